This design comes from an exercise in tuning for small area, a short achievable clock period and few clock cycles on the open sky130 flow, not from production work. Where RTL was checked, it was by simulation tests only, not by an equivalence proof against the original. Runs are listed by start time; runs that overlapped did not see each other's results, and the first one shown may already differ from the original design. The series may have gaps, and a smaller design here may also do less where the tests do not look. Function not checked in runs 2 to 4, 8 to 13, 24 and 25: the RTL went through the layout flow alone. Power and IR drop assume default switching activity.

==> design/flow/config.mk <==
export PLATFORM = sky130hd
export DESIGN_NAME = dma_backend
export DESIGN_NICKNAME = dma_backend
export VERILOG_FILES = /design/flow/design.v
export SDC_FILE = /design/flow/constraint.sdc
export NUM_CORES = 4
export LEC_CHECK = 0
export CAP_MARGIN = 20
export CORE_MARGIN = 2
export CORE_UTILIZATION = 40
export PLACE_DENSITY = 0.6
export SLEW_MARGIN = 20
==> design/flow/constraint.sdc <==
create_clock -name core_clock -period 8.5 [get_ports {clk_i}]
set_input_delay 1.7000 -clock core_clock [delete_from_list [all_inputs] [get_ports {clk_i}]]
set_output_delay 1.7000 -clock core_clock [all_outputs]
set_load 0.01 [all_outputs]
==> design/flow/design.v <==
`timescale 1ns/10ps
module dma_backend #(
  parameter int unsigned BufDepth = 4,   
  parameter int unsigned MaxOut   = 4    
) (
  input  logic        clk_i,
  input  logic        rst_ni,
  input  logic        valid_i,
  input  logic [31:0] req_src_i,
  input  logic [31:0] req_dst_i,
  input  logic [31:0] req_num_bytes_i,
  input  logic        req_serialize_i,
  output logic        ready_o,
  output logic [31:0] ar_addr_o,
  output logic [7:0]  ar_len_o,
  output logic        ar_valid_o,
  input  logic        ar_ready_i,
  output logic [31:0] aw_addr_o,
  output logic [7:0]  aw_len_o,
  output logic        aw_valid_o,
  input  logic        aw_ready_i,
  output logic [31:0] w_data_o,
  output logic        w_last_o,
  output logic        w_valid_o,
  input  logic        w_ready_i,
  input  logic [31:0] r_data_i,
  input  logic        r_last_i,
  input  logic        r_valid_i,
  output logic        r_ready_o,
  input  logic        b_valid_i,
  output logic        b_ready_o,
  output logic        backend_idle_o,
  output logic        trans_complete_o
);
  localparam int unsigned FifoDepth = BufDepth - 1;
  localparam int unsigned FPtrW     = (FifoDepth > 1) ? $clog2(FifoDepth) : 1;
  localparam int unsigned FCntW     = $clog2(FifoDepth + 1);
  localparam int unsigned BPtrW     = (MaxOut > 1) ? $clog2(MaxOut) : 1;
  localparam int unsigned BCntW     = $clog2(MaxOut + 1);
  localparam int unsigned PendW     = $clog2(MaxOut + 3);
  logic              rdy_q;      
  logic              calc_q;     
  logic              ser_q;      
  logic              ar_vld_q;
  logic              aw_vld_q;
  logic [29:0]       src_q;
  logic [29:0]       dst_q;
  logic [29:0]       left_q;
  logic [3:0]        len_q;      
  logic              last_q;     
  logic [3:0]        cap_s;
  logic [3:0]        cap_d;
  logic [3:0]        cap_l;
  logic [3:0]        cap_sd;
  logic [3:0]        len_d;
  logic              last_d;
  logic [4:0]        beats;
  logic              req_nz;
  logic              accept;
  logic              issue;
  logic              advance;
  logic              ar_vld_d;
  logic              aw_vld_d;
  logic              bl_mem_q [MaxOut];
  logic [BPtrW-1:0]  bl_wp_q;
  logic [BPtrW-1:0]  bl_rp_q;
  logic [BCntW-1:0]  bl_cnt_q;
  logic              bl_full;
  logic              bl_empty;
  logic              b_fire;
  logic [PendW-1:0]  pend_q;
  logic [PendW-1:0]  pend_d;
  logic              cmp_q;
  logic              cmp_d;
  logic              idle_q;
  logic              ser_ok;
  assign cap_s  = (&src_q[9:4]) ? ~src_q[3:0] : 4'hf;
  assign cap_d  = (&dst_q[9:4]) ? ~dst_q[3:0] : 4'hf;
  assign cap_l  = (|left_q[29:4]) ? 4'hf : left_q[3:0] - 4'd1;
  assign cap_sd = (cap_s < cap_d) ? cap_s : cap_d;
  assign len_d  = (cap_l < cap_sd) ? cap_l : cap_sd;
  assign last_d = ~(|left_q[29:5]) & (left_q[4:0] <= {1'b0, cap_sd} + 5'd1);
  assign beats  = {1'b0, len_q} + 5'd1;
  assign req_nz  = |req_num_bytes_i[31:2];
  assign accept  = rdy_q & valid_i & req_nz;
  assign ser_ok  = ~ser_q | (pend_q == PendW'(1) + PendW'(cmp_q));
  assign issue   = calc_q & ~bl_full & ser_ok;
  assign advance = ~rdy_q & ~calc_q & ~ar_vld_q & ~aw_vld_q;
  assign ar_vld_d = issue | (ar_vld_q & ~ar_ready_i);
  assign aw_vld_d = issue | (aw_vld_q & ~aw_ready_i);
  always_ff @(posedge clk_i or negedge rst_ni) begin
    if (!rst_ni) begin
      rdy_q    <= 1'b1;
      calc_q   <= 1'b0;
      ar_vld_q <= 1'b0;
      aw_vld_q <= 1'b0;
    end else begin
      ar_vld_q <= ar_vld_d;
      aw_vld_q <= aw_vld_d;
      if (rdy_q) begin
        rdy_q  <= ~accept;
        calc_q <= accept;
      end else if (calc_q) begin
        calc_q <= ~issue;
      end else if (ar_vld_q | aw_vld_q) begin
        rdy_q  <= last_q & ~ar_vld_d & ~aw_vld_d;
      end else begin
        calc_q <= 1'b1;
      end
    end
  end
  always_ff @(posedge clk_i) begin
    if (rdy_q) begin
      src_q  <= req_src_i[31:2];
      dst_q  <= req_dst_i[31:2];
      left_q <= req_num_bytes_i[31:2];
      ser_q  <= req_serialize_i;
    end else if (advance) begin
      src_q  <= src_q + 30'(beats);
      dst_q  <= dst_q + 30'(beats);
      left_q <= left_q - 30'(beats);
    end else if (issue) begin
      ser_q  <= 1'b0;
    end
    if (issue) begin
      len_q  <= len_d;
      last_q <= last_d;
    end
  end
  assign ar_addr_o  = {src_q, 2'b00};
  assign aw_addr_o  = {dst_q, 2'b00};
  assign ar_len_o   = {4'd0, len_q};
  assign aw_len_o   = {4'd0, len_q};
  assign ar_valid_o = ar_vld_q;
  assign aw_valid_o = aw_vld_q;
  assign ready_o    = rdy_q;
  assign b_ready_o = 1'b1;
  assign bl_full   = (bl_cnt_q == BCntW'(MaxOut));
  assign bl_empty  = (bl_cnt_q == '0);
  assign b_fire    = b_valid_i & ~bl_empty;
  assign cmp_d     = b_fire & bl_mem_q[bl_rp_q];
  assign pend_d    = pend_q + PendW'(accept) - PendW'(cmp_q);
  always_ff @(posedge clk_i or negedge rst_ni) begin
    if (!rst_ni) begin
      bl_wp_q  <= '0;
      bl_rp_q  <= '0;
      bl_cnt_q <= '0;
      pend_q   <= '0;
      cmp_q    <= 1'b0;
      idle_q   <= 1'b1;
    end else begin
      if (issue) begin
        bl_wp_q <= (bl_wp_q == BPtrW'(MaxOut - 1)) ? '0 : bl_wp_q + 1'b1;
      end
      if (b_fire) begin
        bl_rp_q <= (bl_rp_q == BPtrW'(MaxOut - 1)) ? '0 : bl_rp_q + 1'b1;
      end
      bl_cnt_q <= bl_cnt_q + BCntW'(issue) - BCntW'(b_fire);
      pend_q   <= pend_d;
      cmp_q    <= cmp_d;
      idle_q   <= (pend_d == PendW'(cmp_d));
    end
  end
  always_ff @(posedge clk_i) begin
    for (int unsigned i = 0; i < MaxOut; i++) begin
      if (issue && bl_wp_q == BPtrW'(i)) begin
        bl_mem_q[i] <= last_d;
      end
    end
  end
  assign trans_complete_o = cmp_q;
  assign backend_idle_o   = idle_q;
  logic              w_vld_q;
  logic [31:0]       w_dat_q;
  logic              w_lst_q;
  logic              r_rdy_q;
  logic [32:0]       f_mem_q [FifoDepth];
  logic [FPtrW-1:0]  f_wp_q;
  logic [FPtrW-1:0]  f_rp_q;
  logic [FCntW-1:0]  f_cnt_q;
  logic [FCntW-1:0]  f_cnt_d;
  logic              f_empty;
  logic              f_full;
  logic              out_free;
  logic              r_fire;
  logic              f_push;
  logic              f_pop;
  logic              w_vld_d;
  assign f_empty  = (f_cnt_q == '0);
  assign f_full   = (f_cnt_q == FCntW'(FifoDepth));
  assign out_free = ~w_vld_q | w_ready_i;
  assign r_fire   = r_valid_i & r_rdy_q;
  assign f_pop    = out_free & ~f_empty;
  assign f_push   = r_fire & ~(out_free & f_empty);
  assign w_vld_d  = ~out_free | ~f_empty | r_fire;
  assign f_cnt_d  = f_cnt_q + FCntW'(f_push) - FCntW'(f_pop);
  always_ff @(posedge clk_i or negedge rst_ni) begin
    if (!rst_ni) begin
      w_vld_q <= 1'b0;
      r_rdy_q <= 1'b0;
      f_wp_q  <= '0;
      f_rp_q  <= '0;
      f_cnt_q <= '0;
    end else begin
      w_vld_q <= w_vld_d;
      r_rdy_q <= (f_cnt_d != FCntW'(FifoDepth));
      f_cnt_q <= f_cnt_d;
      if (f_push) begin
        f_wp_q <= (f_wp_q == FPtrW'(FifoDepth - 1)) ? '0 : f_wp_q + 1'b1;
      end
      if (f_pop) begin
        f_rp_q <= (f_rp_q == FPtrW'(FifoDepth - 1)) ? '0 : f_rp_q + 1'b1;
      end
    end
  end
  always_ff @(posedge clk_i) begin
    for (int unsigned i = 0; i < FifoDepth; i++) begin
      if (!f_full && f_wp_q == FPtrW'(i)) begin
        f_mem_q[i] <= {r_last_i, r_data_i};
      end
    end
    if (out_free) begin
      if (!f_empty) begin
        {w_lst_q, w_dat_q} <= f_mem_q[f_rp_q];
      end else begin
        {w_lst_q, w_dat_q} <= {r_last_i, r_data_i};
      end
    end
  end
  assign w_valid_o = w_vld_q;
  assign w_data_o  = w_dat_q;
  assign w_last_o  = w_lst_q;
  assign r_ready_o = r_rdy_q;
endmodule
==> design/flow/run.sh <==
#!/bin/bash
# synth_recipe.tcl (not shown) runs the flow's synth.tcl, then flattens the netlist and writes it again
# the make line also repeats each setting of config.mk as NAME=value (left out here)
make -C /OpenROAD-flow-scripts/flow DESIGN_CONFIG=/design/flow/config.mk WORK_HOME=/design/flow/orfs CLKGATE_MAP_FILE= SYNTH_SCRIPT=/design/flow/synth_recipe.tcl finish
==> run summary, run 1 <==
FF-to-FF End: bl_mem_q[3]
Worst slew margin: 39.7%
Routed Antenna Nets: 0
net load switching power: 2.32 mW
Yosys top cell by area: edfxtp_1
share of cells above drive strength 1: 7.19%
GR Util All Layers: 18.4%
CTS tree: done
Critical Path RT: 8830 ps
First-pass DRT Iterations: 5
final hold violations: 0
die width: 184 µm
setup TNS: 0 ps
# clock sinks: 256
Root Driver: clkbuf_16
top_reg_cell synth: edfxtp_1
synthesized cell area: 0.0129 mm²
Worst Hold Depth: 1
CP endpoint kind: flop
RR Startpoint: src_q[5]
Via-to-Cell Ratio: 5.09
EDFF count, synth: 232
CP Launch Point: src_q[5]
Logic pwr share: 40.0%
Final Skew: 13.7 ps
clock buffer depth: 3
Post-Syn Instances: 1128
clk slew on worst S/H paths: 60 ps
Area Growth Syn to Fin: 28.3%
period utilisation layout: 48.7%
top-level I/O count: 259
Pleak: 5.97 nW
H-Tree Depth: 1
CP startpoint kind: flop
FP Rows: 65
RSZ-0062 raised after global routing: no
postcts setup bufs: 0
vias in the first global route: 8967
Switching Fraction: 36.4%
DP HPWL: 21300 µm
global-route wire length before repair: 48800 µm
worst slack at placement: 4350 ps
Wirelength per Cell: 17.4 µm
Max IR drop VDD: 0.000176 V
register area share after synthesis: 58.7%
Min-Delay Path Class: reg2reg
Hold Crit Start: bl_cnt_q[2]
max-cap viol count: 0
Clock Power Share: 18.8%
internal power: 4.06 mW
grt total ovfl: 0
post-CTS resize count: 0
WHS: 496 ps
initial antenna violation count: 5
Clk Latency, worst-skew pair: 560 ps
First DRT Iteration DRCs: 535
R2R depth: 16
pwr dens: 386 mW/mm²
Syn Area/Cell: 11.4 µm²
Worst Max-Slew Pin Slew: 905 ps
sequential cell fraction of total power: 41.2%
Slew Limit Fails: 0
Die Ht: 184 µm
Vias: 9067
PortBufs: 239
Hold EP: bl_cnt_q[2]
Routed WL: 30900 µm
Tmin final: 4140 ps
GPL Wtd Cong: 0.840
Post-route DRC: 0
FMAX: 241 MHz
top cell type's share of synthesized area: 54.0%
R2R Setup Slk: 4360 ps
core area: 0.0316 mm²
largest net degree at the start of global routing: 101
post-synthesis register bit count: 256
synth top area cells: edfxtp_1 54%, o21ai_0 5.8%, nand2_1 5.3%
Die ar.: 0.0337 mm²
Distinct cells, synth: 65
Yosys warnings: 3
CP arrival: 4480 ps
final setup fails: 0
run status: timing/DRC/antenna clean
initial core utilization: 40.8%
Hold Buf Count CTS: 0
most frequent cell after synthesis: edfxtp_1
worst-path fanout max: 7
Fillers: 2774
Num CTS Buffers: 29
most frequent cells after synthesis: 232 x edfxtp_1, 183 x nand2_1, 150 x o21ai_0
Final #Nets: 1543
kind of critical path: reg2reg
asr flop ratio synth: 9.38%
Final WS setup: 4360 ps
## metrics by stage
stage | total power [mW] | instances | cell area, µm² | util (%)
4_1_cts | 6.47 | 1779 | 16500 | 52.3
5_1_grt | 6.89 | 1779 | 16500 | 52.3
3_5_place_dp | 5.24 | 1726 | 15600 | 49.4
6_report | 6.39 | 1780 | 16500 | 52.3
3_3_place_gp | 5.18 | 1726 | 15600 | 49.4
2_1_floorplan | 4.16 | 1139 | 12900 | -
## kinds of logic after synthesis
group / count (synthesis) / share of synthesized area (%)
xor+xnor: 95 / 6.45
simple gates: 363 / 13.7
fa+ha+maj: 50 / 5.14
flops: 256 / 58.7
mux: 18 / 1.56
compound gates: 236 / 10.7
other cells: 2 / 0.0582
buf+inv: 108 / 3.66
## worst max path at each step
stage	cells after the start	slack, ps	end
6_report	16	4360	bl_mem_q[3]
5_1_grt	16	4000	bl_mem_q[3]
4_1_cts	16	4330	bl_mem_q[1]
3_5_place_dp	10	4350	idle_q
3_3_place_gp	10	4380	idle_q
2_1_floorplan	17	4830	bl_mem_q[0]
## final cells by class
cell class / count / area (µm²) / share of cell area [%]
sequential: 256 / 7570 / 45.8
multi-input combinational: 775 / 4930 / 29.8
timing repair buffer: 249 / 2460 / 14.9
clock buffer: 34 / 754 / 4.56
tap: 402 / 503 / 3.04
inverter: 44 / 165 / 0.998
clock inverter: 19 / 158 / 0.953
antenna: 1 / 2.50 / 0.0151
## worst max-delay path: stages (launching register included)
cell      delay, ps
edfxtp_1        430
and3_1          250
and4_1          370
nand2_1         130
ha_1            330
a311oi_2        380
a21bo_2         230
mux2i_2         440
xnor2_1         170
ha_1            250
nor2b_1         130
o21a_1          160
o21ai_0         130
nand2b_1         70
a21oi_1         130
a31oi_1          50
nor2_1          260
## sequential cells by signal, summed over array words and instances, names as in the netlist, 2 cells and up
name and count:
bl_cnt_q 3, f_wp_q 2, bl_mem_q 4, dst_q 30, bl_rp_q 2, len_q 4
left_q 30, w_dat_q 32, f_mem_q 99, bl_wp_q 2, src_q 30, f_rp_q 2
pend_q 3, f_cnt_q 2
## power by group through the flow
stage	clock network, mW	logic, mW	registers (mW)
6_report	1.20	2.55	2.63
5_1_grt	1.30	2.88	2.71
4_1_cts	1.24	2.59	2.64
3_5_place_dp	0	2.58	2.65
3_3_place_gp	0	2.54	2.64
2_1_floorplan	0	1.50	2.66
## placed cells by master (no fill, tap or decap), types with 6 or more instances in the layout
master           instances
nand4_1                 11
inv_1                   44
nor2b_1                  6
a21oi_1                 17
mux2_2                  14
xor2_1                  48
ha_1                    43
nand3_1                 28
conb_1                  13
nand2b_1                 8
o21ai_0                150
nor3_1                  12
clkinv_1                 7
nor4_1                   8
and3_1                  15
clkdlybuf4s50_1        238
nor2_1                  41
xnor2_1                 47
buf_4                   10
and4_1                   7
edfxtp_1               232
dfrtp_1                 22
and2_1                   8
clkbuf_16               29
nand2_1                183
clkinv_2                 7
a22oi_1                 33
## per-layer routing
| layer | vias up | global-route usage, % | routed length [µm] |
|---|---|---|---|
| met4 | 8 | 4.22 | 554 |
| met1 | 4297 | 24.0 | 13600 |
| met3 | 43 | 6.20 | 2480 |
| li1 | 4491 | - | - |
| met5 | - | 0 | 55 |
| met2 | 228 | 29.6 | 14200 |
Testbench counts, summed over its fixed seeds: cycles 34,478.
==> run 2, diff against run 1 <==
==> design/flow/design.v (replaced) <==
`timescale 1ns/10ps
module dma_backend #(
  parameter int unsigned MaxOut = 4    
) (
  input  logic        clk_i,
  input  logic        rst_ni,
  input  logic        valid_i,
  input  logic [31:0] req_src_i,
  input  logic [31:0] req_dst_i,
  input  logic [31:0] req_num_bytes_i,
  input  logic        req_serialize_i,
  output logic        ready_o,
  output logic [31:0] ar_addr_o,
  output logic [7:0]  ar_len_o,
  output logic        ar_valid_o,
  input  logic        ar_ready_i,
  output logic [31:0] aw_addr_o,
  output logic [7:0]  aw_len_o,
  output logic        aw_valid_o,
  input  logic        aw_ready_i,
  output logic [31:0] w_data_o,
  output logic        w_last_o,
  output logic        w_valid_o,
  input  logic        w_ready_i,
  input  logic [31:0] r_data_i,
  input  logic        r_last_i,
  input  logic        r_valid_i,
  output logic        r_ready_o,
  input  logic        b_valid_i,
  output logic        b_ready_o,
  output logic        backend_idle_o,
  output logic        trans_complete_o
);
  localparam int unsigned BPtrW = (MaxOut > 1) ? $clog2(MaxOut) : 1;
  localparam int unsigned PendW = $clog2(MaxOut + 3);
  logic              rdy_q;      
  logic              calc_q;     
  logic              ser_q;      
  logic              ar_vld_q;
  logic              aw_vld_q;
  logic [29:0]       src_q;
  logic [29:0]       dst_q;
  logic [29:0]       left_q;
  logic [3:0]        len_q;      
  logic              last_q;     
  logic              ge16_q;     
  logic              gt16_q;     
  logic              ge16_nx;
  logic              gt16_nx;
  logic [5:0]        beats16;
  logic [3:0]        cap_s;
  logic [3:0]        cap_d;
  logic [3:0]        cap_l;
  logic              s_le_d;
  logic              s_le_l;
  logic              d_le_l;
  logic              l_le_s;
  logic              l_le_d;
  logic [3:0]        len_d;
  logic              last_d;
  logic [4:0]        beats;
  logic              src_c4;
  logic              dst_c4;
  logic              src_c10;
  logic              dst_c10;
  logic              left_b5;
  logic [5:0]        src_mid_inc;
  logic [5:0]        dst_mid_inc;
  logic [19:0]       src_hi_inc;
  logic [19:0]       dst_hi_inc;
  logic [24:0]       left_hi_dec;
  logic [29:0]       src_nx;
  logic [29:0]       dst_nx;
  logic [29:0]       left_nx;
  logic              req_nz;
  logic              accept;
  logic              issue;
  logic              advance;
  logic              ar_vld_d;
  logic              aw_vld_d;
  logic              bl_mem_q [MaxOut];
  logic [BPtrW:0]    bl_wp_q;
  logic [BPtrW:0]    bl_rp_q;
  logic [BPtrW:0]    bl_wp_inc;
  logic [BPtrW:0]    bl_rp_inc;
  logic              bl_full;
  logic              bl_empty;
  logic              b_fire;
  logic [PendW-1:0]  pend_q;
  logic [PendW-1:0]  pend_x;
  logic [PendW-1:0]  pend_x1;
  logic              pend_is0;
  logic              pend_is1;
  logic              cmp_q;
  logic              cmp_d;
  logic              idle_q;
  logic              ser_ok;
  assign cap_s  = (&src_q[9:4]) ? ~src_q[3:0] : 4'hf;
  assign cap_d  = (&dst_q[9:4]) ? ~dst_q[3:0] : 4'hf;
  assign cap_l  = ge16_q ? 4'hf : left_q[3:0] - 4'd1;
  assign s_le_d = (cap_s <= cap_d);
  assign s_le_l = (cap_s <= cap_l);
  assign d_le_l = (cap_d <= cap_l);
  assign l_le_s = (cap_l <= cap_s);
  assign l_le_d = (cap_l <= cap_d);
  assign len_d  = (s_le_d & s_le_l) ? cap_s : (~s_le_d & d_le_l) ? cap_d : cap_l;
  assign last_d = ~gt16_q & l_le_s & l_le_d;
  assign beats  = {1'b0, len_q} + 5'd1;
  assign src_c4  = (len_q >= ~src_q[3:0]);
  assign dst_c4  = (len_q >= ~dst_q[3:0]);
  assign src_c10 = src_c4 & (&src_q[9:4]);
  assign dst_c10 = dst_c4 & (&dst_q[9:4]);
  assign left_b5 = ({1'b0, left_q[3:0]} <= {1'b0, len_q}) & ~left_q[4];
  always_comb begin
    for (int i = 0; i < 6; i++) begin
      src_mid_inc[i] = src_q[4+i] ^ (&(src_q[9:4] | ~((6'd1 << i) - 6'd1)));
      dst_mid_inc[i] = dst_q[4+i] ^ (&(dst_q[9:4] | ~((6'd1 << i) - 6'd1)));
    end
    for (int i = 0; i < 20; i++) begin
      src_hi_inc[i] = src_q[10+i] ^ (&(src_q[29:10] | ~((20'd1 << i) - 20'd1)));
      dst_hi_inc[i] = dst_q[10+i] ^ (&(dst_q[29:10] | ~((20'd1 << i) - 20'd1)));
    end
    for (int i = 0; i < 25; i++) begin
      left_hi_dec[i] = left_q[5+i] ^ ~(|(left_q[29:5] & ((25'd1 << i) - 25'd1)));
    end
  end
  assign src_nx  = {src_c10 ? src_hi_inc : src_q[29:10],
                    src_c4 ? src_mid_inc : src_q[9:4],
                    src_q[3:0] + len_q + 4'd1};
  assign dst_nx  = {dst_c10 ? dst_hi_inc : dst_q[29:10],
                    dst_c4 ? dst_mid_inc : dst_q[9:4],
                    dst_q[3:0] + len_q + 4'd1};
  assign left_nx = {left_b5 ? left_hi_dec : left_q[29:5],
                    left_q[4:0] - {1'b0, len_q} - 5'd1};
  assign beats16 = {1'b0, beats} + 6'd16;
  assign ge16_nx = (|left_q[29:6]) | (left_q[5:0] >= beats16);
  assign gt16_nx = (|left_q[29:6]) | (left_q[5:0] >  beats16);
  assign req_nz  = |req_num_bytes_i[31:2];
  assign accept  = rdy_q & valid_i & req_nz;
  assign ser_ok  = ~ser_q | pend_is1;
  assign issue   = calc_q & ~bl_full & ser_ok;
  assign advance = ~rdy_q & ~calc_q & ~ar_vld_q & ~aw_vld_q;
  assign ar_vld_d = issue | (ar_vld_q & ~ar_ready_i);
  assign aw_vld_d = issue | (aw_vld_q & ~aw_ready_i);
  always_ff @(posedge clk_i or negedge rst_ni) begin
    if (!rst_ni) begin
      rdy_q    <= 1'b1;
      calc_q   <= 1'b0;
      ar_vld_q <= 1'b0;
      aw_vld_q <= 1'b0;
    end else begin
      ar_vld_q <= ar_vld_d;
      aw_vld_q <= aw_vld_d;
      if (rdy_q) begin
        rdy_q  <= ~accept;
        calc_q <= accept;
      end else if (calc_q) begin
        calc_q <= ~issue;
      end else if (ar_vld_q | aw_vld_q) begin
        rdy_q  <= last_q & ~ar_vld_d & ~aw_vld_d;
      end else begin
        calc_q <= 1'b1;
      end
    end
  end
  always_ff @(posedge clk_i) begin
    if (rdy_q) begin
      src_q  <= req_src_i[31:2];
      dst_q  <= req_dst_i[31:2];
      left_q <= req_num_bytes_i[31:2];
      ge16_q <= |req_num_bytes_i[31:6];
      gt16_q <= (|req_num_bytes_i[31:7]) | (req_num_bytes_i[6] & (|req_num_bytes_i[5:2]));
      ser_q  <= req_serialize_i;
    end else if (advance) begin
      src_q  <= src_nx;
      dst_q  <= dst_nx;
      left_q <= left_nx;
      ge16_q <= ge16_nx;
      gt16_q <= gt16_nx;
    end else if (issue) begin
      ser_q  <= 1'b0;
    end
    if (issue) begin
      len_q  <= len_d;
      last_q <= last_d;
    end
  end
  assign ar_addr_o  = {src_q, 2'b00};
  assign aw_addr_o  = {dst_q, 2'b00};
  assign ar_len_o   = {4'd0, len_q};
  assign aw_len_o   = {4'd0, len_q};
  assign ar_valid_o = ar_vld_q;
  assign aw_valid_o = aw_vld_q;
  assign ready_o    = rdy_q;
  assign b_ready_o = 1'b1;
  assign bl_full   = (bl_wp_q == (bl_rp_q ^ {1'b1, BPtrW'(0)}));
  assign bl_empty  = (bl_wp_q == bl_rp_q);
  assign bl_wp_inc = bl_wp_q + 1'b1;
  assign bl_rp_inc = bl_rp_q + 1'b1;
  assign b_fire    = b_valid_i & ~bl_empty;
  assign cmp_d     = b_fire & bl_mem_q[bl_rp_q[BPtrW-1:0]];
  assign pend_x    = pend_q - PendW'(cmp_q);
  assign pend_x1   = pend_x + 1'b1;
  assign pend_is0  = (pend_x == '0);
  assign pend_is1  = (pend_x == PendW'(1));
  always_ff @(posedge clk_i or negedge rst_ni) begin
    if (!rst_ni) begin
      bl_wp_q  <= '0;
      bl_rp_q  <= '0;
      pend_q   <= '0;
      cmp_q    <= 1'b0;
      idle_q   <= 1'b1;
    end else begin
      if (issue) begin
        bl_wp_q <= bl_wp_inc;
      end
      if (b_fire) begin
        bl_rp_q <= bl_rp_inc;
      end
      pend_q   <= accept ? pend_x1 : pend_x;
      cmp_q    <= cmp_d;
      idle_q   <= ~accept & (cmp_d ? pend_is1 : pend_is0);
    end
  end
  always_ff @(posedge clk_i) begin
    for (int unsigned i = 0; i < MaxOut; i++) begin
      if (issue && bl_wp_q[BPtrW-1:0] == BPtrW'(i)) begin
        bl_mem_q[i] <= last_d;
      end
    end
  end
  assign trans_complete_o = cmp_q;
  assign backend_idle_o   = idle_q;
  logic              w_vld_q;
  logic [32:0]       w_q;
  logic              r_rdy_q;
  logic [32:0]       skid_q;
  logic              out_free;
  logic              r_fire;
  assign out_free = ~w_vld_q | w_ready_i;
  assign r_fire   = r_valid_i & r_rdy_q;
  always_ff @(posedge clk_i or negedge rst_ni) begin
    if (!rst_ni) begin
      w_vld_q <= 1'b0;
      r_rdy_q <= 1'b1;
    end else begin
      w_vld_q <= ~out_free | ~r_rdy_q | r_fire;
      r_rdy_q <= r_rdy_q ? (out_free | ~r_valid_i) : out_free;
    end
  end
  always_ff @(posedge clk_i) begin
    if (r_rdy_q) begin
      skid_q <= {r_last_i, r_data_i};
    end
    if (out_free) begin
      w_q <= r_rdy_q ? {r_last_i, r_data_i} : skid_q;
    end
  end
  assign w_valid_o = w_vld_q;
  assign w_data_o  = w_q[31:0];
  assign w_last_o  = w_q[32];
  assign r_ready_o = r_rdy_q;
endmodule
==> run 2 against run 1 <==
Net effect:
- sequential power is 35% lower
- still clean
- clock skew up 4.0 ps
- synthesized cell count fell by 26%
- design area is 22% lower
- sequential cell count down 71
- final cell count shrank 21%
- total power down 36%
==> run summary, run 2 <==
run status: timing/DRC/antenna clean
initial antenna violation count: 4
Worst slew margin: 36.1%
post-synthesis register bit count: 185
die width: 159 µm
Yosys warnings: 2
pwr dens: 316 mW/mm²
Critical Path RT: 6800 ps
top_reg_cell synth: edfxtp_1
EDFF count, synth: 135
Tmin final: 3900 ps
vias in the first global route: 6930
top cell type's share of synthesized area: 42.1%
CP startpoint kind: flop
Pleak: 5.08 nW
Yosys top cell by area: edfxtp_1
Routed Antenna Nets: 0
worst stage delay on the critical path: 1080 ps
most frequent cells in the layout: 239 x clkdlybuf4s50_1, 135 x edfxtp_1, 99 x nand2_1
most frequent cell after synthesis: edfxtp_1
Hold Buf Count CTS: 0
Slew Limit Fails: 0
Fillers: 2088
synth top area cells: edfxtp_1 42%, ha_1 8.4%, dfxtp_1 6.9%
FP Rows: 56
top-level I/O count: 259
initial core utilization: 40.9%
First DRT Iteration DRCs: 323
Area Growth Syn to Fin: 34.2%
Post-Syn Instances: 838
Distinct cells, synth: 58
kind of critical path: reg2out
commonest non-fill, non-tap cell in the layout: clkdlybuf4s50_1
PortBufs: 239
clock buffer depth: 2
register area share after synthesis: 53.4%
Worst Max-Slew Pin Slew: 959 ps
FMAX: 256 MHz
critical-path cell list: clkdlybuf4s50_1
placed insts: 1367
global-route wire length before repair: 37300 µm
core area: 0.0235 mm²
Die Ht: 159 µm
GPL Wtd Cong: 0.810
Vias: 6837
slowest cell on the critical path: dfstp_2
First-pass DRT Iterations: 4
Die ar.: 0.0253 mm²
Non-Filler Instances: 1403
# clock sinks: 185
final setup fails: 0
Num CTS Buffers: 17
setup TNS: 0 ps
Final Skew: 17.7 ps
most frequent cells after synthesis: 135 x edfxtp_1, 99 x nand2_1, 72 x o21ai_0
GR Util All Layers: 18.8%
largest net degree at the start of global routing: 76
CP arrival: 2200 ps
routed wl met3: 1690 µm
share of cells above drive strength 1: 9.44%
Post-Route Utilization: 54.9%
Crit path max-delay family: flip-flops
asr flop ratio synth: 9.19%
Routed WL: 23600 µm
top routing layer in use: met4
Post-route DRC: 0
post-CTS resize count: 0
Buffers & Inverters on Critical Path: 1
Post-DP Area: 0.0123 mm²
max-cap viol count: 0
Syn Area/Cell: 11.5 µm²
postcts setup bufs: 0
period utilisation layout: 45.9%
met2 wire len: 11200 µm
final hold violations: 0
RSZ-0062 raised after global routing: no
Min-Delay Path Class: reg2reg
CP endpoint kind: output pin
DP HPWL: 17700 µm
Root Driver: clkbuf_16
synthesized cell area: 0.00963 mm²
Wirelength per Cell: 16.8 µm
Clk Latency, worst-skew pair: 450 ps
Via-to-Cell Ratio: 4.87
Post-Layout Inst Area: 0.0129 mm²
CTS tree: done
H-Tree Depth: 4
worst-path fanout max: 36
Final #Nets: 1273
clk slew on worst S/H paths: 80 ps
Max IR drop VDD: 0.000156 V
Metal-1 WL: 10400 µm
grt total ovfl: 0
run 2: worst paths after layout:
path	slack [ps]	start	endpoint	depth (start not counted)
min reg2reg	480	skid_q[10]	skid_q[10]	1
min in group asynchronous	1720	rst_ni	bl_wp_q[2]	1
max in group asynchronous	6290	rst_ni	pend_q[1]	1
max	4600	r_rdy_q	r_ready_o	1
max reg2reg	4950	len_q[0]	src_q[19]	8
min	480	skid_q[10]	skid_q[10]	1
run 2: layout make-up:
| class | instances | area [µm²] | share of cell area (%) |
|---|---|---|---|
| antenna | 4 | 10.0 | 0.0774 |
| clock buffer | 17 | 425 | 3.29 |
| clock inverter | 15 | 231 | 1.79 |
| inverter | 55 | 206 | 1.60 |
| multi-input combinational | 566 | 4090 | 31.7 |
| sequential | 185 | 5150 | 39.8 |
| tap | 319 | 399 | 3.09 |
| timing repair buffer | 242 | 2410 | 18.7 |
run 2: logic make-up (layout without fill, tap and decap cells):
kind of cell	Yosys count	count (layout)	synth area share, %
XOR/XNOR	70	70	6.37
other	2	17	0.0780
flip-flops	185	185	53.4
multiplexers	63	63	7.24
adder cells (fa/ha/maj)	71	71	9.38
AND/OR/NAND/NOR	223	223	11.2
AO/OA/AOI/OAI	126	126	7.80
buffers and inverters	98	329	4.52
run 2: per-layer routing:
layer	up-vias	GRT usage, %
li1	3416	-
met1	3236	23.7
met2	167	31.0
met3	18	6.41
met4	0	5.21
met5	-	0
run 2: power by group:
group / switching, mW / internal [mW]
clock network: 0.446 / 0.421
registers: 0.275 / 1.42
logic: 0.769 / 0.747
total: 1.49 / 2.59
run 2: through the flow:
step	power [mW]	setup slack [ps]	hold WS [ps]
2_1_floorplan	2.59	5470	447
3_3_place_gp	3.23	4570	452
3_5_place_dp	3.25	4560	461
4_1_cts	4.14	4540	484
5_1_grt	4.38	4490	495
6_report	4.08	4600	477
==> run 3, diff against run 2 <==
==> design/flow/flow/run.sh (new file) <==
#!/bin/bash
# standard layout; timing repair aims below the clock period, ports buffered with buf_2
bash standard.sh SETUP_SLACK_MARGIN=6.0 "BUFFER_PORTS_ARGS=-buffer_cell sky130_fd_sc_hd__buf_2" finish > standard.log 2>&1
==> design/flow/standard.sh (new file) <==
#!/bin/bash
# synth_recipe.tcl (not shown) runs the flow's synth.tcl, then flattens the netlist and writes it again
# the make line also repeats each setting of config.mk as NAME=value (left out here)
make -C /OpenROAD-flow-scripts/flow DESIGN_CONFIG=/design/flow/config.mk WORK_HOME=/design/flow/orfs CLKGATE_MAP_FILE= SYNTH_SCRIPT=/design/flow/synth_recipe.tcl "${@:-finish}"
removed: design/flow/run.sh
==> run 3 against run 2 <==
Net effect:
- critical endpoint is now ready_o
- setup slack improved by 1000 ps
- combinational power rose by 27%
- clock power fell by 1%
- worst hold slack got worse by 0.50 ps
- final cell count rose by 8.1%
- area after synthesis did not move
- still clean
==> run summary, run 3 <==
run status: timing/DRC/antenna clean
Root Driver: clkbuf_16
period utilisation layout: 33.9%
Die Ht: 159 µm
FMAX: 347 MHz
EDFF count, synth: 135
Worst Hold Depth: 1
Pleak: 5.79 nW
Post-DP Area: 0.0112 mm²
Post-Layout Inst Area: 0.0134 mm²
most frequent cell after synthesis: edfxtp_1
Worst slew margin: 61.5%
First-pass DRT Iterations: 4
RR Startpoint: src_q[4]
Fillers: 2051
Worst Max-Slew Pin Slew: 578 ps
Yosys warnings: 2
kind of critical path: reg2out
Via-to-Cell Ratio: 4.92
Syn Area/Cell: 11.5 µm²
share of cells above drive strength 1: 43.3%
final hold violations: 0
H-Tree Depth: 4
Die ar.: 0.0253 mm²
slowest cell on the critical path: dfstp_4
CP Launch Point: rdy_q
vias in the first global route: 7148
GR Util All Layers: 19.6%
First DRT Iteration DRCs: 452
Area Growth Syn to Fin: 38.6%
Vias: 7460
top cell type's share of synthesized area: 42.1%
Yosys top cell by area: edfxtp_1
Clk Latency, worst-skew pair: 440 ps
R2R depth: 13
most frequent cells after synthesis: 135 x edfxtp_1, 99 x nand2_1, 72 x o21ai_0
Distinct cells, synth: 58
CTS tree: done
initial core utilization: 40.9%
top_reg_cell synth: edfxtp_1
Hold Crit Start: skid_q[29]
total power: 4.40 mW
post-synthesis register bit count: 185
Num CTS Buffers: 17
Critical Path Stages: 1
FP Rows: 56
CP endpoint kind: output pin
CP arrival: 1190 ps
global-route wire length before repair: 38900 µm
Tmin final: 2890 ps
clk slew on worst S/H paths: 80 ps
Final Skew: 16.7 ps
Final WS setup: 5610 ps
# clock sinks: 185
asr flop ratio synth: 9.19%
Hold EP: skid_q[29]
synthesized cell area: 0.00963 mm²
commonest non-fill, non-tap cell in the layout: buf_2
synth top area cells: edfxtp_1 42%, ha_1 8.4%, dfxtp_1 6.9%
top-level I/O count: 259
FF-to-FF End: len_q[2]
Post-route DRC: 0
CP startpoint kind: flop
core area: 0.0235 mm²
DP HPWL: 16700 µm
Wirelength per Cell: 16.8 µm
GPL Wtd Cong: 0.806
worst stage delay on the critical path: 640 ps
die width: 159 µm
Crit path max-delay family: flip-flops
largest net degree at the start of global routing: 86
setup TNS: 0 ps
most frequent cells in the layout: 208 x buf_2, 135 x edfxtp_1, 100 x buf_4
Critical Path RT: 6800 ps
final setup fails: 0
Post-Route Utilization: 56.7%
Routed Antenna Nets: 0
Buffers & Inverters on Critical Path: 1
worst slack at placement: 5210 ps
register area share after synthesis: 53.4%
max-cap viol count: 0
Min-Delay Path Class: reg2reg
PortBufs: 239
Final #Nets: 1390
pwr dens: 329 mW/mm²
RSZ-0062 raised after global routing: yes
Post-Syn Instances: 838
grt total ovfl: 0
Max IR drop VDD: 0.000172 V
R2R Setup Slk: 5820 ps
critical-path cell list: buf_6
Routed WL: 25400 µm
initial antenna violation count: 3
worst-path fanout max: 2
clock buffer depth: 2
Hold Buf Count CTS: 0
Slew Limit Fails: 0
[run 3: cell counts after synthesis]
Identical to the previous run, type by type.
[run 3: final cells by class]
class                      instances  area, µm²  share of cell area [%]
sequential                       185       5150                    38.6
multi-input combinational        571       4590                    34.4
timing repair buffer             354       2340                    17.5
clock buffer                      17        425                    3.19
tap                              319        399                    2.99
clock inverter                    15        228                    1.71
inverter                          55        213                    1.59
antenna                            1       2.50                  0.0187
[run 3: timing repair]
action	in CTS	in global routing
gates resized for setup	78	46
pin swaps	25	25
setup endpoints to repair	226	174
cloned	2	3
setup buffers	82	32
[run 3: power by group]
part	switching (mW)	internal [mW]
Clock	0.436	0.419
Sequential	0.197	1.41
Combinational	1.01	0.924
[run 3: worst max path at each step]
stage,endpoint,slack [ps]
after floorplan,pend_q[1],5620
after global placement,pend_q[1],5200
after detailed placement,pend_q[1],5210
after CTS,ready_o,5590
after global routing,ready_o,5580
final,ready_o,5610
[run 3: cell families after synthesis]
family,after synthesis,share of synthesized area [%]
flops,185,53.4
mux,63,7.24
fa+ha+maj,71,9.38
compound gates,126,7.80
xor+xnor,70,6.37
other cells,2,0.0780
simple gates,223,11.2
buf+inv,98,4.52
[run 3: metal layers]
layer  vias up  wire (µm)  track usage [%]
met3        33       1700             5.31
met1      3559      10700             25.4
met2       202      12600             32.8
li1       3662          -                -
met4         4        350             4.79
met5         -         18                0
[run 3: stage by stage]
step           std cells  hold slack, ps
5_1_grt             1516             488
3_3_place_gp        1365             452
2_1_floorplan        849             447
3_5_place_dp        1365             461
4_1_cts             1481             481
6_report            1517             477
==> run 4, diff against run 3 <==
==> design/flow/flow/run.sh (replaced) <==
#!/bin/bash
# standard layout; timing repair aims below the clock period, ports buffered with buf_1
bash standard.sh SETUP_SLACK_MARGIN=6.0 "BUFFER_PORTS_ARGS=-buffer_cell sky130_fd_sc_hd__buf_1" finish > standard.log 2>&1
==> run 4 against run 3 <==
Net effect:
- die area unchanged
- first-iteration DRC count is 11% lower
- largest cell class unchanged
- setup slack better by 15 ps
- global-route usage down 0.44 points
- total power is 0.43% higher
- fmax increased by 0.51%
==> run summary, run 4 <==
CP arrival: 1170 ps
Worst Max-Slew Pin Slew: 675 ps
synthesized cell area: 0.00963 mm²
WHS: 479 ps
Slew Limit Fails: 0
Min-Delay Path Class: reg2reg
die width: 159 µm
Buffers & Inverters on Critical Path: 1
Post-Syn Instances: 838
grt total ovfl: 0
critical-path cell list: buf_6
Clk Latency, worst-skew pair: 440 ps
sequential cell fraction of total power: 36.5%
H-Tree Depth: 4
Yosys warnings: 2
Tmin final: 2870 ps
max-cap viol count: 0
Post-Route Utilization: 55.8%
share of cells above drive strength 1: 31.7%
Non-Filler Instances: 1528
Worst slew margin: 55.0%
pwr dens: 336 mW/mm²
register area share after synthesis: 53.4%
post-synthesis register bit count: 185
Distinct cells, synth: 58
Die ar.: 0.0253 mm²
R2R depth: 12
Crit path max-delay family: flip-flops
clk slew on worst S/H paths: 80 ps
kind of critical path: reg2out
Via-to-Cell Ratio: 4.88
Fillers: 2114
First DRT Iteration DRCs: 401
total power: 4.41 mW
multi-input logic area: 0.00451 mm²
Area Growth Syn to Fin: 36.4%
final setup fails: 0
net load switching power: 1.64 mW
most frequent cells in the layout: 135 x edfxtp_1, 135 x buf_1, 113 x buf_4
Max IR drop VDD: 0.000148 V
clock buffer depth: 2
run status: timing/DRC/antenna clean
CP endpoint kind: output pin
top-level I/O count: 259
RSZ-0062 raised after global routing: yes
PortBufs: 239
Vias: 7464
Root Driver: clkbuf_16
Syn Area/Cell: 11.5 µm²
core area: 0.0235 mm²
Logic pwr share: 44.1%
Critical Path RT: 6800 ps
most frequent cell after synthesis: edfxtp_1
CTS tree: done
synth top area cells: edfxtp_1 42%, ha_1 8.4%, dfxtp_1 6.9%
Worst Hold Depth: 1
top cell type's share of synthesized area: 42.1%
slowest cell on the critical path: dfstp_4
Pleak: 5.46 nW
DP HPWL: 16600 µm
Post-route DRC: 0
FMAX: 348 MHz
largest net degree at the start of global routing: 100
placed insts: 1365
top_reg_cell synth: edfxtp_1
# clock sinks: 185
Routed Antenna Nets: 0
First-pass DRT Iterations: 5
Routed WL: 25200 µm
global-route wire length before repair: 38100 µm
Final #Nets: 1402
worst stage delay on the critical path: 630 ps
Die Ht: 159 µm
Critical Path Stages: 1
initial antenna violation count: 0
CP startpoint kind: flop
Final Skew: 14.0 ps
Yosys top cell by area: edfxtp_1
antenna cells: 0
worst-path fanout max: 2
Num CTS Buffers: 17
FF/Latch Area: 0.00515 mm²
EDFF count, synth: 135
final hold violations: 0
GPL Wtd Cong: 0.800
Hold Buf Count CTS: 0
asr flop ratio synth: 9.19%
most frequent cells after synthesis: 135 x edfxtp_1, 99 x nand2_1, 72 x o21ai_0
Wirelength per Cell: 16.5 µm
Switching Fraction: 37.1%
GR Util All Layers: 19.2%
internal power: 2.78 mW
setup TNS: 0 ps
initial core utilization: 40.9%
vias in the first global route: 7194
FP Rows: 56
period utilisation layout: 33.8%
Clock Power Share: 19.5%
-- run 4: cells by family (layout without fill, tap and decap cells) --
group	after synthesis	in the layout	share of synthesized area [%]
flip-flops	185	185	53.4
other	2	13	0.0780
AND/OR/NAND/NOR	223	224	11.2
XOR/XNOR	70	70	6.37
AO/OA/AOI/OAI	126	130	7.80
buffers and inverters	98	453	4.52
multiplexers	63	63	7.24
adder cells (fa/ha/maj)	71	71	9.38
-- run 4: power by group through the flow --
stage          sequential [mW]  clock [mW]  combinational [mW]
3_3_place_gp              1.72           0                1.29
4_1_cts                   1.61       0.878                1.74
2_1_floorplan             1.69           0               0.930
6_report                  1.61       0.859                1.95
3_5_place_dp              1.73           0                1.32
5_1_grt                   1.65       0.909                2.16
-- run 4: layout make-up --
| type | count | area share (%) |
|---|---|---|
| Clock inverter | 15 | 1.75 |
| Sequential cell | 185 | 39.2 |
| Multi-Input combinational cell | 571 | 34.3 |
| Tap cell | 319 | 3.04 |
| Inverter | 55 | 1.61 |
| Clock buffer | 17 | 3.24 |
| Timing Repair Buffer | 366 | 16.8 |
-- run 4: timing repair --
item,in CTS,in global routing
pin swaps,21,18
setup buffers,80,45
resized for setup,103,96
gates cloned,1,4
setup endpoints to repair,220,209
-- run 4: metal layers --
metal  vias to the layer above  wire (µm)  track usage [%]
met2                       202      12300             31.7
met1                      3559      10900             24.8
met5                         -          0                0
met3                        28       1540             4.87
li1                       3675          -                -
met4                         0        437             6.16
-- run 4: worst paths after layout --
kind,start,end,slack [ps]
setup / recovery,r_rdy_q,r_ready_o,5630
hold / removal,skid_q[24],skid_q[24],480
setup reg to reg,src_q[5],len_q[2],5820
hold reg to reg,skid_q[24],skid_q[24],480
max in group asynchronous,rst_ni,rdy_q,6900
min in group asynchronous,rst_ni,cmp_q,1110
-- run 4: stage by stage --
step,cell area (µm²),setup slack (ps)
2_1_floorplan,9800,5620
3_3_place_gp,10900,5230
3_5_place_dp,10900,5210
4_1_cts,12500,5600
5_1_grt,13100,5590
6_report,13100,5630
==> run 5, diff against run 4 <==
--- a/design/flow/design.v
+++ b/design/flow/design.v
@@ -93,7 +93,7 @@
   logic              pend_is1;
   logic              cmp_q;
   logic              cmp_d;
-  logic              idle_q;
+  logic              busy_q;     
   logic              ser_ok;
   assign cap_s  = (&src_q[9:4]) ? ~src_q[3:0] : 4'hf;
   assign cap_d  = (&dst_q[9:4]) ? ~dst_q[3:0] : 4'hf;
@@ -144,8 +144,9 @@
   assign aw_vld_d = issue | (aw_vld_q & ~aw_ready_i);
   always_ff @(posedge clk_i or negedge rst_ni) begin
     if (!rst_ni) begin
-      rdy_q    <= 1'b1;
+      rdy_q    <= 1'b0;
       calc_q   <= 1'b0;
+      last_q   <= 1'b1;
       ar_vld_q <= 1'b0;
       aw_vld_q <= 1'b0;
     end else begin
@@ -159,7 +160,11 @@
       end else if (ar_vld_q | aw_vld_q) begin
         rdy_q  <= last_q & ~ar_vld_d & ~aw_vld_d;
       end else begin
-        calc_q <= 1'b1;
+        rdy_q  <= last_q;
+        calc_q <= ~last_q;
+      end
+      if (issue) begin
+        last_q <= last_d;
       end
     end
   end
@@ -182,7 +187,6 @@
     end
     if (issue) begin
       len_q  <= len_d;
-      last_q <= last_d;
     end
   end
   assign ar_addr_o  = {src_q, 2'b00};
@@ -209,7 +213,7 @@
       bl_rp_q  <= '0;
       pend_q   <= '0;
       cmp_q    <= 1'b0;
-      idle_q   <= 1'b1;
+      busy_q   <= 1'b0;
     end else begin
       if (issue) begin
         bl_wp_q <= bl_wp_inc;
@@ -219,7 +223,7 @@
       end
       pend_q   <= accept ? pend_x1 : pend_x;
       cmp_q    <= cmp_d;
-      idle_q   <= ~accept & (cmp_d ? pend_is1 : pend_is0);
+      busy_q   <= accept | ~(cmp_d ? pend_is1 : pend_is0);
     end
   end
   always_ff @(posedge clk_i) begin
@@ -230,34 +234,34 @@
     end
   end
   assign trans_complete_o = cmp_q;
-  assign backend_idle_o   = idle_q;
+  assign backend_idle_o   = ~busy_q;
   logic              w_vld_q;
   logic [32:0]       w_q;
-  logic              r_rdy_q;
+  logic              skid_vld_q;
   logic [32:0]       skid_q;
   logic              out_free;
   logic              r_fire;
   assign out_free = ~w_vld_q | w_ready_i;
-  assign r_fire   = r_valid_i & r_rdy_q;
+  assign r_fire   = r_valid_i & ~skid_vld_q;
   always_ff @(posedge clk_i or negedge rst_ni) begin
     if (!rst_ni) begin
       w_vld_q <= 1'b0;
-      r_rdy_q <= 1'b1;
+      skid_vld_q <= 1'b0;
     end else begin
-      w_vld_q <= ~out_free | ~r_rdy_q | r_fire;
-      r_rdy_q <= r_rdy_q ? (out_free | ~r_valid_i) : out_free;
+      w_vld_q <= ~out_free | skid_vld_q | r_fire;
+      skid_vld_q <= skid_vld_q ? ~out_free : (r_valid_i & ~out_free);
     end
   end
   always_ff @(posedge clk_i) begin
-    if (r_rdy_q) begin
+    if (!skid_vld_q) begin
       skid_q <= {r_last_i, r_data_i};
     end
     if (out_free) begin
-      w_q <= r_rdy_q ? {r_last_i, r_data_i} : skid_q;
+      w_q <= skid_vld_q ? skid_q : {r_last_i, r_data_i};
     end
   end
   assign w_valid_o = w_vld_q;
   assign w_data_o  = w_q[31:0];
   assign w_last_o  = w_q[32];
-  assign r_ready_o = r_rdy_q;
+  assign r_ready_o = ~skid_vld_q;
 endmodule
==> run 5 against run 4 <==
Net effect:
- still clean
- final cell count increased by 0.26%
- routed wire length fell by 1.1%
- worst hold slack got worse by 1.9 ps
- combinational power is 51% lower
- largest cell class unchanged
- highest routed layer unchanged
==> run summary, run 5 <==
initial core utilization: 40.8%
Worst slew margin: 32.6%
clk slew on worst S/H paths: 80 ps
critical-path cell list: buf_6
pwr dens: 228 mW/mm²
max-cap viol count: 0
Post-Layout Inst Area: 0.0134 mm²
multiplexer share of the synthesized area: 7.81%
Syn Area/Cell: 11.5 µm²
Routed Antenna Nets: 0
Post-DP Area: 0.0109 mm²
vias in the first global route: 7286
simple-gate share of the synthesized area: 10.9%
Min-Delay Path Class: reg2reg
GR Util All Layers: 19.0%
Slew Limit Fails: 0
CP endpoint kind: output pin
Crit path max-delay family: flip-flops
Post-Syn Instances: 832
Compound-Gate Fraction of Synth Area: 7.39%
period utilisation layout: 33.5%
GPL Wtd Cong: 0.805
global-route wire length before repair: 37800 µm
Final Skew: 13.7 ps
run status: timing/DRC/antenna clean
EDFF count, synth: 134
DP HPWL: 15900 µm
final setup fails: 0
Adder-Cell Fraction of Synth Area: 9.25%
initial antenna violation count: 1
Non-Filler Instances: 1532
synthesized cell area: 0.00958 mm²
# clock sinks: 185
grt total ovfl: 0
H-Tree Depth: 4
Hold Buf Count CTS: 0
most frequent cell after synthesis: edfxtp_1
Routed WL: 24900 µm
Final WS setup: 5650 ps
Worst Max-Slew Pin Slew: 1000 ps
clock buffer depth: 2
Max IR drop VDD: 0.000136 V
register area share after synthesis: 53.6%
most frequent cells after synthesis: 134 x edfxtp_1, 90 x nand2_1, 71 x o21ai_0
Die ar.: 0.0252 mm²
First-pass DRT Iterations: 5
total power: 3.06 mW
top_reg_cell synth: edfxtp_1
Clk Latency, worst-skew pair: 450 ps
Yosys warnings: 2
top cell type's share of synthesized area: 42.0%
WHS: 477 ps
Num CTS Buffers: 17
CTS tree: done
placed insts: 1364
worst-path fanout max: 3
top-level I/O count: 259
XOR/XNOR share of the synthesized area: 6.22%
largest family of logic cells by synthesized area: simple AND/OR/NAND/NOR gates
Vias: 7506
Die Ht: 159 µm
Pleak: 5.32 nW
post-synthesis register bit count: 185
First DRT Iteration DRCs: 453
CP arrival: 1150 ps
RSZ-0062 raised after global routing: yes
Tmin final: 2850 ps
FMAX: 351 MHz
Via-to-Cell Ratio: 4.90
largest net degree at the start of global routing: 70
worst slack at placement: 5240 ps
Distinct cells, synth: 55
Area Growth Syn to Fin: 39.9%
PortBufs: 239
worst stage delay on the critical path: 520 ps
synth top area cells: edfxtp_1 42%, ha_1 8.6%, dfxtp_1 6.9%
Post-Route Utilization: 57.1%
final hold violations: 0
Final #Nets: 1406
Post-route DRC: 0
die width: 159 µm
share of cells above drive strength 1: 34.7%
Buffers & Inverters on Critical Path: 1
Wirelength per Cell: 16.3 µm
asr flop ratio synth: 9.73%
setup TNS: 0 ps
most frequent cells in the layout: 134 x edfxtp_1, 134 x buf_1, 115 x buf_4
kind of critical path: reg2out
CP startpoint kind: flop
Yosys top cell by area: edfxtp_1
core area: 0.0235 mm²
Root Driver: clkbuf_16
Critical Path RT: 6800 ps
slowest cell on the critical path: edfxtp_1
FP Rows: 56
run 5: power by group:
part | internal [mW] | leakage [nW] | total [mW] | switching [mW]
registers | 1.15 | 1.67 | 1.22 | 0.0780
logic | 0.459 | 3.33 | 0.956 | 0.496
clock network | 0.425 | 0.319 | 0.880 | 0.455
run 5: kinds of logic (layout without fill, tap and decap cells):
logic type,after synthesis,in the layout
flops,185,185
fa+ha+maj,69,69
mux,68,68
other cells,2,14
buf+inv,103,464
compound gates,122,130
xor+xnor,68,68
simple gates,215,215
run 5: routing by layer:
layer  wire (µm)  global-route usage, %  vias to the layer above
met5           0                      0                        -
met1       10600                   24.1                     3584
li1            -                      -                     3675
met3        1920                   6.48                       26
met4         343                   5.42                        0
met2       12100                   30.8                      221
run 5: final cells by class:
type / instances / area (µm²)
Fill cell: 2042 / 10100
Antenna cell: 1 / 2.50
Timing Repair Buffer: 370 / 2240
Clock buffer: 17 / 425
Tap cell: 319 / 399
Multi-Input combinational cell: 563 / 4720
Clock inverter: 15 / 236
Sequential cell: 185 / 5140
Inverter: 62 / 240
run 5: final timing paths:
check | startpoint | endpoint | slack [ps] | cells after the start
max | len_q[0] | ar_len_o[0] | 5650 | 1
min | skid_q[27] | skid_q[27] | 480 | 1
max reg2reg | len_q[0] | gt16_q | 5790 | 12
min reg2reg | skid_q[27] | skid_q[27] | 480 | 1
max in group asynchronous | rst_ni | rdy_q | 6940 | 1
min in group asynchronous | rst_ni | bl_rp_q[0] | 1200 | 1
run 5: timing repair:
action                                  4_1_cts  5_1_grt
pin swaps                                    19       33
resized for setup                           101      150
cloned                                        4        4
setup buffers                                91       36
endpoints found under the setup margin      225      208
Testbench counts for the RTL of run 5, summed over its fixed seeds: cycles 36,136.
==> run 6, diff against run 5 <==
==> design/flow/flow/run.sh (replaced) <==
#!/bin/bash
# standard layout; timing repair aims below the clock period, ports buffered with buf_1
bash standard.sh SETUP_SLACK_MARGIN=5.7 "BUFFER_PORTS_ARGS=-buffer_cell sky130_fd_sc_hd__buf_1" finish > standard.log 2>&1
==> run 6 against run 5 <==
Net effect:
- critical path depth is 1 higher
- final cell count is 5.0% lower
- sequential cell count stayed put
- critical endpoint is now ready_o
- largest cell class unchanged
- largest power group unchanged
==> run summary, run 6 <==
FMAX: 341 MHz
antenna cells: 0
PortBufs: 239
Yosys top cell by area: edfxtp_1
vias in the first global route: 7063
synthesized cell area: 0.00958 mm²
core area: 0.0235 mm²
sequential cell fraction of total power: 44.6%
R2R depth: 13
Clock Power Share: 29.6%
CP startpoint kind: flop
# clock sinks: 185
internal power: 1.87 mW
final setup fails: 0
Worst slew margin: 38.9%
asr flop ratio synth: 9.73%
CP Launch Point: rdy_q
top_reg_cell synth: edfxtp_1
CTS tree: done
initial core utilization: 40.8%
Critical Path RT: 6800 ps
Final #Nets: 1331
Logic pwr share: 25.9%
top-level I/O count: 259
most frequent cell after synthesis: edfxtp_1
top cell type's share of synthesized area: 42.0%
Final WS setup: 5570 ps
Root Driver: clkbuf_16
Worst Hold Depth: 1
R2R Setup Slk: 5830 ps
Yosys warnings: 2
placed insts: 1365
pwr dens: 227 mW/mm²
Vias: 7030
net load switching power: 0.908 mW
most frequent cells after synthesis: 134 x edfxtp_1, 90 x nand2_1, 71 x o21ai_0
run status: timing/DRC/antenna clean
share of cells above drive strength 1: 18.1%
Num CTS Buffers: 17
Switching Fraction: 32.7%
global-route wire length before repair: 36200 µm
max-cap viol count: 0
Area Growth Syn to Fin: 27.9%
grt total ovfl: 0
FF-to-FF End: len_q[1]
largest net degree at the start of global routing: 75
Max IR drop VDD: 0.000120 V
die width: 159 µm
commonest non-fill, non-tap cell in the layout: buf_1
kind of critical path: reg2out
final hold violations: 0
Routed Antenna Nets: 0
RR Startpoint: dst_q[4]
EDFF count, synth: 134
Final Skew: 14.6 ps
CP arrival: 1230 ps
Wirelength per Cell: 16.1 µm
Hold Crit Start: skid_q[14]
clock buffer depth: 2
Tmin final: 2930 ps
FP Rows: 56
Worst Max-Slew Pin Slew: 916 ps
Non-Filler Instances: 1456
Die ar.: 0.0252 mm²
worst-path fanout max: 5
Pleak: 4.58 nW
setup TNS: 0 ps
Clk Latency, worst-skew pair: 440 ps
initial antenna violation count: 0
Hold EP: skid_q[14]
Post-route DRC: 0
DP HPWL: 16200 µm
register area share after synthesis: 53.6%
RSZ-0062 raised after global routing: yes
Die Ht: 159 µm
post-synthesis register bit count: 185
Min-Delay Path Class: reg2reg
First DRT Iteration DRCs: 416
First-pass DRT Iterations: 4
Post-Syn Instances: 832
Slew Limit Fails: 0
GPL Wtd Cong: 0.808
period utilisation layout: 34.5%
H-Tree Depth: 4
Distinct cells, synth: 55
Syn Area/Cell: 11.5 µm²
worst slack at placement: 5040 ps
Via-to-Cell Ratio: 4.83
most frequent cells in the layout: 230 x buf_1, 134 x edfxtp_1, 88 x nand2_1
clk slew on worst S/H paths: 80 ps
synth top area cells: edfxtp_1 42%, ha_1 8.6%, dfxtp_1 6.9%
CP endpoint kind: output pin
total power: 2.78 mW
Routed WL: 23400 µm
GR Util All Layers: 18.1%
==> run 6: changes by cell type in the layout (fill, tap and decap cells not counted), moves of 5 or more <==
| cell | before | now |
|---|---|---|
| ha_1 | 54 | 60 |
| o21a_4 | 8 | 2 |
| inv_2 | 7 | 1 |
| inv_1 | 54 | 60 |
| o21ai_0 | 63 | 68 |
| buf_6 | 37 | 11 |
| o21ai_2 | 7 | 2 |
| buf_1 | 134 | 230 |
| buf_2 | 15 | 1 |
| clkbuf_2 | 66 | 2 |
| buf_4 | 115 | 51 |
| ha_4 | 10 | 5 |
==> run 6: area by class of cell <==
cell class | instances | area [µm²]
clock buffers | 17 | 425
clock inverters | 15 | 199
fillers | 2136 | 11200
inverters | 62 | 238
multi-input cells | 556 | 4290
flip-flops and latches | 185 | 5140
well taps | 319 | 399
repair buffers | 302 | 1560
==> run 6: cells by family after synthesis <==
| family | share of synthesized area (%) |
|---|---|
| simple gates | 10.9 |
| flops | 53.6 |
| compound gates | 7.39 |
| buf+inv | 4.70 |
| fa+ha+maj | 9.25 |
| xor+xnor | 6.22 |
| mux | 7.81 |
| other cells | 0.0784 |
==> run 6: power groups by stage <==
stage / Sequential (mW) / Combinational (mW) / Clock (mW)
6_report: 1.24 / 0.719 / 0.821
4_1_cts: 1.24 / 0.679 / 0.838
3_5_place_dp: 1.26 / 0.638 / 0
2_1_floorplan: 1.26 / 0.441 / 0
5_1_grt: 1.26 / 0.809 / 0.875
3_3_place_gp: 1.26 / 0.628 / 0
==> run 6: worst max path at each step <==
stage | slack (ps) | end | cells past startpoint
6_report | 5570 | ready_o | 2
5_1_grt | 5530 | ready_o | 2
4_1_cts | 5480 | ready_o | 2
3_5_place_dp | 5040 | busy_q | 6
3_3_place_gp | 5050 | busy_q | 6
2_1_floorplan | 5550 | busy_q | 4
==> run 6: worst max-delay path, cell delays in order (launching register included) <==
cell	delay [ps]
dfrtp_4	530
buf_16	150
buf_6	110
==> run 6: through the flow <==
| step | instance area, µm² | hold WS, ps | utilization (%) |
|---|---|---|---|
| global placement | 10800 | 451 | 45.8 |
| CTS | 11700 | 476 | 50.0 |
| floorplan | 9630 | 446 | - |
| finish | 12200 | 473 | 52.2 |
| detailed placement | 10800 | 458 | 45.8 |
| global route | 12200 | 489 | 52.2 |
==> run 6: repair_timing <==
item                                    CTS  global route
hold buffers                              0             0
gates cloned                              1             3
gates resized for setup                  35            50
setup buffers                            23            32
endpoints found under the hold margin     0             0
pin swaps                                 6            14
endpoints found under the setup margin   69            55
==> run 6: routing by layer <==
metal | vias up | global-route usage (%) | part of all wire (%)
li1 | 3495 | - | -
met1 | 3322 | 22.0 | 43
met2 | 181 | 30.8 | 49
met3 | 32 | 5.88 | 6.9
met4 | 0 | 4.92 | 1.8
met5 | - | 0 | 0
==> run 7, diff against run 6 <==
==> design/flow/flow/run.sh (replaced) <==
#!/bin/bash
# standard layout; timing repair aims below the clock period, ports buffered with buf_1
bash standard.sh SETUP_SLACK_MARGIN=5.4 "BUFFER_PORTS_ARGS=-buffer_cell sky130_fd_sc_hd__buf_1" finish > standard.log 2>&1
==> run 7 against run 6 <==
Net effect:
- final cell count is 3.7% lower
- utilization is 3.2 points lower
- design area down 6.0%
- fmax decreased by 2.6%
- worst hold slack improved by 1.8 ps
- first-iteration DRC count is 13% lower
- die area stayed put
- global-route usage fell by 0.41 points
- combinational power down 8.9%
- critical endpoint is now busy_q
- largest power group unchanged
- highest routed layer is now met5
==> run summary, run 7 <==
DP HPWL: 16500 µm
met2 wire len: 10700 µm
top routing layer in use: met5
Via-to-Cell Ratio: 4.82
Min-Delay Path Class: reg2reg
sequential cell fraction of total power: 44.7%
commonest non-fill, non-tap cell in the layout: buf_1
grt total ovfl: 0
# clock sinks: 185
asr flop ratio synth: 9.73%
internal power: 1.85 mW
Hold Buf Count CTS: 0
worst-path fanout max: 7
Post-route DRC: 0
CP Launch Point: req_num_bytes_i[26]
run status: timing/DRC/antenna clean
clock buffer depth: 2
slowest cell on the critical path: or3_1
Routed Antenna Nets: 0
Switching Fraction: 33.2%
Hold Crit Start: skid_q[30]
clk slew on worst S/H paths: 80 ps
Routed WL: 22000 µm
Non-Filler Instances: 1402
GR Util All Layers: 17.7%
H-Tree Depth: 4
RSZ-0062 raised after global routing: no
Max IR drop VDD: 0.000127 V
post-synthesis register bit count: 185
Final Skew: 17.2 ps
FMAX: 332 MHz
top-level I/O count: 259
global-route wire length before repair: 35100 µm
Final #Nets: 1277
top cell type's share of synthesized area: 42.0%
Yosys warnings: 2
placed insts: 1366
Syn Area/Cell: 11.5 µm²
Clk Latency, worst-skew pair: 450 ps
final setup fails: 0
PortBufs: 239
First DRT Iteration DRCs: 363
net load switching power: 0.917 mW
kind of critical path: in2reg
Pleak: 4.22 nW
most frequent cell after synthesis: edfxtp_1
synthesized cell area: 0.00958 mm²
Yosys top cell by area: edfxtp_1
top_reg_cell synth: edfxtp_1
Tmin final: 3010 ps
pwr dens: 240 mW/mm²
final hold violations: 0
GPL Wtd Cong: 0.810
core area: 0.0235 mm²
antenna cells: 0
FF/Latch Area: 0.00514 mm²
setup TNS: 0 ps
worst slack at placement: 4720 ps
Area Growth Syn to Fin: 20.1%
Die ar.: 0.0252 mm²
multi-input logic area: 0.00409 mm²
Wirelength per Cell: 15.7 µm
die width: 159 µm
Post-Route Utilization: 49.0%
register area share after synthesis: 53.6%
Num CTS Buffers: 17
initial antenna violation count: 1
Post-Syn Instances: 832
Fillers: 2212
CTS tree: done
Root Driver: clkbuf_16
First-pass DRT Iterations: 4
vias in the first global route: 6828
most frequent cells after synthesis: 134 x edfxtp_1, 90 x nand2_1, 71 x o21ai_0
Metal-1 WL: 9320 µm
max-cap viol count: 0
period utilisation layout: 35.4%
Slew Limit Fails: 0
CP startpoint kind: primary input
FP Rows: 56
routed wl met3: 1470 µm
CP arrival: 3330 ps
Logic pwr share: 23.7%
largest net degree at the start of global routing: 88
RR Startpoint: src_q[4]
CP endpoint kind: flop
Critical Path RT: 8820 ps
Worst Max-Slew Pin Slew: 849 ps
worst stage delay on the critical path: 410 ps
Clock Power Share: 31.6%
Final WS setup: 5490 ps
Distinct cells, synth: 55
Die Ht: 159 µm
EDFF count, synth: 134
WHS: 475 ps
share of cells above drive strength 1: 11.0%
Worst slew margin: 43.4%
synth top area cells: edfxtp_1 42%, ha_1 8.6%, dfxtp_1 6.9%
initial core utilization: 40.8%
most frequent cells in the layout: 239 x buf_1, 134 x edfxtp_1, 88 x nand2_1
critical-path cell list: buf_1, nor4_2, nand4_1, nor3_2, a21oi_2, or3_1
Vias: 6760
[run 7: cell counts after synthesis]
Identical to the previous run, type by type.
[run 7: final timing paths]
| kind | endpoint | slack, ps | depth (start not counted) |
|---|---|---|---|
| max in group asynchronous | last_q | 7030 | 2 |
| min in group asynchronous | busy_q | 1190 | 2 |
| worst min-delay path | skid_q[30] | 470 | 1 |
| worst min register to register | skid_q[30] | 470 | 1 |
| worst max-delay path | busy_q | 5490 | 6 |
| worst max register to register | len_q[0] | 5590 | 11 |
[run 7: layout make-up]
cell class                      count  share of cell area (%)
Sequential cell                   185                    44.7
Multi-Input combinational cell    555                    35.6
Timing Repair Buffer              249                    8.48
Clock buffer                       17                    3.70
Tap cell                          319                    3.47
Clock inverter                     15                    2.09
Inverter                           62                    2.02
[run 7: stage by stage]
stage | power, mW | cell area [µm²]
2_1_floorplan | 1.70 | 9620
5_1_grt | 2.93 | 11500
4_1_cts | 2.79 | 11400
6_report | 2.77 | 11500
3_5_place_dp | 1.91 | 10700
3_3_place_gp | 1.89 | 10700
[run 7: critical path: cells and delay by family]
kind                   cells  cell delay, ps
and+or+nand+nor            4            1340
AOI/OAI and AO/OA          1             170
buffers and inverters      1             120
[run 7: power groups by stage]
stage                     clock network (mW)  logic (mW)  registers (mW)
after CTS                              0.894       0.658            1.24
after floorplan                            0       0.440            1.26
after global placement                     0       0.639            1.25
final                                  0.874       0.655            1.24
after global routing                   0.925       0.750            1.26
after detailed placement                   0       0.651            1.26
[run 7: cell families (layout without fill, tap and decap cells)]
family	count (synthesis)	in the layout	share of synthesized area, %
and+or+nand+nor	215	215	10.9
DFF	185	185	53.6
AOI/OAI and AO/OA	122	122	7.39
buffers and inverters	103	343	4.70
adders and majority gates	69	69	9.25
xor gates and xnor gates	68	68	6.22
muxes	68	68	7.81
other	2	13	0.0784
[run 7: what timing repair did]
item | CTS | global route
setup buffers | 0 | 4
pin swaps | 0 | 1
resized for setup | 8 | 9
endpoints found under the setup margin | 43 | 51
hold endpoints to repair | 0 | 0
[run 7: per-layer routing]
layer	global-route usage (%)	vias to the layer above
li1	-	3389
met1	20.7	3158
met2	30.3	177
met3	5.75	34
met4	6.26	2
met5	0	-
==> run 8, diff against run 7 <==
--- a/design/flow/design.v
+++ b/design/flow/design.v
@@ -33,7 +33,9 @@
 );
   localparam int unsigned BPtrW = (MaxOut > 1) ? $clog2(MaxOut) : 1;
   localparam int unsigned PendW = $clog2(MaxOut + 3);
+  logic              free_q;     
   logic              rdy_q;      
+  logic              free_d;
   logic              calc_q;     
   logic              ser_q;      
   logic              ar_vld_q;
@@ -43,14 +45,12 @@
   logic [29:0]       left_q;
   logic [3:0]        len_q;      
   logic              last_q;     
-  logic              ge16_q;     
-  logic              gt16_q;     
-  logic              ge16_nx;
-  logic              gt16_nx;
-  logic [5:0]        beats16;
+  logic              ge16;       
+  logic              gt16;       
   logic [3:0]        cap_s;
   logic [3:0]        cap_d;
   logic [3:0]        cap_l;
+  logic [3:0]        cap_lr;
   logic              s_le_d;
   logic              s_le_l;
   logic              d_le_l;
@@ -95,16 +95,19 @@
   logic              cmp_d;
   logic              busy_q;     
   logic              ser_ok;
+  assign ge16   = |left_q[29:4];
+  assign gt16   = (|left_q[29:5]) | (left_q[4] & (|left_q[3:0]));
   assign cap_s  = (&src_q[9:4]) ? ~src_q[3:0] : 4'hf;
   assign cap_d  = (&dst_q[9:4]) ? ~dst_q[3:0] : 4'hf;
-  assign cap_l  = ge16_q ? 4'hf : left_q[3:0] - 4'd1;
+  assign cap_lr = left_q[3:0] - 4'd1;
+  assign cap_l  = ge16 ? 4'hf : cap_lr;
   assign s_le_d = (cap_s <= cap_d);
-  assign s_le_l = (cap_s <= cap_l);
-  assign d_le_l = (cap_d <= cap_l);
-  assign l_le_s = (cap_l <= cap_s);
-  assign l_le_d = (cap_l <= cap_d);
+  assign s_le_l = ge16 | (cap_s <= cap_lr);
+  assign d_le_l = ge16 | (cap_d <= cap_lr);
+  assign l_le_s = ge16 ? (cap_s == 4'hf) : (cap_lr <= cap_s);
+  assign l_le_d = ge16 ? (cap_d == 4'hf) : (cap_lr <= cap_d);
   assign len_d  = (s_le_d & s_le_l) ? cap_s : (~s_le_d & d_le_l) ? cap_d : cap_l;
-  assign last_d = ~gt16_q & l_le_s & l_le_d;
+  assign last_d = ~gt16 & l_le_s & l_le_d;
   assign beats  = {1'b0, len_q} + 5'd1;
   assign src_c4  = (len_q >= ~src_q[3:0]);
   assign dst_c4  = (len_q >= ~dst_q[3:0]);
@@ -132,61 +135,58 @@
                     dst_q[3:0] + len_q + 4'd1};
   assign left_nx = {left_b5 ? left_hi_dec : left_q[29:5],
                     left_q[4:0] - {1'b0, len_q} - 5'd1};
-  assign beats16 = {1'b0, beats} + 6'd16;
-  assign ge16_nx = (|left_q[29:6]) | (left_q[5:0] >= beats16);
-  assign gt16_nx = (|left_q[29:6]) | (left_q[5:0] >  beats16);
   assign req_nz  = |req_num_bytes_i[31:2];
   assign accept  = rdy_q & valid_i & req_nz;
   assign ser_ok  = ~ser_q | pend_is1;
   assign issue   = calc_q & ~bl_full & ser_ok;
-  assign advance = ~rdy_q & ~calc_q & ~ar_vld_q & ~aw_vld_q;
+  assign advance = ~free_q & ~calc_q & ~ar_vld_q & ~aw_vld_q;
   assign ar_vld_d = issue | (ar_vld_q & ~ar_ready_i);
   assign aw_vld_d = issue | (aw_vld_q & ~aw_ready_i);
+  always_comb begin
+    free_d = free_q;
+    if (free_q) begin
+      free_d = ~accept;
+    end else if (ar_vld_q | aw_vld_q) begin
+      free_d = last_q & ~ar_vld_d & ~aw_vld_d;
+    end
+  end
   always_ff @(posedge clk_i or negedge rst_ni) begin
     if (!rst_ni) begin
+      free_q   <= 1'b1;
       rdy_q    <= 1'b0;
       calc_q   <= 1'b0;
-      last_q   <= 1'b1;
       ar_vld_q <= 1'b0;
       aw_vld_q <= 1'b0;
     end else begin
+      free_q   <= free_d;
+      rdy_q    <= free_d;
       ar_vld_q <= ar_vld_d;
       aw_vld_q <= aw_vld_d;
-      if (rdy_q) begin
-        rdy_q  <= ~accept;
+      if (free_q) begin
         calc_q <= accept;
       end else if (calc_q) begin
         calc_q <= ~issue;
-      end else if (ar_vld_q | aw_vld_q) begin
-        rdy_q  <= last_q & ~ar_vld_d & ~aw_vld_d;
-      end else begin
-        rdy_q  <= last_q;
-        calc_q <= ~last_q;
-      end
-      if (issue) begin
-        last_q <= last_d;
+      end else if (!ar_vld_q && !aw_vld_q) begin
+        calc_q <= 1'b1;
       end
     end
   end
   always_ff @(posedge clk_i) begin
-    if (rdy_q) begin
+    if (free_q) begin
       src_q  <= req_src_i[31:2];
       dst_q  <= req_dst_i[31:2];
       left_q <= req_num_bytes_i[31:2];
-      ge16_q <= |req_num_bytes_i[31:6];
-      gt16_q <= (|req_num_bytes_i[31:7]) | (req_num_bytes_i[6] & (|req_num_bytes_i[5:2]));
       ser_q  <= req_serialize_i;
     end else if (advance) begin
       src_q  <= src_nx;
       dst_q  <= dst_nx;
       left_q <= left_nx;
-      ge16_q <= ge16_nx;
-      gt16_q <= gt16_nx;
     end else if (issue) begin
       ser_q  <= 1'b0;
     end
     if (issue) begin
       len_q  <= len_d;
+      last_q <= last_d;
     end
   end
   assign ar_addr_o  = {src_q, 2'b00};
@@ -238,18 +238,23 @@
   logic              w_vld_q;
   logic [32:0]       w_q;
   logic              skid_vld_q;
+  logic              skid_vld_d;
+  logic              r_rdy_q;    
   logic [32:0]       skid_q;
   logic              out_free;
   logic              r_fire;
   assign out_free = ~w_vld_q | w_ready_i;
-  assign r_fire   = r_valid_i & ~skid_vld_q;
+  assign r_fire   = r_valid_i & r_rdy_q;
+  assign skid_vld_d = skid_vld_q ? ~out_free : (r_fire & ~out_free);
   always_ff @(posedge clk_i or negedge rst_ni) begin
     if (!rst_ni) begin
-      w_vld_q <= 1'b0;
+      w_vld_q    <= 1'b0;
       skid_vld_q <= 1'b0;
+      r_rdy_q    <= 1'b0;
     end else begin
-      w_vld_q <= ~out_free | skid_vld_q | r_fire;
-      skid_vld_q <= skid_vld_q ? ~out_free : (r_valid_i & ~out_free);
+      w_vld_q    <= ~out_free | skid_vld_q | r_fire;
+      skid_vld_q <= skid_vld_d;
+      r_rdy_q    <= ~skid_vld_d;
     end
   end
   always_ff @(posedge clk_i) begin
@@ -263,5 +268,5 @@
   assign w_valid_o = w_vld_q;
   assign w_data_o  = w_q[31:0];
   assign w_last_o  = w_q[32];
-  assign r_ready_o = ~skid_vld_q;
+  assign r_ready_o = r_rdy_q;
 endmodule
==> run 8 against run 7 <==
Net effect:
- global-route usage decreased by 0.95 points
- clock-buffer cell count unchanged
- highest routed layer unchanged
- worst hold slack improved by 0.59 ps
- fmax increased by 0.13%
- still clean
- critical path depth increased by 3
- design area decreased by 1.2%
- area after synthesis decreased by 1.6%
- die area decreased by 1.5%
- critical endpoint is now len_q[3]
- first-iteration DRC count decreased by 15%
- clock skew decreased by 2.4 ps
- critical path type is now reg2reg
- via count decreased by 2.0%
- combinational power increased by 110%
==> run summary, run 8 <==
Worst Max-Slew Pin Slew: 766 ps
asr flop ratio synth: 10.3%
Fillers: 2233
Via-to-Cell Ratio: 4.81
GPL Wtd Cong: 0.792
Yosys warnings: 2
post-synthesis register bit count: 185
pwr dens: 347 mW/mm²
Distinct cells, synth: 52
RSZ-0062 raised after global routing: no
EDFF count, synth: 133
most frequent cell after synthesis: edfxtp_1
top cell type's share of synthesized area: 42.4%
Vias: 6623
synth top area cells: edfxtp_1 42%, ha_1 7.7%, dfxtp_1 7.0%
# clock sinks: 185
clock buffer depth: 2
Die Ht: 158 µm
FP Rows: 56
largest net degree at the start of global routing: 104
Area Growth Syn to Fin: 20.6%
final setup fails: 0
GR Util All Layers: 16.7%
Tmin final: 3000 ps
Final Skew: 14.8 ps
Slew Limit Fails: 0
initial core utilization: 40.4%
register area share after synthesis: 54.4%
commonest non-fill, non-tap cell in the layout: buf_1
most frequent cells in the layout: 238 x buf_1, 133 x edfxtp_1, 94 x nand2_1
Pleak: 4.29 nW
final hold violations: 0
Post-Syn Instances: 809
Die ar.: 0.0248 mm²
First DRT Iteration DRCs: 310
Min-Delay Path Class: reg2reg
run status: timing/DRC/antenna clean
initial antenna violation count: 1
core area: 0.0233 mm²
Root Driver: clkbuf_16
Syn Area/Cell: 11.7 µm²
Worst slew margin: 48.9%
H-Tree Depth: 4
Clock Power Share: 21.5%
grt total ovfl: 0
share of cells above drive strength 1: 11.2%
Post-Layout Inst Area: 0.0114 mm²
die width: 158 µm
top-level I/O count: 259
Num CTS Buffers: 17
Final #Nets: 1245
global-route wire length before repair: 32200 µm
internal power: 2.44 mW
CTS tree: done
Logic pwr share: 35.2%
vias in the first global route: 6351
most frequent cells after synthesis: 133 x edfxtp_1, 97 x nand2_1, 58 x ha_1
First-pass DRT Iterations: 4
Wirelength per Cell: 15.2 µm
CP startpoint kind: flop
kind of critical path: reg2reg
Critical Path RT: 8660 ps
Post-route DRC: 0
CP endpoint kind: flop
sequential cell fraction of total power: 43.2%
antenna cells: 0
top_reg_cell synth: edfxtp_1
CP arrival: 3160 ps
net load switching power: 1.51 mW
setup TNS: 0 ps
FMAX: 333 MHz
worst-path fanout max: 8
Post-DP Area: 0.0106 mm²
max-cap viol count: 0
Yosys top cell by area: edfxtp_1
Max IR drop VDD: 0.000147 V
synthesized cell area: 0.00943 mm²
clk slew on worst S/H paths: 80 ps
Routed WL: 21000 µm
PortBufs: 239
period utilisation layout: 35.3%
Switching Fraction: 38.3%
DP HPWL: 15200 µm
Routed Antenna Nets: 0
Clk Latency, worst-skew pair: 430 ps
==> run 8: cell count changes in the layout (fill, tap and decap cells not counted), sizes merged, moves of 6 or more <==
cell,previous run,this run
nor2,28,18
nor3,15,9
inv,73,64
nand2b,11,3
ha,66,58
nand3,19,12
nor4,9,18
nand2,90,97
==> run 8: cell families (layout without fill, tap and decap cells) <==
logic type | count (synthesis) | after routing | share of synthesized area, %
AO/OA/AOI/OAI | 125 | 125 | 8.10
other | 2 | 13 | 0.0797
buffers and inverters | 96 | 335 | 4.50
flip-flops | 185 | 185 | 54.4
adder cells (fa/ha/maj) | 61 | 61 | 8.34
multiplexers | 65 | 65 | 7.65
XOR/XNOR | 68 | 68 | 6.32
AND/OR/NAND/NOR | 207 | 207 | 10.6
==> run 8: repair_timing <==
item | in CTS | in global routing
gates resized for setup | 6 | 12
endpoints found under the setup margin | 76 | 36
pin swaps | 1 | 7
cloned | 0 | 0
setup buffers | 2 | 4
hold buffers | 0 | 0
endpoints found under the hold margin | 0 | 0
==> run 8: path summary, 6_finish.rpt <==
check,startpoint,endpoint,slack (ps),depth (start not counted)
worst max register to register,left_q[0],len_q[3],5500,9
worst min register to register,skid_q[31],skid_q[31],480,1
worst min-delay path,skid_q[31],skid_q[31],480,1
max in group asynchronous,rst_ni,free_q,6910,1
min in group asynchronous,rst_ni,bl_wp_q[2],1230,1
worst max-delay path,left_q[0],len_q[3],5500,9
==> run 8: layer usage <==
metal / up-vias / wire (µm) / GRT usage (%)
met1: 3124 / 9440 / 21.8
met5: - / 13 / 0
li1: 3338 / - / -
met4: 2 / 174 / 3.98
met2: 145 / 10100 / 27.0
met3: 14 / 1280 / 5.53
==> run 8: per-stage QoR <==
stage                     cells  utilization, %  hold WS (ps)  worst slack, ps  power [mW]
after floorplan             820               -           446             5450        2.65
after global placement     1340            45.3           451             4770        3.05
after detailed placement   1340            45.3           458             4780        3.08
after CTS                  1374            48.3           477             5410        3.95
after global routing       1378            48.7           491             5400        4.25
final                      1378            48.7           475             5500        3.95
==> run 8: cell type report <==
type	count	area [µm²]	area share (%)
tap	319	399	3.51
timing repair buffer	249	993	8.74
inverter	54	203	1.78
clock inverter	15	228	2.00
sequential	185	5130	45.2
clock buffer	17	425	3.74
multi-input combinational	539	3980	35.0
==> run 8: critical path, cell delays in order (launching register included) <==
cell	delay (ps)
edfxtp_1	510
inv_1	110
ha_1	260
xor2_2	400
ha_1	310
and2_1	200
a2111oi_4	430
mux2_1	370
nand2_1	70
o21ai_1	100
==> run 8: power groups by stage <==
stage	Sequential, mW	Combinational, mW	Clock, mW
finish	1.71	1.39	0.849
global route	1.76	1.58	0.908
CTS	1.73	1.35	0.871
detailed placement	1.75	1.33	0
global placement	1.74	1.30	0
floorplan	1.70	0.956	0
==> run 9, diff against run 8 <==
--- a/design/flow/config.mk
+++ b/design/flow/config.mk
@@ -7,6 +7,6 @@
 export LEC_CHECK = 0
 export CAP_MARGIN = 20
 export CORE_MARGIN = 2
-export CORE_UTILIZATION = 40
-export PLACE_DENSITY = 0.6
+export CORE_UTILIZATION = 65
+export PLACE_DENSITY = 0.75
 export SLEW_MARGIN = 20
==> run 9 against run 8 <==
Net effect:
- critical path depth grew 2
- via count increased by 3.7%
- first-iteration DRC count up 48%
- die area fell by 38%
- register-to-register slack gained 30 ps
- still clean
- total power shrank 0.61%
- largest cell class unchanged
- design area fell by 1.8%
==> run summary, run 9 <==
Routed Antenna Nets: 0
die width: 124 µm
First-pass DRT Iterations: 4
top cell type's share of synthesized area: 42.4%
WHS: 477 ps
Root Driver: clkbuf_16
antenna cells: 0
max-cap viol count: 0
share of cells above drive strength 1: 11.3%
worst slack at placement: 5000 ps
PortBufs: 239
EDFF count, synth: 133
synthesized cell area: 0.00943 mm²
Worst Max-Slew Pin Slew: 783 ps
clock buffer depth: 2
pwr dens: 352 mW/mm²
Post-Route Utilization: 77.7%
Die Ht: 124 µm
Area Growth Syn to Fin: 18.4%
Clk Latency, worst-skew pair: 440 ps
Yosys top cell by area: edfxtp_1
Compound-Gate Fraction of Synth Area: 8.10%
# clock sinks: 185
Post-Syn Instances: 809
FMAX: 337 MHz
Adder-Cell Fraction of Synth Area: 8.34%
Final #Nets: 1247
Worst slew margin: 47.8%
CTS tree: done
run status: timing/DRC/antenna clean
Routed WL: 21300 µm
global-route wire length before repair: 33500 µm
R2R depth: 11
Syn Area/Cell: 11.7 µm²
Tmin final: 2970 ps
Max IR drop VDD: 0.000208 V
First DRT Iteration DRCs: 460
Post-route DRC: 0
Pleak: 4.29 nW
final hold violations: 0
CP arrival: 3150 ps
synth top area cells: edfxtp_1 42%, ha_1 7.7%, dfxtp_1 7.0%
Final Skew: 11.8 ps
worst-path fanout max: 6
most frequent cell after synthesis: edfxtp_1
Die ar.: 0.0155 mm²
top-level I/O count: 259
register area share after synthesis: 54.4%
largest net degree at the start of global routing: 89
top_reg_cell synth: edfxtp_1
Vias: 6866
vias in the first global route: 6841
Critical Path RT: 8670 ps
core area: 0.0144 mm²
Post-DP Area: 0.0104 mm²
Distinct cells, synth: 52
simple-gate share of the synthesized area: 10.6%
setup TNS: 0 ps
clk slew on worst S/H paths: 80 ps
H-Tree Depth: 4
GR Util All Layers: 27.5%
RSZ-0062 raised after global routing: no
GPL Wtd Cong: 0.830
multiplexer share of the synthesized area: 7.65%
initial antenna violation count: 0
Via-to-Cell Ratio: 5.51
initial core utilization: 65.6%
Wirelength per Cell: 17.1 µm
final setup fails: 0
CP endpoint kind: flop
Fillers: 992
Post-Layout Inst Area: 0.0112 mm²
most frequent cells after synthesis: 133 x edfxtp_1, 97 x nand2_1, 58 x ha_1
Slew Limit Fails: 0
CP startpoint kind: flop
FP Rows: 44
Worst Hold Depth: 1
Min-Delay Path Class: reg2reg
period utilisation layout: 34.9%
commonest non-fill, non-tap cell in the layout: buf_1
Yosys warnings: 2
DP HPWL: 15000 µm
Num CTS Buffers: 17
XOR/XNOR share of the synthesized area: 6.32%
asr flop ratio synth: 10.3%
Final WS setup: 5530 ps
post-synthesis register bit count: 185
largest family of logic cells by synthesized area: simple AND/OR/NAND/NOR gates
kind of critical path: reg2reg
grt total ovfl: 0
most frequent cells in the layout: 238 x buf_1, 133 x edfxtp_1, 96 x nand2_1
-- run 9: logic make-up after synthesis --
logic type / after synthesis
and+or+nand+nor: 207
DFF: 185
AOI/OAI and AO/OA: 125
buffers and inverters: 96
xor gates and xnor gates: 68
muxes: 65
adders and majority gates: 61
other: 2
-- run 9: timing repair --
| item | in CTS | in global routing |
|---|---|---|
| endpoints found under the setup margin | 26 | 53 |
| pin swaps | 1 | 4 |
| setup buffers | 1 | 7 |
| cloned | 0 | 0 |
| hold buffers | 0 | 0 |
| resized for setup | 3 | 12 |
-- run 9: through the flow --
step / cells / power (mW)
2_1_floorplan: 820 / 2.65
3_3_place_gp: 1205 / 3.03
3_5_place_dp: 1205 / 3.07
4_1_cts: 1238 / 3.90
5_1_grt: 1245 / 4.19
6_report: 1245 / 3.92
-- run 9: final timing paths --
kind,start,end,slack (ps)
min,skid_q[0],skid_q[0],480
max reg2reg,dst_q[4],len_q[1],5530
min in group asynchronous,rst_ni,busy_q,1200
max in group asynchronous,rst_ni,free_q,6950
min reg2reg,skid_q[0],skid_q[0],480
max,dst_q[4],len_q[1],5530
-- run 9: cell type report --
type | count | area, µm² | share of cell area, %
Timing Repair Buffer | 251 | 1000 | 9.00
Sequential cell | 185 | 5130 | 46.0
Multi-Input combinational cell | 539 | 3970 | 35.6
Inverter | 54 | 203 | 1.82
Clock inverter | 14 | 165 | 1.48
Tap cell | 184 | 230 | 2.06
Clock buffer | 18 | 450 | 4.04
-- run 9: layer usage --
layer / up-vias / routed length [µm] / GRT usage, %
met5: - / 0 / 0
met4: 0 / 365 / 7.93
met3: 30 / 1670 / 9.97
met2: 223 / 10800 / 48.2
met1: 3277 / 8430 / 31.8
li1: 3336 / - / -
-- run 9: critical path, cell delays in order, from the launching register on --
cell	delay, ps
edfxtp_1	410
ha_2	210
and3_2	250
and3_4	210
and2_1	180
ha_1	290
nor2b_1	140
o211ai_1	220
a21oi_2	90
nor3_4	230
mux2i_2	300
o221ai_1	170
-- run 9: power by group --
| part | internal, mW | switching, mW | leakage (nW) |
|---|---|---|---|
| registers | 1.43 | 0.275 | 1.77 |
| clock network | 0.415 | 0.395 | 0.301 |
| logic | 0.591 | 0.821 | 2.22 |
==> run 10, diff against run 9 <==
==> design/flow/flow/run.sh (replaced) <==
#!/bin/bash
# standard layout; timing repair aims below the clock period, ports buffered with buf_1
bash standard.sh SETUP_SLACK_MARGIN=5.1 "BUFFER_PORTS_ARGS=-buffer_cell sky130_fd_sc_hd__buf_1" finish > standard.log 2>&1
--- a/design/flow/config.mk
+++ b/design/flow/config.mk
@@ -7,6 +7,6 @@
 export LEC_CHECK = 0
 export CAP_MARGIN = 20
 export CORE_MARGIN = 2
-export CORE_UTILIZATION = 65
-export PLACE_DENSITY = 0.75
+export CORE_UTILIZATION = 40
+export PLACE_DENSITY = 0.6
 export SLEW_MARGIN = 20
==> run 10 against run 9 <==
Net effect:
- worst hold slack worse by 2.0 ps
- routed wire length down 3.9%
- sequential cell count stayed put
- non-clock buffer count is 8 lower
- register-to-register slack lost 140 ps
- largest cell class unchanged
- sequential share of layout area decreased by 0.32 points
- critical path depth decreased by 5
- setup slack lost 200 ps
- combinational power shrank 7%
- via count decreased by 4.3%
- largest power group unchanged
- highest routed layer is now met5
- global-route usage decreased by 11 points
==> run summary, run 10 <==
top_reg_cell synth: edfxtp_1
Wirelength per Cell: 14.9 µm
Post-Syn Instances: 809
FP Rows: 56
Metal-1 WL: 9240 µm
post-CTS resize count: 0
Area Growth Syn to Fin: 19.2%
synth top area cells: edfxtp_1 42%, ha_1 7.7%, dfxtp_1 7.0%
run status: timing/DRC/antenna clean
top cell type's share of synthesized area: 42.4%
clk slew on worst S/H paths: 80 ps
final setup fails: 0
CP startpoint kind: primary input
most frequent cell after synthesis: edfxtp_1
R2R depth: 11
largest net degree at the start of global routing: 104
Worst slew margin: 35.9%
Final Skew: 14.6 ps
Hold Crit Start: skid_q[31]
Num CTS Buffers: 17
DP HPWL: 15200 µm
initial antenna violation count: 1
period utilisation layout: 37.2%
CP arrival: 3440 ps
kind of critical path: in2reg
vias in the first global route: 6324
Min-Delay Path Class: reg2reg
EDFF count, synth: 133
most frequent cells after synthesis: 133 x edfxtp_1, 97 x nand2_1, 58 x ha_1
synthesized cell area: 0.00943 mm²
most frequent cells in the layout: 238 x buf_1, 133 x edfxtp_1, 97 x nand2_1
Hold Buf Count CTS: 0
global-route wire length before repair: 32100 µm
Slew Limit Fails: 0
Routed WL: 20400 µm
max-cap viol count: 0
Via-to-Cell Ratio: 4.79
Final #Nets: 1239
Pleak: 4.26 nW
initial core utilization: 40.4%
met2 wire len: 9720 µm
share of cells above drive strength 1: 9.59%
register area share after synthesis: 54.4%
PortBufs: 239
top-level I/O count: 259
First DRT Iteration DRCs: 304
net load switching power: 1.48 mW
Max IR drop VDD: 0.000147 V
core area: 0.0233 mm²
Die Ht: 158 µm
total power: 3.89 mW
Root Driver: clkbuf_16
pwr dens: 346 mW/mm²
top routing layer in use: met5
worst-path fanout max: 6
Worst Max-Slew Pin Slew: 962 ps
clock buffer depth: 2
FMAX: 316 MHz
Post-route DRC: 0
Switching Fraction: 38.1%
final hold violations: 0
RR Startpoint: src_q[4]
Yosys warnings: 2
Vias: 6569
Yosys top cell by area: edfxtp_1
asr flop ratio synth: 10.3%
Worst Hold Depth: 1
First-pass DRT Iterations: 4
routed wl met3: 1290 µm
CP endpoint kind: flop
commonest non-fill, non-tap cell in the layout: buf_1
Clk Latency, worst-skew pair: 430 ps
postcts setup bufs: 0
# clock sinks: 185
Syn Area/Cell: 11.7 µm²
Logic pwr share: 33.7%
Hold EP: skid_q[31]
sequential cell fraction of total power: 44.4%
FF-to-FF End: len_q[3]
Tmin final: 3170 ps
Routed Antenna Nets: 0
Die ar.: 0.0248 mm²
setup TNS: 0 ps
grt total ovfl: 0
GPL Wtd Cong: 0.792
CTS tree: done
GR Util All Layers: 16.7%
Distinct cells, synth: 52
R2R Setup Slk: 5390 ps
internal power: 2.41 mW
antenna cells: 0
H-Tree Depth: 4
Critical Path RT: 8770 ps
RSZ-0062 raised after global routing: no
Clock Power Share: 21.9%
die width: 158 µm
post-synthesis register bit count: 185
-- run 10: cell counts after synthesis --
Identical to the previous run, type by type.
-- run 10: cell families after synthesis --
family                   share of synthesized area [%]
AND/OR/NAND/NOR                                   10.6
flip-flops                                        54.4
AO/OA/AOI/OAI                                     8.10
buffers and inverters                             4.50
XOR/XNOR                                          6.32
multiplexers                                      7.65
adder cells (fa/ha/maj)                           8.34
other                                           0.0797
-- run 10: worst max-delay path by stage --
stage	start	end	slack, ps	cells after the start
3_3_place_gp	req_num_bytes_i[19]	rdy_q	4770	6
6_report	req_num_bytes_i[19]	rdy_q	5330	6
5_1_grt	req_num_bytes_i[19]	rdy_q	5120	6
4_1_cts	dst_q[4]	last_q	5130	11
3_5_place_dp	req_num_bytes_i[19]	rdy_q	4780	6
2_1_floorplan	w_ready_i	r_rdy_q	5450	2
-- run 10: metrics by stage --
stage / util (%) / cell area (µm²) / std cells / setup slack [ps] / hold slack (ps)
6_report: 48.2 / 11200 / 1372 / 5330 / 475
3_3_place_gp: 45.3 / 10600 / 1340 / 4770 / 451
2_1_floorplan: - / 9470 / 820 / 5450 / 446
3_5_place_dp: 45.3 / 10600 / 1340 / 4780 / 458
4_1_cts: 48.1 / 11200 / 1372 / 5130 / 477
5_1_grt: 48.2 / 11200 / 1372 / 5120 / 491
-- run 10: critical path, stage by stage --
cell	delay, ps
buf_1	80
nor4_1	500
nand4_1	320
o211ai_1	540
nand2_1	160
o41ai_1	140
-- run 10: routing by layer --
layer  GRT usage, %  vias up
met4           3.98        2
met3           5.53       14
met1           21.7     3082
met2           26.9      146
li1               -     3325
met5              0        -
-- run 10: layout make-up --
cell class	instances	area (µm²)
fillers	2237	12100
flip-flops and latches	185	5130
multi-input cells	539	3920
repair buffers	243	928
clock buffers	17	425
well taps	319	399
clock inverters	15	228
inverters	54	203
-- run 10: power by group through the flow --
stage / Combinational (mW) / Clock, mW / Sequential, mW
global placement: 1.30 / 0 / 1.74
floorplan: 0.956 / 0 / 1.70
finish: 1.31 / 0.851 / 1.73
detailed placement: 1.33 / 0 / 1.75
CTS: 1.34 / 0.871 / 1.73
global route: 1.50 / 0.908 / 1.78
==> run 11, diff against run 10 <==
==> design/flow/flow/run.sh (replaced) <==
#!/bin/bash
# standard layout; timing repair aims below the clock period, ports buffered with buf_1
bash standard.sh SETUP_SLACK_MARGIN=5.6 "BUFFER_PORTS_ARGS=-buffer_cell sky130_fd_sc_hd__buf_1" finish > standard.log 2>&1
--- a/design/flow/config.mk
+++ b/design/flow/config.mk
@@ -7,6 +7,6 @@
 export LEC_CHECK = 0
 export CAP_MARGIN = 20
 export CORE_MARGIN = 2
-export CORE_UTILIZATION = 40
-export PLACE_DENSITY = 0.6
+export CORE_UTILIZATION = 65
+export PLACE_DENSITY = 0.75
 export SLEW_MARGIN = 20
==> run 11 against run 10 <==
Net effect:
- sequential share of layout area is 0.50 points lower
- still clean
- final cell count is 8.5% lower
- worst hold slack hardly changed
- register-to-register slack better by 280 ps
==> run summary, run 11 <==
Final #Nets: 1257
global-route wire length before repair: 34300 µm
initial core utilization: 65.6%
slowest cell on the critical path: edfxtp_1
max-cap viol count: 0
Adder-Cell Fraction of Synth Area: 8.34%
clock buffer depth: 2
met2 wire len: 10800 µm
H-Tree Depth: 4
Vias: 6839
Final Skew: 12.6 ps
FMAX: 349 MHz
Hold EP: skid_q[29]
Fillers: 926
Buffers & Inverters on Critical Path: 1
Distinct cells, synth: 52
register area share after synthesis: 54.4%
top routing layer in use: met4
PortBufs: 239
worst slack at placement: 4980 ps
Compound-Gate Fraction of Synth Area: 8.10%
Routed Antenna Nets: 0
Post-Syn Instances: 809
top-level I/O count: 259
Metal-1 WL: 8440 µm
FP Rows: 44
vias in the first global route: 7064
largest family of logic cells by synthesized area: simple AND/OR/NAND/NOR gates
clk slew on worst S/H paths: 80 ps
Root Driver: clkbuf_16
worst-path fanout max: 5
CTS tree: done
DP HPWL: 15200 µm
Clk Latency, worst-skew pair: 440 ps
Via-to-Cell Ratio: 5.45
Post-route DRC: 0
total power: 4.01 mW
die width: 124 µm
Hold Crit Start: skid_q[29]
Slew Limit Fails: 0
Pleak: 4.36 nW
run status: timing/DRC/antenna clean
most frequent cell after synthesis: edfxtp_1
Crit path max-delay family: flip-flops
final hold violations: 0
commonest non-fill, non-tap cell in the layout: buf_1
initial antenna violation count: 0
Routed WL: 21600 µm
CP arrival: 1160 ps
pwr dens: 353 mW/mm²
top_reg_cell synth: edfxtp_1
share of cells above drive strength 1: 13.8%
Area Growth Syn to Fin: 20.5%
Post-Route Utilization: 79.1%
R2R Setup Slk: 5670 ps
# clock sinks: 185
Num CTS Buffers: 17
core area: 0.0144 mm²
FF-to-FF End: len_q[2]
asr flop ratio synth: 10.3%
Die ar.: 0.0155 mm²
top cell type's share of synthesized area: 42.4%
largest net degree at the start of global routing: 87
CP startpoint kind: flop
Post-DP Area: 0.0104 mm²
Yosys top cell by area: edfxtp_1
final setup fails: 0
critical-path cell list: buf_1
EDFF count, synth: 133
setup TNS: 0 ps
antenna cells: 0
Min-Delay Path Class: reg2reg
grt total ovfl: 0
Worst Hold Depth: 1
CP endpoint kind: output pin
Critical Path RT: 6800 ps
First DRT Iteration DRCs: 470
R2R depth: 11
Yosys warnings: 2
First-pass DRT Iterations: 5
Worst slew margin: 40.0%
Post-Layout Inst Area: 0.0114 mm²
routed wl met3: 1660 µm
period utilisation layout: 33.7%
worst stage delay on the critical path: 540 ps
synthesized cell area: 0.00943 mm²
simple-gate share of the synthesized area: 10.6%
Final WS setup: 5640 ps
XOR/XNOR share of the synthesized area: 6.32%
most frequent cells after synthesis: 133 x edfxtp_1, 97 x nand2_1, 58 x ha_1
multiplexer share of the synthesized area: 7.65%
most frequent cells in the layout: 238 x buf_1, 133 x edfxtp_1, 94 x nand2_1
Max IR drop VDD: 0.000243 V
Die Ht: 124 µm
Worst Max-Slew Pin Slew: 900 ps
GR Util All Layers: 27.9%
Tmin final: 2860 ps
RSZ-0062 raised after global routing: yes
post-synthesis register bit count: 185
kind of critical path: reg2out
synth top area cells: edfxtp_1 42%, ha_1 7.7%, dfxtp_1 7.0%
Syn Area/Cell: 11.7 µm²
RR Startpoint: src_q[4]
Wirelength per Cell: 17.2 µm
GPL Wtd Cong: 0.849
run 11: metrics by stage:
stage	hold WS [ps]	cells
3_5_place_dp	458	1204
2_1_floorplan	446	820
5_1_grt	489	1255
3_3_place_gp	450	1204
4_1_cts	476	1244
6_report	475	1255
run 11: cell type report:
class                           instances  area [µm²]  share of cell area, %
Inverter                               54         203                   1.78
Timing Repair Buffer                  261        1080                   9.50
Sequential cell                       185        5130                   45.2
Clock buffer                           17         425                   3.74
Tap cell                              184         230                   2.03
Clock inverter                         15         198                   1.74
Multi-Input combinational cell        539        4090                   36.0
run 11: power by group:
part           leakage, nW  internal (mW)  total, mW  switching (mW)
Combinational         2.29          0.635       1.48           0.847
Clock                0.300          0.427      0.821           0.394
Sequential            1.77           1.43       1.71           0.281
Total                 4.36           2.49       4.01            1.52
run 11: repair_timing:
item / in CTS / in global routing
setup buffers: 8 / 11
hold buffers: 0 / 0
pin swaps: 5 / 7
endpoints found under the setup margin: 68 / 63
gates resized for setup: 18 / 19
run 11: how the worst max path moves through the flow:
stage	start	slack [ps]	cells after the start	end
finish	len_q[3]	5640	1	aw_len_o[3]
global route	dst_q[4]	5490	12	len_q[2]
CTS	src_q[4]	5570	11	len_q[2]
detailed placement	free_q	4980	3	src_q[20]
global placement	free_q	5020	3	src_q[10]
floorplan	dst_q[4]	5610	12	len_q[1]
run 11: worst register-to-register path, delay by kind of cell, from the launching register on:
kind	cells	cell delay, ps
AOI/OAI and AO/OA	3	820
and+or+nand+nor	4	690
adders and majority gates	2	430
DFF	1	370
buffers and inverters	1	190
muxes	1	80
run 11: logic make-up after synthesis:
family                     count (synthesis)
muxes                                     65
buffers and inverters                     96
DFF                                      185
and+or+nand+nor                          207
other                                      2
xor gates and xnor gates                  68
adders and majority gates                 61
AOI/OAI and AO/OA                        125
run 11: routing by layer:
metal,GRT usage [%],vias to the layer above
li1,-,3355
met1,32.3,3204
met2,47.6,230
met3,9.58,50
met4,11.2,0
met5,0,-
==> run 12, diff against run 11 <==
==> design/flow/flow/run.sh (replaced) <==
#!/bin/bash
# standard layout; timing repair aims below the clock period, ports buffered with buf_1
bash standard.sh SETUP_SLACK_MARGIN=5.4 "BUFFER_PORTS_ARGS=-buffer_cell sky130_fd_sc_hd__buf_1" finish > standard.log 2>&1
--- a/design/flow/config.mk
+++ b/design/flow/config.mk
@@ -7,6 +7,6 @@
 export LEC_CHECK = 0
 export CAP_MARGIN = 20
 export CORE_MARGIN = 2
-export CORE_UTILIZATION = 65
-export PLACE_DENSITY = 0.75
+export CORE_UTILIZATION = 75
+export PLACE_DENSITY = 0.85
 export SLEW_MARGIN = 20
==> run 12 against run 11 <==
Net effect:
- global-route usage rose by 7.2 points
- still clean
- first-iteration DRC count is 16% higher
- largest cell class unchanged
- sequential cell count unchanged
==> run summary, run 12 <==
run status: timing/DRC/antenna clean
final setup fails: 0
Final Skew: 10.8 ps
Slew Limit Fails: 0
grt total ovfl: 0
clk slew on worst S/H paths: 70 ps
FP Rows: 40
top-level I/O count: 259
Hold Crit Start: skid_q[32]
Post-DP Area: 0.0104 mm²
initial core utilization: 77.5%
synth top area cells: edfxtp_1 42%, ha_1 7.7%, dfxtp_1 7.0%
antenna cells: 0
Die Ht: 116 µm
kind of critical path: reg2reg
initial antenna violation count: 0
Yosys warnings: 2
Vias: 7315
RR Startpoint: left_q[0]
Distinct cells, synth: 52
synthesized cell area: 0.00943 mm²
max-cap viol count: 0
worst-path fanout max: 8
Hold EP: skid_q[32]
period utilisation layout: 35.9%
worst stage delay on the critical path: 500 ps
GPL Wtd Cong: 0.880
cell mode on critical path: ha_1
setup TNS: 0 ps
PortBufs: 239
most frequent cells in the layout: 238 x buf_1, 133 x edfxtp_1, 94 x nand2_1
Non-Filler Instances: 1227
Min-Delay Path Class: reg2reg
pwr dens: 356 mW/mm²
CP endpoint kind: flop
CP arrival: 3240 ps
R2R Setup Slk: 5450 ps
Final #Nets: 1245
GR Util All Layers: 35.1%
DP HPWL: 15900 µm
First DRT Iteration DRCs: 546
vias in the first global route: 7071
global-route wire length before repair: 35200 µm
core area: 0.0122 mm²
clock buffer depth: 2
First-pass DRT Iterations: 6
Max IR drop VDD: 0.000215 V
Routed Antenna Nets: 0
Syn Area/Cell: 11.7 µm²
Num CTS Buffers: 17
die width: 116 µm
largest net degree at the start of global routing: 103
slowest cell on the critical path: edfxtp_1
top_reg_cell synth: edfxtp_1
Area Growth Syn to Fin: 18.2%
Worst slew margin: 46.2%
Critical Path Stages: 9
post-synthesis register bit count: 185
Critical Path RT: 8690 ps
placed insts: 1189
Root Driver: clkbuf_16
final hold violations: 0
top cell type's share of synthesized area: 42.4%
Clk Latency, worst-skew pair: 430 ps
Worst Hold Depth: 1
Yosys top cell by area: edfxtp_1
CP startpoint kind: flop
commonest non-fill, non-tap cell in the layout: buf_1
Routed WL: 24200 µm
FMAX: 328 MHz
Post-Syn Instances: 809
critical-path cell list: inv_1, ha_1, xor2_2, ha_1, and2_1, a2111oi_4, mux2_1, nand2_1, o21ai_1
Die ar.: 0.0135 mm²
Hold Buf Count CTS: 0
Via-to-Cell Ratio: 5.96
RSZ-0062 raised after global routing: yes
H-Tree Depth: 4
CTS tree: done
FF-to-FF End: len_q[3]
Wirelength per Cell: 19.7 µm
Pleak: 4.27 nW
EDFF count, synth: 133
R2R depth: 9
most frequent cells after synthesis: 133 x edfxtp_1, 97 x nand2_1, 58 x ha_1
asr flop ratio synth: 10.3%
Post-Layout Inst Area: 0.0111 mm²
# clock sinks: 185
most frequent cell after synthesis: edfxtp_1
Worst Max-Slew Pin Slew: 807 ps
worst slack at placement: 5070 ps
share of cells above drive strength 1: 11.4%
Crit path max-delay family: adder cells
register area share after synthesis: 54.4%
Tmin final: 3050 ps
Buffers & Inverters on Critical Path: 1
Final WS setup: 5450 ps
Post-route DRC: 0
## run 12: cell counts after synthesis
Identical to the previous run, type by type.
## run 12: worst register-to-register path, cell delays in order (launching register included)
cell and delay (ps):
edfxtp_1 500, inv_1 100, ha_1 260, xor2_2 420, ha_1 320, and2_1 210, a2111oi_4 500, mux2_1 370
nand2_1 70, o21ai_1 60
## run 12: metrics by stage
| step | util (%) | hold slack (ps) | power [mW] |
|---|---|---|---|
| finish | 91.6 | 477 | 3.97 |
| detailed placement | 85.4 | 461 | 3.08 |
| floorplan | - | 446 | 2.65 |
| global route | 91.6 | 488 | 4.18 |
| global placement | 85.4 | 450 | 3.01 |
| CTS | 90.5 | 478 | 3.89 |
## run 12: final cells by class
| class | instances | area, µm² |
|---|---|---|
| fill | 478 | 1020 |
| inverter | 54 | 203 |
| tap | 168 | 210 |
| multi-input combinational | 539 | 4020 |
| clock buffer | 19 | 464 |
| clock inverter | 13 | 125 |
| sequential | 185 | 5130 |
| timing repair buffer | 249 | 988 |
## run 12: per-layer routing
layer / wire length [µm] / share of wire (%) / up-vias / track usage (%)
met1: 8680 / 36 / 3498 / 40.8
li1: - / - / 3329 / -
met5: 0 / 0 / - / 0
met2: 12400 / 51 / 397 / 60.6
met4: 1030 / 4.2 / 0 / 15.7
met3: 2140 / 8.8 / 91 / 10.6
## run 12: cell families after synthesis
group / synth area share [%]
adder cells (fa/ha/maj): 8.34
AO/OA/AOI/OAI: 8.10
other: 0.0797
flip-flops: 54.4
multiplexers: 7.65
XOR/XNOR: 6.32
AND/OR/NAND/NOR: 10.6
buffers and inverters: 4.50
## run 12: repair_timing
item / 4_1_cts / 5_1_grt
pin swaps: 1 / 5
setup buffers: 1 / 4
resized for setup: 5 / 23
endpoints found under the setup margin: 29 / 49
## run 12: worst max path at each step
stage              start        end
6_report       left_q[0]   len_q[3]
2_1_floorplan  w_ready_i    r_rdy_q
5_1_grt        left_q[0]   len_q[3]
3_3_place_gp      free_q  src_q[26]
4_1_cts         dst_q[4]   len_q[2]
3_5_place_dp      free_q  src_q[10]
## run 12: power by group
group	leakage, nW	total [mW]	internal, mW	switching, mW
clock network	0.288	0.789	0.413	0.375
registers	1.77	1.72	1.43	0.299
logic	2.22	1.45	0.594	0.858
total	4.27	3.97	2.43	1.53
==> run 13, diff against run 12 <==
==> design/flow/flow/run.sh (replaced) <==
#!/bin/bash
# standard layout; timing repair aims below the clock period, ports buffered with buf_1
bash standard.sh SETUP_SLACK_MARGIN=5.8 "BUFFER_PORTS_ARGS=-buffer_cell sky130_fd_sc_hd__buf_1" finish > standard.log 2>&1
--- a/design/flow/config.mk
+++ b/design/flow/config.mk
@@ -7,6 +7,6 @@
 export LEC_CHECK = 0
 export CAP_MARGIN = 20
 export CORE_MARGIN = 2
-export CORE_UTILIZATION = 75
-export PLACE_DENSITY = 0.85
+export CORE_UTILIZATION = 65
+export PLACE_DENSITY = 0.75
 export SLEW_MARGIN = 20
==> run 13 against run 12 <==
Net effect:
- clock-buffer cell count fell by 1
- worst hold slack got worse by 3.6 ps
- global-route usage down 5.5 points
- clock power is essentially flat
- highest routed layer unchanged
==> run summary, run 13 <==
run status: timing/DRC/antenna clean
met2 wire len: 13300 µm
Vias: 7576
CTS tree: done
Critical Path Stages: 2
Metal-1 WL: 9360 µm
Yosys top cell by area: edfxtp_1
register area share after synthesis: 54.4%
core area: 0.0144 mm²
Tmin final: 2830 ps
worst-path fanout max: 2
max-cap viol count: 0
Routed Antenna Nets: 0
Min-Delay Path Class: reg2reg
Hold Crit Start: skid_q[20]
total power: 4.41 mW
slowest cell on the critical path: edfxtp_1
Slew Limit Fails: 0
final hold violations: 0
most frequent cells in the layout: 179 x buf_1, 133 x edfxtp_1, 97 x buf_4
Yosys warnings: 2
die width: 124 µm
FMAX: 353 MHz
cell mode on critical path: buf_6
R2R depth: 11
Via-to-Cell Ratio: 5.67
Non-Filler Instances: 1335
Post-Route Utilization: 85.9%
Hold Buf Count CTS: 0
Pleak: 5.00 nW
vias in the first global route: 7275
global-route wire length before repair: 36100 µm
setup TNS: 0 ps
First-pass DRT Iterations: 5
Die Ht: 124 µm
PortBufs: 239
Final Skew: 10.9 ps
Buffers & Inverters on Critical Path: 2
critical-path cell list: buf_6, buf_6
RR Startpoint: dst_q[4]
CP Launch Point: dst_q[4]
Worst Max-Slew Pin Slew: 792 ps
synthesized cell area: 0.00943 mm²
Worst Hold Depth: 1
synth top area cells: edfxtp_1 42%, ha_1 7.7%, dfxtp_1 7.0%
CP arrival: 1130 ps
clk slew on worst S/H paths: 80 ps
FP Rows: 44
Die ar.: 0.0155 mm²
commonest non-fill, non-tap cell in the layout: buf_1
Final #Nets: 1336
Critical Path RT: 6800 ps
top_reg_cell synth: edfxtp_1
Routed WL: 25200 µm
initial antenna violation count: 0
# clock sinks: 185
top-level I/O count: 259
pwr dens: 358 mW/mm²
CP endpoint kind: output pin
Post-route DRC: 0
Max IR drop VDD: 0.000225 V
largest net degree at the start of global routing: 106
top cell type's share of synthesized area: 42.4%
top routing layer in use: met4
RSZ-0062 raised after global routing: yes
Wirelength per Cell: 18.8 µm
post-synthesis register bit count: 185
clock buffer depth: 2
routed wl met3: 1820 µm
GPL Wtd Cong: 0.852
grt total ovfl: 0
Root Driver: clkbuf_16
Distinct cells, synth: 52
placed insts: 1204
period utilisation layout: 33.3%
H-Tree Depth: 4
Syn Area/Cell: 11.7 µm²
final setup fails: 0
Final WS setup: 5670 ps
Num CTS Buffers: 17
most frequent cells after synthesis: 133 x edfxtp_1, 97 x nand2_1, 58 x ha_1
Clk Latency, worst-skew pair: 430 ps
asr flop ratio synth: 10.3%
Post-Syn Instances: 809
worst slack at placement: 5200 ps
First DRT Iteration DRCs: 554
EDFF count, synth: 133
CP startpoint kind: flop
DP HPWL: 15300 µm
worst stage delay on the critical path: 440 ps
most frequent cell after synthesis: edfxtp_1
GR Util All Layers: 29.6%
kind of critical path: reg2out
initial core utilization: 65.6%
Area Growth Syn to Fin: 30.9%
Fillers: 749
Crit path max-delay family: flip-flops
share of cells above drive strength 1: 27.5%
Worst slew margin: 47.2%
run 13: cell counts after synthesis:
No cell type changed its count.
run 13: final timing paths:
check	endpoint	slack (ps)
hold reg to reg	skid_q[20]	470
max in group asynchronous	free_q	6910
setup / recovery	aw_addr_o[6]	5670
setup reg to reg	len_q[1]	5670
hold / removal	skid_q[20]	470
min in group asynchronous	aw_vld_q	1230
run 13: power breakdown:
part	switching (mW)	internal [mW]	total (mW)
sequential	0.252	1.42	1.68
combinational	1.04	0.912	1.95
clock	0.389	0.402	0.791
total	1.68	2.74	4.41
run 13: logic make-up after synthesis:
family                     synth area share, %
xor gates and xnor gates                  6.32
muxes                                     7.65
buffers and inverters                     4.50
AOI/OAI and AO/OA                         8.10
other                                   0.0797
and+or+nand+nor                           10.6
adders and majority gates                 8.34
DFF                                       54.4
run 13: per-layer routing:
| layer | up-vias | GRT usage [%] |
|---|---|---|
| met3 | 57 | 9.84 |
| met4 | 0 | 9.52 |
| met2 | 315 | 51.7 |
| met5 | - | 0 |
| met1 | 3677 | 34.6 |
| li1 | 3527 | - |
run 13: layout make-up:
class | instances | area, µm² | share of cell area [%]
sequential | 185 | 5130 | 41.6
multi-input combinational | 539 | 4320 | 35.0
timing repair buffer | 340 | 1870 | 15.2
clock buffer | 18 | 439 | 3.56
tap | 184 | 230 | 1.87
inverter | 54 | 203 | 1.64
clock inverter | 14 | 146 | 1.19
antenna | 1 | 2.50 | 0.0203
run 13: what timing repair did:
item                                    in CTS  in global routing
resized for setup                           71                 81
endpoints found under the setup margin     150                119
setup buffers                               71                 27
pin swaps                                   16                 21
hold endpoints to repair                     0                  0
run 13: through the flow:
stage | cell area, µm² | hold slack (ps)
2_1_floorplan | 9590 | 446
3_3_place_gp | 10500 | 451
3_5_place_dp | 10500 | 459
4_1_cts | 11900 | 476
5_1_grt | 12300 | 486
6_report | 12300 | 473
==> run 14, diff against run 13 <==
--- a/design/flow/design.v
+++ b/design/flow/design.v
@@ -47,6 +47,10 @@
   logic              last_q;     
   logic              ge16;       
   logic              gt16;       
+  logic              spe_q;      
+  logic              dpe_q;      
+  logic              spe_nx;
+  logic              dpe_nx;
   logic [3:0]        cap_s;
   logic [3:0]        cap_d;
   logic [3:0]        cap_l;
@@ -97,8 +101,8 @@
   logic              ser_ok;
   assign ge16   = |left_q[29:4];
   assign gt16   = (|left_q[29:5]) | (left_q[4] & (|left_q[3:0]));
-  assign cap_s  = (&src_q[9:4]) ? ~src_q[3:0] : 4'hf;
-  assign cap_d  = (&dst_q[9:4]) ? ~dst_q[3:0] : 4'hf;
+  assign cap_s  = spe_q ? ~src_q[3:0] : 4'hf;
+  assign cap_d  = dpe_q ? ~dst_q[3:0] : 4'hf;
   assign cap_lr = left_q[3:0] - 4'd1;
   assign cap_l  = ge16 ? 4'hf : cap_lr;
   assign s_le_d = (cap_s <= cap_d);
@@ -135,6 +139,8 @@
                     dst_q[3:0] + len_q + 4'd1};
   assign left_nx = {left_b5 ? left_hi_dec : left_q[29:5],
                     left_q[4:0] - {1'b0, len_q} - 5'd1};
+  assign spe_nx  = src_c4 ? (src_q[9:4] == 6'd62) : (&src_q[9:4]);
+  assign dpe_nx  = dst_c4 ? (dst_q[9:4] == 6'd62) : (&dst_q[9:4]);
   assign req_nz  = |req_num_bytes_i[31:2];
   assign accept  = rdy_q & valid_i & req_nz;
   assign ser_ok  = ~ser_q | pend_is1;
@@ -177,10 +183,14 @@
       dst_q  <= req_dst_i[31:2];
       left_q <= req_num_bytes_i[31:2];
       ser_q  <= req_serialize_i;
+      spe_q  <= &req_src_i[11:6];
+      dpe_q  <= &req_dst_i[11:6];
     end else if (advance) begin
       src_q  <= src_nx;
       dst_q  <= dst_nx;
       left_q <= left_nx;
+      spe_q  <= spe_nx;
+      dpe_q  <= dpe_nx;
     end else if (issue) begin
       ser_q  <= 1'b0;
     end
==> design/flow/flow/run.sh (replaced) <==
#!/bin/bash
# standard layout; timing repair aims below the clock period, ports buffered with buf_1
bash standard.sh SETUP_SLACK_MARGIN=5.6 "BUFFER_PORTS_ARGS=-buffer_cell sky130_fd_sc_hd__buf_1" finish > standard.log 2>&1
==> run 14 against run 13 <==
Net effect:
- still clean on timing, DRC and antenna
- sequential share of layout area grew 4.1 points
- via count fell by 7.3%
- utilization decreased by 7.3 points
- global-route usage shrank 1.5 points
- non-clock buffer count down 95
- fmax shrank 1.1%
- critical path type unchanged
==> run summary, run 14 <==
run status: timing/DRC/antenna clean
Worst Max-Slew Pin Slew: 863 ps
period utilisation layout: 33.7%
RSZ-0062 raised after global routing: yes
most frequent cell after synthesis: edfxtp_1
RR Startpoint: left_q[2]
asr flop ratio synth: 10.2%
FMAX: 349 MHz
CP startpoint kind: flop
top cell type's share of synthesized area: 42.2%
First DRT Iteration DRCs: 436
Pleak: 4.31 nW
post-synthesis register bit count: 187
GPL Wtd Cong: 0.890
critical-path cell list: buf_6
First-pass DRT Iterations: 5
share of cells above drive strength 1: 11.6%
clock buffer depth: 2
most frequent cells after synthesis: 135 x edfxtp_1, 94 x nand2_1, 76 x o21ai_0
setup TNS: 0 ps
EDFF count, synth: 135
top-level I/O count: 259
FP Rows: 44
Post-Layout Inst Area: 0.0114 mm²
most frequent cells in the layout: 237 x buf_1, 135 x edfxtp_1, 94 x nand2_1
Buffers & Inverters on Critical Path: 1
Min-Delay Path Class: reg2reg
Die ar.: 0.0158 mm²
Die Ht: 126 µm
Post-route DRC: 0
global-route wire length before repair: 34800 µm
largest net degree at the start of global routing: 87
Routed Antenna Nets: 0
register area share after synthesis: 54.0%
WHS: 476 ps
top_reg_cell synth: edfxtp_1
worst slack at placement: 5010 ps
commonest non-fill, non-tap cell in the layout: buf_1
H-Tree Depth: 4
Final WS setup: 5640 ps
vias in the first global route: 6989
Root Driver: clkbuf_16
DP HPWL: 15700 µm
Post-Route Utilization: 78.6%
grt total ovfl: 0
CTS tree: done
Syn Area/Cell: 11.5 µm²
CP endpoint kind: output pin
Clk Latency, worst-skew pair: 440 ps
die width: 126 µm
Worst slew margin: 42.5%
Num CTS Buffers: 17
# clock sinks: 187
clk slew on worst S/H paths: 70 ps
Slew Limit Fails: 0
Critical Path Stages: 1
core area: 0.0145 mm²
GR Util All Layers: 28.1%
Worst Hold Depth: 1
Post-Syn Instances: 834
PortBufs: 239
Hold Crit Start: skid_q[26]
Wirelength per Cell: 17.1 µm
Max IR drop VDD: 0.000191 V
initial antenna violation count: 1
max-cap viol count: 0
worst-path fanout max: 5
Via-to-Cell Ratio: 5.54
Routed WL: 21700 µm
slowest cell on the critical path: edfxtp_1
Area Growth Syn to Fin: 18.3%
Critical Path RT: 6800 ps
Yosys warnings: 2
kind of critical path: reg2out
Vias: 7021
pwr dens: 382 mW/mm²
worst stage delay on the critical path: 530 ps
synthesized cell area: 0.00961 mm²
final setup fails: 0
Yosys top cell by area: edfxtp_1
CP arrival: 1160 ps
Final Skew: 11.5 ps
final hold violations: 0
Final #Nets: 1273
CP Launch Point: len_q[3]
Tmin final: 2860 ps
Post-DP Area: 0.0106 mm²
R2R depth: 7
synth top area cells: edfxtp_1 42%, ha_1 8.1%, dfxtp_1 6.9%
Crit path max-delay family: flip-flops
initial core utilization: 66.4%
Distinct cells, synth: 61
run 14: cell types whose count changed after synthesis, sizes merged, moves of 4 or more:
cell / change
nor3: +5
ha: +4
mux2: -4
nor2: +7
and4: +4
xnor2: +6
a21oi: +13
o21ai: +7
o21a: -5
xor2: -7
and3: -5
run 14: logic make-up after synthesis:
| family | Yosys count | synth area share (%) |
|---|---|---|
| fa+ha+maj | 65 | 8.69 |
| compound gates | 136 | 8.24 |
| other cells | 2 | 0.0781 |
| xor+xnor | 67 | 6.10 |
| buf+inv | 99 | 4.53 |
| mux | 58 | 6.72 |
| simple gates | 220 | 11.6 |
| flops | 187 | 54.0 |
run 14: layer usage:
metal  global-route usage (%)  vias to the layer above  routed length [µm]  share of wire [%]
met5                        0                        -                   0                  0
met1                     33.8                     3286                8620                 40
met4                     7.84                        0                 423                1.9
met3                     9.69                       35                1780                8.2
met2                     48.4                      242               10900                 50
li1                         -                     3458                   -                  -
run 14: what timing repair did:
| item | 4_1_cts | 5_1_grt |
|---|---|---|
| gates resized for setup | 4 | 11 |
| gates cloned | 3 | 0 |
| hold buffers | 0 | 0 |
| setup buffers | 3 | 1 |
| setup endpoints to repair | 42 | 49 |
| pin swaps | 1 | 2 |
run 14: stage by stage:
stage	cells	power, mW
floorplan	845	2.97
global placement	1228	3.42
detailed placement	1228	3.46
CTS	1266	4.32
global route	1267	4.66
finish	1268	4.35
run 14: cell type report:
type	count	area (µm²)
clock buffers	17	425
diodes	1	2.50
fillers	992	3100
inverters	57	218
well taps	184	230
clock inverters	15	189
repair inverters	1	5.00
multi-input cells	561	4160
repair buffers	245	955
flip-flops and latches	187	5190
run 14: power by group:
group          total (mW)  internal, mW  switching, mW
Clock               0.808         0.403          0.405
Sequential           1.77          1.46          0.304
Combinational        1.77         0.730           1.04
run 14: final timing paths:
kind	to	slack, ps
min in group asynchronous	pend_q[0]	1200
worst max register to register	bl_mem_q[0]	5760
worst min-delay path	skid_q[26]	480
worst min register to register	skid_q[26]	480
max in group asynchronous	free_q	6950
worst max-delay path	aw_len_o[3]	5640
Testbench counts for the RTL of run 14, summed over its fixed seeds: cycles 36,136.
==> run 15, diff against run 14 <==
--- a/design/flow/config.mk
+++ b/design/flow/config.mk
@@ -8,5 +8,6 @@
 export CAP_MARGIN = 20
 export CORE_MARGIN = 2
 export CORE_UTILIZATION = 65
+export CTS_BUF_LIST = sky130_fd_sc_hd__clkbuf_8
 export PLACE_DENSITY = 0.75
 export SLEW_MARGIN = 20
==> run 15 against run 14 <==
Net effect:
- total power fell by 4.4%
- global-route usage down 0.20 points
- sequential power about the same
- critical path depth is the same
- register-to-register slack improved by 20 ps
- worst hold slack gained 8.6 ps
- clock skew is 10 ps higher
- sequential cell count is the same
- final cell count rose by 0.47%
- design area is 1.3% lower
- critical path type unchanged
- largest power group is now combinational cells
- highest routed layer unchanged
==> run summary, run 15 <==
most frequent cells in the layout: 235 x buf_1, 135 x edfxtp_1, 94 x nand2_1
WHS: 484 ps
Routed Antenna Nets: 0
GR Util All Layers: 27.9%
Die Ht: 126 µm
synthesized cell area: 0.00961 mm²
die width: 126 µm
First DRT Iteration DRCs: 490
Hold Buf Count CTS: 0
Yosys top cell by area: edfxtp_1
Final Skew: 21.7 ps
most frequent cell after synthesis: edfxtp_1
commonest non-fill, non-tap cell in the layout: buf_1
EDFF count, synth: 135
period utilisation layout: 33.8%
setup TNS: 0 ps
asr flop ratio synth: 10.2%
H-Tree Depth: 4
worst stage delay on the critical path: 510 ps
CP arrival: 1170 ps
CP endpoint kind: output pin
Crit path max-delay family: flip-flops
GPL Wtd Cong: 0.890
worst-path fanout max: 3
CP startpoint kind: flop
top cell type's share of synthesized area: 42.2%
final hold violations: 0
FP Rows: 44
placed insts: 1228
vias in the first global route: 6967
Max IR drop VDD: 0.000169 V
core area: 0.0145 mm²
Root Driver: clkbuf_8
Num CTS Buffers: 17
CTS tree: done
top_reg_cell synth: edfxtp_1
clk slew on worst S/H paths: 110 ps
FMAX: 348 MHz
Wirelength per Cell: 16.9 µm
Non-Filler Instances: 1274
Post-route DRC: 0
Fillers: 1037
critical-path cell list: clkbuf_2
Vias: 7067
Syn Area/Cell: 11.5 µm²
clock buffer depth: 2
Post-Syn Instances: 834
Tmin final: 2870 ps
synth top area cells: edfxtp_1 42%, ha_1 8.1%, dfxtp_1 6.9%
DP HPWL: 15700 µm
Worst slew margin: 41.6%
top-level I/O count: 259
Pleak: 4.26 nW
share of cells above drive strength 1: 12.3%
Buffers & Inverters on Critical Path: 1
Slew Limit Fails: 0
register area share after synthesis: 54.0%
Clk Latency, worst-skew pair: 480 ps
Yosys warnings: 2
Die ar.: 0.0158 mm²
Distinct cells, synth: 61
First-pass DRT Iterations: 5
initial core utilization: 66.4%
global-route wire length before repair: 34500 µm
Min-Delay Path Class: reg2reg
PortBufs: 239
initial antenna violation count: 1
RSZ-0062 raised after global routing: no
Final #Nets: 1279
Routed WL: 21500 µm
Via-to-Cell Ratio: 5.55
kind of critical path: reg2out
pwr dens: 370 mW/mm²
largest net degree at the start of global routing: 87
slowest cell on the critical path: edfxtp_1
run status: timing/DRC/antenna clean
final setup fails: 0
post-synthesis register bit count: 187
# clock sinks: 187
most frequent cells after synthesis: 135 x edfxtp_1, 94 x nand2_1, 76 x o21ai_0
Critical Path RT: 6800 ps
Worst Max-Slew Pin Slew: 875 ps
Area Growth Syn to Fin: 16.8%
max-cap viol count: 0
grt total ovfl: 0
==> run 15: cell counts after synthesis <==
No cell type changed its count.
==> run 15: logic make-up after synthesis <==
family / count (synthesis) / synth area share, %
flip-flops: 187 / 54.0
AND/OR/NAND/NOR: 220 / 11.6
multiplexers: 58 / 6.72
adder cells (fa/ha/maj): 65 / 8.69
AO/OA/AOI/OAI: 136 / 8.24
XOR/XNOR: 67 / 6.10
buffers and inverters: 99 / 4.53
other: 2 / 0.0781
==> run 15: path summary, 6_finish.rpt <==
path	start	to	depth (start not counted)	slack, ps
setup / recovery	len_q[3]	aw_len_o[3]	1	5630
hold / removal	skid_q[28]	skid_q[28]	1	480
setup reg to reg	left_q[2]	bl_mem_q[0]	7	5780
hold reg to reg	skid_q[28]	skid_q[28]	1	480
max in group asynchronous	rst_ni	free_q	1	7000
min in group asynchronous	rst_ni	pend_q[0]	1	1150
==> run 15: layout make-up <==
class	instances	area [µm²]	area share, %
flip-flops and latches	187	5190	46.3
multi-input cells	561	4160	37.0
repair buffers	251	996	8.87
clock buffers	17	234	2.08
well taps	184	230	2.05
inverters	57	218	1.94
clock inverters	15	189	1.68
repair inverters	1	5.00	0.0446
diodes	1	2.50	0.0223
==> run 15: report_power, final <==
| group | internal (mW) | switching (mW) |
|---|---|---|
| Sequential | 1.46 | 0.296 |
| Clock | 0.230 | 0.381 |
| Combinational | 0.739 | 1.05 |
==> run 15: metal layers <==
layer  vias up  part of all wire [%]  global-route usage, %
li1       3453                     -                      -
met1      3365                    41                   34.0
met2       217                    50                   47.6
met3        32                   7.3                   8.54
met4         0                   2.1                   9.35
met5         -                     0                      0
==> run 15: what timing repair did <==
item | in CTS | in global routing
pin swaps | 1 | 2
resized for setup | 5 | 9
cloned | 3 | 0
setup buffers | 6 | 4
endpoints found under the setup margin | 48 | 53
==> run 15: through the flow <==
stage / cell area (µm²) / util (%) / setup WS [ps] / power [mW]
6_report: 11200 / 77.5 / 5630 / 4.15
3_3_place_gp: 10600 / 73.5 / 5050 / 3.42
5_1_grt: 11200 / 77.5 / 5600 / 4.47
3_5_place_dp: 10600 / 73.5 / 5010 / 3.46
4_1_cts: 11200 / 77.0 / 5600 / 4.12
2_1_floorplan: 9720 / - / 5560 / 2.97
==> run 16, diff against run 15 <==
--- a/design/flow/config.mk
+++ b/design/flow/config.mk
@@ -7,7 +7,6 @@
 export LEC_CHECK = 0
 export CAP_MARGIN = 20
 export CORE_MARGIN = 2
-export CORE_UTILIZATION = 65
-export CTS_BUF_LIST = sky130_fd_sc_hd__clkbuf_8
-export PLACE_DENSITY = 0.75
+export CORE_UTILIZATION = 70
+export PLACE_DENSITY = 0.8
 export SLEW_MARGIN = 20
==> run 16 against run 15 <==
Net effect:
- critical path depth is the same
- sequential power is essentially flat
- final cell count shrank 0.63%
- total power grew 7.1%
- setup slack gained 0.96 ps
- global-route usage grew 4.7 points
- combinational power grew 4%
- design area grew 1.8%
- non-clock buffer count grew 1
- critical path type unchanged
- largest cell class unchanged
==> run summary, run 16 <==
run status: timing/DRC/antenna clean
worst-path fanout max: 5
Distinct cells, synth: 61
synthesized cell area: 0.00961 mm²
initial antenna violation count: 0
post-synthesis register bit count: 187
First DRT Iteration DRCs: 570
Die ar.: 0.0147 mm²
core area: 0.0133 mm²
Worst slew margin: 41.2%
top_reg_cell synth: edfxtp_1
global-route wire length before repair: 36300 µm
Root Driver: clkbuf_16
die width: 121 µm
Clk Latency, worst-skew pair: 440 ps
placed insts: 1221
asr flop ratio synth: 10.2%
clock buffer depth: 2
CP arrival: 1170 ps
period utilisation layout: 33.8%
share of cells above drive strength 1: 12.0%
clk slew on worst S/H paths: 80 ps
Slew Limit Fails: 0
Routed WL: 23300 µm
synth top area cells: edfxtp_1 42%, ha_1 8.1%, dfxtp_1 6.9%
vias in the first global route: 7297
CP startpoint kind: flop
Die Ht: 121 µm
GR Util All Layers: 32.6%
grt total ovfl: 0
max-cap viol count: 0
kind of critical path: reg2out
Num CTS Buffers: 17
Worst Max-Slew Pin Slew: 882 ps
Post-Route Utilization: 85.6%
antenna cells: 0
final setup fails: 0
register area share after synthesis: 54.0%
Area Growth Syn to Fin: 18.9%
routed wl met3: 2220 µm
top-level I/O count: 259
most frequent cell after synthesis: edfxtp_1
Max IR drop VDD: 0.000239 V
Non-Filler Instances: 1266
Crit path max-delay family: flip-flops
H-Tree Depth: 4
met2 wire len: 11700 µm
worst stage delay on the critical path: 500 ps
commonest non-fill, non-tap cell in the layout: buf_1
most frequent cells after synthesis: 135 x edfxtp_1, 94 x nand2_1, 76 x o21ai_0
Post-DP Area: 0.0106 mm²
Yosys warnings: 2
CTS tree: done
Post-Layout Inst Area: 0.0114 mm²
GPL Wtd Cong: 0.956
Vias: 7317
FP Rows: 42
Wirelength per Cell: 18.4 µm
CP endpoint kind: output pin
final hold violations: 0
RR Startpoint: left_q[2]
EDFF count, synth: 135
critical-path cell list: buf_1
First-pass DRT Iterations: 6
Final Skew: 9.25 ps
Syn Area/Cell: 11.5 µm²
initial core utilization: 72.0%
Buffers & Inverters on Critical Path: 1
CP Launch Point: len_q[3]
PortBufs: 239
Hold Crit Start: skid_q[30]
Routed Antenna Nets: 0
Post-route DRC: 0
slowest cell on the critical path: edfxtp_1
Metal-1 WL: 8740 µm
top routing layer in use: met4
Tmin final: 2870 ps
pwr dens: 390 mW/mm²
RSZ-0062 raised after global routing: no
Critical Path RT: 6800 ps
setup TNS: 0 ps
FMAX: 348 MHz
top cell type's share of synthesized area: 42.2%
Final #Nets: 1280
most frequent cells in the layout: 238 x buf_1, 135 x edfxtp_1, 94 x nand2_1
largest net degree at the start of global routing: 67
Yosys top cell by area: edfxtp_1
Post-Syn Instances: 834
Pleak: 4.35 nW
DP HPWL: 16200 µm
# clock sinks: 187
Hold Buf Count CTS: 0
Min-Delay Path Class: reg2reg
Via-to-Cell Ratio: 5.78
## run 16: routing by layer
layer	global-route usage (%)	vias to the layer above
met5	0	-
met4	11.3	0
met3	9.77	49
met2	55.9	328
met1	39.3	3480
li1	-	3460
## run 16: area by class of cell
class,instances,area (µm²)
Clock buffer,19,454
Clock inverter,13,144
Fill cell,721,1920
Inverter,57,218
Multi-Input combinational cell,561,4160
Sequential cell,187,5190
Tap cell,176,220
Timing Repair Buffer,252,1030
Timing Repair inverter,1,5.00
## run 16: final timing paths
kind | end | slack [ps] | cells after the start
min in group asynchronous | pend_q[1] | 1200 | 1
worst max-delay path | aw_len_o[3] | 5630 | 1
worst min-delay path | skid_q[30] | 470 | 1
worst max register to register | len_q[1] | 5730 | 8
worst min register to register | skid_q[30] | 470 | 1
max in group asynchronous | free_q | 6940 | 1
## run 16: metrics by stage
stage / total power, mW / hold slack, ps / setup WS (ps)
finish: 4.45 / 474 / 5630
floorplan: 2.97 / 446 / 5560
CTS: 4.37 / 476 / 5610
global placement: 3.41 / 451 / 5060
global route: 4.75 / 489 / 5610
detailed placement: 3.49 / 458 / 5000
## run 16: cell families after synthesis
family                   share of synthesized area, %
XOR/XNOR                                         6.10
adder cells (fa/ha/maj)                          8.69
other                                          0.0781
AND/OR/NAND/NOR                                  11.6
flip-flops                                       54.0
multiplexers                                     6.72
buffers and inverters                            4.53
AO/OA/AOI/OAI                                    8.24
## run 16: repair_timing
| action | 4_1_cts | 5_1_grt |
|---|---|---|
| resized for setup | 5 | 5 |
| cloned | 3 | 0 |
| setup buffers | 5 | 5 |
| pin swaps | 1 | 2 |
| setup endpoints to repair | 44 | 45 |
## run 16: where the power goes
group | internal (mW) | leakage (nW) | switching, mW | total [mW]
clock network | 0.412 | 0.295 | 0.389 | 0.801
logic | 0.764 | 2.26 | 1.11 | 1.87
registers | 1.46 | 1.79 | 0.312 | 1.78
==> run 17, diff against run 16 <==
--- a/design/flow/config.mk
+++ b/design/flow/config.mk
@@ -7,6 +7,7 @@
 export LEC_CHECK = 0
 export CAP_MARGIN = 20
 export CORE_MARGIN = 2
-export CORE_UTILIZATION = 70
-export PLACE_DENSITY = 0.8
+export CORE_UTILIZATION = 65
+export CTS_BUF_LIST = sky130_fd_sc_hd__clkbuf_8 sky130_fd_sc_hd__clkbuf_16
+export PLACE_DENSITY = 0.75
 export SLEW_MARGIN = 20
==> run 17 against run 16 <==
Net effect:
- worst hold slack better by 2.3 ps
- largest power group is now sequential cells
- utilization down 7.0 points
- sequential cell count unchanged
- combinational power down 5%
- global-route usage down 4.5 points
- clock-buffer cell count down 2
==> run summary, run 17 <==
top-level I/O count: 259
global-route wire length before repair: 34800 µm
Min-Delay Path Class: reg2reg
Non-Filler Instances: 1268
Switching Fraction: 40.3%
Slew Limit Fails: 0
CP startpoint kind: flop
Hold EP: skid_q[26]
placed insts: 1228
Clock Power Share: 18.6%
Worst Hold Depth: 1
clk slew on worst S/H paths: 70 ps
top cell type's share of synthesized area: 42.2%
synthesized cell area: 0.00961 mm²
clock buffer depth: 2
Die Ht: 126 µm
CP arrival: 1160 ps
kind of critical path: reg2out
Wirelength per Cell: 17.1 µm
Final #Nets: 1273
Syn Area/Cell: 11.5 µm²
Logic pwr share: 40.7%
Die ar.: 0.0158 mm²
CTS tree: done
final hold violations: 0
PortBufs: 239
Critical Path RT: 6800 ps
Root Driver: clkbuf_16
pwr dens: 382 mW/mm²
EDFF count, synth: 135
Yosys warnings: 2
setup TNS: 0 ps
asr flop ratio synth: 10.2%
First-pass DRT Iterations: 5
GPL Wtd Cong: 0.890
core area: 0.0145 mm²
sequential cell fraction of total power: 40.7%
internal power: 2.60 mW
Post-route DRC: 0
FF-to-FF End: bl_mem_q[0]
vias in the first global route: 6989
Buffers & Inverters on Critical Path: 1
Routed WL: 21700 µm
Num CTS Buffers: 17
FMAX: 349 MHz
top_reg_cell synth: edfxtp_1
Yosys top cell by area: edfxtp_1
CP endpoint kind: output pin
most frequent cells in the layout: 237 x buf_1, 135 x edfxtp_1, 94 x nand2_1
post-synthesis register bit count: 187
initial core utilization: 66.4%
RR Startpoint: left_q[2]
Final Skew: 11.5 ps
Vias: 7021
Worst Max-Slew Pin Slew: 863 ps
most frequent cell after synthesis: edfxtp_1
final setup fails: 0
Fillers: 992
Final WS setup: 5640 ps
GR Util All Layers: 28.1%
initial antenna violation count: 1
Pleak: 4.31 nW
Post-Route Utilization: 78.6%
Area Growth Syn to Fin: 18.3%
R2R Setup Slk: 5760 ps
worst-path fanout max: 5
H-Tree Depth: 4
net load switching power: 1.75 mW
die width: 126 µm
Distinct cells, synth: 61
multi-input logic area: 0.00416 mm²
Routed Antenna Nets: 0
# clock sinks: 187
Clk Latency, worst-skew pair: 440 ps
share of cells above drive strength 1: 11.6%
largest net degree at the start of global routing: 87
Crit path max-delay family: flip-flops
Post-Syn Instances: 834
Via-to-Cell Ratio: 5.54
synth top area cells: edfxtp_1 42%, ha_1 8.1%, dfxtp_1 6.9%
DP HPWL: 15700 µm
Hold Buf Count CTS: 0
RSZ-0062 raised after global routing: yes
grt total ovfl: 0
FF/Latch Area: 0.00519 mm²
WHS: 476 ps
commonest non-fill, non-tap cell in the layout: buf_1
most frequent cells after synthesis: 135 x edfxtp_1, 94 x nand2_1, 76 x o21ai_0
slowest cell on the critical path: edfxtp_1
worst slack at placement: 5010 ps
R2R depth: 7
Max IR drop VDD: 0.000191 V
First DRT Iteration DRCs: 436
period utilisation layout: 33.7%
Hold Crit Start: skid_q[26]
worst stage delay on the critical path: 530 ps
register area share after synthesis: 54.0%
Worst slew margin: 42.5%
max-cap viol count: 0
critical-path cell list: buf_6
FP Rows: 44
run status: timing/DRC/antenna clean
Tmin final: 2860 ps
run 17: cell counts after synthesis:
No cell type changed its count.
run 17: timing repair:
item | CTS | global route
gates cloned | 3 | 0
pin swaps | 1 | 2
resized for setup | 4 | 11
hold endpoints to repair | 0 | 0
setup endpoints to repair | 42 | 49
setup buffers | 3 | 1
run 17: cell type report:
cell class                      instances  share of cell area (%)
Multi-Input combinational cell        561                    36.5
Tap cell                              184                    2.02
Timing Repair Buffer                  245                    8.39
Sequential cell                       187                    45.7
Clock buffer                           17                    3.74
Clock inverter                         15                    1.66
Inverter                               57                    1.91
Antenna cell                            1                  0.0220
Timing Repair inverter                  1                  0.0440
run 17: how the worst max path moves through the flow:
| stage | start | end | slack [ps] | cells past startpoint |
|---|---|---|---|---|
| after floorplan | req_num_bytes_i[6] | busy_q | 5560 | 4 |
| after global placement | req_num_bytes_i[3] | busy_q | 5050 | 5 |
| after detailed placement | req_num_bytes_i[19] | busy_q | 5010 | 5 |
| after CTS | free_q | src_q[27] | 5550 | 3 |
| after global routing | len_q[3] | ar_len_o[3] | 5600 | 1 |
| final | len_q[3] | aw_len_o[3] | 5640 | 1 |
run 17: kinds of logic after synthesis:
kind of cell    synth area share, %
flops                          54.0
buf+inv                        4.53
mux                            6.72
compound gates                 8.24
other cells                  0.0781
simple gates                   11.6
fa+ha+maj                      8.69
xor+xnor                       6.10
run 17: metal layers:
metal | global-route usage, % | routed length, µm | vias to the layer above
met2 | 48.4 | 10900 | 242
met3 | 9.69 | 1780 | 35
met1 | 33.8 | 8620 | 3286
met5 | 0 | 0 | -
met4 | 7.84 | 423 | 0
li1 | - | - | 3458
run 17: power by group through the flow:
stage | Combinational, mW | Sequential (mW) | Clock (mW)
detailed placement | 1.68 | 1.78 | 0
CTS | 1.74 | 1.77 | 0.820
finish | 1.77 | 1.77 | 0.808
global route | 2.00 | 1.81 | 0.852
floorplan | 1.22 | 1.75 | 0
global placement | 1.64 | 1.77 | 0
run 17: metrics by stage:
step	power [mW]	instance area, µm²
6_report	4.35	11400
5_1_grt	4.66	11400
4_1_cts	4.32	11300
3_5_place_dp	3.46	10600
3_3_place_gp	3.42	10600
2_1_floorplan	2.97	9720
==> run 18, diff against run 17 <==
==> design/flow/flow/run.sh (replaced) <==
#!/bin/bash
# standard layout; timing repair aims below the clock period, ports buffered with buf_1
bash standard.sh SETUP_SLACK_MARGIN=5.8 "BUFFER_PORTS_ARGS=-buffer_cell sky130_fd_sc_hd__buf_1" finish > standard.log 2>&1
--- a/design/flow/config.mk
+++ b/design/flow/config.mk
@@ -8,6 +8,6 @@
 export CAP_MARGIN = 20
 export CORE_MARGIN = 2
 export CORE_UTILIZATION = 65
-export CTS_BUF_LIST = sky130_fd_sc_hd__clkbuf_8 sky130_fd_sc_hd__clkbuf_16
 export PLACE_DENSITY = 0.75
 export SLEW_MARGIN = 20
+export TNS_END_PERCENT = 5
==> run 18 against run 17 <==
Net effect:
- global-route usage up 0.13 points
- sequential cell count unchanged
- area after synthesis unchanged
- worst hold slack worse by 1.1 ps
- critical path depth unchanged
- final cell count up 0.63%
- setup slack better by 43 ps
- sequential share of layout area down 0.38 points
- total power up 1.8%
- clock-buffer cell count up 1
==> run summary, run 18 <==
run status: timing/DRC/antenna clean
Wirelength per Cell: 17.5 µm
Clk Latency, worst-skew pair: 450 ps
GPL Wtd Cong: 0.958
FP Rows: 44
Yosys warnings: 2
CP endpoint kind: output pin
largest net degree at the start of global routing: 96
Crit path max-delay family: flip-flops
worst-path fanout max: 3
Root Driver: clkbuf_16
kind of critical path: reg2out
Tmin final: 2820 ps
Buffers & Inverters on Critical Path: 1
Max IR drop VDD: 0.000239 V
Post-route DRC: 0
setup TNS: 0 ps
clk slew on worst S/H paths: 70 ps
asr flop ratio synth: 10.2%
worst slack at placement: 5060 ps
Routed Antenna Nets: 0
Worst Max-Slew Pin Slew: 861 ps
Via-to-Cell Ratio: 5.67
WHS: 475 ps
CP arrival: 1120 ps
Post-DP Area: 0.0106 mm²
EDFF count, synth: 135
Die ar.: 0.0158 mm²
First-pass DRT Iterations: 5
Final #Nets: 1282
antenna cells: 0
most frequent cells in the layout: 235 x buf_1, 135 x edfxtp_1, 93 x nand2_1
Clock Power Share: 17.5%
Syn Area/Cell: 11.5 µm²
sequential cell fraction of total power: 40.2%
critical-path cell list: buf_6
clock buffer depth: 2
worst stage delay on the critical path: 500 ps
initial core utilization: 66.4%
die width: 126 µm
pwr dens: 386 mW/mm²
Min-Delay Path Class: reg2reg
grt total ovfl: 0
Final Skew: 14.8 ps
internal power: 2.64 mW
vias in the first global route: 7011
synth top area cells: edfxtp_1 42%, ha_1 8.1%, dfxtp_1 6.9%
most frequent cell after synthesis: edfxtp_1
Pleak: 4.36 nW
initial antenna violation count: 0
final hold violations: 0
FMAX: 355 MHz
H-Tree Depth: 4
Die Ht: 126 µm
commonest non-fill, non-tap cell in the layout: buf_1
core area: 0.0145 mm²
final setup fails: 0
synthesized cell area: 0.00961 mm²
Routed WL: 22300 µm
register area share after synthesis: 54.0%
share of cells above drive strength 1: 13.0%
Vias: 7234
Post-Route Utilization: 79.2%
Area Growth Syn to Fin: 19.3%
Worst slew margin: 42.6%
period utilisation layout: 33.2%
Num CTS Buffers: 17
Switching Fraction: 40.3%
CTS tree: done
# clock sinks: 187
Fillers: 963
Hold Buf Count CTS: 0
post-synthesis register bit count: 187
DP HPWL: 15700 µm
Post-Syn Instances: 834
Final WS setup: 5680 ps
First DRT Iteration DRCs: 555
total power: 4.42 mW
slowest cell on the critical path: edfxtp_1
most frequent cells after synthesis: 135 x edfxtp_1, 94 x nand2_1, 76 x o21ai_0
max-cap viol count: 0
PortBufs: 239
GR Util All Layers: 28.3%
Slew Limit Fails: 0
top_reg_cell synth: edfxtp_1
Distinct cells, synth: 61
Non-Filler Instances: 1276
top cell type's share of synthesized area: 42.2%
placed insts: 1228
top-level I/O count: 259
net load switching power: 1.78 mW
CP startpoint kind: flop
Logic pwr share: 42.4%
Critical Path RT: 6800 ps
Yosys top cell by area: edfxtp_1
RSZ-0062 raised after global routing: yes
global-route wire length before repair: 34900 µm
Post-Layout Inst Area: 0.0115 mm²
==> run 18: cell count changes in the layout (fill, tap and decap cells not counted), moves of 2 or more <==
cell	delta
buf_1	-2
nor4_2	+2
buf_12	+2
buf_4	+7
inv_12	-2
clkinv_8	-2
nor4_1	-2
clkbuf_2	+2
==> run 18: kinds of logic after synthesis <==
group | count (synthesis) | share of synthesized area [%]
AO/OA/AOI/OAI | 136 | 8.24
XOR/XNOR | 67 | 6.10
adder cells (fa/ha/maj) | 65 | 8.69
buffers and inverters | 99 | 4.53
flip-flops | 187 | 54.0
multiplexers | 58 | 6.72
other | 2 | 0.0781
AND/OR/NAND/NOR | 220 | 11.6
==> run 18: power by group through the flow <==
stage	registers, mW	logic [mW]	clock network (mW)
6_report	1.78	1.88	0.772
5_1_grt	1.82	2.09	0.813
4_1_cts	1.77	1.79	0.780
3_5_place_dp	1.79	1.70	0
3_3_place_gp	1.77	1.66	0
2_1_floorplan	1.75	1.23	0
==> run 18: cell type report <==
cell class                 count  area [µm²]  area share (%)
sequential                   187        5190            45.3
tap                          184         230            2.01
timing repair inverter         1        5.00          0.0436
clock inverter                14         149            1.30
inverter                      57         218            1.90
clock buffer                  18         429            3.74
multi-input combinational    561        4200            36.6
timing repair buffer         254        1050            9.15
==> run 18: path summary, 6_finish.rpt <==
check	start	end	slack, ps	depth (start not counted)
max in group asynchronous	rst_ni	free_q	6950	1
min in group asynchronous	rst_ni	pend_q[1]	1200	1
hold / removal	skid_q[23]	skid_q[23]	470	1
setup reg to reg	left_q[2]	len_q[0]	5760	8
setup / recovery	len_q[3]	aw_len_o[3]	5680	1
hold reg to reg	skid_q[23]	skid_q[23]	470	1
==> run 18: metal layers <==
metal	GRT usage, %	part of all wire [%]	routed length (µm)	up-vias
met5	0	0	0	-
met4	9.54	1.8	412	0
met3	8.24	8.5	1890	38
met2	47.6	51	11400	310
met1	35.2	39	8630	3428
li1	-	-	-	3458
==> run 18: timing repair <==
item / in CTS / in global routing
setup buffers: 8 / 5
gates resized for setup: 7 / 15
endpoints found under the setup margin: 120 / 131
pin swaps: 1 / 6
cloned: 3 / 0
==> run 19, diff against run 18 <==
==> design/flow/flow/run.sh (replaced) <==
#!/bin/bash
# standard layout; timing repair aims below the clock period, ports buffered with buf_1
bash standard.sh SETUP_SLACK_MARGIN=5.6 "BUFFER_PORTS_ARGS=-buffer_cell sky130_fd_sc_hd__buf_1" finish > standard.log 2>&1
==> run 19 against run 18 <==
Net effect:
- still clean
- sequential power hardly changed
- area after synthesis is the same
- fmax is 3.0% lower
- non-clock buffer count shrank 10
- via count is 0.83% lower
- critical endpoint is now busy_q
==> run summary, run 19 <==
Worst Max-Slew Pin Slew: 890 ps
CP startpoint kind: primary input
synthesized cell area: 0.00961 mm²
share of cells above drive strength 1: 11.2%
worst-path fanout max: 2
vias in the first global route: 7128
Min-Delay Path Class: reg2reg
run status: timing/DRC/antenna clean
DP HPWL: 15800 µm
First DRT Iteration DRCs: 519
Critical Path RT: 8800 ps
Max IR drop VDD: 0.000227 V
EDFF count, synth: 135
Tmin final: 2910 ps
Wirelength per Cell: 17.8 µm
Clk Latency, worst-skew pair: 430 ps
period utilisation layout: 34.2%
max-cap viol count: 0
Worst slew margin: 40.7%
met2 wire len: 11000 µm
Routed Antenna Nets: 0
CP arrival: 3210 ps
Vias: 7174
global-route wire length before repair: 35600 µm
GR Util All Layers: 28.6%
pwr dens: 389 mW/mm²
Final #Nets: 1272
post-synthesis register bit count: 187
FMAX: 344 MHz
RSZ-0062 raised after global routing: yes
top cell type's share of synthesized area: 42.2%
CTS tree: done
Post-Syn Instances: 834
FP Rows: 44
Hold Buf Count CTS: 0
Distinct cells, synth: 61
asr flop ratio synth: 10.2%
grt total ovfl: 0
Routed WL: 22600 µm
die width: 126 µm
Non-Filler Instances: 1267
core area: 0.0145 mm²
First-pass DRT Iterations: 5
top routing layer in use: met4
synth top area cells: edfxtp_1 42%, ha_1 8.1%, dfxtp_1 6.9%
CP endpoint kind: flop
top-level I/O count: 259
most frequent cell after synthesis: edfxtp_1
Die Ht: 126 µm
largest net degree at the start of global routing: 55
register area share after synthesis: 54.0%
Die ar.: 0.0158 mm²
commonest non-fill, non-tap cell in the layout: buf_1
setup TNS: 0 ps
routed wl met3: 1860 µm
# clock sinks: 187
clk slew on worst S/H paths: 70 ps
Area Growth Syn to Fin: 18.1%
final hold violations: 0
top_reg_cell synth: edfxtp_1
initial antenna violation count: 0
Root Driver: clkbuf_16
Syn Area/Cell: 11.5 µm²
initial core utilization: 66.4%
GPL Wtd Cong: 0.922
Yosys top cell by area: edfxtp_1
Num CTS Buffers: 17
Via-to-Cell Ratio: 5.66
H-Tree Depth: 4
final setup fails: 0
kind of critical path: in2reg
PortBufs: 239
Metal-1 WL: 9060 µm
most frequent cells in the layout: 238 x buf_1, 135 x edfxtp_1, 94 x nand2_1
Pleak: 4.31 nW
Post-route DRC: 0
clock buffer depth: 2
placed insts: 1228
most frequent cells after synthesis: 135 x edfxtp_1, 94 x nand2_1, 76 x o21ai_0
Slew Limit Fails: 0
Final Skew: 13.0 ps
Yosys warnings: 2
==> run 19: cell counts after synthesis <==
No cell type changed its count.
==> run 19: worst max-delay path, cell delays in order <==
cell,delay (ps)
buf_1,90
nor4_1,370
nand4_1,230
o211ai_1,220
buf_4,150
or3b_2,440
==> run 19: stage by stage <==
step	utilization, %	hold WS, ps	cell area, µm²	setup slack (ps)	power [mW]
floorplan	-	446	9670	5480	2.97
global route	78.4	490	11300	5530	4.71
global placement	73.2	451	10600	4640	3.41
finish	78.4	475	11300	5590	4.41
CTS	78.0	475	11300	5530	4.39
detailed placement	73.2	458	10600	4620	3.47
==> run 19: logic make-up (layout without fill, tap and decap cells) <==
logic type | count (synthesis) | in the layout | synth area share [%]
buffers and inverters | 99 | 334 | 4.53
DFF | 187 | 187 | 54.0
xor gates and xnor gates | 67 | 67 | 6.10
adders and majority gates | 65 | 65 | 8.69
muxes | 58 | 58 | 6.72
AOI/OAI and AO/OA | 136 | 136 | 8.24
other | 2 | 14 | 0.0781
and+or+nand+nor | 220 | 222 | 11.6
==> run 19: final cells by class <==
class	instances	area [µm²]
Fill cell	965	3130
Tap cell	184	230
Clock buffer	18	450
Sequential cell	187	5190
Timing Repair Buffer	244	948
Antenna cell	1	2.50
Clock inverter	14	189
Multi-Input combinational cell	561	4110
Timing Repair inverter	1	5.00
Inverter	57	218
==> run 19: report_power, final <==
| part | switching, mW | internal (mW) |
|---|---|---|
| Combinational | 1.05 | 0.722 |
| Sequential | 0.325 | 1.46 |
| Clock | 0.384 | 0.471 |
==> run 19: timing repair <==
| action | 4_1_cts | 5_1_grt |
|---|---|---|
| setup endpoints to repair | 58 | 50 |
| pin swaps | 1 | 2 |
| gates resized for setup | 4 | 7 |
| gates cloned | 3 | 0 |
| setup buffers | 2 | 1 |
==> run 19: path summary, 6_finish.rpt <==
| path | start | end | slack [ps] | depth (start not counted) |
|---|---|---|---|---|
| worst max-delay path | req_num_bytes_i[16] | busy_q | 5590 | 6 |
| worst min-delay path | skid_q[26] | skid_q[26] | 470 | 1 |
| worst max register to register | len_q[0] | dst_q[29] | 5630 | 8 |
| worst min register to register | skid_q[26] | skid_q[26] | 470 | 1 |
| max in group asynchronous | rst_ni | free_q | 6950 | 1 |
| min in group asynchronous | rst_ni | pend_q[1] | 1210 | 1 |
==> run 19: layer usage <==
| layer | GRT usage [%] | up-vias |
|---|---|---|
| met5 | 0 | - |
| met4 | 10.3 | 0 |
| met3 | 8.67 | 43 |
| met2 | 47.0 | 285 |
| met1 | 36.0 | 3401 |
| li1 | - | 3445 |
==> run 20, diff against run 19 <==
--- a/design/flow/config.mk
+++ b/design/flow/config.mk
@@ -8,6 +8,7 @@
 export CAP_MARGIN = 20
 export CORE_MARGIN = 2
 export CORE_UTILIZATION = 65
+export CTS_CLUSTER_DIAMETER = 100
+export CTS_CLUSTER_SIZE = 30
 export PLACE_DENSITY = 0.75
 export SLEW_MARGIN = 20
-export TNS_END_PERCENT = 5
==> run 20 against run 19 <==
Net effect:
- largest cell class unchanged
- via count shrank 2.1%
- routed wire length shrank 3.9%
- fmax up 1.6%
- global-route usage down 0.43 points
- clock-buffer cell count down 1
- critical path type is now reg2out
- final cell count about the same
==> run summary, run 20 <==
Distinct cells, synth: 61
Tmin final: 2860 ps
asr flop ratio synth: 10.2%
most frequent cells after synthesis: 135 x edfxtp_1, 94 x nand2_1, 76 x o21ai_0
Non-Filler Instances: 1268
FF-to-FF End: bl_mem_q[0]
R2R depth: 7
max-cap viol count: 0
GR Util All Layers: 28.1%
commonest non-fill, non-tap cell in the layout: buf_1
top_reg_cell synth: edfxtp_1
most frequent cell after synthesis: edfxtp_1
RR Startpoint: left_q[2]
Area Growth Syn to Fin: 18.3%
worst slack at placement: 5010 ps
Post-DP Area: 0.0106 mm²
CP endpoint kind: output pin
CTS tree: done
FP Rows: 44
synth top area cells: edfxtp_1 42%, ha_1 8.1%, dfxtp_1 6.9%
most frequent cells in the layout: 237 x buf_1, 135 x edfxtp_1, 94 x nand2_1
Worst Max-Slew Pin Slew: 863 ps
critical-path cell list: buf_6
Routed Antenna Nets: 0
global-route wire length before repair: 34800 µm
# clock sinks: 187
post-synthesis register bit count: 187
die width: 126 µm
pwr dens: 382 mW/mm²
share of cells above drive strength 1: 11.6%
WHS: 476 ps
PortBufs: 239
kind of critical path: reg2out
Syn Area/Cell: 11.5 µm²
vias in the first global route: 6989
initial core utilization: 66.4%
top cell type's share of synthesized area: 42.2%
register area share after synthesis: 54.0%
Final WS setup: 5640 ps
worst stage delay on the critical path: 530 ps
grt total ovfl: 0
Post-Route Utilization: 78.6%
RSZ-0062 raised after global routing: yes
Buffers & Inverters on Critical Path: 1
synthesized cell area: 0.00961 mm²
Die Ht: 126 µm
Vias: 7021
run status: timing/DRC/antenna clean
core area: 0.0145 mm²
DP HPWL: 15700 µm
Clk Latency, worst-skew pair: 440 ps
worst-path fanout max: 5
First DRT Iteration DRCs: 436
Hold Crit Start: skid_q[26]
Hold EP: skid_q[26]
Wirelength per Cell: 17.1 µm
Pleak: 4.31 nW
final hold violations: 0
clk slew on worst S/H paths: 70 ps
total power: 4.35 mW
setup TNS: 0 ps
EDFF count, synth: 135
CP arrival: 1160 ps
Final Skew: 11.5 ps
Yosys top cell by area: edfxtp_1
Min-Delay Path Class: reg2reg
First-pass DRT Iterations: 5
FMAX: 349 MHz
R2R Setup Slk: 5760 ps
Worst slew margin: 42.5%
Post-route DRC: 0
largest net degree at the start of global routing: 87
Crit path max-delay family: flip-flops
Max IR drop VDD: 0.000191 V
Post-Layout Inst Area: 0.0114 mm²
top-level I/O count: 259
Num CTS Buffers: 17
period utilisation layout: 33.7%
Die ar.: 0.0158 mm²
Critical Path RT: 6800 ps
slowest cell on the critical path: edfxtp_1
final setup fails: 0
Yosys warnings: 2
clock buffer depth: 2
Post-Syn Instances: 834
initial antenna violation count: 1
Slew Limit Fails: 0
GPL Wtd Cong: 0.890
Worst Hold Depth: 1
Routed WL: 21700 µm
H-Tree Depth: 4
Final #Nets: 1273
placed insts: 1228
Root Driver: clkbuf_16
CP startpoint kind: flop
Via-to-Cell Ratio: 5.54
Hold Buf Count CTS: 0
## run 20: kinds of logic after synthesis
logic type                 after synthesis  synth area share, %
buffers and inverters                   99                 4.53
and+or+nand+nor                        220                 11.6
DFF                                    187                 54.0
xor gates and xnor gates                67                 6.10
muxes                                   58                 6.72
adders and majority gates               65                 8.69
AOI/OAI and AO/OA                      136                 8.24
other                                    2               0.0781
## run 20: worst max-delay path by stage
| stage | startpoint | to | slack (ps) | depth (start not counted) |
|---|---|---|---|---|
| finish | len_q[3] | aw_len_o[3] | 5640 | 1 |
| global route | len_q[3] | ar_len_o[3] | 5600 | 1 |
| CTS | free_q | src_q[27] | 5550 | 3 |
| detailed placement | req_num_bytes_i[19] | busy_q | 5010 | 5 |
| global placement | req_num_bytes_i[3] | busy_q | 5050 | 5 |
| floorplan | req_num_bytes_i[6] | busy_q | 5560 | 4 |
## run 20: worst register-to-register path: stages (launching register included)
cell,delay (ps)
edfxtp_1,480
nor3_2,250
xor2_1,310
ha_1,330
a21oi_1,210
o21ai_0,120
a221o_2,340
a21oi_1,440
## run 20: area by class of cell
cell class	count	area, µm²
inverters	57	218
clock buffers	17	425
repair inverters	1	5.00
clock inverters	15	189
flip-flops and latches	187	5190
repair buffers	245	955
fillers	992	3100
diodes	1	2.50
multi-input cells	561	4160
well taps	184	230
## run 20: where the power goes
group | switching [mW] | total (mW) | internal [mW]
logic | 1.04 | 1.77 | 0.730
clock network | 0.405 | 0.808 | 0.403
registers | 0.304 | 1.77 | 1.46
## run 20: layer usage
metal	global-route usage (%)	up-vias	wire [µm]
met5	0	-	0
met4	7.84	0	423
met3	9.69	35	1780
met2	48.4	242	10900
met1	33.8	3286	8620
li1	-	3458	-
## run 20: repair_timing
item	4_1_cts	5_1_grt
pin swaps	1	2
setup buffers	3	1
cloned	3	0
endpoints found under the setup margin	42	49
resized for setup	4	11
==> run 21, diff against run 20 <==
--- a/design/flow/config.mk
+++ b/design/flow/config.mk
@@ -8,7 +8,7 @@
 export CAP_MARGIN = 20
 export CORE_MARGIN = 2
 export CORE_UTILIZATION = 65
-export CTS_CLUSTER_DIAMETER = 100
-export CTS_CLUSTER_SIZE = 30
+export CTS_CLUSTER_DIAMETER = 30
+export CTS_CLUSTER_SIZE = 10
 export PLACE_DENSITY = 0.75
 export SLEW_MARGIN = 20
==> run 21 against run 20 <==
Net effect:
- still clean
- first-iteration DRC count unchanged
- fmax unchanged
- register-to-register slack about the same
- via count unchanged
- worst hold slack unchanged
- die area unchanged
- global-route usage unchanged
- utilization unchanged
- sequential share of layout area unchanged
- total power unchanged
- clock-buffer cell count unchanged
- highest routed layer unchanged
==> run summary, run 21 <==
register area share after synthesis: 54.0%
max-cap viol count: 0
synth top area cells: edfxtp_1 42%, ha_1 8.1%, dfxtp_1 6.9%
Non-Filler Instances: 1268
Fillers: 992
FF-to-FF End: bl_mem_q[0]
Slew Limit Fails: 0
CP startpoint kind: flop
RSZ-0062 raised after global routing: yes
post-synthesis register bit count: 187
Worst slew margin: 42.5%
Crit path max-delay family: flip-flops
XOR/XNOR share of the synthesized area: 6.10%
pwr dens: 382 mW/mm²
Vias: 7021
Area Growth Syn to Fin: 18.3%
Root Driver: clkbuf_16
Post-Syn Instances: 834
H-Tree Depth: 4
Hold EP: skid_q[26]
Yosys top cell by area: edfxtp_1
grt total ovfl: 0
R2R Setup Slk: 5760 ps
kind of critical path: reg2out
top-level I/O count: 259
Worst Max-Slew Pin Slew: 863 ps
largest family of logic cells by synthesized area: simple AND/OR/NAND/NOR gates
Routed Antenna Nets: 0
most frequent cell after synthesis: edfxtp_1
R2R depth: 7
Final #Nets: 1273
simple-gate share of the synthesized area: 11.6%
clock buffer depth: 2
initial antenna violation count: 1
Die ar.: 0.0158 mm²
multi-input logic area: 0.00416 mm²
Critical Path RT: 6800 ps
vias in the first global route: 6989
Distinct cells, synth: 61
multiplexer share of the synthesized area: 6.72%
Num CTS Buffers: 17
worst-path fanout max: 5
Tmin final: 2860 ps
most frequent cells after synthesis: 135 x edfxtp_1, 94 x nand2_1, 76 x o21ai_0
asr flop ratio synth: 10.2%
First-pass DRT Iterations: 5
share of cells above drive strength 1: 11.6%
top_reg_cell synth: edfxtp_1
run status: timing/DRC/antenna clean
Buffers & Inverters on Critical Path: 1
Adder-Cell Fraction of Synth Area: 8.69%
Max IR drop VDD: 0.000191 V
First DRT Iteration DRCs: 436
FMAX: 349 MHz
Syn Area/Cell: 11.5 µm²
final setup fails: 0
RR Startpoint: left_q[2]
setup TNS: 0 ps
Yosys warnings: 2
Wirelength per Cell: 17.1 µm
Hold Crit Start: skid_q[26]
period utilisation layout: 33.7%
Clk Latency, worst-skew pair: 440 ps
Min-Delay Path Class: reg2reg
final hold violations: 0
core area: 0.0145 mm²
CTS tree: done
Via-to-Cell Ratio: 5.54
global-route wire length before repair: 34800 µm
Routed WL: 21700 µm
worst stage delay on the critical path: 530 ps
Worst Hold Depth: 1
GR Util All Layers: 28.1%
top cell type's share of synthesized area: 42.2%
largest net degree at the start of global routing: 87
Die Ht: 126 µm
FP Rows: 44
Post-route DRC: 0
DP HPWL: 15700 µm
die width: 126 µm
synthesized cell area: 0.00961 mm²
critical-path cell list: buf_6
PortBufs: 239
CP arrival: 1160 ps
initial core utilization: 66.4%
Pleak: 4.31 nW
placed insts: 1228
FF/Latch Area: 0.00519 mm²
Compound-Gate Fraction of Synth Area: 8.24%
Final Skew: 11.5 ps
slowest cell on the critical path: edfxtp_1
GPL Wtd Cong: 0.890
most frequent cells in the layout: 237 x buf_1, 135 x edfxtp_1, 94 x nand2_1
# clock sinks: 187
commonest non-fill, non-tap cell in the layout: buf_1
CP endpoint kind: output pin
EDFF count, synth: 135
clk slew on worst S/H paths: 70 ps
==> run 21: cell counts in the layout (fill, tap and decap cells not counted) <==
No cell type changed its count.
==> run 21: cell families (layout without fill, tap and decap cells) <==
logic type,Yosys count,count (layout)
XOR/XNOR,67,67
adder cells (fa/ha/maj),65,65
AO/OA/AOI/OAI,136,136
flip-flops,187,187
multiplexers,58,58
buffers and inverters,99,335
other,2,14
AND/OR/NAND/NOR,220,222
==> run 21: timing repair <==
item                                   4_1_cts  5_1_grt
gates cloned                                 3        0
setup buffers                                3        1
gates resized for setup                      4       11
hold buffers                                 0        0
endpoints found under the hold margin        0        0
setup endpoints to repair                   42       49
pin swaps                                    1        2
==> run 21: worst max-delay path by stage <==
stage	startpoint	end	depth (start not counted)
CTS	free_q	src_q[27]	3
floorplan	req_num_bytes_i[6]	busy_q	4
detailed placement	req_num_bytes_i[19]	busy_q	5
global route	len_q[3]	ar_len_o[3]	1
global placement	req_num_bytes_i[3]	busy_q	5
finish	len_q[3]	aw_len_o[3]	1
==> run 21: layer usage <==
metal	wire (µm)	up-vias	share of wire, %	track usage (%)
met3	1780	35	8.2	9.69
met4	423	0	1.9	7.84
met2	10900	242	50	48.4
met5	0	-	0	0
met1	8620	3286	40	33.8
li1	-	3458	-	-
==> run 21: power breakdown <==
| part | leakage, nW | internal (mW) | switching (mW) |
|---|---|---|---|
| sequential | 1.79 | 1.46 | 0.304 |
| clock | 0.297 | 0.403 | 0.405 |
| combinational | 2.22 | 0.730 | 1.04 |
==> run 21: area by class of cell <==
class                           count  share of cell area [%]
Clock inverter                     15                    1.66
Multi-Input combinational cell    561                    36.5
Clock buffer                       17                    3.74
Antenna cell                        1                  0.0220
Sequential cell                   187                    45.7
Inverter                           57                    1.91
Timing Repair Buffer              245                    8.39
Timing Repair inverter              1                  0.0440
Tap cell                          184                    2.02
==> run 21: stage by stage <==
stage               hold WS [ps]  setup WS [ps]  cell area, µm²  total power [mW]  utilization [%]
floorplan                    446           5560            9720              2.97                -
global placement             451           5050           10600              3.42             73.5
detailed placement           458           5010           10600              3.46             73.5
CTS                          476           5550           11300              4.32             78.2
global route                 489           5600           11400              4.66             78.6
finish                       476           5640           11400              4.35             78.6
==> run 22, diff against run 21 <==
--- a/design/flow/design.v
+++ b/design/flow/design.v
@@ -32,7 +32,6 @@
   output logic        trans_complete_o
 );
   localparam int unsigned BPtrW = (MaxOut > 1) ? $clog2(MaxOut) : 1;
-  localparam int unsigned PendW = $clog2(MaxOut + 3);
   logic              free_q;     
   logic              rdy_q;      
   logic              free_d;
@@ -90,11 +89,8 @@
   logic              bl_full;
   logic              bl_empty;
   logic              b_fire;
-  logic [PendW-1:0]  pend_q;
-  logic [PendW-1:0]  pend_x;
-  logic [PendW-1:0]  pend_x1;
-  logic              pend_is0;
-  logic              pend_is1;
+  logic [BPtrW:0]    bl_wp_d;
+  logic [BPtrW:0]    bl_rp_d;
   logic              cmp_q;
   logic              cmp_d;
   logic              busy_q;     
@@ -143,7 +139,7 @@
   assign dpe_nx  = dst_c4 ? (dst_q[9:4] == 6'd62) : (&dst_q[9:4]);
   assign req_nz  = |req_num_bytes_i[31:2];
   assign accept  = rdy_q & valid_i & req_nz;
-  assign ser_ok  = ~ser_q | pend_is1;
+  assign ser_ok  = ~ser_q | bl_empty;
   assign issue   = calc_q & ~bl_full & ser_ok;
   assign advance = ~free_q & ~calc_q & ~ar_vld_q & ~aw_vld_q;
   assign ar_vld_d = issue | (ar_vld_q & ~ar_ready_i);
@@ -213,27 +209,19 @@
   assign bl_rp_inc = bl_rp_q + 1'b1;
   assign b_fire    = b_valid_i & ~bl_empty;
   assign cmp_d     = b_fire & bl_mem_q[bl_rp_q[BPtrW-1:0]];
-  assign pend_x    = pend_q - PendW'(cmp_q);
-  assign pend_x1   = pend_x + 1'b1;
-  assign pend_is0  = (pend_x == '0);
-  assign pend_is1  = (pend_x == PendW'(1));
+  assign bl_wp_d   = issue ? bl_wp_inc : bl_wp_q;
+  assign bl_rp_d   = b_fire ? bl_rp_inc : bl_rp_q;
   always_ff @(posedge clk_i or negedge rst_ni) begin
     if (!rst_ni) begin
       bl_wp_q  <= '0;
       bl_rp_q  <= '0;
-      pend_q   <= '0;
       cmp_q    <= 1'b0;
       busy_q   <= 1'b0;
     end else begin
-      if (issue) begin
-        bl_wp_q <= bl_wp_inc;
-      end
-      if (b_fire) begin
-        bl_rp_q <= bl_rp_inc;
-      end
-      pend_q   <= accept ? pend_x1 : pend_x;
+      bl_wp_q  <= bl_wp_d;
+      bl_rp_q  <= bl_rp_d;
       cmp_q    <= cmp_d;
-      busy_q   <= accept | ~(cmp_d ? pend_is1 : pend_is0);
+      busy_q   <= ~free_d | (bl_wp_d != bl_rp_d);
     end
   end
   always_ff @(posedge clk_i) begin
--- a/design/flow/config.mk
+++ b/design/flow/config.mk
@@ -8,7 +8,5 @@
 export CAP_MARGIN = 20
 export CORE_MARGIN = 2
 export CORE_UTILIZATION = 65
-export CTS_CLUSTER_DIAMETER = 30
-export CTS_CLUSTER_SIZE = 10
 export PLACE_DENSITY = 0.75
 export SLEW_MARGIN = 20
==> run 22 against run 21 <==
Net effect:
- still clean
- clock-buffer cell count increased by 2
- via count is 0.36% lower
- area after synthesis decreased by 2.3%
- die area decreased by 2.3%
- non-clock buffer count up 2
- global-route usage is 0.39 points higher
- worst hold slack got worse by 1.0 ps
- sequential cell count shrank 3
- setup slack better by 25 ps
- fmax up 0.90%
- final cell count shrank 2.2%
- critical path type unchanged
- highest routed layer unchanged
==> run summary, run 22 <==
PortBufs: 239
worst slack at placement: 5120 ps
Critical Path Stages: 1
Yosys top cell by area: edfxtp_1
Distinct cells, synth: 59
CP endpoint kind: output pin
Tmin final: 2840 ps
Vias: 6996
Crit path max-delay family: flip-flops
clock buffer depth: 2
Final WS setup: 5660 ps
core area: 0.0140 mm²
top cell type's share of synthesized area: 43.2%
Die Ht: 124 µm
CP Capture Point: aw_len_o[3]
register area share after synthesis: 54.5%
most frequent cells after synthesis: 135 x edfxtp_1, 100 x nand2_1, 73 x o21ai_0
Num CTS Buffers: 17
First DRT Iteration DRCs: 664
most frequent cell after synthesis: edfxtp_1
FP Rows: 43
Routed Antenna Nets: 0
Critical Path RT: 6800 ps
period utilisation layout: 33.4%
RSZ-0062 raised after global routing: yes
vias in the first global route: 6818
top_reg_cell synth: edfxtp_1
die width: 124 µm
share of cells above drive strength 1: 10.7%
Slew Limit Fails: 0
DP HPWL: 15700 µm
asr flop ratio synth: 8.70%
most frequent cells in the layout: 239 x buf_1, 135 x edfxtp_1, 100 x nand2_1
Root Driver: clkbuf_16
synthesized cell area: 0.00939 mm²
global-route wire length before repair: 33000 µm
Die ar.: 0.0154 mm²
Area Growth Syn to Fin: 18.1%
GR Util All Layers: 28.5%
CP Launch Point: len_q[3]
largest net degree at the start of global routing: 91
Final #Nets: 1244
pwr dens: 393 mW/mm²
Max IR drop VDD: 0.000209 V
final setup fails: 0
grt total ovfl: 0
# clock sinks: 184
R2R depth: 7
final hold violations: 0
initial antenna violation count: 1
RR Startpoint: len_q[0]
top-level I/O count: 259
Post-Layout Inst Area: 0.0111 mm²
EDFF count, synth: 135
Post-Syn Instances: 808
Buffers & Inverters on Critical Path: 1
Worst slew margin: 31.0%
FMAX: 353 MHz
FF/Latch Area: 0.00512 mm²
multi-input logic area: 0.00404 mm²
Post-DP Area: 0.0104 mm²
Clk Latency, worst-skew pair: 430 ps
Wirelength per Cell: 17.3 µm
First-pass DRT Iterations: 7
clk slew on worst S/H paths: 70 ps
max-cap viol count: 0
CP arrival: 1140 ps
setup TNS: 0 ps
post-synthesis register bit count: 184
critical-path cell list: buf_1
commonest non-fill, non-tap cell in the layout: buf_1
R2R Setup Slk: 5730 ps
kind of critical path: reg2out
run status: timing/DRC/antenna clean
GPL Wtd Cong: 0.889
Fillers: 955
Post-route DRC: 0
Syn Area/Cell: 11.6 µm²
worst-path fanout max: 5
H-Tree Depth: 4
initial core utilization: 67.1%
CTS tree: done
slowest cell on the critical path: edfxtp_1
worst stage delay on the critical path: 520 ps
Pleak: 4.27 nW
Routed WL: 21400 µm
CP startpoint kind: flop
Yosys warnings: 2
Worst Max-Slew Pin Slew: 1030 ps
Final Skew: 9.94 ps
Via-to-Cell Ratio: 5.64
FF-to-FF End: dst_q[22]
total power: 4.35 mW
Min-Delay Path Class: reg2reg
synth top area cells: edfxtp_1 43%, ha_1 7.6%, dfxtp_1 7.0%
run 22: cell count changes in the layout (fill, tap and decap cells not counted), moves of 5 or more:
cell / change
ha_1: -5
nand2_1: +6
nor3_1: -5
xnor2_1: -6
inv_1: -10
a21oi_1: -5
run 22: power breakdown:
| group | internal, mW | switching [mW] |
|---|---|---|
| sequential | 1.48 | 0.346 |
| clock | 0.390 | 0.369 |
| combinational | 0.717 | 1.05 |
| total | 2.59 | 1.77 |
run 22: worst min-delay path by stage:
| stage | from | end | depth (start not counted) |
|---|---|---|---|
| 6_report | skid_q[11] | skid_q[11] | 1 |
| 5_1_grt | skid_q[4] | skid_q[4] | 1 |
| 4_1_cts | skid_q[29] | skid_q[29] | 1 |
| 3_5_place_dp | skid_q[29] | skid_q[29] | 1 |
| 3_3_place_gp | skid_q[8] | skid_q[8] | 1 |
| 2_1_floorplan | skid_q[0] | skid_q[0] | 1 |
run 22: layout make-up:
cell class                 instances  share of cell area, %
timing repair buffer             247                   8.64
multi-input combinational        549                   36.4
clock buffer                      19                   3.91
sequential                       184                   46.2
tap                              180                   2.03
clock inverter                    13                   1.19
antenna                            1                 0.0226
inverter                          47                   1.63
run 22: logic make-up (layout without fill, tap and decap cells):
kind of cell | count (synthesis) | count (layout) | share of synthesized area, %
AND/OR/NAND/NOR | 221 | 221 | 11.6
flip-flops | 184 | 184 | 54.5
AO/OA/AOI/OAI | 132 | 133 | 8.33
buffers and inverters | 87 | 326 | 4.16
XOR/XNOR | 64 | 64 | 6.13
adder cells (fa/ha/maj) | 60 | 60 | 8.24
multiplexers | 58 | 58 | 7.01
other | 2 | 14 | 0.0800
run 22: metrics by stage:
stage / instances / utilization (%) / hold slack (ps)
after floorplan: 819 / - / 446
after global routing: 1239 / 79.2 / 488
after global placement: 1202 / 74.5 / 451
after CTS: 1234 / 78.6 / 475
final: 1240 / 79.2 / 475
after detailed placement: 1202 / 74.5 / 458
run 22: what timing repair did:
action / in CTS / in global routing
gates cloned: 0 / 1
hold buffers: 0 / 0
setup buffers: 0 / 4
resized for setup: 2 / 7
endpoints found under the setup margin: 1 / 75
pin swaps: 0 / 2
run 22: layer usage:
layer  track usage, %  part of all wire, %  up-vias
met5                0                    0        -
met4             10.8                  2.8        0
met3             9.89                  8.6       44
met2             47.0                   49      292
met1             34.7                   40     3290
li1                 -                    -     3370
Testbench counts for the RTL of run 22, summed over its fixed seeds: cycles 36,136.
==> run 23, diff against run 22 <==
==> design/flow/flow/run.sh (replaced) <==
#!/bin/bash
# standard layout; timing repair aims below the clock period, ports buffered with buf_1
bash standard.sh SETUP_SLACK_MARGIN=5.5 "BUFFER_PORTS_ARGS=-buffer_cell sky130_fd_sc_hd__buf_1" finish > standard.log 2>&1
==> run 23 against run 22 <==
Net effect:
- still clean
- clock skew up 0.63 ps
- worst hold slack about the same
- final cell count about the same
- combinational power about the same
- non-clock buffer count up 1
- setup slack worse by 55 ps
- global-route usage up 0.35 points
- utilization down 0.12 points
- sequential share of layout area up 0.068 points
- routed wire length up 1.2%
- fmax down 1.9%
- synthesized cell count unchanged
==> run summary, run 23 <==
First-pass DRT Iterations: 5
Hold Crit Start: skid_q[12]
top routing layer in use: met4
Die Ht: 124 µm
final setup fails: 0
grt total ovfl: 0
GR Util All Layers: 28.9%
pwr dens: 397 mW/mm²
worst stage delay on the critical path: 470 ps
Post-DP Area: 0.0104 mm²
largest family of logic cells by synthesized area: simple AND/OR/NAND/NOR gates
Worst Hold Depth: 1
synthesized cell area: 0.00939 mm²
Yosys top cell by area: edfxtp_1
top_reg_cell synth: edfxtp_1
R2R depth: 10
clock buffer depth: 2
top-level I/O count: 259
Distinct cells, synth: 59
Post-Layout Inst Area: 0.0111 mm²
simple-gate share of the synthesized area: 11.6%
Routed Antenna Nets: 0
Worst Max-Slew Pin Slew: 1050 ps
worst-path fanout max: 3
Post-Syn Instances: 808
Yosys warnings: 2
die width: 124 µm
clk slew on worst S/H paths: 80 ps
initial core utilization: 67.1%
CTS tree: done
synth top area cells: edfxtp_1 43%, ha_1 7.6%, dfxtp_1 7.0%
Via-to-Cell Ratio: 5.62
R2R Setup Slk: 5630 ps
Final Skew: 10.6 ps
FP Rows: 43
Clk Latency, worst-skew pair: 440 ps
Wirelength per Cell: 17.5 µm
Hold EP: skid_q[12]
Root Driver: clkbuf_16
Buffers & Inverters on Critical Path: 1
Num CTS Buffers: 17
Area Growth Syn to Fin: 17.9%
Worst slew margin: 29.8%
worst slack at placement: 5090 ps
multi-input logic area: 0.00399 mm²
Pleak: 4.28 nW
Syn Area/Cell: 11.6 µm²
Max IR drop VDD: 0.000211 V
Compound-Gate Fraction of Synth Area: 8.33%
# clock sinks: 184
max-cap viol count: 0
top cell type's share of synthesized area: 43.2%
WHS: 474 ps
commonest non-fill, non-tap cell in the layout: buf_1
FF-to-FF End: len_q[3]
kind of critical path: in2reg
largest net degree at the start of global routing: 78
Final #Nets: 1244
post-synthesis register bit count: 184
H-Tree Depth: 4
antenna cells: 0
FF/Latch Area: 0.00512 mm²
total power: 4.39 mW
CP arrival: 3210 ps
XOR/XNOR share of the synthesized area: 6.13%
vias in the first global route: 6622
Post-route DRC: 0
CP startpoint kind: primary input
slowest cell on the critical path: nor4_1
Tmin final: 2890 ps
Min-Delay Path Class: reg2reg
Fillers: 922
First DRT Iteration DRCs: 514
GPL Wtd Cong: 0.846
Final WS setup: 5610 ps
EDFF count, synth: 135
global-route wire length before repair: 33300 µm
CP endpoint kind: flop
PortBufs: 239
Routed WL: 21700 µm
routed wl met3: 1760 µm
final hold violations: 0
Slew Limit Fails: 0
setup TNS: 0 ps
Metal-1 WL: 8730 µm
FMAX: 346 MHz
DP HPWL: 16100 µm
Die ar.: 0.0154 mm²
critical-path cell list: buf_1, nor4_1, nand4_1, o2111a_1, a2111o_1
RR Startpoint: left_q[0]
Crit path max-delay family: compound AO/OA/AOI/OAI gates
most frequent cells after synthesis: 135 x edfxtp_1, 100 x nand2_1, 73 x o21ai_0
run status: timing/DRC/antenna clean
core area: 0.0140 mm²
share of cells above drive strength 1: 10.2%
met2 wire len: 10700 µm
Vias: 6957
period utilisation layout: 34.0%
initial antenna violation count: 0
most frequent cells in the layout: 239 x buf_1, 135 x edfxtp_1, 100 x nand2_1
asr flop ratio synth: 8.70%
most frequent cell after synthesis: edfxtp_1
Adder-Cell Fraction of Synth Area: 8.24%
multiplexer share of the synthesized area: 7.01%
RSZ-0062 raised after global routing: no
register area share after synthesis: 54.5%
Critical Path RT: 8820 ps
[run 23: cell counts after synthesis]
Identical to the previous run, type by type.
[run 23: worst register-to-register path, cell delays in order, from the launching register on]
cell	delay, ps
edfxtp_1	410
inv_1	80
ha_1	220
xnor2_1	290
inv_1	120
ha_1	300
and3_1	210
o31a_1	270
or3_1	360
a211oi_1	250
a221oi_1	90
[run 23: cells by family after synthesis]
kind of cell | Yosys count
AO/OA/AOI/OAI | 132
XOR/XNOR | 64
adder cells (fa/ha/maj) | 60
buffers and inverters | 87
flip-flops | 184
multiplexers | 58
other | 2
AND/OR/NAND/NOR | 221
[run 23: layout make-up]
type                            count  share of cell area (%)
Sequential cell                   184                    46.3
Multi-Input combinational cell    548                    36.0
Timing Repair Buffer              248                    8.72
Clock buffer                       19                    4.10
Tap cell                          180                    2.03
Inverter                           47                    1.59
Clock inverter                     13                    1.25
[run 23: how the worst max path moves through the flow]
stage                              startpoint         to  slack [ps]  cells after the start
after floorplan                     b_valid_i     busy_q        5540                      5
after detailed placement  req_num_bytes_i[29]     busy_q        5090                      5
after CTS                 req_num_bytes_i[29]     busy_q        5510                      5
after global placement    req_num_bytes_i[29]     busy_q        5100                      5
final                      req_num_bytes_i[6]     busy_q        5610                      5
after global routing                 len_q[0]  src_q[23]        5540                      7
[run 23: report_power, final]
group,switching [mW],total (mW),internal (mW)
registers,0.350,1.83,1.48
logic,1.05,1.77,0.716
clock network,0.382,0.794,0.411
total,1.78,4.39,2.61
[run 23: routing by layer]
metal  vias up  global-route usage, %
met5         -                      0
met4         0                   10.4
met3        38                   9.94
met2       238                   47.3
met1      3317                   35.7
li1       3364                      -
[run 23: through the flow]
step                      std cells  utilization (%)
after floorplan                 819                -
after global placement         1202             74.5
after detailed placement       1202             74.5
after CTS                      1234             78.8
after global routing           1239             79.1
final                          1239             79.1
[run 23: repair_timing]
item,CTS,global route
setup buffers,0,5
resized for setup,0,3
endpoints found under the setup margin,0,10
hold buffers,0,0
==> run 24, diff against run 23 <==
--- a/design/flow/design.v
+++ b/design/flow/design.v
@@ -64,17 +64,13 @@
   logic [4:0]        beats;
   logic              src_c4;
   logic              dst_c4;
-  logic              src_c10;
-  logic              dst_c10;
   logic              left_b5;
-  logic [5:0]        src_mid_inc;
-  logic [5:0]        dst_mid_inc;
-  logic [19:0]       src_hi_inc;
-  logic [19:0]       dst_hi_inc;
-  logic [24:0]       left_hi_dec;
-  logic [29:0]       src_nx;
-  logic [29:0]       dst_nx;
-  logic [29:0]       left_nx;
+  logic [29:4]       src_tg;     
+  logic [29:4]       dst_tg;
+  logic [29:5]       left_tg;
+  logic [3:0]        src_lo_nx;
+  logic [3:0]        dst_lo_nx;
+  logic [4:0]        left_lo_nx;
   logic              req_nz;
   logic              accept;
   logic              issue;
@@ -111,30 +107,19 @@
   assign beats  = {1'b0, len_q} + 5'd1;
   assign src_c4  = (len_q >= ~src_q[3:0]);
   assign dst_c4  = (len_q >= ~dst_q[3:0]);
-  assign src_c10 = src_c4 & (&src_q[9:4]);
-  assign dst_c10 = dst_c4 & (&dst_q[9:4]);
   assign left_b5 = ({1'b0, left_q[3:0]} <= {1'b0, len_q}) & ~left_q[4];
   always_comb begin
-    for (int i = 0; i < 6; i++) begin
-      src_mid_inc[i] = src_q[4+i] ^ (&(src_q[9:4] | ~((6'd1 << i) - 6'd1)));
-      dst_mid_inc[i] = dst_q[4+i] ^ (&(dst_q[9:4] | ~((6'd1 << i) - 6'd1)));
-    end
-    for (int i = 0; i < 20; i++) begin
-      src_hi_inc[i] = src_q[10+i] ^ (&(src_q[29:10] | ~((20'd1 << i) - 20'd1)));
-      dst_hi_inc[i] = dst_q[10+i] ^ (&(dst_q[29:10] | ~((20'd1 << i) - 20'd1)));
-    end
-    for (int i = 0; i < 25; i++) begin
-      left_hi_dec[i] = left_q[5+i] ^ ~(|(left_q[29:5] & ((25'd1 << i) - 25'd1)));
-    end
-  end
-  assign src_nx  = {src_c10 ? src_hi_inc : src_q[29:10],
-                    src_c4 ? src_mid_inc : src_q[9:4],
-                    src_q[3:0] + len_q + 4'd1};
-  assign dst_nx  = {dst_c10 ? dst_hi_inc : dst_q[29:10],
-                    dst_c4 ? dst_mid_inc : dst_q[9:4],
-                    dst_q[3:0] + len_q + 4'd1};
-  assign left_nx = {left_b5 ? left_hi_dec : left_q[29:5],
-                    left_q[4:0] - {1'b0, len_q} - 5'd1};
+    for (int i = 4; i < 30; i++) begin
+      src_tg[i] = src_c4 & (&(src_q | ~((30'd1 << i) - 30'd16)));
+      dst_tg[i] = dst_c4 & (&(dst_q | ~((30'd1 << i) - 30'd16)));
+    end
+    for (int i = 5; i < 30; i++) begin
+      left_tg[i] = left_b5 & ~(|(left_q & ((30'd1 << i) - 30'd32)));
+    end
+  end
+  assign src_lo_nx  = src_q[3:0] + len_q + 4'd1;
+  assign dst_lo_nx  = dst_q[3:0] + len_q + 4'd1;
+  assign left_lo_nx = left_q[4:0] - {1'b0, len_q} - 5'd1;
   assign spe_nx  = src_c4 ? (src_q[9:4] == 6'd62) : (&src_q[9:4]);
   assign dpe_nx  = dst_c4 ? (dst_q[9:4] == 6'd62) : (&dst_q[9:4]);
   assign req_nz  = |req_num_bytes_i[31:2];
@@ -182,9 +167,16 @@
       spe_q  <= &req_src_i[11:6];
       dpe_q  <= &req_dst_i[11:6];
     end else if (advance) begin
-      src_q  <= src_nx;
-      dst_q  <= dst_nx;
-      left_q <= left_nx;
+      src_q[3:0]  <= src_lo_nx;
+      dst_q[3:0]  <= dst_lo_nx;
+      left_q[4:0] <= left_lo_nx;
+      for (int i = 4; i < 30; i++) begin
+        if (src_tg[i]) src_q[i] <= ~src_q[i];
+        if (dst_tg[i]) dst_q[i] <= ~dst_q[i];
+      end
+      for (int i = 5; i < 30; i++) begin
+        if (left_tg[i]) left_q[i] <= ~left_q[i];
+      end
       spe_q  <= spe_nx;
       dpe_q  <= dpe_nx;
     end else if (issue) begin
==> design/flow/flow/run.sh (replaced) <==
#!/bin/bash
# standard layout; timing repair aims below the clock period, ports buffered with buf_1
bash standard.sh SETUP_SLACK_MARGIN=5.6 "BUFFER_PORTS_ARGS=-buffer_cell sky130_fd_sc_hd__buf_1" finish > standard.log 2>&1
==> run 24 against run 23 <==
Net effect:
- still clean
- clock-buffer cell count is the same
- total power shrank 2.0%
- fmax shrank 0.25%
- largest cell class unchanged
- first-iteration DRC count shrank 3.9%
==> run summary, run 24 <==
final setup fails: 0
Slew Limit Fails: 0
Critical Path RT: 6800 ps
Routed Antenna Nets: 0
grt total ovfl: 0
synthesized cell area: 0.00901 mm²
Tmin final: 2900 ps
Worst slew margin: 34.7%
initial antenna violation count: 0
period utilisation layout: 34.1%
Root Driver: clkbuf_16
Routed WL: 20900 µm
First-pass DRT Iterations: 5
top routing layer in use: met4
Wirelength per Cell: 16.7 µm
commonest non-fill, non-tap cell in the layout: buf_1
Worst Hold Depth: 1
Post-route DRC: 0
GR Util All Layers: 28.1%
Max IR drop VDD: 0.000223 V
largest net degree at the start of global routing: 111
CTS tree: done
Post-DP Area: 0.00996 mm²
Via-to-Cell Ratio: 5.68
clock buffer depth: 2
Vias: 7120
Clk Latency, worst-skew pair: 440 ps
First DRT Iteration DRCs: 494
top_reg_cell synth: edfxtp_1
post-synthesis register bit count: 184
Area Growth Syn to Fin: 19.7%
Final #Nets: 1236
Post-Route Utilization: 78.6%
global-route wire length before repair: 32300 µm
top-level I/O count: 259
worst-path fanout max: 4
max-cap viol count: 0
kind of critical path: reg2out
most frequent cells after synthesis: 154 x nand2_1, 135 x edfxtp_1, 120 x o21ai_0
Yosys top cell by area: edfxtp_1
register area share after synthesis: 56.8%
worst stage delay on the critical path: 460 ps
clk slew on worst S/H paths: 70 ps
share of cells above drive strength 1: 12.1%
FMAX: 345 MHz
routed wl met3: 1380 µm
EDFF count, synth: 135
Die ar.: 0.0148 mm²
pwr dens: 399 mW/mm²
H-Tree Depth: 4
Min-Delay Path Class: reg2reg
antenna cells: 0
vias in the first global route: 6631
top cell type's share of synthesized area: 45.0%
Die Ht: 122 µm
FP Rows: 43
initial core utilization: 65.7%
met2 wire len: 10300 µm
most frequent cell after synthesis: nand2_1
RSZ-0062 raised after global routing: yes
# clock sinks: 184
Worst Max-Slew Pin Slew: 980 ps
CP endpoint kind: output pin
WHS: 475 ps
Metal-1 WL: 8820 µm
final hold violations: 0
critical-path cell list: buf_4, buf_1
PortBufs: 239
Syn Area/Cell: 10.9 µm²
Pleak: 4.18 nW
Post-Syn Instances: 826
Yosys warnings: 2
R2R depth: 6
Distinct cells, synth: 57
run status: timing/DRC/antenna clean
most frequent cells in the layout: 239 x buf_1, 154 x nand2_1, 135 x edfxtp_1
die width: 122 µm
Num CTS Buffers: 17
Post-Layout Inst Area: 0.0108 mm²
slowest cell on the critical path: edfxtp_1
GPL Wtd Cong: 0.879
DP HPWL: 15000 µm
CP arrival: 1200 ps
Final Skew: 8.39 ps
setup TNS: 0 ps
CP startpoint kind: flop
synth top area cells: edfxtp_1 45%, dfxtp_1 7.3%, o21ai_0 6.7%
asr flop ratio synth: 8.70%
core area: 0.0137 mm²
[run 24: report_power, final]
| part | internal, mW | leakage [nW] | switching, mW |
|---|---|---|---|
| Combinational | 0.666 | 2.06 | 1.02 |
| Sequential | 1.47 | 1.81 | 0.345 |
| Clock | 0.421 | 0.303 | 0.382 |
[run 24: worst max-delay path, delay by kind of cell, from the launching register on]
family	cells	cell delay, ps
buf+inv	2	310
flops	1	460
[run 24: timing repair]
item | in CTS | in global routing
hold buffers | 0 | 0
resized for setup | 10 | 14
setup buffers | 4 | 10
endpoints found under the hold margin | 0 | 0
setup endpoints to repair | 35 | 27
pin swaps | 2 | 6
[run 24: worst paths after layout]
kind,from,end,slack (ps)
max reg2reg,left_q[16],len_q[2],5650
min reg2reg,skid_q[25],skid_q[25],470
min in group asynchronous,rst_ni,ar_vld_q,1400
max,len_q[1],ar_len_o[1],5600
max in group asynchronous,rst_ni,w_vld_q,6500
min,skid_q[25],skid_q[25],470
[run 24: layer usage]
metal,track usage [%],vias up
met5,0,-
met4,9.20,0
met3,6.88,32
met2,46.4,259
met1,37.0,3382
li1,-,3447
[run 24: metrics by stage]
stage / setup slack [ps] / power [mW] / cells
floorplan: 5650 / 2.91 / 837
global placement: 5000 / 3.35 / 1208
detailed placement: 5010 / 3.40 / 1208
CTS: 5560 / 4.24 / 1244
global route: 5570 / 4.61 / 1254
finish: 5600 / 4.30 / 1254
[run 24: logic make-up after synthesis]
logic type      after synthesis  synth area share (%)
simple gates                272                  14.2
compound gates              190                  12.8
flops                       184                  56.8
buf+inv                      85                  4.26
fa+ha+maj                    37                  5.39
mux                          36                  4.50
xor+xnor                     20                  1.94
other cells                   2                0.0834
[run 24: final cells by class]
| class | instances | area (µm²) |
|---|---|---|
| Clock buffer | 19 | 464 |
| Clock inverter | 13 | 151 |
| Fill cell | 937 | 2930 |
| Inverter | 34 | 130 |
| Multi-Input combinational cell | 568 | 3670 |
| Sequential cell | 184 | 5120 |
| Tap cell | 180 | 225 |
| Timing Repair Buffer | 256 | 1020 |
==> run 25, diff against run 24 <==
==> design/flow/flow/run.sh (replaced) <==
#!/bin/bash
# standard layout; timing repair aims below the clock period, ports buffered with buf_1
bash standard.sh SETUP_SLACK_MARGIN=5.7 "BUFFER_PORTS_ARGS=-buffer_cell sky130_fd_sc_hd__buf_1" finish > standard.log 2>&1
==> run 25 against run 24 <==
Net effect:
- total power grew 1.8%
- routed wire length grew 1.9%
- utilization grew 1.3 points
- clock power shrank 5.2%
- clock skew shrank 3.3 ps
- fmax grew 1.7%
- critical path type is now reg2reg
- largest power group unchanged
==> run summary, run 25 <==
run status: timing/DRC/antenna clean
Yosys warnings: 2
critical-path cell list: or4_4, or3b_4, or4_4, o21a_4, a32o_1, a21oi_1
setup TNS: 0 ps
worst stage delay on the critical path: 580 ps
global-route wire length before repair: 32300 µm
Worst slew margin: 42.0%
Hold Buf Count CTS: 0
cell mode on critical path: or4_4
Post-Syn Instances: 826
Min-Delay Path Class: reg2reg
RSZ-0062 raised after global routing: yes
Critical Path RT: 8760 ps
Routed Antenna Nets: 0
final hold violations: 0
Buffers & Inverters on Critical Path: 0
CP startpoint kind: flop
asr flop ratio synth: 8.70%
Tmin final: 2850 ps
Pleak: 4.26 nW
most frequent cells after synthesis: 154 x nand2_1, 135 x edfxtp_1, 120 x o21ai_0
register area share after synthesis: 56.8%
slowest cell on the critical path: or4_4
Die Ht: 122 µm
Hold EP: skid_q[27]
CTS tree: done
R2R depth: 6
top_reg_cell synth: edfxtp_1
Final Skew: 5.12 ps
Post-Route Utilization: 80.0%
FP Rows: 43
GPL Wtd Cong: 0.885
Fillers: 942
vias in the first global route: 6822
Clk Latency, worst-skew pair: 430 ps
period utilisation layout: 33.5%
Crit path max-delay family: simple AND/OR/NAND/NOR gates
top-level I/O count: 259
FF/Latch Area: 0.00512 mm²
# clock sinks: 184
RR Startpoint: left_q[16]
PortBufs: 239
First-pass DRT Iterations: 5
synthesized cell area: 0.00901 mm²
Die ar.: 0.0148 mm²
Worst Max-Slew Pin Slew: 870 ps
core area: 0.0137 mm²
Final #Nets: 1255
Root Driver: clkbuf_16
top cell type's share of synthesized area: 45.0%
DP HPWL: 14900 µm
pwr dens: 399 mW/mm²
Max IR drop VDD: 0.000214 V
grt total ovfl: 0
EDFF count, synth: 135
First DRT Iteration DRCs: 469
clk slew on worst S/H paths: 70 ps
initial antenna violation count: 0
most frequent cells in the layout: 237 x buf_1, 153 x nand2_1, 135 x edfxtp_1
commonest non-fill, non-tap cell in the layout: buf_1
WHS: 475 ps
die width: 122 µm
kind of critical path: reg2reg
synth top area cells: edfxtp_1 45%, dfxtp_1 7.3%, o21ai_0 6.7%
Num CTS Buffers: 17
FMAX: 351 MHz
Vias: 7191
Distinct cells, synth: 57
Area Growth Syn to Fin: 21.8%
final setup fails: 0
initial core utilization: 65.7%
max-cap viol count: 0
Slew Limit Fails: 0
Via-to-Cell Ratio: 5.64
most frequent cell after synthesis: nand2_1
share of cells above drive strength 1: 14.6%
largest net degree at the start of global routing: 106
CP arrival: 3110 ps
Hold Crit Start: skid_q[27]
worst-path fanout max: 4
clock buffer depth: 2
post-synthesis register bit count: 184
H-Tree Depth: 4
Wirelength per Cell: 16.7 µm
R2R Setup Slk: 5650 ps
Syn Area/Cell: 10.9 µm²
Routed WL: 21300 µm
multi-input logic area: 0.00375 mm²
CP endpoint kind: flop
Post-route DRC: 0
GR Util All Layers: 28.2%
FF-to-FF End: len_q[0]
Worst Hold Depth: 1
Yosys top cell by area: edfxtp_1
[run 25: changes by cell type in the layout (fill, tap and decap cells not counted), moves of 3 or more]
cell      previous run  this run
inv_2                0         4
clkinv_8             3         0
inv_8                6         2
inv_6                1         5
inv_1               32        29
buf_4               17        34
[run 25: what timing repair did]
| action | 4_1_cts | 5_1_grt |
|---|---|---|
| endpoints found under the setup margin | 45 | 69 |
| setup buffers | 13 | 19 |
| pin swaps | 5 | 21 |
| resized for setup | 16 | 20 |
[run 25: per-layer routing]
metal | track usage [%] | share of wire (%)
met5 | 0 | 0
met4 | 11.2 | 2.3
met3 | 7.07 | 6.8
met2 | 47.0 | 50
met1 | 35.7 | 41
[run 25: through the flow]
step                setup slack [ps]  cell area [µm²]  power [mW]  std cells
finish                          5650            11000        4.38       1274
floorplan                       5690             9070        2.92        837
global placement                5020             9960        3.34       1208
CTS                             5670            10700        4.25       1253
global route                    5620            11000        4.68       1273
detailed placement              5060             9960        3.41       1208
[run 25: layout make-up]
type	count	share of cell area (%)
Sequential cell	184	46.7
Multi-Input combinational cell	568	34.2
Timing Repair Buffer	275	10.7
Clock buffer	18	3.91
Tap cell	180	2.05
Clock inverter	14	1.24
Inverter	34	1.16
Antenna cell	1	0.0228
[run 25: cells by family (layout without fill, tap and decap cells)]
logic type | count (synthesis) | count (layout) | synth area share [%]
XOR/XNOR | 20 | 20 | 1.94
AND/OR/NAND/NOR | 272 | 272 | 14.2
other | 2 | 14 | 0.0834
buffers and inverters | 85 | 341 | 4.26
multiplexers | 36 | 36 | 4.50
AO/OA/AOI/OAI | 190 | 190 | 12.8
adder cells (fa/ha/maj) | 37 | 37 | 5.39
flip-flops | 184 | 184 | 56.8
[run 25: worst max path at each step]
| stage | to | from | depth (start not counted) |
|---|---|---|---|
| floorplan | dst_q[29] | len_q[0] | 10 |
| global placement | busy_q | req_num_bytes_i[4] | 6 |
| detailed placement | busy_q | req_num_bytes_i[4] | 6 |
| CTS | len_q[3] | left_q[17] | 6 |
| global route | len_q[2] | left_q[16] | 6 |
| finish | len_q[0] | left_q[16] | 6 |
[run 25: power by group]
part	total [mW]	switching (mW)	internal, mW
logic	1.81	1.07	0.735
registers	1.81	0.345	1.47
clock network	0.762	0.350	0.411
total	4.38	1.77	2.61
==> run 26, diff against run 25 <==
--- a/design/flow/design.v
+++ b/design/flow/design.v
@@ -46,10 +46,6 @@
   logic              last_q;     
   logic              ge16;       
   logic              gt16;       
-  logic              spe_q;      
-  logic              dpe_q;      
-  logic              spe_nx;
-  logic              dpe_nx;
   logic [3:0]        cap_s;
   logic [3:0]        cap_d;
   logic [3:0]        cap_l;
@@ -93,8 +89,8 @@
   logic              ser_ok;
   assign ge16   = |left_q[29:4];
   assign gt16   = (|left_q[29:5]) | (left_q[4] & (|left_q[3:0]));
-  assign cap_s  = spe_q ? ~src_q[3:0] : 4'hf;
-  assign cap_d  = dpe_q ? ~dst_q[3:0] : 4'hf;
+  assign cap_s  = (&src_q[9:4]) ? ~src_q[3:0] : 4'hf;
+  assign cap_d  = (&dst_q[9:4]) ? ~dst_q[3:0] : 4'hf;
   assign cap_lr = left_q[3:0] - 4'd1;
   assign cap_l  = ge16 ? 4'hf : cap_lr;
   assign s_le_d = (cap_s <= cap_d);
@@ -120,8 +116,6 @@
   assign src_lo_nx  = src_q[3:0] + len_q + 4'd1;
   assign dst_lo_nx  = dst_q[3:0] + len_q + 4'd1;
   assign left_lo_nx = left_q[4:0] - {1'b0, len_q} - 5'd1;
-  assign spe_nx  = src_c4 ? (src_q[9:4] == 6'd62) : (&src_q[9:4]);
-  assign dpe_nx  = dst_c4 ? (dst_q[9:4] == 6'd62) : (&dst_q[9:4]);
   assign req_nz  = |req_num_bytes_i[31:2];
   assign accept  = rdy_q & valid_i & req_nz;
   assign ser_ok  = ~ser_q | bl_empty;
@@ -164,8 +158,6 @@
       dst_q  <= req_dst_i[31:2];
       left_q <= req_num_bytes_i[31:2];
       ser_q  <= req_serialize_i;
-      spe_q  <= &req_src_i[11:6];
-      dpe_q  <= &req_dst_i[11:6];
     end else if (advance) begin
       src_q[3:0]  <= src_lo_nx;
       dst_q[3:0]  <= dst_lo_nx;
@@ -177,8 +169,6 @@
       for (int i = 5; i < 30; i++) begin
         if (left_tg[i]) left_q[i] <= ~left_q[i];
       end
-      spe_q  <= spe_nx;
-      dpe_q  <= dpe_nx;
     end else if (issue) begin
       ser_q  <= 1'b0;
     end
==> design/flow/flow/run.sh (replaced) <==
#!/bin/bash
# standard layout; timing repair aims below the clock period, ports buffered with buf_1
bash standard.sh SETUP_SLACK_MARGIN=5.6 "BUFFER_PORTS_ARGS=-buffer_cell sky130_fd_sc_hd__buf_1" finish > standard.log 2>&1
==> run 26 against run 25 <==
Net effect:
- still clean
- setup slack got worse by 7.2 ps
- non-clock buffer count down 6
- worst hold slack better by 0.97 ps
- total power fell by 10%
- design area is 2.0% lower
- sequential power decreased by 4%
- largest cell class unchanged
- highest routed layer unchanged
==> run summary, run 26 <==
run status: timing/DRC/antenna clean
Vias: 7133
Worst slew margin: 39.6%
EDFF count, synth: 133
slowest cell on the critical path: edfxtp_1
kind of critical path: reg2out
Post-Syn Instances: 798
top cell type's share of synthesized area: 44.7%
Via-to-Cell Ratio: 5.80
top_reg_cell synth: edfxtp_1
top routing layer in use: met4
Die ar.: 0.0147 mm²
max-cap viol count: 0
CTS tree: done
final hold violations: 0
Tmin final: 2860 ps
initial antenna violation count: 0
Slew Limit Fails: 0
Min-Delay Path Class: reg2reg
Distinct cells, synth: 59
synth top area cells: edfxtp_1 45%, dfxtp_1 7.4%, o21ai_0 6.2%
RSZ-0062 raised after global routing: yes
CP startpoint kind: flop
Max IR drop VDD: 0.000220 V
DP HPWL: 15400 µm
asr flop ratio synth: 8.79%
Post-route DRC: 0
Metal-1 WL: 8800 µm
GR Util All Layers: 29.2%
Clk Latency, worst-skew pair: 440 ps
share of cells above drive strength 1: 14.4%
critical-path cell list: buf_4, buf_1
Final Skew: 10.3 ps
setup TNS: 0 ps
grt total ovfl: 0
core area: 0.0133 mm²
post-synthesis register bit count: 182
Num CTS Buffers: 17
Post-Route Utilization: 80.6%
routed wl met3: 1550 µm
# clock sinks: 182
Die Ht: 121 µm
clk slew on worst S/H paths: 70 ps
First DRT Iteration DRCs: 753
die width: 121 µm
initial core utilization: 66.9%
commonest non-fill, non-tap cell in the layout: buf_1
H-Tree Depth: 4
final setup fails: 0
Critical Path RT: 6800 ps
R2R depth: 10
Hold Buf Count CTS: 0
Worst Hold Depth: 1
Routed WL: 21900 µm
Critical Path Stages: 2
most frequent cell after synthesis: edfxtp_1
global-route wire length before repair: 33100 µm
Root Driver: clkbuf_16
antenna cells: 0
GPL Wtd Cong: 0.914
Routed Antenna Nets: 0
Area Growth Syn to Fin: 20.4%
CP endpoint kind: output pin
Wirelength per Cell: 17.8 µm
met2 wire len: 11000 µm
FP Rows: 42
most frequent cells in the layout: 239 x buf_1, 133 x edfxtp_1, 123 x nand2_1
largest net degree at the start of global routing: 117
worst-path fanout max: 3
Crit path max-delay family: flip-flops
top-level I/O count: 259
Final #Nets: 1213
Yosys top cell by area: edfxtp_1
Final WS setup: 5640 ps
First-pass DRT Iterations: 5
Yosys warnings: 2
Worst Max-Slew Pin Slew: 906 ps
register area share after synthesis: 56.6%
FMAX: 350 MHz
PortBufs: 239
Pleak: 4.14 nW
clock buffer depth: 2
worst slack at placement: 5030 ps
vias in the first global route: 6760
most frequent cells after synthesis: 133 x edfxtp_1, 126 x nand2_1, 110 x o21ai_0
WHS: 476 ps
synthesized cell area: 0.00893 mm²
period utilisation layout: 33.6%
Syn Area/Cell: 11.2 µm²
CP arrival: 1160 ps
pwr dens: 366 mW/mm²
Buffers & Inverters on Critical Path: 2
worst stage delay on the critical path: 430 ps
run 26: cell types whose count changed after synthesis, sizes merged, moves of 4 or more:
cell	before	now
nand2	154	126
o21ai	121	110
nor2	17	11
o41ai	2	8
clkbuf	32	37
mux2	36	41
a21o	10	14
nand4	13	9
or2	9	13
run 26: cells by family after synthesis:
| group | Yosys count | share of synthesized area (%) |
|---|---|---|
| AND/OR/NAND/NOR | 239 | 13.2 |
| AO/OA/AOI/OAI | 187 | 12.8 |
| flip-flops | 182 | 56.6 |
| buffers and inverters | 89 | 4.46 |
| multiplexers | 44 | 5.55 |
| adder cells (fa/ha/maj) | 36 | 5.27 |
| XOR/XNOR | 19 | 2.02 |
| other | 2 | 0.0841 |
run 26: worst paths after layout:
kind | startpoint | end | slack (ps)
max reg2reg | dst_q[0] | dst_q[12] | 5660
min reg2reg | skid_q[27] | skid_q[27] | 480
max | dst_q[4] | aw_addr_o[6] | 5640
max in group asynchronous | rst_ni | rdy_q | 6580
min | skid_q[27] | skid_q[27] | 480
min in group asynchronous | rst_ni | bl_rp_q[2] | 1370
run 26: repair_timing:
| action | CTS | global route |
|---|---|---|
| gates resized for setup | 12 | 18 |
| setup endpoints to repair | 26 | 30 |
| pin swaps | 4 | 6 |
| setup buffers | 14 | 13 |
run 26: final cells by class:
type | instances | area (µm²)
Sequential cell | 182 | 5060
Multi-Input combinational cell | 538 | 3660
Fill cell | 900 | 2590
Timing Repair Buffer | 269 | 1130
Clock buffer | 18 | 439
Tap cell | 176 | 220
Clock inverter | 14 | 131
Inverter | 32 | 120
run 26: where the power goes:
part           total (mW)  switching (mW)  internal, mW
combinational        1.43           0.853         0.579
clock               0.768           0.372         0.395
sequential           1.73           0.322          1.41
total                3.93            1.55          2.38
run 26: per-layer routing:
metal	track usage (%)	up-vias
li1	-	3367
met1	37.9	3435
met2	48.9	288
met3	6.86	43
met4	9.55	0
met5	0	-
run 26: through the flow:
stage / power (mW) / cells / area [µm²]
after floorplan: 2.59 / 809 / 8980
after global placement: 2.94 / 1170 / 9840
after detailed placement: 3.02 / 1170 / 9840
after CTS: 3.85 / 1216 / 10600
after global routing: 4.17 / 1229 / 10800
final: 3.93 / 1229 / 10800
run 26: worst register-to-register path: stages (launching register included):
cell and delay (ps):
edfxtp_1 440, inv_1 180, ha_1 190, inv_1 70, fa_1 410, a21o_1 180
a21o_1 210, a21oi_4 260, nor2_2 130, and4_1 260, or2_2 270
Testbench counts for the RTL of run 26, summed over its fixed seeds: cycles 36,136.
==> run 27, diff against run 26 <==
--- a/design/flow/design.v
+++ b/design/flow/design.v
@@ -57,7 +57,6 @@
   logic              l_le_d;
   logic [3:0]        len_d;
   logic              last_d;
-  logic [4:0]        beats;
   logic              src_c4;
   logic              dst_c4;
   logic              left_b5;
@@ -100,7 +99,6 @@
   assign l_le_d = ge16 ? (cap_d == 4'hf) : (cap_lr <= cap_d);
   assign len_d  = (s_le_d & s_le_l) ? cap_s : (~s_le_d & d_le_l) ? cap_d : cap_l;
   assign last_d = ~gt16 & l_le_s & l_le_d;
-  assign beats  = {1'b0, len_q} + 5'd1;
   assign src_c4  = (len_q >= ~src_q[3:0]);
   assign dst_c4  = (len_q >= ~dst_q[3:0]);
   assign left_b5 = ({1'b0, left_q[3:0]} <= {1'b0, len_q}) & ~left_q[4];
--- a/design/flow/config.mk
+++ b/design/flow/config.mk
@@ -7,6 +7,6 @@
 export LEC_CHECK = 0
 export CAP_MARGIN = 20
 export CORE_MARGIN = 2
-export CORE_UTILIZATION = 65
-export PLACE_DENSITY = 0.75
+export CORE_UTILIZATION = 60
+export PLACE_DENSITY = 0.7
 export SLEW_MARGIN = 20
==> run 27 against run 26 <==
Net effect:
- still clean
- sequential power about the same
- worst hold slack about the same
- largest power group unchanged
- design area is 0.37% higher
- setup slack worse by 130 ps
- fmax fell by 4.2%
- sequential share of layout area down 0.17 points
- clock-buffer cell count is the same
- combinational power hardly changed
- utilization down 6.3 points
- first-iteration DRC count down 35%
- critical endpoint unchanged
==> run summary, run 27 <==
run status: timing/DRC/antenna clean
Final #Nets: 1210
core area: 0.0145 mm²
Hold Buf Count CTS: 0
# clock sinks: 182
First DRT Iteration DRCs: 491
die width: 126 µm
max-cap viol count: 0
Post-Layout Inst Area: 0.0108 mm²
Wirelength per Cell: 17.5 µm
largest family of logic cells by synthesized area: simple AND/OR/NAND/NOR gates
final hold violations: 0
DP HPWL: 15500 µm
final setup fails: 0
Syn Area/Cell: 11.2 µm²
Critical Path RT: 6800 ps
top_reg_cell synth: edfxtp_1
kind of critical path: reg2out
WHS: 476 ps
most frequent cells after synthesis: 133 x edfxtp_1, 126 x nand2_1, 110 x o21ai_0
Yosys warnings: 2
most frequent cells in the layout: 239 x buf_1, 133 x edfxtp_1, 123 x nand2_1
top cell type's share of synthesized area: 44.7%
top routing layer in use: met4
Adder-Cell Fraction of Synth Area: 5.27%
H-Tree Depth: 4
Worst slew margin: 37.7%
largest net degree at the start of global routing: 116
Worst Max-Slew Pin Slew: 934 ps
Final Skew: 13.3 ps
commonest non-fill, non-tap cell in the layout: buf_1
Clk Latency, worst-skew pair: 440 ps
vias in the first global route: 6841
Routed Antenna Nets: 0
share of cells above drive strength 1: 15.2%
XOR/XNOR share of the synthesized area: 2.02%
Routed WL: 21600 µm
global-route wire length before repair: 33700 µm
period utilisation layout: 35.1%
placed insts: 1178
initial antenna violation count: 0
clock buffer depth: 2
GPL Wtd Cong: 0.892
routed wl met3: 1510 µm
Die Ht: 126 µm
worst-path fanout max: 4
synth top area cells: edfxtp_1 45%, dfxtp_1 7.4%, o21ai_0 6.2%
Fillers: 1089
CP startpoint kind: flop
FMAX: 335 MHz
simple-gate share of the synthesized area: 13.2%
RSZ-0062 raised after global routing: yes
Distinct cells, synth: 59
post-synthesis register bit count: 182
setup TNS: 0 ps
Die ar.: 0.0159 mm²
FP Rows: 44
initial core utilization: 61.4%
synthesized cell area: 0.00893 mm²
total power: 3.97 mW
Post-Syn Instances: 798
asr flop ratio synth: 8.79%
Clock Power Share: 19.9%
Area Growth Syn to Fin: 20.9%
Logic pwr share: 36.9%
Vias: 7014
CP arrival: 1280 ps
Via-to-Cell Ratio: 5.68
sequential cell fraction of total power: 43.2%
antenna cells: 0
Non-Filler Instances: 1234
EDFF count, synth: 133
CTS tree: done
clk slew on worst S/H paths: 70 ps
grt total ovfl: 0
Root Driver: clkbuf_16
GR Util All Layers: 26.4%
Num CTS Buffers: 17
most frequent cell after synthesis: edfxtp_1
top-level I/O count: 259
Post-route DRC: 0
PortBufs: 239
Tmin final: 2980 ps
CP endpoint kind: output pin
Switching Fraction: 39.1%
pwr dens: 368 mW/mm²
Yosys top cell by area: edfxtp_1
Max IR drop VDD: 0.000241 V
met2 wire len: 10700 µm
Metal-1 WL: 8820 µm
net load switching power: 1.55 mW
Post-DP Area: 0.00985 mm²
Min-Delay Path Class: reg2reg
internal power: 2.42 mW
First-pass DRT Iterations: 5
Pleak: 4.14 nW
Slew Limit Fails: 0
multiplexer share of the synthesized area: 5.55%
Compound-Gate Fraction of Synth Area: 12.8%
register area share after synthesis: 56.6%
[run 27: metrics by stage]
stage,util [%],worst slack (ps)
after floorplan,-,5620
after global placement,67.8,4960
after global routing,74.3,5470
after detailed placement,67.8,4980
final,74.3,5520
after CTS,73.0,5610
[run 27: power groups by stage]
| stage | Combinational [mW] | Clock, mW | Sequential, mW |
|---|---|---|---|
| 2_1_floorplan | 0.894 | 0 | 1.69 |
| 3_3_place_gp | 1.24 | 0 | 1.71 |
| 3_5_place_dp | 1.30 | 0 | 1.73 |
| 4_1_cts | 1.37 | 0.798 | 1.71 |
| 5_1_grt | 1.62 | 0.828 | 1.76 |
| 6_report | 1.46 | 0.792 | 1.72 |
[run 27: area by class of cell]
type	instances	area, µm²	area share [%]
inverters	32	120	1.11
multi-input cells	538	3700	34.3
well taps	184	230	2.13
clock inverters	14	156	1.45
repair buffers	266	1100	10.2
flip-flops and latches	182	5060	46.9
clock buffers	18	429	3.98
[run 27: worst paths after layout]
kind / slack (ps) / to / depth (start not counted) / start
setup / recovery: 5520 / aw_addr_o[6] / 3 / dst_q[4]
hold / removal: 480 / skid_q[25] / 1 / skid_q[25]
setup reg to reg: 5680 / len_q[0] / 10 / dst_q[8]
hold reg to reg: 480 / skid_q[25] / 1 / skid_q[25]
max in group asynchronous: 6600 / aw_vld_q / 1 / rst_ni
min in group asynchronous: 1360 / busy_q / 1 / rst_ni
[run 27: metal layers]
metal | track usage [%] | vias up
met5 | 0 | -
met4 | 8.73 | 0
met2 | 44.4 | 268
met1 | 33.6 | 3346
met3 | 6.97 | 38
li1 | - | 3362
[run 27: kinds of logic (layout without fill, tap and decap cells)]
| kind of cell | after synthesis | after routing |
|---|---|---|
| DFF | 182 | 182 |
| and+or+nand+nor | 239 | 239 |
| xor gates and xnor gates | 19 | 19 |
| muxes | 44 | 44 |
| buffers and inverters | 89 | 330 |
| AOI/OAI and AO/OA | 187 | 187 |
| other | 2 | 13 |
| adders and majority gates | 36 | 36 |
[run 27: worst max-delay path, cell delays in order, from the launching register on]
cell and delay, ps:
edfxtp_1 440, buf_4 170, buf_4 120, buf_1 120
[run 27: what timing repair did]
action / 4_1_cts / 5_1_grt
gates cloned: 0 / 0
setup buffers: 16 / 8
setup endpoints to repair: 28 / 32
pin swaps: 5 / 10
resized for setup: 11 / 30
endpoints found under the hold margin: 0 / 0
Testbench counts for the RTL of run 27, summed over its fixed seeds: cycles 36,136.
==> run 28, diff against run 27 <==
--- a/design/flow/config.mk
+++ b/design/flow/config.mk
@@ -7,6 +7,7 @@
 export LEC_CHECK = 0
 export CAP_MARGIN = 20
 export CORE_MARGIN = 2
-export CORE_UTILIZATION = 60
-export PLACE_DENSITY = 0.7
+export CORE_UTILIZATION = 65
+export CTS_BUF_LIST = sky130_fd_sc_hd__clkbuf_8
+export PLACE_DENSITY = 0.75
 export SLEW_MARGIN = 20
==> run 28 against run 27 <==
Net effect:
- clock-buffer cell count stayed put
- final cell count is 0.41% higher
- largest cell class unchanged
- highest routed layer unchanged
- utilization is 5.9 points higher
- clock skew is 7.5 ps higher
- sequential share of layout area is 0.42 points higher
==> run summary, run 28 <==
initial antenna violation count: 0
CP startpoint kind: flop
antenna cells: 0
PortBufs: 239
DP HPWL: 15400 µm
pwr dens: 355 mW/mm²
Worst Hold Depth: 1
Wirelength per Cell: 17.5 µm
commonest non-fill, non-tap cell in the layout: buf_1
die width: 121 µm
Via-to-Cell Ratio: 5.76
Syn Area/Cell: 11.2 µm²
R2R depth: 11
Die ar.: 0.0147 mm²
Area Growth Syn to Fin: 19.8%
Post-Route Utilization: 80.2%
FMAX: 344 MHz
core area: 0.0133 mm²
Final WS setup: 5590 ps
top-level I/O count: 259
CTS tree: done
largest net degree at the start of global routing: 117
Worst slew margin: 39.3%
Pleak: 4.11 nW
Vias: 7142
run status: timing/DRC/antenna clean
Die Ht: 121 µm
most frequent cells in the layout: 236 x buf_1, 133 x edfxtp_1, 124 x nand2_1
synthesized cell area: 0.00893 mm²
Slew Limit Fails: 0
most frequent cell after synthesis: edfxtp_1
FP Rows: 42
share of cells above drive strength 1: 16.2%
max-cap viol count: 0
First-pass DRT Iterations: 5
top_reg_cell synth: edfxtp_1
top cell type's share of synthesized area: 44.7%
Max IR drop VDD: 0.000263 V
worst-path fanout max: 4
Hold EP: skid_q[27]
GR Util All Layers: 28.8%
WHS: 482 ps
Clk Latency, worst-skew pair: 470 ps
Root Driver: clkbuf_8
initial core utilization: 66.9%
vias in the first global route: 6764
Worst Max-Slew Pin Slew: 910 ps
Min-Delay Path Class: reg2reg
post-synthesis register bit count: 182
Post-route DRC: 0
setup TNS: 0 ps
Fillers: 903
EDFF count, synth: 133
kind of critical path: reg2out
global-route wire length before repair: 32800 µm
CP endpoint kind: output pin
R2R Setup Slk: 5660 ps
Post-Syn Instances: 798
FF-to-FF End: len_q[0]
First DRT Iteration DRCs: 735
asr flop ratio synth: 8.79%
most frequent cells after synthesis: 133 x edfxtp_1, 126 x nand2_1, 110 x o21ai_0
# clock sinks: 182
RR Startpoint: left_q[0]
final setup fails: 0
Distinct cells, synth: 59
RSZ-0062 raised after global routing: yes
Yosys top cell by area: edfxtp_1
H-Tree Depth: 4
GPL Wtd Cong: 0.914
Post-Layout Inst Area: 0.0107 mm²
Num CTS Buffers: 17
register area share after synthesis: 56.6%
worst slack at placement: 5030 ps
clock buffer depth: 2
Routed WL: 21700 µm
clk slew on worst S/H paths: 100 ps
Critical Path RT: 6800 ps
Final #Nets: 1223
grt total ovfl: 0
period utilisation layout: 34.2%
Tmin final: 2910 ps
Hold Crit Start: skid_q[27]
Post-DP Area: 0.00984 mm²
Final Skew: 20.8 ps
Yosys warnings: 2
Routed Antenna Nets: 0
final hold violations: 0
CP arrival: 1210 ps
synth top area cells: edfxtp_1 45%, dfxtp_1 7.4%, o21ai_0 6.2%
==> run 28: cell types whose count changed in the layout (fill, tap and decap cells not counted), sizes merged <==
cell      delta
buf         +11
clkbuf       +2
inv          -1
bufinv       -1
clkinvlp     +2
==> run 28: critical path: stages, from the launching register on <==
cell and delay (ps):
edfxtp_1 450, buf_4 160, buf_1 130
==> run 28: metal layers <==
metal | vias to the layer above | global-route usage (%) | share of wire [%]
met1 | 3459 | 37.6 | 41
met5 | - | 0 | 0
met2 | 261 | 48.6 | 51
li1 | 3386 | - | -
met4 | 0 | 7.69 | 1.8
met3 | 36 | 6.77 | 6.7
==> run 28: worst max path at each step <==
stage                                  start  depth (start not counted)  slack (ps)           end
after detailed placement            dst_q[4]                         10        5030      len_q[0]
after global routing                dst_q[4]                          2        5550  aw_addr_o[6]
after global placement    req_num_bytes_i[2]                          7        5040        busy_q
after floorplan                     dst_q[4]                         11        5620      len_q[2]
after CTS                           len_q[1]                          1        5580   aw_len_o[1]
final                               dst_q[4]                          2        5590  aw_addr_o[6]
==> run 28: cells by family after synthesis <==
| group | Yosys count | share of synthesized area (%) |
|---|---|---|
| compound gates | 187 | 12.8 |
| fa+ha+maj | 36 | 5.27 |
| simple gates | 239 | 13.2 |
| buf+inv | 89 | 4.46 |
| mux | 44 | 5.55 |
| flops | 182 | 56.6 |
| xor+xnor | 19 | 2.02 |
| other cells | 2 | 0.0841 |
==> run 28: where the power goes <==
group	total [mW]	internal, mW	switching (mW)
clock network	0.571	0.223	0.348
registers	1.72	1.41	0.316
logic	1.50	0.623	0.875
==> run 28: repair_timing <==
| action | CTS | global route |
|---|---|---|
| endpoints found under the setup margin | 26 | 37 |
| hold buffers | 0 | 0 |
| cloned | 0 | 0 |
| pin swaps | 4 | 8 |
| gates resized for setup | 11 | 33 |
| setup buffers | 14 | 23 |
==> run 28: cell type report <==
type                    count  area (µm²)  area share, %
clock buffers              18         248           2.32
clock inverters            14         131           1.23
inverters                  32         120           1.12
multi-input cells         538        3700           34.6
flip-flops and latches    182        5060           47.3
well taps                 176         220           2.06
repair buffers            279        1220           11.4
==> run 28: per-stage QoR <==
step           total power, mW  instances
2_1_floorplan             2.59        809
3_3_place_gp              2.94       1170
3_5_place_dp              3.02       1170
4_1_cts                   3.64       1216
5_1_grt                   4.04       1239
6_report                  3.79       1239
==> run 29, diff against run 28 <==
--- a/design/flow/config.mk
+++ b/design/flow/config.mk
@@ -8,6 +8,5 @@
 export CAP_MARGIN = 20
 export CORE_MARGIN = 2
 export CORE_UTILIZATION = 65
-export CTS_BUF_LIST = sky130_fd_sc_hd__clkbuf_8
 export PLACE_DENSITY = 0.75
 export SLEW_MARGIN = 20
==> run 29 against run 28 <==
Net effect:
- sequential cell count did not move
- worst hold slack worse by 5.9 ps
- setup slack improved by 49 ps
- critical path depth is the same
- final cell count decreased by 0.81%
- synthesized cell count did not move
- total power grew 3.7%
==> run summary, run 29 <==
core area: 0.0133 mm²
clock buffer depth: 2
Distinct cells, synth: 59
GPL Wtd Cong: 0.914
most frequent cells after synthesis: 133 x edfxtp_1, 126 x nand2_1, 110 x o21ai_0
Crit path max-delay family: flip-flops
Tmin final: 2860 ps
met1 global-route usage: 37.9%
H-Tree Depth: 4
EDFF count, synth: 133
initial antenna violation count: 0
FMAX: 350 MHz
Slew Limit Fails: 0
slowest cell on the critical path: edfxtp_1
initial core utilization: 66.9%
Die ar.: 0.0147 mm²
final hold violations: 0
synthesized cell area: 0.00893 mm²
Post-Syn Instances: 798
clk slew on worst S/H paths: 70 ps
GR Util All Layers: 29.2%
share of cells above drive strength 1: 14.4%
post-synthesis register bit count: 182
die width: 121 µm
CP arrival: 1160 ps
# clock sinks: 182
Via-to-Cell Ratio: 5.80
Non-Filler Instances: 1229
Routed WL: 21900 µm
Post-route DRC: 0
CTS tree: done
register area share after synthesis: 56.6%
vias in the first global route: 6760
worst stage delay on the critical path: 430 ps
Vias: 7133
PortBufs: 239
CP startpoint kind: flop
run status: timing/DRC/antenna clean
WHS: 476 ps
Critical Path RT: 6800 ps
top-level I/O count: 259
commonest non-fill, non-tap cell in the layout: buf_1
busiest grt layer: met2
Num CTS Buffers: 17
total power: 3.93 mW
Min-Delay Path Class: reg2reg
Pleak: 4.14 nW
global-route wire length before repair: 33100 µm
Final Skew: 10.3 ps
First-pass DRT Iterations: 5
Max IR drop VDD: 0.000220 V
final setup fails: 0
DP HPWL: 15400 µm
M3 GR Usage: 6.86%
Final WS setup: 5640 ps
Final #Nets: 1213
kind of critical path: reg2out
synth top area cells: edfxtp_1 45%, dfxtp_1 7.4%, o21ai_0 6.2%
worst slack at placement: 5030 ps
most frequent cells in the layout: 239 x buf_1, 133 x edfxtp_1, 123 x nand2_1
Wirelength per Cell: 17.8 µm
top_reg_cell synth: edfxtp_1
largest net degree at the start of global routing: 117
most frequent cell after synthesis: edfxtp_1
Clk Latency, worst-skew pair: 440 ps
critical-path cell list: buf_4, buf_1
Post-Route Utilization: 80.6%
CP endpoint kind: output pin
antenna cells: 0
asr flop ratio synth: 8.79%
Yosys warnings: 2
Post-Layout Inst Area: 0.0108 mm²
setup TNS: 0 ps
M2 GR Usage: 48.9%
FP Rows: 42
Worst Max-Slew Pin Slew: 906 ps
worst-path fanout max: 3
Post-DP Area: 0.00984 mm²
Area Growth Syn to Fin: 20.4%
placed insts: 1170
Yosys top cell by area: edfxtp_1
First DRT Iteration DRCs: 753
Routed Antenna Nets: 0
period utilisation layout: 33.6%
grt total ovfl: 0
top cell type's share of synthesized area: 44.7%
Syn Area/Cell: 11.2 µm²
Buffers & Inverters on Critical Path: 2
Worst slew margin: 39.6%
pwr dens: 366 mW/mm²
Die Ht: 121 µm
RSZ-0062 raised after global routing: yes
max-cap viol count: 0
Root Driver: clkbuf_16
-- run 29: cell counts after synthesis --
No cell type changed its count.
-- run 29: kinds of logic (layout without fill, tap and decap cells) --
family | Yosys count | count (layout) | share of synthesized area (%)
DFF | 182 | 182 | 56.6
muxes | 44 | 44 | 5.55
buffers and inverters | 89 | 333 | 4.46
and+or+nand+nor | 239 | 239 | 13.2
adders and majority gates | 36 | 36 | 5.27
xor gates and xnor gates | 19 | 19 | 2.02
other | 2 | 13 | 0.0841
AOI/OAI and AO/OA | 187 | 187 | 12.8
-- run 29: what timing repair did --
item,4_1_cts,5_1_grt
hold buffers,0,0
setup buffers,14,13
resized for setup,12,18
setup endpoints to repair,26,30
pin swaps,4,6
-- run 29: final timing paths --
path	depth (start not counted)	to	start	slack, ps
max	2	aw_addr_o[6]	dst_q[4]	5640
min	1	skid_q[27]	skid_q[27]	480
max reg2reg	10	dst_q[12]	dst_q[0]	5660
min reg2reg	1	skid_q[27]	skid_q[27]	480
max in group asynchronous	1	rdy_q	rst_ni	6580
min in group asynchronous	1	bl_rp_q[2]	rst_ni	1370
-- run 29: report_power, final --
group	switching (mW)	internal [mW]
logic	0.853	0.579
clock network	0.372	0.395
registers	0.322	1.41
-- run 29: cell type report --
| cell class | instances | area (µm²) |
|---|---|---|
| well taps | 176 | 220 |
| clock buffers | 18 | 439 |
| fillers | 900 | 2590 |
| repair buffers | 269 | 1130 |
| inverters | 32 | 120 |
| multi-input cells | 538 | 3660 |
| clock inverters | 14 | 131 |
| flip-flops and latches | 182 | 5060 |
-- run 29: routing by layer --
| layer | wire length [µm] | share of wire (%) |
|---|---|---|
| met5 | 0 | 0 |
| met4 | 507 | 2.3 |
| met3 | 1550 | 7.1 |
| met2 | 11000 | 50 |
| met1 | 8800 | 40 |
==> run 30, diff against run 29 <==
==> design/flow/flow/run.sh (replaced) <==
#!/bin/bash
# standard layout; timing repair aims below the clock period, ports buffered with buf_1
bash standard.sh SETUP_SLACK_MARGIN=5.7 "BUFFER_PORTS_ARGS=-buffer_cell sky130_fd_sc_hd__buf_1" finish > standard.log 2>&1
==> run 30 against run 29 <==
Net effect:
- still clean on timing, DRC and antenna
- area after synthesis unchanged
- total power is 2.7% higher
- first-iteration DRC count decreased by 24%
- clock-buffer cell count down 1
- utilization up 1.5 points
- design area rose by 1.9%
- non-clock buffer count rose by 8
- sequential power about the same
- clock skew decreased by 1.8 ps
- setup slack got worse by 47 ps
- critical path depth grew 11
- combinational power is 8% higher
==> run summary, run 30 <==
vias in the first global route: 7220
First-pass DRT Iterations: 6
Die Ht: 121 µm
top cell type's share of synthesized area: 44.7%
Worst slew margin: 39.4%
Wirelength per Cell: 18.5 µm
Post-Layout Inst Area: 0.0110 mm²
CP endpoint kind: flop
First DRT Iteration DRCs: 575
kind of critical path: reg2reg
GR Util All Layers: 30.6%
most frequent cells in the layout: 233 x buf_1, 133 x edfxtp_1, 124 x nand2_1
synthesized cell area: 0.00893 mm²
Critical Path RT: 8780 ps
grt total ovfl: 0
pwr dens: 368 mW/mm²
RSZ-0062 raised after global routing: yes
Tmin final: 2900 ps
Syn Area/Cell: 11.2 µm²
Routed Antenna Nets: 0
# clock sinks: 182
worst-path fanout max: 4
top_reg_cell synth: edfxtp_1
RR Startpoint: dst_q[5]
EDFF count, synth: 133
die width: 121 µm
share of cells above drive strength 1: 17.2%
Final #Nets: 1221
Root Driver: clkbuf_16
most frequent cell after synthesis: edfxtp_1
CP startpoint kind: flop
Clk Latency, worst-skew pair: 440 ps
final hold violations: 0
Final Skew: 8.53 ps
initial core utilization: 66.9%
CP Launch Point: dst_q[5]
register area share after synthesis: 56.6%
Fillers: 816
antenna cells: 0
FMAX: 344 MHz
PortBufs: 239
Yosys warnings: 2
run status: timing/DRC/antenna clean
initial antenna violation count: 0
final setup fails: 0
core area: 0.0133 mm²
Post-route DRC: 0
Yosys top cell by area: edfxtp_1
Post-Syn Instances: 798
CP arrival: 3180 ps
clk slew on worst S/H paths: 70 ps
period utilisation layout: 34.2%
most frequent cells after synthesis: 133 x edfxtp_1, 126 x nand2_1, 110 x o21ai_0
Distinct cells, synth: 59
setup TNS: 0 ps
Max IR drop VDD: 0.000193 V
H-Tree Depth: 4
FP Rows: 42
max-cap viol count: 0
Num CTS Buffers: 17
top-level I/O count: 259
Hold Crit Start: skid_q[17]
asr flop ratio synth: 8.79%
Routed WL: 22900 µm
Post-DP Area: 0.00986 mm²
CTS tree: done
synth top area cells: edfxtp_1 45%, dfxtp_1 7.4%, o21ai_0 6.2%
Area Growth Syn to Fin: 22.7%
Pleak: 4.23 nW
Via-to-Cell Ratio: 5.86
commonest non-fill, non-tap cell in the layout: buf_1
clock buffer depth: 2
GPL Wtd Cong: 0.909
global-route wire length before repair: 34800 µm
post-synthesis register bit count: 182
Die ar.: 0.0147 mm²
Slew Limit Fails: 0
Worst Max-Slew Pin Slew: 909 ps
DP HPWL: 15900 µm
Min-Delay Path Class: reg2reg
Vias: 7251
largest net degree at the start of global routing: 114
==> run 30: cell counts after synthesis <==
Identical to the previous run, type by type.
==> run 30: final cells by class <==
| type | count | area (µm²) | share of cell area, % |
|---|---|---|---|
| sequential | 182 | 5060 | 46.2 |
| multi-input combinational | 538 | 3770 | 34.4 |
| timing repair buffer | 277 | 1200 | 11.0 |
| clock buffer | 17 | 425 | 3.88 |
| tap | 176 | 220 | 2.01 |
| clock inverter | 15 | 160 | 1.46 |
| inverter | 32 | 120 | 1.10 |
==> run 30: worst paths after layout <==
check                        endpoint  slack (ps)  cells past startpoint
hold / removal             skid_q[17]         480                      1
min in group asynchronous    aw_vld_q        1330                      1
setup / recovery             len_q[2]        5600                     13
hold reg to reg            skid_q[17]         480                      1
max in group asynchronous  skid_vld_q        6650                      1
setup reg to reg             len_q[2]        5600                     13
==> run 30: repair_timing <==
item                                   CTS  global route
endpoints found under the hold margin    0             0
pin swaps                                4             9
setup endpoints to repair               39            44
setup buffers                           15            20
hold buffers                             0             0
resized for setup                       15            38
==> run 30: critical path, cell delays in order, from the launching register on <==
cell	delay [ps]
edfxtp_1	410
nand4_1	130
buf_6	150
nor2_4	160
buf_4	150
nand2_1	70
inv_1	140
ha_4	230
nand3_2	90
nor2_1	50
a21oi_1	170
or4b_4	500
mux2_4	320
o221ai_2	190
==> run 30: report_power, final <==
part	switching (mW)	internal, mW
Clock	0.382	0.393
Sequential	0.308	1.41
Combinational	0.913	0.632
Total	1.60	2.43
==> run 30: per-layer routing <==
layer	GRT usage (%)	part of all wire (%)	routed length [µm]	up-vias
li1	-	-	-	3384
met1	36.1	37	8570	3499
met3	9.07	8.1	1850	55
met5	0	0	0	-
met2	53.2	52	11900	313
met4	11.2	2.5	582	0
==> run 30: kinds of logic after synthesis <==
logic type               share of synthesized area, %
AO/OA/AOI/OAI                                    12.8
XOR/XNOR                                         2.02
adder cells (fa/ha/maj)                          5.27
buffers and inverters                            4.46
flip-flops                                       56.6
multiplexers                                     5.55
other                                          0.0841
AND/OR/NAND/NOR                                  13.2
==> run 30: through the flow <==
| stage | utilization [%] | setup WS (ps) | std cells | hold slack (ps) | power, mW |
|---|---|---|---|---|---|
| 3_3_place_gp | 73.9 | 5080 | 1170 | 451 | 2.95 |
| 2_1_floorplan | - | 5710 | 809 | 446 | 2.59 |
| 6_report | 82.1 | 5600 | 1237 | 475 | 4.04 |
| 3_5_place_dp | 73.9 | 4940 | 1170 | 460 | 3.04 |
| 5_1_grt | 82.1 | 5480 | 1237 | 493 | 4.29 |
| 4_1_cts | 79.6 | 5670 | 1217 | 480 | 3.88 |
==> run 31, diff against run 30 <==
==> design/flow/flow/run.sh (replaced) <==
#!/bin/bash
# standard layout; timing repair aims below the clock period, ports buffered with buf_1
bash standard.sh SETUP_SLACK_MARGIN=5.5 "BUFFER_PORTS_ARGS=-buffer_cell sky130_fd_sc_hd__buf_1" finish > standard.log 2>&1
==> run 31 against run 30 <==
Net effect:
- still clean on timing, DRC and antenna
- total power down 2.2%
- via count down 2.1%
- area after synthesis is the same
- clock-buffer cell count increased by 4
- register-to-register slack got worse by 150 ps
- sequential power is essentially flat
- fmax fell by 5.0%
==> run summary, run 31 <==
run status: timing/DRC/antenna clean
Die Ht: 121 µm
final setup fails: 0
Post-route DRC: 0
Hold Buf Count CTS: 0
share of cells above drive strength 1: 13.6%
XOR/XNOR share of the synthesized area: 2.02%
Clock Power Share: 20.3%
Post-Route Utilization: 80.4%
Pleak: 4.13 nW
Max IR drop VDD: 0.000349 V
pwr dens: 368 mW/mm²
Tmin final: 3060 ps
CTS tree: done
clock buffer depth: 2
Wirelength per Cell: 17.5 µm
clk slew on worst S/H paths: 70 ps
most frequent cells after synthesis: 133 x edfxtp_1, 126 x nand2_1, 110 x o21ai_0
Die ar.: 0.0147 mm²
initial core utilization: 66.9%
internal power: 2.43 mW
largest net degree at the start of global routing: 107
Yosys warnings: 2
net load switching power: 1.52 mW
Root Driver: clkbuf_16
Worst Max-Slew Pin Slew: 895 ps
Routed WL: 21400 µm
GPL Wtd Cong: 0.877
worst slack at placement: 5000 ps
global-route wire length before repair: 32400 µm
CP endpoint kind: flop
die width: 121 µm
# clock sinks: 182
Post-DP Area: 0.00984 mm²
H-Tree Depth: 4
register area share after synthesis: 56.6%
Min-Delay Path Class: reg2reg
Hold Crit Start: skid_q[21]
asr flop ratio synth: 8.79%
period utilisation layout: 36.0%
Slew Limit Fails: 0
Yosys top cell by area: edfxtp_1
Final WS setup: 5440 ps
First DRT Iteration DRCs: 603
Post-Syn Instances: 798
most frequent cell after synthesis: edfxtp_1
PortBufs: 239
commonest non-fill, non-tap cell in the layout: buf_1
EDFF count, synth: 133
synth top area cells: edfxtp_1 45%, dfxtp_1 7.4%, o21ai_0 6.2%
CP arrival: 3310 ps
Fillers: 862
FMAX: 327 MHz
top cell type's share of synthesized area: 44.7%
Post-Layout Inst Area: 0.0107 mm²
Vias: 7100
Worst slew margin: 40.3%
setup TNS: 0 ps
Via-to-Cell Ratio: 5.81
Adder-Cell Fraction of Synth Area: 5.27%
Compound-Gate Fraction of Synth Area: 12.8%
vias in the first global route: 6703
top-level I/O count: 259
CP Launch Point: dst_q[5]
most frequent cells in the layout: 239 x buf_1, 133 x edfxtp_1, 126 x nand2_1
Final #Nets: 1205
multiplexer share of the synthesized area: 5.55%
Num CTS Buffers: 17
post-synthesis register bit count: 182
FP Rows: 42
RR Startpoint: dst_q[5]
Switching Fraction: 38.6%
Area Growth Syn to Fin: 20.2%
final hold violations: 0
Distinct cells, synth: 59
sequential cell fraction of total power: 43.9%
R2R Setup Slk: 5440 ps
GR Util All Layers: 28.2%
initial antenna violation count: 0
core area: 0.0133 mm²
Routed Antenna Nets: 0
simple-gate share of the synthesized area: 13.2%
Clk Latency, worst-skew pair: 430 ps
total power: 3.95 mW
DP HPWL: 15000 µm
Final Skew: 10.4 ps
grt total ovfl: 0
RSZ-0062 raised after global routing: yes
top_reg_cell synth: edfxtp_1
antenna cells: 0
worst-path fanout max: 5
kind of critical path: reg2reg
First-pass DRT Iterations: 6
Critical Path RT: 8750 ps
largest family of logic cells by synthesized area: simple AND/OR/NAND/NOR gates
CP startpoint kind: flop
synthesized cell area: 0.00893 mm²
Logic pwr share: 35.8%
Syn Area/Cell: 11.2 µm²
max-cap viol count: 0
==> run 31: cell count changes in the layout (fill, tap and decap cells not counted), moves of 3 or more <==
cell / previous run / this run
ha_4: 5 / 1
buf_1: 233 / 239
ha_1: 27 / 31
clkbuf_2: 4 / 0
clkinv_8: 4 / 1
buf_4: 37 / 21
==> run 31: path summary, 6_finish.rpt <==
check,to,depth (start not counted)
min in group asynchronous,skid_vld_q,1
worst max-delay path,len_q[1],10
worst min-delay path,skid_q[21],1
worst max register to register,len_q[1],10
max in group asynchronous,bl_rp_q[0],1
worst min register to register,skid_q[21],1
==> run 31: through the flow <==
step	instances	hold WS, ps
2_1_floorplan	809	446
3_3_place_gp	1170	451
3_5_place_dp	1170	459
4_1_cts	1206	475
5_1_grt	1221	488
6_report	1221	473
==> run 31: kinds of logic after synthesis <==
logic type               Yosys count
multiplexers                      44
flip-flops                       182
adder cells (fa/ha/maj)           36
XOR/XNOR                          19
AND/OR/NAND/NOR                  239
other                              2
AO/OA/AOI/OAI                    187
buffers and inverters             89
==> run 31: layer usage <==
metal	global-route usage, %	wire length (µm)
met5	0	0
met4	9.41	256
met3	5.92	1590
met2	47.8	10900
met1	36.4	8620
==> run 31: area by class of cell <==
cell class	instances	area (µm²)	share of cell area, %
clock inverter	11	130	1.21
sequential	182	5060	47.1
timing repair buffer	261	1070	9.93
clock buffer	21	482	4.49
tap	176	220	2.05
multi-input combinational	538	3650	34.0
inverter	32	120	1.12
==> run 31: timing repair <==
item,in CTS,in global routing
setup buffers,4,15
pin swaps,2,9
resized for setup,6,19
endpoints found under the setup margin,17,25
==> run 31: power by group through the flow <==
stage / Clock [mW] / Sequential [mW] / Combinational [mW]
floorplan: 0 / 1.69 / 0.894
global route: 0.840 / 1.78 / 1.57
finish: 0.802 / 1.73 / 1.42
CTS: 0.806 / 1.73 / 1.31
detailed placement: 0 / 1.74 / 1.28
global placement: 0 / 1.72 / 1.22
==> run 31: worst max-delay path: stages (launching register included) <==
cell      delay, ps
edfxtp_1        390
nand4_1         280
nor3_1          410
inv_1           160
ha_1            290
nand3_1         110
nor2_1           70
a21oi_2         180
or4b_4          500
mux2_4          320
o221ai_2        180

[afterwards: timing with drivers on the ports]
No port has a modelled driver above. Below, the same layouts with a new extraction and two added sets of constraints.
Step 1 assumes that a clkbuf_16 drives the clock port and a buf_2 every other input.
Step 2 times the ports against the registers' clock, not the clock port: input delays grow and output delays shrink by t, the midpoint of the rising clock arrivals with the driver on.
Three values: no drivers, after step 1, after step 2; two values: the first two.
| run | t, ns | setup WS [ns] | pins driven straight from the clock port |
|---|---|---|---|
| run 1 | 0.596 | 4.357 / 4.357 / 4.357 | 1 |
| run 2 | 0.484 | 4.601 / 4.554 / 4.612 | 1 |
| run 3 | 0.480 | 5.615 / 5.569 / 5.298 | 1 |
| run 4 | 0.478 | 5.629 / 5.585 / 5.285 | 1 |
| run 5 | 0.485 | 5.649 / 5.603 / 5.307 | 1 |
| run 6 | 0.476 | 5.569 / 5.525 / 5.223 | 1 |
| run 7 | 0.486 | 5.492 / 5.454 / 5.028 | 1 |
| run 8 | 0.472 | 5.496 / 5.496 / 5.216 | 1 |
| run 9 | 0.485 | 5.529 / 5.529 / 5.346 | 1 |
| run 10 | 0.474 | 5.334 / 5.362 / 4.888 | 1 |
| run 11 | 0.477 | 5.637 / 5.592 / 5.392 | 1 |
| run 12 | 0.472 | 5.450 / 5.450 / 5.091 | 1 |
| run 13 | 0.468 | 5.669 / 5.628 / 5.462 | 1 |
| run 14 | 0.479 | 5.639 / 5.594 / 5.249 | 1 |
| run 15 | 0.515 | 5.626 / 5.586 / 5.280 | 1 |
| run 16 | 0.480 | 5.627 / 5.584 / 5.270 | 1 |
| run 17 | 0.479 | 5.639 / 5.594 / 5.249 | 1 |
| run 18 | 0.481 | 5.681 / 5.637 / 5.218 | 1 |
| run 19 | 0.469 | 5.594 / 5.574 / 5.149 | 1 |
| run 20 | 0.479 | 5.639 / 5.594 / 5.249 | 1 |
| run 21 | 0.479 | 5.639 / 5.594 / 5.249 | 1 |
| run 22 | 0.475 | 5.664 / 5.619 / 5.217 | 1 |
| run 23 | 0.477 | 5.609 / 5.617 / 5.155 | 1 |
| run 24 | 0.475 | 5.601 / 5.559 / 5.226 | 1 |
| run 25 | 0.468 | 5.649 / 5.649 / 5.216 | 1 |
| run 26 | 0.475 | 5.642 / 5.601 / 5.226 | 1 |
| run 27 | 0.474 | 5.516 / 5.475 / 5.296 | 1 |
| run 28 | 0.496 | 5.593 / 5.558 / 5.225 | 1 |
| run 29 | 0.475 | 5.642 / 5.601 / 5.226 | 1 |
| run 30 | 0.476 | 5.595 / 5.595 / 5.347 | 1 |
| run 31 | 0.465 | 5.441 / 5.441 / 5.136 | 1 |
After both steps setup and hold are still met in every run listed. The setup slack of run 7, which loses most, moves by -0.038 ns with the drivers and by -0.464 ns with both steps.
